Source: an optimization exercise on an open RTL-to-GDS flow (aim: small area, a short achievable clock period and few clock cycles per item). Production flows keep margins and buffers that such runs may drop. Where RTL was checked, it was by simulation tests only, not by an equivalence proof against the original. The runs stand in the order in which they began. Some may have run side by side, so a run need not build on the results above it, and the first need not be the original design. The series may have gaps, and a smaller design here may also do less where the tests do not look. Function not checked in runs 2 to 7: the RTL went through the layout flow alone.

<file path="config.mk">
export PLATFORM = sky130hd
export DESIGN_NAME = octahedral_normal_encoder_unit
export DESIGN_NICKNAME = octahedral_normal_encoder_unit
export VERILOG_FILES = /design/flow/design.v
export SDC_FILE = /design/flow/constraint.sdc
export NUM_CORES = 4
export LEC_CHECK = 0
export CAP_MARGIN = 20
export CORE_MARGIN = 2
export CORE_UTILIZATION = 40
export SLEW_MARGIN = 20
</file>
<file path="constraint.sdc">
create_clock -name core_clock -period 5.0 [get_ports {i_clk}]
set_input_delay 1.0000 -clock core_clock [delete_from_list [all_inputs] [get_ports {i_clk}]]
set_output_delay 1.0000 -clock core_clock [all_outputs]
set_load 0.01 [all_outputs]
</file>
<file path="design.v">
package octne_pkg;
    localparam int QBITS     = 15;
    localparam int HALF_BITS = 16;
    localparam int SIDE_NEG_U = 2;
    localparam int SIDE_NEG_V = 1;
    localparam int SIDE_ZERO  = 0;
    typedef logic [2:0] t_side;
endpackage
module octne_div_step #(
    parameter int RW = 18
) (
    input  logic                         i_clk,
    input  logic                         i_en,
    input  logic [RW-1:0]                i_den,
    input  logic [RW-1:0]                i_rem_u,
    input  logic [octne_pkg::QBITS-1:0]  i_low_u,
    input  logic [RW-1:0]                i_rem_v,
    input  logic [octne_pkg::QBITS-1:0]  i_low_v,
    input  octne_pkg::t_side             i_side,
    output logic [RW-1:0]                o_den,
    output logic [RW-1:0]                o_rem_u,
    output logic [octne_pkg::QBITS-1:0]  o_low_u,
    output logic [RW-1:0]                o_rem_v,
    output logic [octne_pkg::QBITS-1:0]  o_low_v,
    output octne_pkg::t_side             o_side
);
    logic [RW:0]      w_t_u, w_t_v, w_d_u, w_d_v;
    logic             w_ge_u, w_ge_v;
    logic [RW-1:0]    n_rem_u, n_rem_v;
    logic [octne_pkg::QBITS-1:0] n_low_u, n_low_v;
    always_comb begin
        w_t_u  = {i_rem_u, i_low_u[octne_pkg::QBITS-1]};
        w_t_v  = {i_rem_v, i_low_v[octne_pkg::QBITS-1]};
        w_d_u  = w_t_u - {1'b0, i_den};
        w_d_v  = w_t_v - {1'b0, i_den};
        w_ge_u = (w_t_u >= {1'b0, i_den});
        w_ge_v = (w_t_v >= {1'b0, i_den});
        n_rem_u = w_ge_u ? w_d_u[RW-1:0] : w_t_u[RW-1:0];
        n_rem_v = w_ge_v ? w_d_v[RW-1:0] : w_t_v[RW-1:0];
        n_low_u = {i_low_u[octne_pkg::QBITS-2:0], w_ge_u};
        n_low_v = {i_low_v[octne_pkg::QBITS-2:0], w_ge_v};
    end
    always_ff @(posedge i_clk) begin
        if (i_en) begin
            o_den   <= i_den;
            o_rem_u <= n_rem_u;
            o_low_u <= n_low_u;
            o_rem_v <= n_rem_v;
            o_low_v <= n_low_v;
            o_side  <= i_side;
        end
    end
endmodule
module octahedral_normal_encoder_unit #(
    parameter int COMP_WIDTH = 16
) (
    input  logic                         i_clk,
    input  logic                         i_rst_n,
    input  logic                         i_valid,
    output logic                         o_stall,
    input  logic signed [COMP_WIDTH-1:0] i_comp_x,
    input  logic signed [COMP_WIDTH-1:0] i_comp_y,
    input  logic signed [COMP_WIDTH-1:0] i_comp_z,
    output logic                         o_valid,
    input  logic                         i_stall,
    output logic [31:0]                  o_packed_oct,
    output logic                         o_zero_vector
);
    localparam int LW = COMP_WIDTH + 1;       
    localparam int RW = LW + 1;               
    localparam int NW = LW + octne_pkg::HALF_BITS;       
    localparam int NS = 4 + octne_pkg::QBITS + 1;        
    logic [NS:1] r_valid;
    logic [NS:1] w_vin;
    logic [NS:1] w_rdy;
    assign w_vin = {r_valid[NS-1:1], i_valid};
    genvar k;
    generate
        for (k = 1; k <= NS; k++) begin : g_ctl
            assign w_rdy[k] = !(i_stall && (&r_valid[NS:k]));
            always_ff @(posedge i_clk) begin
                if (!i_rst_n) begin
                    r_valid[k] <= 1'b0;
                end else if (w_rdy[k]) begin
                    r_valid[k] <= w_vin[k];
                end
            end
        end
    endgenerate
    assign o_stall = !w_rdy[1];
    assign o_valid = r_valid[NS];
    logic [COMP_WIDTH-1:0] n1_ax, n1_ay, n1_az;
    logic [COMP_WIDTH-1:0] r1_ax, r1_ay, r1_az;
    logic                  r1_nx, r1_ny, r1_nz;
    always_comb begin
        n1_ax = i_comp_x[COMP_WIDTH-1] ? (~$unsigned(i_comp_x) + 1'b1) : $unsigned(i_comp_x);
        n1_ay = i_comp_y[COMP_WIDTH-1] ? (~$unsigned(i_comp_y) + 1'b1) : $unsigned(i_comp_y);
        n1_az = i_comp_z[COMP_WIDTH-1] ? (~$unsigned(i_comp_z) + 1'b1) : $unsigned(i_comp_z);
    end
    always_ff @(posedge i_clk) begin
        if (w_rdy[1]) begin
            r1_ax <= n1_ax;
            r1_ay <= n1_ay;
            r1_az <= n1_az;
            r1_nx <= i_comp_x[COMP_WIDTH-1];
            r1_ny <= i_comp_y[COMP_WIDTH-1];
            r1_nz <= i_comp_z[COMP_WIDTH-1];
        end
    end
    logic [LW-1:0] r2_l1, r2_ax, r2_ay;
    logic          r2_nx, r2_ny, r2_nz, r2_zero;
    always_ff @(posedge i_clk) begin
        if (w_rdy[2]) begin
            r2_l1   <= LW'(r1_ax) + LW'(r1_ay) + LW'(r1_az);
            r2_ax   <= LW'(r1_ax);
            r2_ay   <= LW'(r1_ay);
            r2_nx   <= r1_nx;
            r2_ny   <= r1_ny;
            r2_nz   <= r1_nz;
            r2_zero <= ~(|{r1_ax, r1_ay, r1_az});
        end
    end
    logic [LW-1:0] r3_num_u, r3_num_v, r3_l1;
    octne_pkg::t_side         r3_side;
    always_ff @(posedge i_clk) begin
        if (w_rdy[3]) begin
            r3_num_u      <= r2_nz ? (r2_l1 - r2_ay) : r2_ax;
            r3_num_v      <= r2_nz ? (r2_l1 - r2_ax) : r2_ay;
            r3_l1         <= r2_l1;
            r3_side[octne_pkg::SIDE_NEG_U] <= r2_nx;
            r3_side[octne_pkg::SIDE_NEG_V] <= r2_ny;
            r3_side[octne_pkg::SIDE_ZERO]  <= r2_zero;
        end
    end
    logic [NW-1:0] n4_big_u, n4_big_v;
    always_comb begin
        n4_big_u = {r3_num_u, {octne_pkg::HALF_BITS{1'b0}}} - NW'({r3_num_u, 1'b0}) + NW'(r3_l1);
        n4_big_v = {r3_num_v, {octne_pkg::HALF_BITS{1'b0}}} - NW'({r3_num_v, 1'b0}) + NW'(r3_l1);
    end
    logic [RW-1:0]    w_den   [0:octne_pkg::QBITS];
    logic [RW-1:0]    w_rem_u [0:octne_pkg::QBITS];
    logic [RW-1:0]    w_rem_v [0:octne_pkg::QBITS];
    logic [octne_pkg::QBITS-1:0] w_low_u [0:octne_pkg::QBITS];
    logic [octne_pkg::QBITS-1:0] w_low_v [0:octne_pkg::QBITS];
    octne_pkg::t_side            w_side  [0:octne_pkg::QBITS];
    always_ff @(posedge i_clk) begin
        if (w_rdy[4]) begin
            w_den[0]   <= {r3_l1, 1'b0};
            w_rem_u[0] <= n4_big_u[NW-1:octne_pkg::QBITS];
            w_low_u[0] <= n4_big_u[octne_pkg::QBITS-1:0];
            w_rem_v[0] <= n4_big_v[NW-1:octne_pkg::QBITS];
            w_low_v[0] <= n4_big_v[octne_pkg::QBITS-1:0];
            w_side[0]  <= r3_side;
        end
    end
    generate
        for (k = 1; k <= octne_pkg::QBITS; k++) begin : g_div
            octne_div_step #(
                .RW (RW)
            ) u_step (
                .i_clk   (i_clk),
                .i_en    (w_rdy[4+k]),
                .i_den   (w_den[k-1]),
                .i_rem_u (w_rem_u[k-1]),
                .i_low_u (w_low_u[k-1]),
                .i_rem_v (w_rem_v[k-1]),
                .i_low_v (w_low_v[k-1]),
                .i_side  (w_side[k-1]),
                .o_den   (w_den[k]),
                .o_rem_u (w_rem_u[k]),
                .o_low_u (w_low_u[k]),
                .o_rem_v (w_rem_v[k]),
                .o_low_v (w_low_v[k]),
                .o_side  (w_side[k])
            );
        end
    endgenerate
    logic [octne_pkg::HALF_BITS-1:0] n_u, n_v;
    octne_pkg::t_side                w_last;
    always_comb begin
        w_last = w_side[octne_pkg::QBITS];
        n_u = {1'b0, w_low_u[octne_pkg::QBITS]};
        n_v = {1'b0, w_low_v[octne_pkg::QBITS]};
        if (w_last[octne_pkg::SIDE_NEG_U]) begin
            n_u = -n_u;
        end
        if (w_last[octne_pkg::SIDE_NEG_V]) begin
            n_v = -n_v;
        end
    end
    logic [31:0] r_packed;
    logic        r_zero;
    always_ff @(posedge i_clk) begin
        if (w_rdy[NS]) begin
            r_packed <= w_last[octne_pkg::SIDE_ZERO] ? 32'd0 : {n_v, n_u};
            r_zero   <= w_last[octne_pkg::SIDE_ZERO];
        end
    end
    assign o_packed_oct  = r_packed;
    assign o_zero_vector = r_zero;
endmodule
</file>
<file path="run.sh">
#!/bin/bash
# synth_recipe.tcl (not shown) runs the flow's synth.tcl, then flattens the netlist and writes it again
# the make line also repeats each setting of config.mk as NAME=value (left out here)
make -C /OpenROAD-flow-scripts/flow DESIGN_CONFIG=/design/flow/config.mk WORK_HOME=/design/flow/orfs CLKGATE_MAP_FILE= SYNTH_SCRIPT=/design/flow/synth_recipe.tcl finish
</file>
==> results of run 1 <==
## logic make-up (layout without fill, tap and decap cells)
kind of cell    Yosys count  after routing  share of synthesized area [%]
compound gates         1537           1537                           11.9
flops                  1504           1504                           55.9
simple gates           1422           1422                           8.57
fa+ha+maj               703            703                           11.4
buf+inv                 646           1030                           3.05
xor+xnor                500            500                           5.45
mux                     264            264                           3.65
other cells               0              2                              0
## cell usage after synthesis, types with 22 or more instances
master	count	area share, %
a31oi_1	56	0.44
nor4_1	33	0.26
or3_1	32	0.25
mux2i_1	53	0.66
a211oi_1	35	0.33
nand4b_1	27	0.29
a21boi_0	49	0.46
xor2_1	203	2.2
fa_1	51	1.3
nand4_1	52	0.40
and3_1	28	0.22
ha_1	652	10
mux2_2	204	2.9
nand3_1	96	0.60
nor2_1	336	1.6
inv_1	554	2.6
o21ai_0	433	2.7
clkbuf_1	75	0.35
o31ai_1	59	0.55
a211o_1	22	0.24
nand2b_1	76	0.59
nor3_1	95	0.59
a21oi_1	401	2.5
nor2b_1	101	0.79
o21a_1	65	0.61
nand2_1	448	2.1
a21o_1	218	2.0
xnor2_1	297	3.2
or2_2	22	0.17
edfxtp_1	1484	55
o21bai_1	56	0.52
## layer usage
layer  vias up  track usage (%)  routed length [um]
li1      24900                -                   -
met1     24200             20.4               74300
met2       878             36.8              106000
met3       361             2.43                5490
met4         0             8.20                8670
met5         -                0                   0
## worst max-delay path, delay by kind of cell
family        cells  cell delay (ns)
simple gates      9             1.62
buf+inv           4             1.18
## area by class of cell
| class | instances | area share [%] |
|---|---|---|
| diodes | 2 | 0.00550 |
| clock buffers | 194 | 4.72 |
| clock inverters | 116 | 1.74 |
| inverters | 554 | 2.31 |
| multi-input cells | 4426 | 36.4 |
| flip-flops and latches | 1504 | 49.4 |
| well taps | 2656 | 3.65 |
| repair buffers | 166 | 1.77 |
## metrics by stage
stage,util (%),instance area [sq um]
after global placement,42.6,85100
after CTS,45.6,91000
after floorplan,-,80500
final,45.6,91100
after global routing,45.6,91100
after detailed placement,42.6,85100
## path summary, 6_finish.rpt
check,cells after the start,slack (ns),endpoint
hold / removal,0,0.37,g_div[1].u_step.o_low_v[5]$_DFFE_PN_
setup / recovery,13,0.18,o_stall
hold reg to reg,0,0.37,g_div[1].u_step.o_low_v[5]$_DFFE_PN_
setup reg to reg,12,0.81,g_div[11].u_step.o_rem_v[14]$_DFFE_PN_
## sequential cells by signal (all words and copies together), names as in the netlist, 17 cells and up
name	flops
r3_l1	17
r3_num_v	17
g_div.u_step.o_low_u	211
w_rem_u	18
w_rem_v	18
r2_l1	17
r_valid	20
r3_num_u	17
g_div.u_step.o_rem_u	252
g_div.u_step.o_low_v	224
g_div.u_step.o_den	225
r_packed	32
g_div.u_step.o_rem_v	252
g_div.u_step.o_side	45
==> flow_metrics.env, run 1 <==
export IMPL_drc=0
export IMPL_final_max_slew_viol_count=0
export IMPL_synth_area_sq_um=80400
export IMPL_io_pins=87
export IMPL_max_stage_delay_ns=0.52
export IMPL_ys_types=81
export IMPL_nets=7575
export IMPL_synthArstFlopShare_pct=0
export IMPL_synth_edff_count=1484
export IMPL_ctsResizeCount=0
export IMPL_core_area_sq_um=200000
export IMPL_ys_seq_area_share_pct=55.9
export IMPL_grt_start_max_net_pins=86
export IMPL_grt_pass1_wl_um=299000
export IMPL_viasPerCell=5.23
export IMPL_crit_chain="clkdlybuf4s50_1 -> and3_4 -> and2_4 -> and3_4 -> and2_4 -> clkinvlp_4 -> nor3_4 -> and3_4 -> and2_4 -> and4_4 -> nand2_8 -> inv_4 -> clkdlybuf4s50_1"
export IMPL_rsz0062_at_grt="no"
export IMPL_nFillCells=17900
export IMPL_worstHoldPathType="flip-flop to flip-flop"
export IMPL_start_kind="primary input"
export IMPL_hold_start="w_low_v[0][4]$_DFFE_PN_"
export IMPL_area_growth_pct=13.3
export IMPL_drtAntennaViolNets=0
export IMPL_drive_gt1_share_pct=8.86
export IMPL_dp_hpwl_um=155000
export IMPL_start_util_pct=40.3
export IMPL_cts_hold_buf=0
export IMPL_synth_seq_cells=1504
export IMPL_routedWlPerCell_um=20.2
export IMPL_clk_latency_ns=0.84
export IMPL_crit_fanout=3
export IMPL_cts_root_buffer="clkbuf_16"
export IMPL_die_y_um=452
export IMPL_worst_slack_ns=0.185
export IMPL_gr_total_overflow=0
export IMPL_cpMaxStageDelayCell="clkdlybuf4s50_1"
export IMPL_synth_avg_cell_area_sq_um=12.2
export IMPL_cts_tree="built"
export IMPL_post_cts_setup_buffer_count=0
export IMPL_io_buffers=86
export IMPL_cp_end_kind="primary output"
export IMPL_grt_pass1_vias=51600
export IMPL_finalHoldViolations=0
export IMPL_die_area_sq_um=205000
export IMPL_instances_no_fill=9618
export IMPL_mostFrequentLayoutCells="edfxtp_1, ha_1, inv_1"
export IMPL_crit_type="primary input to primary output"
export IMPL_track_usage_pct=19.0
export IMPL_placed_cells=9305
export IMPL_final_common_cell="edfxtp_1"
export IMPL_crit_arrival_ns=3.82
export IMPL_dieWidth_um=452
export IMPL_cp_required_ns=4.00
export IMPL_status="complete, no violations"
export IMPL_yosysWarningCount=104
export IMPL_dpl_worst_slack_ns=0.147
export IMPL_regArea_sq_um=45000
export IMPL_drt_wl_total_um=194000
export IMPL_clock_path_buffers=3
export IMPL_fin_crit_ns=4.82
export IMPL_drtIter0Drc=2706
export IMPL_finalSetupTns_ns=0
export IMPL_htree_levels=4
export IMPL_holdWs_ns=0.365
export IMPL_setup_viol=0
export IMPL_place_congestion=0.925
export IMPL_cts_sinks=1504
export IMPL_num_vias=50300
export IMPL_timing_final_crit_share_pct=96.3
export IMPL_worst_slew_pin_transition_ns=1.12
export IMPL_multi_input_area_sq_um=33200
export IMPL_r2r_start="g_div[10].u_step.o_low_v[10]$_DFFE_PN_"
export IMPL_rows=164
export IMPL_antenna_found_initial=2
export IMPL_timing_fmax_ghz=0.208
export IMPL_relSlewSlack_pct=24.5
export IMPL_numCtsBuffers=168
export IMPL_cts_clk_slew_worst_paths_ns=0.06
export IMPL_dr_pass1_iters=5
export IMPL_drv_cap=0
export IMPL_clock_skew_ns=0.0711
export IMPL_synth_cells=6576
export IMPL_synth_ff_type="edfxtp_1"
export IMPL_cp_startpoint="i_stall"
Testbench counts, summed over its fixed seeds: cycles 12,168, items 12,000.
Power of run 1 is left out: the tool's default activity adds up to more than one toggle a clock period on the data nets, which glitch-free logic cannot reach.
==> run 2: changes to the inputs <==
==> design.v (replaced) <==
package octne_pkg;
    localparam int QBITS     = 15;
    localparam int HALF_BITS = 16;
    localparam int LW        = 17;
endpackage
module octne_div_step (
    input  logic [octne_pkg::LW-1:0]     i_den,
    input  logic [octne_pkg::LW-1:0]     i_rem_u,
    input  logic [octne_pkg::QBITS-1:0]  i_low_u,
    input  logic [octne_pkg::LW-1:0]     i_rem_v,
    input  logic [octne_pkg::QBITS-1:0]  i_low_v,
    output logic [octne_pkg::LW-1:0]     o_rem_u,
    output logic [octne_pkg::QBITS-1:0]  o_low_u,
    output logic [octne_pkg::LW-1:0]     o_rem_v,
    output logic [octne_pkg::QBITS-1:0]  o_low_v
);
    localparam int LW = octne_pkg::LW;
    localparam int QB = octne_pkg::QBITS;
    logic [LW:0] w_t_u, w_t_v, w_d_u, w_d_v;
    always_comb begin
        w_t_u = {i_rem_u, i_low_u[QB-1]};
        w_t_v = {i_rem_v, i_low_v[QB-1]};
        w_d_u = w_t_u - {1'b0, i_den};
        w_d_v = w_t_v - {1'b0, i_den};
        o_rem_u = w_d_u[LW] ? w_t_u[LW-1:0] : w_d_u[LW-1:0];
        o_rem_v = w_d_v[LW] ? w_t_v[LW-1:0] : w_d_v[LW-1:0];
        o_low_u = {i_low_u[QB-2:0], ~w_d_u[LW]};
        o_low_v = {i_low_v[QB-2:0], ~w_d_v[LW]};
    end
endmodule
module octahedral_normal_encoder_unit #(
    parameter int COMP_WIDTH = 16
) (
    input  logic                         i_clk,
    input  logic                         i_rst_n,
    input  logic                         i_valid,
    output logic                         o_stall,
    input  logic signed [COMP_WIDTH-1:0] i_comp_x,
    input  logic signed [COMP_WIDTH-1:0] i_comp_y,
    input  logic signed [COMP_WIDTH-1:0] i_comp_z,
    output logic                         o_valid,
    input  logic                         i_stall,
    output logic [31:0]                  o_packed_oct,
    output logic                         o_zero_vector
);
    localparam int LW = octne_pkg::LW;
    localparam int QB = octne_pkg::QBITS;
    localparam logic [QB-1:0] REGMASK = 15'b101_0101_0101_0101;
    localparam bit FE_REG = 1'b1;
    localparam int REC = 3 + LW + 2 * (LW + QB);
    logic w_adv;              
    logic r_hv, r_sv;         
    logic w_push, w_pop;
    logic w_fin_v;            
    assign w_adv   = ~r_sv;
    assign w_push  = w_adv & w_fin_v;
    assign w_pop   = r_hv & ~i_stall;
    assign o_stall = r_sv;
    assign o_valid = r_hv;
    always_ff @(posedge i_clk) begin
        if (!i_rst_n) begin
            r_hv  <= 1'b0;
            r_sv  <= 1'b0;
        end else begin
            r_hv  <= (r_hv & ~w_pop) | r_sv | w_push;
            r_sv  <= r_hv & ~w_pop & (r_sv | w_push);
        end
    end
    logic [COMP_WIDTH-1:0] n_ax, n_ay, n_az;
    logic [COMP_WIDTH-1:0] r0_au, r0_av, r0_az;
    logic                  r0_nx, r0_ny, r0_fold, r0_v;
    always_comb begin
        n_ax = i_comp_x[COMP_WIDTH-1] ? (~$unsigned(i_comp_x) + 1'b1) : $unsigned(i_comp_x);
        n_ay = i_comp_y[COMP_WIDTH-1] ? (~$unsigned(i_comp_y) + 1'b1) : $unsigned(i_comp_y);
        n_az = i_comp_z[COMP_WIDTH-1] ? (~$unsigned(i_comp_z) + 1'b1) : $unsigned(i_comp_z);
    end
    always_ff @(posedge i_clk) begin
        if (!i_rst_n) begin
            r0_v <= 1'b0;
        end else if (w_adv) begin
            r0_v <= i_valid;
        end
    end
    always_ff @(posedge i_clk) begin
        if (w_adv) begin
            r0_au   <= i_comp_z[COMP_WIDTH-1] ? n_ay : n_ax;
            r0_av   <= i_comp_z[COMP_WIDTH-1] ? n_ax : n_ay;
            r0_az   <= n_az;
            r0_nx   <= i_comp_x[COMP_WIDTH-1];
            r0_ny   <= i_comp_y[COMP_WIDTH-1];
            r0_fold <= i_comp_z[COMP_WIDTH-1];
        end
    end
    logic [LW-1:0]   n_l1;
    logic [31:0]     n_m_u, n_m_v;
    logic [REC-1:0]  w_fe;
    always_comb begin
        n_l1  = LW'(r0_au) + LW'(r0_av) + LW'(r0_az);
        n_m_u = {r0_au, 15'd0} - 32'(r0_au) + 32'(n_l1[LW-1:1]);
        n_m_v = {r0_av, 15'd0} - 32'(r0_av) + 32'(n_l1[LW-1:1]);
        w_fe  = {r0_nx, r0_ny, r0_fold, n_l1,
                 n_m_u[31:QB], n_m_u[QB-1:0],
                 n_m_v[31:QB], n_m_v[QB-1:0]};
    end
    logic [REC-1:0] w_rec [0:QB];
    logic           w_vld [0:QB];
    generate
        if (FE_REG) begin : g_fe_reg
            logic [REC-1:0] r_rec;
            logic           r_v;
            always_ff @(posedge i_clk) begin
                if (!i_rst_n) begin
                    r_v <= 1'b0;
                end else if (w_adv) begin
                    r_v <= r0_v;
                end
            end
            always_ff @(posedge i_clk) begin
                if (w_adv) begin
                    r_rec <= w_fe;
                end
            end
            assign w_rec[0] = r_rec;
            assign w_vld[0] = r_v;
        end else begin : g_fe_comb
            assign w_rec[0] = w_fe;
            assign w_vld[0] = r0_v;
        end
    endgenerate
    genvar k;
    generate
        for (k = 0; k < QB; k++) begin : g_div
            logic [REC-1:0] n_rec;
            octne_div_step u_step (
                .i_den   (w_rec[k][2*(LW+QB) +: LW]),
                .i_rem_u (w_rec[k][LW+2*QB +: LW]),
                .i_low_u (w_rec[k][LW+QB +: QB]),
                .i_rem_v (w_rec[k][QB +: LW]),
                .i_low_v (w_rec[k][0 +: QB]),
                .o_rem_u (n_rec[LW+2*QB +: LW]),
                .o_low_u (n_rec[LW+QB +: QB]),
                .o_rem_v (n_rec[QB +: LW]),
                .o_low_v (n_rec[0 +: QB])
            );
            assign n_rec[REC-1:2*(LW+QB)] = w_rec[k][REC-1:2*(LW+QB)];
            if (REGMASK[k]) begin : g_reg
                logic [REC-1:0] r_rec;
                logic           r_v;
                always_ff @(posedge i_clk) begin
                    if (!i_rst_n) begin
                        r_v <= 1'b0;
                    end else if (w_adv) begin
                        r_v <= w_vld[k];
                    end
                end
                always_ff @(posedge i_clk) begin
                    if (w_adv) begin
                        r_rec <= n_rec;
                    end
                end
                assign w_rec[k+1] = r_rec;
                assign w_vld[k+1] = r_v;
            end else begin : g_comb
                assign w_rec[k+1] = n_rec;
                assign w_vld[k+1] = w_vld[k];
            end
        end
    endgenerate
    logic [REC-1:0] w_last;
    logic [LW-1:0]  w_den, w_rem_u, w_rem_v;
    logic [QB-1:0]  w_q_u, w_q_v;
    logic           w_nx, w_ny, w_fold, w_zero, w_tie_u, w_tie_v;
    logic [15:0]    w_m_u, w_m_v, n_u, n_v;
    logic           w_c_u, w_c_v;
    logic [32:0]    w_fin;
    always_comb begin
        w_last  = w_rec[QB];
        w_nx    = w_last[REC-1];
        w_ny    = w_last[REC-2];
        w_fold  = w_last[REC-3];
        w_den   = w_last[2*(LW+QB) +: LW];
        w_rem_u = w_last[LW+2*QB +: LW];
        w_q_u   = w_last[LW+QB +: QB];
        w_rem_v = w_last[QB +: LW];
        w_q_v   = w_last[0 +: QB];
        w_zero  = ~(|w_den);
        w_tie_u = ~(|w_rem_u) & ~w_den[0];
        w_tie_v = ~(|w_rem_v) & ~w_den[0];
        w_m_u   = (w_nx & ~w_fold) ? 16'hffff : ((w_fold & ~w_nx) ? 16'h7fff : 16'h0000);
        w_m_v   = (w_ny & ~w_fold) ? 16'hffff : ((w_fold & ~w_ny) ? 16'h7fff : 16'h0000);
        w_c_u   = w_fold ? (w_tie_u ^ w_nx) : w_nx;
        w_c_v   = w_fold ? (w_tie_v ^ w_ny) : w_ny;
        n_u     = (({1'b0, w_q_u} ^ w_m_u) + 16'(w_c_u)) ^ {w_fold & w_nx, 15'd0};
        n_v     = (({1'b0, w_q_v} ^ w_m_v) + 16'(w_c_v)) ^ {w_fold & w_ny, 15'd0};
        w_fin   = {w_zero, w_zero ? 32'd0 : {n_v, n_u}};
    end
    assign w_fin_v = w_vld[QB];
    logic [32:0] r_skid, r_out;
    always_ff @(posedge i_clk) begin
        if (w_adv) begin
            r_skid <= w_fin;
        end
        if (~r_hv | w_pop) begin
            r_out <= r_sv ? r_skid : w_fin;
        end
    end
    assign o_packed_oct  = r_out[31:0];
    assign o_zero_vector = r_out[32];
endmodule
--- a/config.mk
+++ b/config.mk
@@ -6,6 +6,8 @@
 export NUM_CORES = 4
 export LEC_CHECK = 0
+export ABC_CLOCK_PERIOD_IN_PS = 2500
 export CAP_MARGIN = 20
 export CORE_MARGIN = 2
 export CORE_UTILIZATION = 40
+export SETUP_SLACK_MARGIN = 2.0
 export SLEW_MARGIN = 20
==> run 2 against run 1 <==
Now fails the layout checks on negative setup slack. Synthesized cell count shrank 8.0%. Cell count grew 5.6%. Global-route usage grew 4.2 points. Wire length shrank 0.38%. Sequential cell count shrank 619. Die area shrank 21%. First-iteration DRC count grew 14%. Count of clock-buffer cells in the layout shrank 70. Final area grew 1.3%. Via count grew 7.2%. Fmax shrank 14%. Highest routed layer is now met5.
==> flow_metrics.env, run 2 <==
export IMPL_nFillCells=12700
export IMPL_synth_top_area_share_pct=39.9
export IMPL_final_max_slew_viol_count=0
export IMPL_io_pins=87
export IMPL_synth_area_sq_um=63200
export IMPL_nets=8744
export IMPL_rsz0062_at_grt="yes"
export IMPL_setup_viol=265
export IMPL_holdWs_ns=0.383
export IMPL_final_common_cell="buf_4"
export IMPL_fin_util_pct=58.9
export IMPL_clock_path_buffers=3
export IMPL_worst_slack_ns=-0.623
export IMPL_yosysTopAreaCell="edfxtp_1"
export IMPL_so_faults="negative setup slack"
export IMPL_largest_register="g_div.g_reg.r_rec"
export IMPL_finalHoldViolations=0
export IMPL_crit_fanout=4
export IMPL_crit_type="flip-flop to flip-flop"
export IMPL_dieWidth_um=401
export IMPL_numCtsBuffers=99
export IMPL_synth_xor_area_share_pct=8.04
export IMPL_drtIter0Drc=3088
export IMPL_antenna_cells=0
export IMPL_synthAdderAreaFrac_pct=14.0
export IMPL_relSlewSlack_pct=30.6
export IMPL_drc=0
export IMPL_cts_sinks=885
export IMPL_dp_hpwl_um=145000
export IMPL_crit_arrival_ns=6.14
export IMPL_htree_levels=3
export IMPL_grt_pass1_wl_um=296000
export IMPL_synthMuxAreaShare_pct=5.15
export IMPL_die_area_sq_um=161000
export IMPL_cts_root_buffer="clkbuf_16"
export IMPL_drt_wl_total_um=193000
export IMPL_status="finished with violations"
export IMPL_synth_comb_area_leader="compound AO/OA/AOI/OAI gates"
export IMPL_cts_clk_slew_worst_paths_ns=0.07
export IMPL_cp_required_ns=5.52
export IMPL_yosysMostFrequentCell="edfxtp_1"
export IMPL_worstHoldPathType="flip-flop to flip-flop"
export IMPL_die_y_um=401
export IMPL_reg_largest_list="g_div.g_reg.r_rec x672, g_fe_reg.r_rec x84"
export IMPL_largest_reg_flops=672
export IMPL_timing_final_crit_share_pct=112
export IMPL_cpMaxStageDelayCell="fa_1"
export IMPL_ys_seq_area_share_pct=41.4
export IMPL_synth_seq_cells=885
export IMPL_dr_pass1_iters=5
export IMPL_drive_gt1_share_pct=39.6
export IMPL_io_buffers=86
export IMPL_antenna_found_initial=5
export IMPL_synthArstFlopShare_pct=0
export IMPL_drv_cap=0
export IMPL_grt_pass1_vias=54300
export IMPL_start_kind="flip-flop"
export IMPL_worst_slew_pin_transition_ns=1.04
export IMPL_synth_compound_area_share_pct=17.1
export IMPL_place_congestion=0.907
export IMPL_gr_total_overflow=0
export IMPL_timing_fmax_ghz=0.178
export IMPL_yosysWarningCount=6
export IMPL_num_vias=53900
export IMPL_cpMostUsedCell="o21ai_2"
export IMPL_synth_cells=6050
export IMPL_cp_end_kind="flip-flop"
export IMPL_dpl_worst_slack_ns=-0.763
export IMPL_clk_latency_ns=0.77
export IMPL_synth_avg_cell_area_sq_um=10.4
export IMPL_synth_simple_gate_area_share_pct=10.9
export IMPL_synth_ff_type="edfxtp_1"
export IMPL_fin_crit_ns=5.62
export IMPL_routedWlPerCell_um=19.0
export IMPL_grt_start_max_net_pins=173
export IMPL_viasPerCell=5.31
export IMPL_rows=145
export IMPL_ys_types=100
export IMPL_area_growth_pct=46.1
export IMPL_ys_top_cells_by_area="edfxtp_1, ha_1, xnor2_1, a21oi_1, xor2_1"
export IMPL_start_util_pct=40.3
export IMPL_clock_skew_ns=0.0689
export IMPL_synth_edff_count=840
export IMPL_mostFrequentLayoutCells="buf_4, edfxtp_1, ha_1"
export IMPL_max_stage_delay_ns=0.55
export IMPL_synthTopCellsByCount="edfxtp_1, ha_1, nand2_1, inv_1, a21oi_1"
export IMPL_cts_tree="built"
export IMPL_regArea_sq_um=26100
export IMPL_multi_input_area_sq_um=41500
export IMPL_core_area_sq_um=157000
export IMPL_track_usage_pct=23.2
export IMPL_ff2ff_setup_slack_ns=-0.62
export IMPL_drtAntennaViolNets=0
-- run 2: cell types whose count changed after synthesis, moves of 31 or more --
cell	change
edfxtp_1	-644
inv_1	-106
o21ai_0	-97
o221ai_1	+79
mux2i_1	+75
a21o_1	-71
xnor2_1	+49
mux2_2	-45
o21a_1	+42
nor3_1	+37
a21boi_0	-34
a22o_1	+31
-- run 2: path summary, 6_finish.rpt --
check | end | depth (start not counted) | from
worst min-delay path | g_div[8].g_reg.r_rec[4]$_DFFE_PN_ | 0 | g_div[6].g_reg.r_rec[2]$_DFFE_PN_
worst max-delay path | g_fe_reg.r_rec[30]$_DFFE_PN_ | 27 | r0_az[1]$_DFFE_PN_
worst max register to register | g_fe_reg.r_rec[30]$_DFFE_PN_ | 27 | r0_az[1]$_DFFE_PN_
worst min register to register | g_div[8].g_reg.r_rec[4]$_DFFE_PN_ | 0 | g_div[6].g_reg.r_rec[2]$_DFFE_PN_
-- run 2: area by class of cell --
class,count,share of cell area (%)
Timing Repair inverter,1,0.0122
Multi-Input combinational cell,4612,45.0
Clock buffer,124,2.91
Sequential cell,885,28.3
Inverter,454,1.91
Clock inverter,64,0.933
Timing Repair Buffer,1962,18.1
Tap cell,2058,2.79
-- run 2: timing repair --
action | 4_1_cts | 5_1_grt
setup endpoints to repair | 397 | 406
gates cloned | 28 | 0
gates resized for setup | 716 | 565
hold buffers | 0 | 0
setup buffers | 217 | 117
pin swaps | 261 | 277
-- run 2: worst max-delay path, delay by kind of cell (launching register included) --
kind	cells	cell delay [ns]
and+or+nand+nor	4	0.49
buffers and inverters	4	0.43
DFF	1	0.40
AOI/OAI and AO/OA	12	2.19
xor gates and xnor gates	2	0.35
adders and majority gates	5	1.54
-- run 2: layer usage --
layer | share of wire (%) | wire length (um) | track usage [%]
met2 | 51 | 97800 | 41.9
met1 | 43 | 82300 | 28.8
met3 | 3.4 | 6660 | 2.57
met4 | 3.4 | 6650 | 7.50
met5 | 0.0062 | 12 | 0
-- run 2: cell families (layout without fill, tap and decap cells) --
family | count (synthesis) | in the layout
AOI/OAI and AO/OA | 1606 | 1606
xor gates and xnor gates | 566 | 566
adders and majority gates | 677 | 677
buffers and inverters | 558 | 2605
DFF | 885 | 885
muxes | 300 | 300
and+or+nand+nor | 1458 | 1463
-- run 2: stage by stage --
stage / setup TNS (ns) / cells / area, sq um
after global routing: -139.38 / 10200 / 92300
after floorplan: -6796.49 / 6050 / 65300
after detailed placement: -124.02 / 9609 / 79600
after global placement: -112.47 / 9609 / 79600
after CTS: -80.72 / 10000 / 88600
final: -84.43 / 10200 / 92300
Power of run 2 is left out for the same reason.
==> run 3: changes to the inputs <==
--- a/design.v
+++ b/design.v
@@ -46,5 +46,5 @@
     localparam int LW = octne_pkg::LW;
     localparam int QB = octne_pkg::QBITS;
-    localparam logic [QB-1:0] REGMASK = 15'b101_0101_0101_0101;
+    localparam logic [QB-1:0] REGMASK = 15'b111_1111_1111_1111;
     localparam bit FE_REG = 1'b1;
     localparam int REC = 3 + LW + 2 * (LW + QB);
--- a/config.mk
+++ b/config.mk
@@ -6,8 +6,8 @@
 export NUM_CORES = 4
 export LEC_CHECK = 0
-export ABC_CLOCK_PERIOD_IN_PS = 2500
+export ABC_CLOCK_PERIOD_IN_PS = 1600
 export CAP_MARGIN = 20
 export CORE_MARGIN = 2
 export CORE_UTILIZATION = 40
-export SETUP_SLACK_MARGIN = 2.0
+export SETUP_SLACK_MARGIN = 3.2
 export SLEW_MARGIN = 20
==> run 3 against run 2 <==
The layout still fails its checks (negative setup slack). Clock skew barely moved. Register-to-register slack improved by 0.26 ns. Via count decreased by 3.3%. Largest cell class is now registers. Sequential cell count up 595. Worst hold slack lost 0.019 ns. Die area increased by 28%. Critical path depth down 6. Critical path type unchanged. Wire length is 10% higher. First-iteration DRC count decreased by 5.1%. Non-clock buffer count shrank 1445. Synthesized cell count up 8.2%.
==> flow_metrics.env, run 3 <==
export IMPL_setup_viol=23
export IMPL_numCtsBuffers=169
export IMPL_track_usage_pct=20.1
export IMPL_htree_levels=4
export IMPL_synthArstFlopShare_pct=0
export IMPL_nets=7891
export IMPL_yosysMostFrequentCell="edfxtp_1"
export IMPL_ys_top_cells_by_area="edfxtp_1, ha_1, mux2_2, xnor2_1, a21oi_1"
export IMPL_area_growth_pct=20.8
export IMPL_r2r_start="r0_au[2]$_DFFE_PN_"
export IMPL_dpl_instance_area_sq_um=87200
export IMPL_timing_fmax_ghz=0.186
export IMPL_finalHoldViolations=0
export IMPL_drive_gt1_share_pct=21.0
export IMPL_cts_sinks=1480
export IMPL_synth_simple_gate_area_share_pct=7.73
export IMPL_cp_required_ns=5.55
export IMPL_regArea_sq_um=43900
export IMPL_start_util_pct=40.2
export IMPL_use_met3_pct=2.69
export IMPL_routedWlPerCell_um=21.4
export IMPL_grt_pass1_wl_um=315000
export IMPL_viasPerCell=5.23
export IMPL_yosysWarningCount=6
export IMPL_cts_clk_slew_worst_paths_ns=0.06
export IMPL_crit_chain="fa_1 -> ha_1 -> a21o_1 -> a21oi_2 -> o21ai_2 -> a31o_2 -> or4_4 -> a31o_4 -> a21oi_4 -> xnor2_4 -> xor2_1 -> ha_1 -> nand4_1 -> or4_4 -> o21ai_2 -> buf_6 -> nand2_4 -> a31oi_4 -> a31oi_2 -> nor2b_2 -> xnor2_1"
export IMPL_ys_seq_area_share_pct=54.1
export IMPL_hold_start="g_div[5].g_reg.r_rec[45]$_DFFE_PN_"
export IMPL_fin_util_pct=48.6
export IMPL_largest_register="g_div.g_reg.r_rec"
export IMPL_crit_fanout=3
export IMPL_largest_reg_flops=1260
export IMPL_antenna_found_initial=2
export IMPL_drtIter0Drc=2930
export IMPL_synthTopCellsByCount="edfxtp_1, ha_1, inv_1, a21oi_1, nor2_1"
export IMPL_rsz0062_at_grt="yes"
export IMPL_gr_total_overflow=0
export IMPL_synth_cells=6549
export IMPL_num_vias=52100
export IMPL_final_max_slew_viol_count=0
export IMPL_drc=0
export IMPL_ys_types=92
export IMPL_fin_crit_ns=5.36
export IMPL_hold_depth=0
export IMPL_grt_start_max_net_pins=167
export IMPL_synth_top_area_share_pct=52.8
export IMPL_dieWidth_um=455
export IMPL_cp_end_kind="flip-flop"
export IMPL_cts_root_buffer="clkbuf_16"
export IMPL_dpl_worst_slack_ns=-0.963
export IMPL_use_met2_pct=39.4
export IMPL_crit_arrival_ns=5.91
export IMPL_so_faults="negative setup slack"
export IMPL_die_area_sq_um=207000
export IMPL_rows=165
export IMPL_cts_hold_buf=0
export IMPL_synth_xor_area_share_pct=6.14
export IMPL_yosysTopAreaCell="edfxtp_1"
export IMPL_synth_area_sq_um=81200
export IMPL_reg_largest_list="g_div.g_reg.r_rec x1260, g_fe_reg.r_rec x84"
export IMPL_synth_comb_area_leader="compound AO/OA/AOI/OAI gates"
export IMPL_timing_rr_end="g_fe_reg.r_rec[26]$_DFFE_PN_"
export IMPL_holdWs_ns=0.364
export IMPL_relSlewSlack_pct=29.2
export IMPL_io_buffers=86
export IMPL_ff2ff_setup_slack_ns=-0.36
export IMPL_status="finished with violations"
export IMPL_drt_wl_total_um=213000
export IMPL_worst_slack_ns=-0.363
export IMPL_dp_hpwl_um=162000
export IMPL_final_common_cell="edfxtp_1"
export IMPL_final_area_sq_um=98200
export IMPL_r2r_cells=21
export IMPL_synth_seq_cells=1480
export IMPL_io_pins=87
export IMPL_max_stage_delay_ns=0.59
export IMPL_synth_ff_type="edfxtp_1"
export IMPL_crit_type="flip-flop to flip-flop"
export IMPL_min_to="g_div[6].g_reg.r_rec[46]$_DFFE_PN_"
export IMPL_clock_skew_ns=0.0694
export IMPL_die_y_um=455
export IMPL_synthMuxAreaShare_pct=6.96
export IMPL_synthAdderAreaFrac_pct=10.9
export IMPL_place_congestion=0.978
export IMPL_mostFrequentLayoutCells="edfxtp_1, ha_1, inv_1"
export IMPL_start_kind="flip-flop"
export IMPL_synth_edff_count=1428
export IMPL_clk_latency_ns=0.83
export IMPL_synth_compound_area_share_pct=11.5
export IMPL_worst_slew_pin_transition_ns=1.06
export IMPL_worstHoldPathType="flip-flop to flip-flop"
export IMPL_top_usage_layer="met2"
export IMPL_grt_pass1_vias=53500
export IMPL_drv_cap=0
export IMPL_nFillCells=17600
export IMPL_clock_path_buffers=3
export IMPL_drtAntennaViolNets=0
export IMPL_cts_tree="built"
export IMPL_dr_pass1_iters=6
export IMPL_timing_final_crit_share_pct=107
export IMPL_cpMaxStageDelayCell="fa_1"
export IMPL_core_area_sq_um=202000
export IMPL_multi_input_area_sq_um=38300
export IMPL_synth_avg_cell_area_sq_um=12.4
export IMPL_use_met1_pct=20.6
==> run 3: changes by cell type in the layout (fill, tap and decap cells not counted), moves of 61 or more <==
| cell | previous run | this run |
|---|---|---|
| o221ai_2 | 70 | 0 |
| edfxtp_1 | 840 | 1428 |
| mux2_2 | 91 | 269 |
| nand2_1 | 319 | 252 |
| nand2_2 | 79 | 5 |
| nor2b_1 | 57 | 125 |
| a21oi_1 | 302 | 374 |
| o21ai_2 | 89 | 28 |
| buf_4 | 1616 | 321 |
| clkbuf_16 | 102 | 177 |
| buf_6 | 172 | 76 |
==> run 3: layout make-up <==
class / count / share of cell area, %
Timing Repair Buffer: 517 / 4.96
Clock buffer: 198 / 4.49
Antenna cell: 2 / 0.00510
Clock inverter: 114 / 1.32
Multi-Input combinational cell: 4488 / 39.0
Inverter: 505 / 2.02
Sequential cell: 1480 / 44.8
Tap cell: 2672 / 3.41
Timing Repair inverter: 1 / 0.0166
==> run 3: worst max-delay path: cells and delay by family (launching register included) <==
kind / cells / cell delay (ns)
DFF: 1 / 0.42
adders and majority gates: 3 / 1.18
buffers and inverters: 1 / 0.14
AOI/OAI and AO/OA: 9 / 1.55
xor gates and xnor gates: 3 / 0.43
and+or+nand+nor: 5 / 1.36
==> run 3: what timing repair did <==
action / 4_1_cts / 5_1_grt
pin swaps: 149 / 130
endpoints found under the setup margin: 2154 / 2161
resized for setup: 336 / 463
gates cloned: 3 / 7
setup buffers: 74 / 94
==> run 3: stage by stage <==
step,std cells,setup TNS [ns]
floorplan,6549,-
global placement,9484,-20.06
detailed placement,9484,-22.49
CTS,9873,-3.84
global route,9976,-9.30
finish,9977,-3.71
==> run 3: cells by family (layout without fill, tap and decap cells) <==
logic type               count (synthesis)  count (layout)
buffers and inverters                  582            1335
flip-flops                            1480            1480
other                                    0               2
multiplexers                           510             510
AND/OR/NAND/NOR                       1299            1299
XOR/XNOR                               563             564
AO/OA/AOI/OAI                         1438            1438
adder cells (fa/ha/maj)                677             677
==> run 3: layer usage <==
metal / wire length, um / up-vias
li1: - / 25600
met1: 78200 / 25400
met2: 118000 / 739
met3: 5560 / 399
met4: 11900 / 0
met5: 0 / -
==> run 3: worst max path at each step <==
stage,end,depth (start not counted),slack (ns),start
2_1_floorplan,g_div[0].g_reg.r_rec[0]$_DFFE_PN_,4,-17.28,r_sv$_SDFF_PN0_
3_3_place_gp,g_fe_reg.r_rec[26]$_DFFE_PN_,23,-0.93,r0_au[1]$_DFFE_PN_
3_5_place_dp,g_fe_reg.r_rec[29]$_DFFE_PN_,23,-0.96,r0_au[1]$_DFFE_PN_
4_1_cts,g_fe_reg.r_rec[29]$_DFFE_PN_,24,-0.35,r0_az[2]$_DFFE_PN_
5_1_grt,g_fe_reg.r_rec[26]$_DFFE_PN_,23,-0.59,r0_au[2]$_DFFE_PN_
6_report,g_fe_reg.r_rec[26]$_DFFE_PN_,21,-0.36,r0_au[2]$_DFFE_PN_
Power of run 3 is left out for the same reason.
==> run 4: changes to the inputs <==
--- a/design.v
+++ b/design.v
@@ -17,15 +17,93 @@
     localparam int LW = octne_pkg::LW;
     localparam int QB = octne_pkg::QBITS;
-    logic [LW:0] w_t_u, w_t_v, w_d_u, w_d_v;
-    always_comb begin
-        w_t_u = {i_rem_u, i_low_u[QB-1]};
-        w_t_v = {i_rem_v, i_low_v[QB-1]};
-        w_d_u = w_t_u - {1'b0, i_den};
-        w_d_v = w_t_v - {1'b0, i_den};
-        o_rem_u = w_d_u[LW] ? w_t_u[LW-1:0] : w_d_u[LW-1:0];
-        o_rem_v = w_d_v[LW] ? w_t_v[LW-1:0] : w_d_v[LW-1:0];
-        o_low_u = {i_low_u[QB-2:0], ~w_d_u[LW]};
-        o_low_v = {i_low_v[QB-2:0], ~w_d_v[LW]};
-    end
+    logic u_ge, v_ge;
+    octne_sub_sel u_lane (
+        .i_t   ({i_rem_u, i_low_u[QB-1]}),
+        .i_d   (i_den),
+        .o_ge  (u_ge),
+        .o_r   (o_rem_u)
+    );
+    octne_sub_sel v_lane (
+        .i_t   ({i_rem_v, i_low_v[QB-1]}),
+        .i_d   (i_den),
+        .o_ge  (v_ge),
+        .o_r   (o_rem_v)
+    );
+    assign o_low_u = {i_low_u[QB-2:0], u_ge};
+    assign o_low_v = {i_low_v[QB-2:0], v_ge};
+endmodule
+module octne_sub_sel (
+    input  logic [octne_pkg::LW:0]   i_t,
+    input  logic [octne_pkg::LW-1:0] i_d,
+    output logic                     o_ge,
+    output logic [octne_pkg::LW-1:0] o_r
+);
+    localparam int W  = octne_pkg::LW + 1;    
+    localparam int NL = 5;                     
+    logic [W:0] g [0:NL];
+    logic [W:0] p [0:NL];
+    genvar i, l;
+    generate
+        assign g[0][0] = 1'b1;
+        assign p[0][0] = 1'b0;
+        for (i = 0; i < W; i++) begin : g_pg
+            logic b;
+            assign b = (i < W - 1) ? ~i_d[i] : 1'b1;
+            assign g[0][i+1] = i_t[i] & b;
+            assign p[0][i+1] = i_t[i] ^ b;
+        end
+        for (l = 0; l < NL; l++) begin : g_lvl
+            for (i = 0; i <= W; i++) begin : g_node
+                if ((i >> l) & 1) begin : g_op
+                    localparam int J = ((i >> l) << l) - 1;
+                    assign g[l+1][i] = g[l][i] | (p[l][i] & g[l][J]);
+                    assign p[l+1][i] = p[l][i] & p[l][J];
+                end else begin : g_pass
+                    assign g[l+1][i] = g[l][i];
+                    assign p[l+1][i] = p[l][i];
+                end
+            end
+        end
+        assign o_ge = g[NL][W];
+        for (i = 0; i < W - 1; i++) begin : g_out
+            assign o_r[i] = o_ge ? (p[0][i+1] ^ g[NL][i]) : i_t[i];
+        end
+    endgenerate
+endmodule
+module octne_add #(
+    parameter int W = 16
+) (
+    input  logic [W-1:0] i_a,
+    input  logic [W-1:0] i_b,
+    input  logic         i_cin,
+    output logic [W-1:0] o_s
+);
+    localparam int NL = $clog2(W + 1);
+    logic [W:0] g [0:NL];
+    logic [W:0] p [0:NL];
+    genvar i, l;
+    generate
+        assign g[0][0] = i_cin;
+        assign p[0][0] = 1'b0;
+        for (i = 0; i < W; i++) begin : g_pg
+            assign g[0][i+1] = i_a[i] & i_b[i];
+            assign p[0][i+1] = i_a[i] ^ i_b[i];
+        end
+        for (l = 0; l < NL; l++) begin : g_lvl
+            for (i = 0; i <= W; i++) begin : g_node
+                if ((i >> l) & 1) begin : g_op
+                    localparam int J = ((i >> l) << l) - 1;
+                    assign g[l+1][i] = g[l][i] | (p[l][i] & g[l][J]);
+                    assign p[l+1][i] = p[l][i] & p[l][J];
+                end else begin : g_pass
+                    assign g[l+1][i] = g[l][i];
+                    assign p[l+1][i] = p[l][i];
+                end
+            end
+        end
+        for (i = 0; i < W; i++) begin : g_sum
+            assign o_s[i] = p[0][i+1] ^ g[NL][i];
+        end
+    endgenerate
 endmodule
 module octahedral_normal_encoder_unit #(
@@ -67,12 +145,17 @@
         end
     end
+    logic                  w_sx, w_sy, w_sz;
     logic [COMP_WIDTH-1:0] n_ax, n_ay, n_az;
     logic [COMP_WIDTH-1:0] r0_au, r0_av, r0_az;
     logic                  r0_nx, r0_ny, r0_fold, r0_v;
-    always_comb begin
-        n_ax = i_comp_x[COMP_WIDTH-1] ? (~$unsigned(i_comp_x) + 1'b1) : $unsigned(i_comp_x);
-        n_ay = i_comp_y[COMP_WIDTH-1] ? (~$unsigned(i_comp_y) + 1'b1) : $unsigned(i_comp_y);
-        n_az = i_comp_z[COMP_WIDTH-1] ? (~$unsigned(i_comp_z) + 1'b1) : $unsigned(i_comp_z);
-    end
+    assign w_sx = i_comp_x[COMP_WIDTH-1];
+    assign w_sy = i_comp_y[COMP_WIDTH-1];
+    assign w_sz = i_comp_z[COMP_WIDTH-1];
+    octne_add #(.W(COMP_WIDTH)) u_abs_x (
+        .i_a(i_comp_x ^ {COMP_WIDTH{w_sx}}), .i_b('0), .i_cin(w_sx), .o_s(n_ax));
+    octne_add #(.W(COMP_WIDTH)) u_abs_y (
+        .i_a(i_comp_y ^ {COMP_WIDTH{w_sy}}), .i_b('0), .i_cin(w_sy), .o_s(n_ay));
+    octne_add #(.W(COMP_WIDTH)) u_abs_z (
+        .i_a(i_comp_z ^ {COMP_WIDTH{w_sz}}), .i_b('0), .i_cin(w_sz), .o_s(n_az));
     always_ff @(posedge i_clk) begin
         if (!i_rst_n) begin
@@ -84,22 +167,47 @@
     always_ff @(posedge i_clk) begin
         if (w_adv) begin
-            r0_au   <= i_comp_z[COMP_WIDTH-1] ? n_ay : n_ax;
-            r0_av   <= i_comp_z[COMP_WIDTH-1] ? n_ax : n_ay;
+            r0_au   <= w_sz ? n_ay : n_ax;
+            r0_av   <= w_sz ? n_ax : n_ay;
             r0_az   <= n_az;
-            r0_nx   <= i_comp_x[COMP_WIDTH-1];
-            r0_ny   <= i_comp_y[COMP_WIDTH-1];
-            r0_fold <= i_comp_z[COMP_WIDTH-1];
-        end
-    end
-    logic [LW-1:0]   n_l1;
-    logic [31:0]     n_m_u, n_m_v;
-    logic [REC-1:0]  w_fe;
+            r0_nx   <= w_sx;
+            r0_ny   <= w_sy;
+            r0_fold <= w_sz;
+        end
+    end
+    logic [COMP_WIDTH-1:0] w_cs_s, w_cs_c;
+    logic [LW:0]           w_su_s, w_su_c, w_sv_s, w_sv_c, w_nau, w_nav;
+    logic [LW-1:0]         n_l1;
+    logic [LW:0]           n_s_u, n_s_v;
+    logic [COMP_WIDTH-1:0] n_dec_u, n_dec_v;
+    logic [LW-1:0]         n_r0_u, n_r0_v;
+    logic [REC-1:0]        w_fe;
     always_comb begin
-        n_l1  = LW'(r0_au) + LW'(r0_av) + LW'(r0_az);
-        n_m_u = {r0_au, 15'd0} - 32'(r0_au) + 32'(n_l1[LW-1:1]);
-        n_m_v = {r0_av, 15'd0} - 32'(r0_av) + 32'(n_l1[LW-1:1]);
-        w_fe  = {r0_nx, r0_ny, r0_fold, n_l1,
-                 n_m_u[31:QB], n_m_u[QB-1:0],
-                 n_m_v[31:QB], n_m_v[QB-1:0]};
+        w_cs_s = r0_au ^ r0_av ^ r0_az;
+        w_cs_c = (r0_au & r0_av) | (r0_au & r0_az) | (r0_av & r0_az);
+        w_nau  = ~{2'b00, r0_au};
+        w_nav  = ~{2'b00, r0_av};
+        w_su_s = {2'b00, r0_av} ^ {2'b00, r0_az} ^ w_nau;
+        w_su_c = ({2'b00, r0_av} & {2'b00, r0_az}) | ({2'b00, r0_av} & w_nau)
+               | ({2'b00, r0_az} & w_nau);
+        w_sv_s = {2'b00, r0_au} ^ {2'b00, r0_az} ^ w_nav;
+        w_sv_c = ({2'b00, r0_au} & {2'b00, r0_az}) | ({2'b00, r0_au} & w_nav)
+               | ({2'b00, r0_az} & w_nav);
+    end
+    octne_add #(.W(LW)) u_l1 (
+        .i_a({1'b0, w_cs_s}), .i_b({w_cs_c, 1'b0}), .i_cin(1'b0), .o_s(n_l1));
+    octne_add #(.W(LW+1)) u_su (
+        .i_a(w_su_s), .i_b({w_su_c[LW-1:0], 1'b0}), .i_cin(1'b1), .o_s(n_s_u));
+    octne_add #(.W(LW+1)) u_sv (
+        .i_a(w_sv_s), .i_b({w_sv_c[LW-1:0], 1'b0}), .i_cin(1'b1), .o_s(n_s_v));
+    octne_add #(.W(COMP_WIDTH)) u_dec_u (
+        .i_a(r0_au), .i_b('1), .i_cin(1'b0), .o_s(n_dec_u));
+    octne_add #(.W(COMP_WIDTH)) u_dec_v (
+        .i_a(r0_av), .i_b('1), .i_cin(1'b0), .o_s(n_dec_v));
+    always_comb begin
+        n_r0_u = n_s_u[LW] ? {1'b0, n_dec_u} : {1'b0, r0_au[COMP_WIDTH-1:1], r0_au[0] | n_s_u[LW-1]};
+        n_r0_v = n_s_v[LW] ? {1'b0, n_dec_v} : {1'b0, r0_av[COMP_WIDTH-1:1], r0_av[0] | n_s_v[LW-1]};
+        w_fe   = {r0_nx, r0_ny, r0_fold, n_l1,
+                  n_r0_u, n_s_u[QB:1],
+                  n_r0_v, n_s_v[QB:1]};
     end
     logic [REC-1:0] w_rec [0:QB];
@@ -171,5 +279,5 @@
     logic [QB-1:0]  w_q_u, w_q_v;
     logic           w_nx, w_ny, w_fold, w_zero, w_tie_u, w_tie_v;
-    logic [15:0]    w_m_u, w_m_v, n_u, n_v;
+    logic [15:0]    w_m_u, w_m_v, w_inc_u, w_inc_v, n_u, n_v;
     logic           w_c_u, w_c_v;
     logic [32:0]    w_fin;
@@ -191,7 +299,13 @@
         w_c_u   = w_fold ? (w_tie_u ^ w_nx) : w_nx;
         w_c_v   = w_fold ? (w_tie_v ^ w_ny) : w_ny;
-        n_u     = (({1'b0, w_q_u} ^ w_m_u) + 16'(w_c_u)) ^ {w_fold & w_nx, 15'd0};
-        n_v     = (({1'b0, w_q_v} ^ w_m_v) + 16'(w_c_v)) ^ {w_fold & w_ny, 15'd0};
-        w_fin   = {w_zero, w_zero ? 32'd0 : {n_v, n_u}};
+    end
+    octne_add #(.W(16)) u_out_u (
+        .i_a({1'b0, w_q_u} ^ w_m_u), .i_b('0), .i_cin(w_c_u), .o_s(w_inc_u));
+    octne_add #(.W(16)) u_out_v (
+        .i_a({1'b0, w_q_v} ^ w_m_v), .i_b('0), .i_cin(w_c_v), .o_s(w_inc_v));
+    always_comb begin
+        n_u   = w_inc_u ^ {w_fold & w_nx, 15'd0};
+        n_v   = w_inc_v ^ {w_fold & w_ny, 15'd0};
+        w_fin = {w_zero, w_zero ? 32'd0 : {n_v, n_u}};
     end
     assign w_fin_v = w_vld[QB];
--- a/config.mk
+++ b/config.mk
@@ -6,8 +6,7 @@
 export NUM_CORES = 4
 export LEC_CHECK = 0
-export ABC_CLOCK_PERIOD_IN_PS = 1600
 export CAP_MARGIN = 20
 export CORE_MARGIN = 2
 export CORE_UTILIZATION = 40
-export SETUP_SLACK_MARGIN = 3.2
+export SETUP_SLACK_MARGIN = 2.6
 export SLEW_MARGIN = 20
==> run 4 against run 3 <==
The run now finishes clean. Cell count down 2.8%. Critical path type unchanged. Area after synthesis down 4.9%. Register-to-register slack better by 1.7 ns. Clock skew down 0.028 ns.
==> flow_metrics.env, run 4 <==
export IMPL_crit_chain="inv_2 -> fa_2 -> inv_2 -> ha_4 -> inv_2 -> fa_2 -> nor2b_2 -> o21ai_2 -> a21boi_2 -> o21ai_2 -> a2111oi_4 -> nor2_1 -> a21oi_2 -> a21o_1 -> fa_2"
export IMPL_drtAntennaViolNets=0
export IMPL_cts_clk_slew_worst_paths_ns=0.06
export IMPL_synth_edff_count=1426
export IMPL_clock_skew_ns=0.0412
export IMPL_drtIter0Drc=2582
export IMPL_nets=7848
export IMPL_fin_crit_ns=3.66
export IMPL_yosysTopAreaCell="edfxtp_1"
export IMPL_area_growth_pct=34.2
export IMPL_die_area_sq_um=197000
export IMPL_ys_seq_area_share_pct=56.8
export IMPL_rows=161
export IMPL_drive_gt1_share_pct=35.8
export IMPL_cts_tree="built"
export IMPL_ys_types=82
export IMPL_timing_final_crit_share_pct=73.3
export IMPL_min_to="g_div[7].g_reg.r_rec[46]$_DFFE_PN_"
export IMPL_synth_area_sq_um=77300
export IMPL_final_max_slew_viol_count=0
export IMPL_crit_type="flip-flop to flip-flop"
export IMPL_timing_rr_end="g_fe_reg.r_rec[79]$_DFFE_PN_"
export IMPL_cts_root_buffer="clkbuf_16"
export IMPL_core_area_sq_um=192000
export IMPL_yosysMostFrequentCell="edfxtp_1"
export IMPL_io_buffers=86
export IMPL_cp_end_kind="flip-flop"
export IMPL_viasPerCell=5.22
export IMPL_synth_top_area_share_pct=55.4
export IMPL_start_util_pct=40.2
export IMPL_final_common_cell="edfxtp_1"
export IMPL_grt_start_max_net_pins=168
export IMPL_crit_fanout=3
export IMPL_worstHoldPathType="flip-flop to flip-flop"
export IMPL_reg_largest_list="g_div.g_reg.r_rec x1260, g_fe_reg.r_rec x82"
export IMPL_multi_input_area_sq_um=38800
export IMPL_die_y_um=444
export IMPL_nFillCells=15300
export IMPL_hold_start="g_div[6].g_reg.r_rec[45]$_DFFE_PN_"
export IMPL_largest_register="g_div.g_reg.r_rec"
export IMPL_finalSetupTns_ns=0
export IMPL_synth_seq_cells=1478
export IMPL_relSlewSlack_pct=27.2
export IMPL_yosysWarningCount=17
export IMPL_place_congestion=0.889
export IMPL_track_usage_pct=20.2
export IMPL_dieWidth_um=444
export IMPL_timing_fmax_ghz=0.273
export IMPL_worst_slack_ns=1.34
export IMPL_largest_reg_flops=1260
export IMPL_io_pins=87
export IMPL_clk_latency_ns=0.82
export IMPL_cp_top_family="adder cells"
export IMPL_r2r_cells=15
export IMPL_gr_total_overflow=0
export IMPL_cp_num_buf_inv=3
export IMPL_r2r_start="r0_av[1]$_DFFE_PN_"
export IMPL_drt_wl_total_um=204000
export IMPL_synthTopCellsByCount="edfxtp_1, inv_1, ha_1, a21oi_1, nor2_1"
export IMPL_numCtsBuffers=164
export IMPL_rsz0062_at_grt="yes"
export IMPL_cts_sinks=1478
export IMPL_dp_hpwl_um=126000
export IMPL_dr_pass1_iters=7
export IMPL_antenna_found_initial=2
export IMPL_synthArstFlopShare_pct=0
export IMPL_ys_top_cells_by_area="edfxtp_1, ha_1, fa_1, a21oi_1, xnor2_1"
export IMPL_grt_pass1_wl_um=305000
export IMPL_regArea_sq_um=43900
export IMPL_status="complete, no violations"
export IMPL_finalHoldViolations=0
export IMPL_htree_levels=4
export IMPL_synth_ff_type="edfxtp_1"
export IMPL_start_kind="flip-flop"
export IMPL_crit_arrival_ns=4.19
export IMPL_cp_required_ns=5.53
export IMPL_grt_pass1_vias=53100
export IMPL_worst_slew_pin_transition_ns=1.09
export IMPL_max_stage_delay_ns=0.47
export IMPL_cpMaxStageDelayCell="fa_2"
export IMPL_drc=0
export IMPL_drv_cap=0
export IMPL_routedWlPerCell_um=21.0
export IMPL_synth_avg_cell_area_sq_um=12.7
export IMPL_synth_cells=6101
export IMPL_num_vias=50700
export IMPL_hold_depth=0
export IMPL_setup_viol=0
export IMPL_mostFrequentLayoutCells="edfxtp_1, inv_1, buf_4"
export IMPL_clock_path_buffers=3
export IMPL_ff2ff_setup_slack_ns=1.34
export IMPL_dpl_worst_slack_ns=0.266
run 4: worst max path at each step:
stage               slack, ns          startpoint                                 to  cells after the start
floorplan              -17.25     r_sv$_SDFF_PN0_  g_div[0].g_reg.r_rec[0]$_DFFE_PN_                      4
global placement         0.21  r0_av[1]$_DFFE_PN_       g_fe_reg.r_rec[79]$_DFFE_PN_                     15
detailed placement       0.27  r0_av[1]$_DFFE_PN_       g_fe_reg.r_rec[79]$_DFFE_PN_                     15
CTS                      1.31  r0_au[1]$_DFFE_PN_       g_fe_reg.r_rec[79]$_DFFE_PN_                     15
global route             1.26  r0_av[1]$_DFFE_PN_       g_fe_reg.r_rec[79]$_DFFE_PN_                     15
finish                   1.34  r0_av[1]$_DFFE_PN_       g_fe_reg.r_rec[79]$_DFFE_PN_                     15
run 4: worst register-to-register path, cell delays in order (launching register included):
cell and delay, ns:
edfxtp_1 0.41, inv_2 0.10, fa_2 0.47, inv_2 0.10, ha_4 0.13, inv_2 0.03, fa_2 0.35, nor2b_2 0.13
o21ai_2 0.08, a21boi_2 0.19, o21ai_2 0.11, a2111oi_4 0.39, nor2_1 0.10, a21oi_2 0.21, a21o_1 0.16, fa_2 0.42
run 4: final cells by class:
type,count,share of cell area [%]
clock buffers,190,4.13
well taps,2526,3.05
diodes,5,0.0121
multi-input cells,3900,37.4
clock inverters,109,1.31
repair inverters,1,0.00483
flip-flops and latches,1478,42.3
inverters,609,2.22
repair buffers,879,9.58
run 4: per-layer routing:
layer / GRT usage, % / vias up / share of wire (%) / routed length (um)
met3: 2.79 / 578 / 3.0 / 6150
met5: 0 / - / 0 / 0
li1: - / 23900 / - / -
met2: 38.4 / 1150 / 54 / 111000
met4: 13.6 / 0 / 7.8 / 15900
met1: 20.2 / 25000 / 35 / 71300
run 4: per-stage QoR:
step                      std cells  hold slack [ns]  area (sq um)  util, %
after floorplan                6101            0.400         77300        -
after global placement         8669            0.400         81600     42.4
after detailed placement       8669            0.405         81600     42.4
after CTS                      9521            0.400         99300     51.7
after global routing           9696            0.408        104000     54.0
final                          9697            0.399        104000     54.0
run 4: kinds of logic (layout without fill, tap and decap cells):
logic type	count (synthesis)	count (layout)	share of synthesized area (%)
mux	203	203	2.94
compound gates	1228	1234	9.89
xor+xnor	485	485	5.50
flops	1478	1478	56.8
simple gates	1215	1215	7.14
other cells	0	5	0
fa+ha+maj	763	763	14.1
buf+inv	729	1788	3.68
run 4: timing repair:
action | CTS | global route
hold buffers | 0 | 0
pin swaps | 355 | 269
gates resized for setup | 1750 | 743
gates cloned | 64 | 6
endpoints found under the setup margin | 741 | 1079
setup buffers | 489 | 165
Power of run 4 is left out for the same reason.
==> run 5: changes to the inputs <==
--- a/design.v
+++ b/design.v
@@ -124,5 +124,5 @@
     localparam int LW = octne_pkg::LW;
     localparam int QB = octne_pkg::QBITS;
-    localparam logic [QB-1:0] REGMASK = 15'b111_1111_1111_1111;
+    localparam logic [QB-1:0] REGMASK = 15'b101_0101_0101_0101;
     localparam bit FE_REG = 1'b1;
     localparam int REC = 3 + LW + 2 * (LW + QB);
--- a/config.mk
+++ b/config.mk
@@ -9,4 +9,4 @@
 export CORE_MARGIN = 2
 export CORE_UTILIZATION = 40
-export SETUP_SLACK_MARGIN = 2.6
+export SETUP_SLACK_MARGIN = 1.6
 export SLEW_MARGIN = 20
==> run 5 against run 4 <==
The layout now fails its checks (negative setup slack). Cell count decreased by 16%. Utilization increased by 0.19 points. Register-to-register slack got worse by 1.8 ns. Global-route usage decreased by 0.59 points. Critical endpoint is now g_div[4].g_reg.r_rec[51]$_DFFE_PN_. Largest cell class is now multi-input combinational cells.
==> flow_metrics.env, run 5 <==
export IMPL_cts_tree="built"
export IMPL_rsz0062_at_grt="yes"
export IMPL_instances_no_fill=8189
export IMPL_grt_start_max_net_pins=147
export IMPL_ys_top_cells_by_area="edfxtp_1, ha_1, fa_1, mux2_2, xnor2_1"
export IMPL_worstHoldPathType="flip-flop to flip-flop"
export IMPL_crit_type="flip-flop to flip-flop"
export IMPL_fin_crit_ns=5.45
export IMPL_final_area_sq_um=78800
export IMPL_crit_fanout=8
export IMPL_drt_wl_total_um=149000
export IMPL_yosysMostFrequentCell="edfxtp_1"
export IMPL_synth_cells=4912
export IMPL_status="finished with violations"
export IMPL_relSlewSlack_pct=16.9
export IMPL_fin_util_pct=54.2
export IMPL_cts_root_buffer="clkbuf_16"
export IMPL_drv_cap=0
export IMPL_cp_required_ns=5.43
export IMPL_hold_depth=0
export IMPL_yosysWarningCount=17
export IMPL_mostFrequentLayoutCells="buf_4, edfxtp_1, ha_1"
export IMPL_so_faults="negative setup slack"
export IMPL_numCtsBuffers=99
export IMPL_setup_viol=241
export IMPL_timing_final_crit_share_pct=109
export IMPL_synth_edff_count=838
export IMPL_clock_path_buffers=3
export IMPL_worst_slack_ns=-0.454
export IMPL_synth_ff_type="edfxtp_1"
export IMPL_final_common_cell="buf_4"
export IMPL_num_vias=41300
export IMPL_area_growth_pct=34.5
export IMPL_synth_area_sq_um=58600
export IMPL_dieWidth_um=387
export IMPL_drc=0
export IMPL_cts_hold_buf=0
export IMPL_cts_sinks=883
export IMPL_start_util_pct=40.3
export IMPL_cts_clk_slew_worst_paths_ns=0.06
export IMPL_rows=140
export IMPL_gr_total_overflow=0
export IMPL_nets=7008
export IMPL_clock_skew_ns=0.0669
export IMPL_yosysTopAreaCell="edfxtp_1"
export IMPL_antenna_cells=0
export IMPL_synth_seq_cells=883
export IMPL_largest_reg_flops=672
export IMPL_timing_fmax_ghz=0.183
export IMPL_htree_levels=3
export IMPL_largest_register="g_div.g_reg.r_rec"
export IMPL_clk_latency_ns=0.75
export IMPL_grt_pass1_wl_um=231000
export IMPL_placed_cells=7695
export IMPL_dr_pass1_iters=5
export IMPL_ys_types=87
export IMPL_core_area_sq_um=146000
export IMPL_io_pins=87
export IMPL_final_max_slew_viol_count=0
export IMPL_crit_arrival_ns=5.89
export IMPL_drive_gt1_share_pct=35.4
export IMPL_worst_slew_pin_transition_ns=1.25
export IMPL_ys_seq_area_share_pct=44.5
export IMPL_synth_top_area_share_pct=42.9
export IMPL_dp_hpwl_um=110000
export IMPL_drtIter0Drc=1602
export IMPL_track_usage_pct=19.6
export IMPL_drtAntennaViolNets=0
export IMPL_reg_largest_list="g_div.g_reg.r_rec x672, g_fe_reg.r_rec x82"
export IMPL_cp_end_kind="flip-flop"
export IMPL_viasPerCell=5.04
export IMPL_start_kind="flip-flop"
export IMPL_synthArstFlopShare_pct=0
export IMPL_grt_pass1_vias=43200
export IMPL_synth_avg_cell_area_sq_um=11.9
export IMPL_routedWlPerCell_um=18.1
export IMPL_r2r_cells=22
export IMPL_die_y_um=387
export IMPL_antenna_found_initial=1
export IMPL_io_buffers=86
export IMPL_dpl_instance_area_sq_um=70000
export IMPL_place_congestion=0.853
export IMPL_holdWs_ns=0.408
export IMPL_die_area_sq_um=150000
export IMPL_synthTopCellsByCount="edfxtp_1, ha_1, inv_1, nor2_1, xnor2_1"
export IMPL_finalHoldViolations=0
==> run 5: cell count changes in the layout (fill, tap and decap cells not counted), moves of 71 or more <==
cell | previous run | this run
a21oi_2 | 228 | 62
mux2_2 | 85 | 177
clkbuf_16 | 173 | 100
buf_4 | 428 | 1010
a21oi_1 | 288 | 217
nor2_4 | 223 | 11
inv_1 | 490 | 332
mux2_4 | 78 | 171
buf_6 | 197 | 105
edfxtp_1 | 1426 | 838
==> run 5: path summary, 6_finish.rpt <==
path	from	end	slack [ns]
worst max-delay path	g_div[2].g_reg.r_rec[50]$_DFFE_PN_	g_div[4].g_reg.r_rec[51]$_DFFE_PN_	-0.45
worst max register to register	g_div[2].g_reg.r_rec[50]$_DFFE_PN_	g_div[4].g_reg.r_rec[51]$_DFFE_PN_	-0.45
worst min register to register	g_div[6].g_reg.r_rec[42]$_DFFE_PN_	g_div[8].g_reg.r_rec[44]$_DFFE_PN_	0.41
worst min-delay path	g_div[6].g_reg.r_rec[42]$_DFFE_PN_	g_div[8].g_reg.r_rec[44]$_DFFE_PN_	0.41
==> run 5: layer usage <==
metal	up-vias	routed length, um	global-route usage [%]
met2	484	81700	38.3
met1	20000	56600	20.9
li1	20500	-	-
met3	257	3120	2.16
met4	0	7130	8.79
met5	-	0	0
==> run 5: cell type report <==
class / count / area, sq um
Fill cell: 12200 / 66700
Multi-Input combinational cell: 3533 / 34600
Timing Repair Buffer: 1257 / 10800
Tap cell: 1917 / 2400
Sequential cell: 883 / 26100
Clock buffer: 125 / 2630
Clock inverter: 55 / 758
Inverter: 419 / 1600
==> run 5: cells by family (layout without fill, tap and decap cells) <==
group,after synthesis,in the layout,synth area share (%)
buffers and inverters,503,1856,3.30
multiplexers,472,472,8.91
XOR/XNOR,467,467,6.98
flip-flops,883,883,44.5
adder cells (fa/ha/maj),763,763,18.6
AND/OR/NAND/NOR,904,904,7.59
AO/OA/AOI/OAI,920,927,10.1
==> run 5: timing repair <==
item / CTS / global route
gates resized for setup: 406 / 181
setup endpoints to repair: 371 / 352
pin swaps: 193 / 173
endpoints found under the hold margin: 0 / 0
setup buffers: 194 / 99
cloned: 20 / 0
==> run 5: critical path, stage by stage, from the launching register on <==
cell and delay [ns]:
edfxtp_1 0.43, ha_4 0.31, o211ai_1 0.09, a21oi_2 0.21, o21ai_2 0.11, o21ai_2 0.19, nand3_2 0.15, a311oi_4 0.27
a21oi_2 0.11, buf_12 0.15, mux2_4 0.31, inv_2 0.07, ha_4 0.19, nor2b_4 0.12, o31a_1 0.28, o41ai_2 0.31
buf_4 0.16, o211ai_1 0.16, o41a_1 0.48, a31o_4 0.26, a21oi_4 0.20, o22ai_4 0.21, mux2_4 0.38
==> run 5: through the flow <==
step	setup WS, ns	TNS [ns]
after floorplan	-8.36	-6744.43
after global placement	-0.842	-107.16
after detailed placement	-0.823	-119.16
after CTS	-0.606	-63.96
after global routing	-0.696	-98.13
final	-0.454	-53.99
Power of run 5 is left out for the same reason.
==> run 6: changes to the inputs <==
--- a/design.v
+++ b/design.v
@@ -6,68 +6,32 @@
 module octne_div_step (
     input  logic [octne_pkg::LW-1:0]     i_den,
-    input  logic [octne_pkg::LW-1:0]     i_rem_u,
+    input  logic [octne_pkg::LW:0]       i_rem_u,
     input  logic [octne_pkg::QBITS-1:0]  i_low_u,
-    input  logic [octne_pkg::LW-1:0]     i_rem_v,
+    input  logic [octne_pkg::LW:0]       i_rem_v,
     input  logic [octne_pkg::QBITS-1:0]  i_low_v,
-    output logic [octne_pkg::LW-1:0]     o_rem_u,
+    output logic [octne_pkg::LW:0]       o_rem_u,
     output logic [octne_pkg::QBITS-1:0]  o_low_u,
-    output logic [octne_pkg::LW-1:0]     o_rem_v,
+    output logic [octne_pkg::LW:0]       o_rem_v,
     output logic [octne_pkg::QBITS-1:0]  o_low_v
 );
     localparam int LW = octne_pkg::LW;
     localparam int QB = octne_pkg::QBITS;
-    logic u_ge, v_ge;
-    octne_sub_sel u_lane (
-        .i_t   ({i_rem_u, i_low_u[QB-1]}),
-        .i_d   (i_den),
-        .o_ge  (u_ge),
-        .o_r   (o_rem_u)
+    logic s_u, s_v;
+    assign s_u = i_rem_u[LW];
+    assign s_v = i_rem_v[LW];
+    octne_add #(.W(LW+1)) u_lane (
+        .i_a   ({i_rem_u[LW-1:0], i_low_u[QB-1]}),
+        .i_b   ({1'b0, i_den} ^ {(LW+1){~s_u}}),
+        .i_cin (~s_u),
+        .o_s   (o_rem_u)
     );
-    octne_sub_sel v_lane (
-        .i_t   ({i_rem_v, i_low_v[QB-1]}),
-        .i_d   (i_den),
-        .o_ge  (v_ge),
-        .o_r   (o_rem_v)
+    octne_add #(.W(LW+1)) v_lane (
+        .i_a   ({i_rem_v[LW-1:0], i_low_v[QB-1]}),
+        .i_b   ({1'b0, i_den} ^ {(LW+1){~s_v}}),
+        .i_cin (~s_v),
+        .o_s   (o_rem_v)
     );
-    assign o_low_u = {i_low_u[QB-2:0], u_ge};
-    assign o_low_v = {i_low_v[QB-2:0], v_ge};
-endmodule
-module octne_sub_sel (
-    input  logic [octne_pkg::LW:0]   i_t,
-    input  logic [octne_pkg::LW-1:0] i_d,
-    output logic                     o_ge,
-    output logic [octne_pkg::LW-1:0] o_r
-);
-    localparam int W  = octne_pkg::LW + 1;    
-    localparam int NL = 5;                     
-    logic [W:0] g [0:NL];
-    logic [W:0] p [0:NL];
-    genvar i, l;
-    generate
-        assign g[0][0] = 1'b1;
-        assign p[0][0] = 1'b0;
-        for (i = 0; i < W; i++) begin : g_pg
-            logic b;
-            assign b = (i < W - 1) ? ~i_d[i] : 1'b1;
-            assign g[0][i+1] = i_t[i] & b;
-            assign p[0][i+1] = i_t[i] ^ b;
-        end
-        for (l = 0; l < NL; l++) begin : g_lvl
-            for (i = 0; i <= W; i++) begin : g_node
-                if ((i >> l) & 1) begin : g_op
-                    localparam int J = ((i >> l) << l) - 1;
-                    assign g[l+1][i] = g[l][i] | (p[l][i] & g[l][J]);
-                    assign p[l+1][i] = p[l][i] & p[l][J];
-                end else begin : g_pass
-                    assign g[l+1][i] = g[l][i];
-                    assign p[l+1][i] = p[l][i];
-                end
-            end
-        end
-        assign o_ge = g[NL][W];
-        for (i = 0; i < W - 1; i++) begin : g_out
-            assign o_r[i] = o_ge ? (p[0][i+1] ^ g[NL][i]) : i_t[i];
-        end
-    endgenerate
+    assign o_low_u = {i_low_u[QB-2:0], ~o_rem_u[LW]};
+    assign o_low_v = {i_low_v[QB-2:0], ~o_rem_v[LW]};
 endmodule
 module octne_add #(
@@ -124,7 +88,7 @@
     localparam int LW = octne_pkg::LW;
     localparam int QB = octne_pkg::QBITS;
-    localparam logic [QB-1:0] REGMASK = 15'b101_0101_0101_0101;
-    localparam bit FE_REG = 1'b1;
-    localparam int REC = 3 + LW + 2 * (LW + QB);
+    localparam int RW = LW + 1;               
+    localparam logic [QB-2:0] REGMASK = 14'b11_1111_1111_1111;
+    localparam int REC = 3 + LW + 2 * (RW + QB);
     logic w_adv;              
     logic r_hv, r_sv;         
@@ -179,7 +143,4 @@
     logic [LW-1:0]         n_l1;
     logic [LW:0]           n_s_u, n_s_v;
-    logic [COMP_WIDTH-1:0] n_dec_u, n_dec_v;
-    logic [LW-1:0]         n_r0_u, n_r0_v;
-    logic [REC-1:0]        w_fe;
     always_comb begin
         w_cs_s = r0_au ^ r0_av ^ r0_az;
@@ -200,56 +161,70 @@
     octne_add #(.W(LW+1)) u_sv (
         .i_a(w_sv_s), .i_b({w_sv_c[LW-1:0], 1'b0}), .i_cin(1'b1), .o_s(n_s_v));
-    octne_add #(.W(COMP_WIDTH)) u_dec_u (
-        .i_a(r0_au), .i_b('1), .i_cin(1'b0), .o_s(n_dec_u));
-    octne_add #(.W(COMP_WIDTH)) u_dec_v (
-        .i_a(r0_av), .i_b('1), .i_cin(1'b0), .o_s(n_dec_v));
-    always_comb begin
-        n_r0_u = n_s_u[LW] ? {1'b0, n_dec_u} : {1'b0, r0_au[COMP_WIDTH-1:1], r0_au[0] | n_s_u[LW-1]};
-        n_r0_v = n_s_v[LW] ? {1'b0, n_dec_v} : {1'b0, r0_av[COMP_WIDTH-1:1], r0_av[0] | n_s_v[LW-1]};
-        w_fe   = {r0_nx, r0_ny, r0_fold, n_l1,
-                  n_r0_u, n_s_u[QB:1],
-                  n_r0_v, n_s_v[QB:1]};
+    logic [LW-1:0] ra_l1;
+    logic [LW:0]   ra_s_u, ra_s_v;
+    logic          ra_nx, ra_ny, ra_fold, ra_v;
+    always_ff @(posedge i_clk) begin
+        if (!i_rst_n) begin
+            ra_v <= 1'b0;
+        end else if (w_adv) begin
+            ra_v <= r0_v;
+        end
     end
-    logic [REC-1:0] w_rec [0:QB];
-    logic           w_vld [0:QB];
-    generate
-        if (FE_REG) begin : g_fe_reg
-            logic [REC-1:0] r_rec;
-            logic           r_v;
-            always_ff @(posedge i_clk) begin
-                if (!i_rst_n) begin
-                    r_v <= 1'b0;
-                end else if (w_adv) begin
-                    r_v <= r0_v;
-                end
-            end
-            always_ff @(posedge i_clk) begin
-                if (w_adv) begin
-                    r_rec <= w_fe;
-                end
-            end
-            assign w_rec[0] = r_rec;
-            assign w_vld[0] = r_v;
-        end else begin : g_fe_comb
-            assign w_rec[0] = w_fe;
-            assign w_vld[0] = r0_v;
+    always_ff @(posedge i_clk) begin
+        if (w_adv) begin
+            ra_l1   <= n_l1;
+            ra_s_u  <= n_s_u;
+            ra_s_v  <= n_s_v;
+            ra_nx   <= r0_nx;
+            ra_ny   <= r0_ny;
+            ra_fold <= r0_fold;
         end
-    endgenerate
+    end
+    logic [1:0]     w_k_u, w_k_v;
+    logic [LW:0]    n_r1_u, n_r1_v;
+    logic [REC-1:0] w_first;
+    assign w_k_u = ra_s_u[QB+1:QB] + 2'd1;
+    assign w_k_v = ra_s_v[QB+1:QB] + 2'd1;
+    octne_add #(.W(LW+1)) u_r1_u (
+        .i_a(~ra_s_u), .i_b({{(LW-1){1'b0}}, w_k_u}), .i_cin(1'b0), .o_s(n_r1_u));
+    octne_add #(.W(LW+1)) u_r1_v (
+        .i_a(~ra_s_v), .i_b({{(LW-1){1'b0}}, w_k_v}), .i_cin(1'b0), .o_s(n_r1_v));
+    assign w_first = {ra_nx, ra_ny, ra_fold, ra_l1,
+                      n_r1_u, ra_s_u[QB-1:1], ~n_r1_u[LW],
+                      n_r1_v, ra_s_v[QB-1:1], ~n_r1_v[LW]};
+    logic [REC-1:0] w_rec [0:QB-1];
+    logic           w_vld [0:QB-1];
+    logic [REC-1:0] r_first;
+    logic           r_first_v;
+    always_ff @(posedge i_clk) begin
+        if (!i_rst_n) begin
+            r_first_v <= 1'b0;
+        end else if (w_adv) begin
+            r_first_v <= ra_v;
+        end
+    end
+    always_ff @(posedge i_clk) begin
+        if (w_adv) begin
+            r_first <= w_first;
+        end
+    end
+    assign w_rec[0] = r_first;
+    assign w_vld[0] = r_first_v;
     genvar k;
     generate
-        for (k = 0; k < QB; k++) begin : g_div
+        for (k = 0; k < QB - 1; k++) begin : g_div
             logic [REC-1:0] n_rec;
             octne_div_step u_step (
-                .i_den   (w_rec[k][2*(LW+QB) +: LW]),
-                .i_rem_u (w_rec[k][LW+2*QB +: LW]),
-                .i_low_u (w_rec[k][LW+QB +: QB]),
-                .i_rem_v (w_rec[k][QB +: LW]),
+                .i_den   (w_rec[k][2*(RW+QB) +: LW]),
+                .i_rem_u (w_rec[k][RW+2*QB +: RW]),
+                .i_low_u (w_rec[k][RW+QB +: QB]),
+                .i_rem_v (w_rec[k][QB +: RW]),
                 .i_low_v (w_rec[k][0 +: QB]),
-                .o_rem_u (n_rec[LW+2*QB +: LW]),
-                .o_low_u (n_rec[LW+QB +: QB]),
-                .o_rem_v (n_rec[QB +: LW]),
+                .o_rem_u (n_rec[RW+2*QB +: RW]),
+                .o_low_u (n_rec[RW+QB +: QB]),
+                .o_rem_v (n_rec[QB +: RW]),
                 .o_low_v (n_rec[0 +: QB])
             );
-            assign n_rec[REC-1:2*(LW+QB)] = w_rec[k][REC-1:2*(LW+QB)];
+            assign n_rec[REC-1:2*(RW+QB)] = w_rec[k][REC-1:2*(RW+QB)];
             if (REGMASK[k]) begin : g_reg
                 logic [REC-1:0] r_rec;
@@ -276,5 +251,6 @@
     endgenerate
     logic [REC-1:0] w_last;
-    logic [LW-1:0]  w_den, w_rem_u, w_rem_v;
+    logic [LW-1:0]  w_den;
+    logic [RW-1:0]  w_rem_u, w_rem_v, w_dx;
     logic [QB-1:0]  w_q_u, w_q_v;
     logic           w_nx, w_ny, w_fold, w_zero, w_tie_u, w_tie_v;
@@ -283,16 +259,19 @@
     logic [32:0]    w_fin;
     always_comb begin
-        w_last  = w_rec[QB];
+        w_last  = w_rec[QB-1];
         w_nx    = w_last[REC-1];
         w_ny    = w_last[REC-2];
         w_fold  = w_last[REC-3];
-        w_den   = w_last[2*(LW+QB) +: LW];
-        w_rem_u = w_last[LW+2*QB +: LW];
-        w_q_u   = w_last[LW+QB +: QB];
-        w_rem_v = w_last[QB +: LW];
+        w_den   = w_last[2*(RW+QB) +: LW];
+        w_rem_u = w_last[RW+2*QB +: RW];
+        w_q_u   = w_last[RW+QB +: QB];
+        w_rem_v = w_last[QB +: RW];
         w_q_v   = w_last[0 +: QB];
+        w_dx    = {1'b0, w_den};
         w_zero  = ~(|w_den);
-        w_tie_u = ~(|w_rem_u) & ~w_den[0];
-        w_tie_v = ~(|w_rem_v) & ~w_den[0];
+        w_tie_u = ~w_den[0] & (~(|w_rem_u) |
+                  ~(|((w_rem_u ^ w_dx) ^ {(w_rem_u[RW-2:0] | w_dx[RW-2:0]), 1'b0})));
+        w_tie_v = ~w_den[0] & (~(|w_rem_v) |
+                  ~(|((w_rem_v ^ w_dx) ^ {(w_rem_v[RW-2:0] | w_dx[RW-2:0]), 1'b0})));
         w_m_u   = (w_nx & ~w_fold) ? 16'hffff : ((w_fold & ~w_nx) ? 16'h7fff : 16'h0000);
         w_m_v   = (w_ny & ~w_fold) ? 16'hffff : ((w_fold & ~w_ny) ? 16'h7fff : 16'h0000);
@@ -309,5 +288,5 @@
         w_fin = {w_zero, w_zero ? 32'd0 : {n_v, n_u}};
     end
-    assign w_fin_v = w_vld[QB];
+    assign w_fin_v = w_vld[QB-1];
     logic [32:0] r_skid, r_out;
     always_ff @(posedge i_clk) begin
--- a/config.mk
+++ b/config.mk
@@ -9,4 +9,4 @@
 export CORE_MARGIN = 2
 export CORE_UTILIZATION = 40
-export SETUP_SLACK_MARGIN = 1.6
+export SETUP_SLACK_MARGIN = 2.0
 export SLEW_MARGIN = 20
==> run 6 against run 5 <==
The run now finishes clean. Cell count up 11%. Fmax rose by 53%. Worst hold slack lost 0.015 ns. Final area rose by 18%. Area after synthesis increased by 33%. Count of clock-buffer cells in the layout rose by 61. Largest cell class is now registers. Setup slack better by 1.9 ns. Highest routed layer unchanged. First-iteration DRC count grew 60%. Wire length rose by 14%. Clock skew shrank 0.022 ns. Register-to-register slack better by 1.9 ns.
==> flow_metrics.env, run 6 <==
export IMPL_synth_edff_count=1428
export IMPL_ys_types=77
export IMPL_largest_reg_flops=1204
export IMPL_cpMaxStageDelayCell="or3_4"
export IMPL_crit_fanout=4
export IMPL_clock_path_buffers=3
export IMPL_die_area_sq_um=198000
export IMPL_core_area_sq_um=193000
export IMPL_max_stage_delay_ns=0.39
export IMPL_io_buffers=86
export IMPL_crit_type="flip-flop to flip-flop"
export IMPL_dpl_instance_area_sq_um=81900
export IMPL_drive_gt1_share_pct=16.5
export IMPL_grt_pass1_wl_um=262000
export IMPL_htree_levels=4
export IMPL_final_max_slew_viol_count=0
export IMPL_yosysMostFrequentCell="edfxtp_1"
export IMPL_io_pins=87
export IMPL_rows=161
export IMPL_numCtsBuffers=157
export IMPL_synth_seq_cells=1480
export IMPL_setup_viol=0
export IMPL_timing_final_crit_share_pct=71.5
export IMPL_reg_largest_list="g_div.g_reg.r_rec x1204, r_first x86"
export IMPL_drc=0
export IMPL_cp_end_kind="flip-flop"
export IMPL_final_area_sq_um=92800
export IMPL_finalSetupTns_ns=0
export IMPL_status="complete, no violations"
export IMPL_synthTopCellsByCount="edfxtp_1, xnor2_1, inv_1, ha_1, a21oi_1"
export IMPL_largest_register="g_div.g_reg.r_rec"
export IMPL_drtIter0Drc=2556
export IMPL_timing_fmax_ghz=0.280
export IMPL_cts_tree="built"
export IMPL_crit_arrival_ns=4.11
export IMPL_grt_pass1_vias=46500
export IMPL_synth_ff_type="edfxtp_1"
export IMPL_dr_pass1_iters=6
export IMPL_yosysWarningCount=14
export IMPL_cts_sinks=1480
export IMPL_drtAntennaViolNets=0
export IMPL_dieWidth_um=445
export IMPL_ys_top_cells_by_area="edfxtp_1, xnor2_1, ha_1, fa_1, inv_1"
export IMPL_synth_top_area_share_pct=55.2
export IMPL_worst_slew_pin_transition_ns=1.09
export IMPL_grt_start_max_net_pins=176
export IMPL_antenna_found_initial=7
export IMPL_fin_crit_ns=3.57
export IMPL_area_growth_pct=19.5
export IMPL_gr_total_overflow=0
export IMPL_die_y_um=445
export IMPL_fin_util_pct=48.1
export IMPL_synth_cells=5885
export IMPL_start_util_pct=40.3
export IMPL_clk_latency_ns=0.81
export IMPL_cp_top_family="simple AND/OR/NAND/NOR gates"
export IMPL_drt_wl_total_um=170000
export IMPL_viasPerCell=5.00
export IMPL_crit_chain="inv_2 -> buf_4 -> ha_1 -> xnor2_1 -> nor4_1 -> nand3_1 -> nor4_2 -> o21ai_1 -> xnor2_1 -> ha_2 -> nand4_1 -> a2bb2o_4 -> nand3_4 -> or3_4 -> a32o_1"
export IMPL_yosysTopAreaCell="edfxtp_1"
export IMPL_cp_num_buf_inv=2
export IMPL_nets=7211
export IMPL_mostFrequentLayoutCells="edfxtp_1, xnor2_1, inv_1"
export IMPL_cts_root_buffer="clkbuf_16"
export IMPL_nFillCells=16600
export IMPL_relSlewSlack_pct=27.6
export IMPL_finalHoldViolations=0
export IMPL_cts_clk_slew_worst_paths_ns=0.06
export IMPL_dp_hpwl_um=123000
export IMPL_place_congestion=0.859
export IMPL_ys_seq_area_share_pct=56.6
export IMPL_drv_cap=0
export IMPL_synth_area_sq_um=77700
export IMPL_clock_skew_ns=0.0452
export IMPL_num_vias=45400
export IMPL_cp_required_ns=5.54
export IMPL_track_usage_pct=17.0
export IMPL_synth_avg_cell_area_sq_um=13.2
export IMPL_rsz0062_at_grt="yes"
export IMPL_worstHoldPathType="flip-flop to flip-flop"
export IMPL_routedWlPerCell_um=18.7
export IMPL_start_kind="flip-flop"
export IMPL_cpMostUsedCell="xnor2_1"
export IMPL_synthArstFlopShare_pct=0
export IMPL_final_common_cell="edfxtp_1"
## run 6: cell types whose count changed after synthesis, sizes merged, moves of 48 or more
cell	delta
nor2	-50
mux2i	-54
edfxtp	+590
a21o	-54
inv	+231
nand2b	-69
nand3	+70
a2111oi	+52
o21a	-48
mux2	-368
xnor2	+590
## run 6: metrics by stage
| step | setup WS [ns] | hold slack (ns) | instances |
|---|---|---|---|
| final | 1.43 | 0.393 | 9081 |
| after global routing | 1.21 | 0.386 | 9081 |
| after detailed placement | 0.771 | 0.405 | 8471 |
| after floorplan | -17.28 | 0.400 | 5885 |
| after global placement | 0.757 | 0.401 | 8471 |
| after CTS | 1.39 | 0.383 | 8948 |
## run 6: repair_timing
action                     CTS  global route
hold buffers                 0             0
pin swaps                  109           212
gates resized for setup    259           341
hold endpoints to repair     0             0
gates cloned                 1             0
setup buffers              188           131
setup endpoints to repair  338           217
## run 6: cell families (layout without fill, tap and decap cells)
family	count (synthesis)	after routing	synth area share (%)
multiplexers	50	50	0.661
buffers and inverters	736	1403	3.62
adder cells (fa/ha/maj)	735	735	13.5
flip-flops	1480	1480	56.6
AO/OA/AOI/OAI	851	852	7.13
other	0	2	0
XOR/XNOR	1089	1089	12.3
AND/OR/NAND/NOR	944	944	6.22
## run 6: cell type report
cell class / instances / area (sq um) / area share (%)
clock inverters: 102 / 1300 / 1.40
inverters: 650 / 2450 / 2.64
well taps: 2526 / 3160 / 3.40
flip-flops and latches: 1480 / 43900 / 47.3
clock buffers: 186 / 4060 / 4.37
multi-input cells: 3670 / 33700 / 36.3
repair buffers: 465 / 4270 / 4.60
diodes: 2 / 5.00 / 0.00539
## run 6: worst paths after layout
kind                                        from                                 end  slack (ns)  cells after the start
max          g_div[13].g_reg.r_rec[67]$_DFFE_PN_                 r_out[15]$_DFFE_PN_        1.43                     15
min           g_div[0].g_reg.r_rec[41]$_DFFE_PN_  g_div[1].g_reg.r_rec[42]$_DFFE_PN_        0.39                      0
max reg2reg  g_div[13].g_reg.r_rec[67]$_DFFE_PN_                 r_out[15]$_DFFE_PN_        1.43                     15
min reg2reg   g_div[0].g_reg.r_rec[41]$_DFFE_PN_  g_div[1].g_reg.r_rec[42]$_DFFE_PN_        0.39                      0
## run 6: layer usage
metal	global-route usage, %	up-vias	share of wire, %
li1	-	22100	-
met1	19.9	22300	41
met2	31.5	743	53
met3	2.29	308	2.9
met4	6.38	0	3.5
met5	0	-	0
Power of run 6 is left out for the same reason.
==> run 7: changes to the inputs <==
--- a/config.mk
+++ b/config.mk
@@ -9,4 +9,4 @@
 export CORE_MARGIN = 2
 export CORE_UTILIZATION = 40
-export SETUP_SLACK_MARGIN = 2.0
+export SETUP_SLACK_MARGIN = 2.5
 export SLEW_MARGIN = 20
==> run 7 against run 6 <==
Non-clock buffer count increased by 588. Via count is 8.4% higher. Critical endpoint unchanged. Cell count increased by 6.5%. Utilization up 7.2 points. Final area increased by 15%.
==> flow_metrics.env, run 7 <==
export IMPL_worstHoldPathType="flip-flop to flip-flop"
export IMPL_routedWlPerCell_um=19.9
export IMPL_place_congestion=0.859
export IMPL_synthTopCellsByCount="edfxtp_1, xnor2_1, inv_1, ha_1, a21oi_1"
export IMPL_reg_largest_list="g_div.g_reg.r_rec x1204, r_first x86"
export IMPL_viasPerCell=5.09
export IMPL_dp_hpwl_um=123000
export IMPL_drtIter0Drc=2848
export IMPL_synthArstFlopShare_pct=0
export IMPL_multi_input_area_sq_um=41600
export IMPL_synth_ff_type="edfxtp_1"
export IMPL_drtAntennaViolNets=0
export IMPL_synth_edff_count=1428
export IMPL_cts_clk_slew_worst_paths_ns=0.06
export IMPL_clock_path_buffers=3
export IMPL_dr_pass1_iters=6
export IMPL_status="complete, no violations"
export IMPL_io_buffers=86
export IMPL_clk_latency_ns=0.82
export IMPL_grt_start_max_net_pins=176
export IMPL_cts_hold_buf=0
export IMPL_drive_gt1_share_pct=36.1
export IMPL_ys_top_cells_by_area="edfxtp_1, xnor2_1, ha_1, fa_1, inv_1"
export IMPL_crit_type="flip-flop to flip-flop"
export IMPL_core_area_sq_um=193000
export IMPL_crit_chain="inv_2 -> ha_1 -> xnor2_1 -> nor4_1 -> nand3_1 -> nor4_2 -> o21ai_1 -> xnor2_1 -> ha_2 -> nand4_1 -> a2bb2o_4 -> nand3_4 -> or3_4 -> a32o_1"
export IMPL_clock_skew_ns=0.0467
export IMPL_drc=0
export IMPL_yosysTopAreaCell="edfxtp_1"
export IMPL_antenna_found_initial=5
export IMPL_cp_end_kind="flip-flop"
export IMPL_cp_required_ns=5.55
export IMPL_drt_wl_total_um=193000
export IMPL_io_pins=87
export IMPL_final_common_cell="edfxtp_1"
export IMPL_relSlewSlack_pct=30.2
export IMPL_synth_area_sq_um=77700
export IMPL_yosysWarningCount=14
export IMPL_start_util_pct=40.3
export IMPL_rows=161
export IMPL_ys_seq_area_share_pct=56.6
export IMPL_cp_top_family="simple AND/OR/NAND/NOR gates"
export IMPL_largest_register="g_div.g_reg.r_rec"
export IMPL_cts_sinks=1480
export IMPL_synth_avg_cell_area_sq_um=13.2
export IMPL_cts_tree="built"
export IMPL_cp_num_buf_inv=1
export IMPL_synth_top_area_share_pct=55.2
export IMPL_nFillCells=14800
export IMPL_finalHoldViolations=0
export IMPL_dieWidth_um=445
export IMPL_fin_util_pct=55.3
export IMPL_start_kind="flip-flop"
export IMPL_cts_root_buffer="clkbuf_16"
export IMPL_setup_viol=0
export IMPL_nets=7801
export IMPL_synth_seq_cells=1480
export IMPL_largest_reg_flops=1204
export IMPL_area_growth_pct=37.3
export IMPL_crit_fanout=4
export IMPL_timing_final_crit_share_pct=71.4
export IMPL_cpMaxStageDelayCell="edfxtp_1"
export IMPL_die_y_um=445
export IMPL_htree_levels=4
export IMPL_track_usage_pct=18.5
export IMPL_mostFrequentLayoutCells="edfxtp_1, xnor2_1, buf_4"
export IMPL_die_area_sq_um=198000
export IMPL_num_vias=49200
export IMPL_regArea_sq_um=43900
export IMPL_timing_fmax_ghz=0.280
export IMPL_worst_slew_pin_transition_ns=1.05
export IMPL_rsz0062_at_grt="yes"
export IMPL_synth_cells=5885
export IMPL_max_stage_delay_ns=0.41
export IMPL_cpMostUsedCell="xnor2_1"
export IMPL_fin_crit_ns=3.57
export IMPL_finalSetupTns_ns=0
export IMPL_grt_pass1_vias=50500
export IMPL_final_max_slew_viol_count=0
export IMPL_grt_pass1_wl_um=285000
export IMPL_drv_cap=0
export IMPL_ys_types=77
export IMPL_yosysMostFrequentCell="edfxtp_1"
export IMPL_gr_total_overflow=0
export IMPL_numCtsBuffers=157
export IMPL_crit_arrival_ns=4.12
-- run 7: cell counts after synthesis --
Identical to the previous run, type by type.
-- run 7: final cells by class --
cell class | instances | area share [%]
multi-input cells | 3670 | 39.1
clock inverters | 102 | 1.22
repair buffers | 1053 | 9.45
well taps | 2526 | 2.96
repair inverters | 2 | 0.00939
clock buffers | 186 | 3.81
inverters | 650 | 2.30
flip-flops and latches | 1480 | 41.2
diodes | 3 | 0.00704
-- run 7: cells by family after synthesis --
logic type | after synthesis | share of synthesized area, %
AOI/OAI and AO/OA | 851 | 7.13
xor gates and xnor gates | 1089 | 12.3
adders and majority gates | 735 | 13.5
buffers and inverters | 736 | 3.62
DFF | 1480 | 56.6
muxes | 50 | 0.661
and+or+nand+nor | 944 | 6.22
-- run 7: path summary, 6_finish.rpt --
kind / startpoint / endpoint / slack [ns] / depth (start not counted)
hold / removal: g_div[0].g_reg.r_rec[41]$_DFFE_PN_ / g_div[1].g_reg.r_rec[42]$_DFFE_PN_ / 0.39 / 0
setup reg to reg: g_div[13].g_reg.r_rec[75]$_DFFE_PN_ / r_out[15]$_DFFE_PN_ / 1.43 / 14
hold reg to reg: g_div[0].g_reg.r_rec[41]$_DFFE_PN_ / g_div[1].g_reg.r_rec[42]$_DFFE_PN_ / 0.39 / 0
setup / recovery: g_div[13].g_reg.r_rec[75]$_DFFE_PN_ / r_out[15]$_DFFE_PN_ / 1.43 / 14
-- run 7: repair_timing --
item / 4_1_cts / 5_1_grt
endpoints found under the setup margin: 1971 / 1188
pin swaps: 665 / 721
gates resized for setup: 1436 / 867
cloned: 7 / 4
setup buffers: 574 / 325
-- run 7: metal layers --
metal | track usage, % | wire length, um | vias to the layer above
met5 | 0 | 0 | -
met4 | 8.03 | 9560 | 0
met3 | 2.49 | 6070 | 441
met2 | 34.2 | 103000 | 1007
met1 | 21.2 | 74600 | 24500
li1 | - | - | 23300
-- run 7: worst register-to-register path, stage by stage (launching register included) --
cell and delay, ns:
edfxtp_1 0.41, inv_2 0.08, ha_1 0.25, xnor2_1 0.13
nor4_1 0.28, nand3_1 0.18, nor4_2 0.24, o21ai_1 0.10
xnor2_1 0.16, ha_2 0.24, nand4_1 0.16, a2bb2o_4 0.35
nand3_4 0.09, or3_4 0.39, a32o_1 0.27
-- run 7: stage by stage --
step / instance area, sq um / hold slack [ns] / instances / worst slack (ns)
after floorplan: 77700 / 0.400 / 5885 / -17.28
after global placement: 81900 / 0.401 / 8471 / 0.757
after detailed placement: 81900 / 0.405 / 8471 / 0.771
after CTS: 98700 / 0.383 / 9340 / 1.39
after global routing: 107000 / 0.386 / 9672 / 1.21
final: 107000 / 0.392 / 9672 / 1.43
Power of run 7 is left out for the same reason.
==> run 8: changes to the inputs <==
--- a/design.v
+++ b/design.v
@@ -43,5 +43,5 @@
     output logic [W-1:0] o_s
 );
-    localparam int NL = $clog2(W + 1);
+    localparam int NL = (W >= 32) ? 6 : (W >= 16) ? 5 : (W >= 8) ? 4 : (W >= 4) ? 3 : 2;
     logic [W:0] g [0:NL];
     logic [W:0] p [0:NL];
@@ -280,10 +280,10 @@
     end
     octne_add #(.W(16)) u_out_u (
-        .i_a({1'b0, w_q_u} ^ w_m_u), .i_b('0), .i_cin(w_c_u), .o_s(w_inc_u));
+        .i_a({1'b0, w_q_u} ^ w_m_u), .i_b('0), .i_cin(1'b1), .o_s(w_inc_u));
     octne_add #(.W(16)) u_out_v (
-        .i_a({1'b0, w_q_v} ^ w_m_v), .i_b('0), .i_cin(w_c_v), .o_s(w_inc_v));
+        .i_a({1'b0, w_q_v} ^ w_m_v), .i_b('0), .i_cin(1'b1), .o_s(w_inc_v));
     always_comb begin
-        n_u   = w_inc_u ^ {w_fold & w_nx, 15'd0};
-        n_v   = w_inc_v ^ {w_fold & w_ny, 15'd0};
+        n_u   = (w_c_u ? w_inc_u : ({1'b0, w_q_u} ^ w_m_u)) ^ {w_fold & w_nx, 15'd0};
+        n_v   = (w_c_v ? w_inc_v : ({1'b0, w_q_v} ^ w_m_v)) ^ {w_fold & w_ny, 15'd0};
         w_fin = {w_zero, w_zero ? 32'd0 : {n_v, n_u}};
     end
--- a/config.mk
+++ b/config.mk
@@ -9,4 +9,4 @@
 export CORE_MARGIN = 2
 export CORE_UTILIZATION = 40
-export SETUP_SLACK_MARGIN = 2.5
+export SETUP_SLACK_MARGIN = 2.0
 export SLEW_MARGIN = 20
==> run 8 against run 7 <==
Global-route usage fell by 3.1 points. Register-to-register slack worse by 0.15 ns. First-iteration DRC count decreased by 36%. Synthesized cell count fell by 5.2%. Critical endpoint is now ra_l1[15]$_DFFE_PN_. Wire length fell by 21%. Cell count decreased by 7.2%. Utilization down 4.3 points. Count of clock-buffer cells in the layout increased by 1. Setup slack lost 0.15 ns. Area after synthesis down 1.9%. Die area decreased by 1.9%.
==> flow_metrics.env, run 8 <==
export IMPL_drv_cap=0
export IMPL_start_kind="flip-flop"
export IMPL_synth_edff_count=1428
export IMPL_mostFrequentLayoutCells="edfxtp_1, xnor2_1, buf_4"
export IMPL_grt_pass1_vias=45700
export IMPL_cts_root_buffer="clkbuf_16"
export IMPL_crit_arrival_ns=4.25
export IMPL_synthArstFlopShare_pct=0
export IMPL_wl_met2_um=84900
export IMPL_relSlewSlack_pct=39.5
export IMPL_timing_rr_end="ra_l1[15]$_DFFE_PN_"
export IMPL_final_max_slew_viol_count=0
export IMPL_synth_cells=5577
export IMPL_timing_fmax_ghz=0.268
export IMPL_rsz0062_at_grt="yes"
export IMPL_ys_types=87
export IMPL_routedWlPerCell_um=17.0
export IMPL_clk_latency_ns=0.80
export IMPL_drtAntennaViolNets=0
export IMPL_worstHoldPathType="flip-flop to flip-flop"
export IMPL_regArea_sq_um=43900
export IMPL_largest_reg_flops=1204
export IMPL_cts_sinks=1480
export IMPL_synth_avg_cell_area_sq_um=13.7
export IMPL_synth_ff_type="edfxtp_1"
export IMPL_htree_levels=4
export IMPL_synth_seq_cells=1480
export IMPL_drc=0
export IMPL_grt_pass1_wl_um=237000
export IMPL_drtIter0Drc=1834
export IMPL_r2r_start="r0_av[1]$_DFFE_PN_"
export IMPL_finalSetupTns_ns=0
export IMPL_finalHoldViolations=0
export IMPL_crit_fanout=2
export IMPL_viasPerCell=4.87
export IMPL_multi_input_area_sq_um=36000
export IMPL_reg_largest_list="g_div.g_reg.r_rec x1204, r_first x86"
export IMPL_synth_top_area_share_pct=56.3
export IMPL_ff2ff_setup_slack_ns=1.27
export IMPL_drive_gt1_share_pct=24.7
export IMPL_crit_type="flip-flop to flip-flop"
export IMPL_cts_tree="built"
export IMPL_synthTopCellsByCount="edfxtp_1, xnor2_1, ha_1, inv_1, nor2_1"
export IMPL_hold_depth=0
export IMPL_yosysWarningCount=14
export IMPL_worst_slew_pin_transition_ns=0.901
export IMPL_area_growth_pct=27.1
export IMPL_start_util_pct=40.2
export IMPL_io_pins=87
export IMPL_place_congestion=0.819
export IMPL_yosysTopAreaCell="edfxtp_1"
export IMPL_timing_final_crit_share_pct=74.5
export IMPL_fin_crit_ns=3.73
export IMPL_largest_register="g_div.g_reg.r_rec"
export IMPL_cp_end_kind="flip-flop"
export IMPL_dr_pass1_iters=5
export IMPL_dr_max_layer_used="met4"
export IMPL_gr_total_overflow=0
export IMPL_die_area_sq_um=194000
export IMPL_cp_required_ns=5.52
export IMPL_dieWidth_um=440
export IMPL_wl_met1_um=56800
export IMPL_nets=7123
export IMPL_yosysMostFrequentCell="edfxtp_1"
export IMPL_r2r_cells=15
export IMPL_nFillCells=15600
export IMPL_cts_clk_slew_worst_paths_ns=0.06
export IMPL_cts_hold_buf=0
export IMPL_grt_start_max_net_pins=148
export IMPL_drt_wl_total_um=153000
export IMPL_num_vias=43700
export IMPL_track_usage_pct=15.4
export IMPL_min_to="g_div[5].g_reg.r_rec[38]$_DFFE_PN_"
export IMPL_antenna_found_initial=1
export IMPL_die_y_um=440
export IMPL_dp_hpwl_um=102000
export IMPL_clock_skew_ns=0.0414
export IMPL_ys_seq_area_share_pct=57.7
export IMPL_setup_viol=0
export IMPL_ys_top_cells_by_area="edfxtp_1, ha_1, xnor2_1, fa_1, xor2_1"
export IMPL_clock_path_buffers=3
export IMPL_synth_area_sq_um=76100
export IMPL_core_area_sq_um=190000
export IMPL_hold_start="g_div[4].g_reg.r_rec[37]$_DFFE_PN_"
export IMPL_status="complete, no violations"
export IMPL_routed_wl_met3_um=4110
export IMPL_io_buffers=86
export IMPL_final_common_cell="edfxtp_1"
export IMPL_rows=160
export IMPL_numCtsBuffers=158
run 8: worst max-delay path by stage:
stage	cells past startpoint	start	to
2_1_floorplan	2	r_sv$_SDFF_PN0_	g_div[0].g_reg.r_rec[0]$_DFFE_PN_
3_3_place_gp	15	r0_av[1]$_DFFE_PN_	ra_l1[15]$_DFFE_PN_
3_5_place_dp	15	r0_av[1]$_DFFE_PN_	ra_l1[15]$_DFFE_PN_
4_1_cts	15	r0_av[1]$_DFFE_PN_	ra_l1[15]$_DFFE_PN_
5_1_grt	21	r0_av[1]$_DFFE_PN_	ra_l1[13]$_DFFE_PN_
6_report	15	r0_av[1]$_DFFE_PN_	ra_l1[15]$_DFFE_PN_
run 8: cells by family after synthesis:
| logic type | Yosys count | share of synthesized area (%) |
|---|---|---|
| multiplexers | 62 | 0.835 |
| buffers and inverters | 565 | 2.85 |
| XOR/XNOR | 1006 | 11.6 |
| AO/OA/AOI/OAI | 773 | 6.86 |
| adder cells (fa/ha/maj) | 731 | 13.7 |
| flip-flops | 1480 | 57.7 |
| AND/OR/NAND/NOR | 960 | 6.47 |
run 8: cell type report:
type                    count  area share (%)
flip-flops and latches   1480            45.4
clock buffers             187            4.21
diodes                      2         0.00517
well taps                2511            3.25
inverters                 477            1.85
clock inverters           100            1.27
multi-input cells        3534            37.3
repair buffers            689            6.74
run 8: repair_timing:
item	CTS	global route
gates cloned	8	3
pin swaps	359	384
gates resized for setup	607	527
setup buffers	344	180
setup endpoints to repair	348	241
run 8: metrics by stage:
stage / hold WS [ns] / cell area, sq um / setup WS (ns) / util (%) / instances
after CTS: 0.371 / 92000 / 1.15 / 48.5 / 8795
final: 0.380 / 96700 / 1.27 / 51.0 / 8980
after global placement: 0.401 / 80400 / 0.461 / 42.4 / 8156
after detailed placement: 0.405 / 80400 / 0.443 / 42.4 / 8156
after floorplan: 0.400 / 76100 / -16.99 / - / 5577
after global routing: 0.381 / 96700 / 1.10 / 51.0 / 8979
run 8: critical path: stages (launching register included):
cell and delay (ns):
edfxtp_1 0.36, inv_2 0.07, fa_1 0.51, inv_2 0.10, ha_4 0.13, inv_2 0.04
fa_2 0.36, nor2b_2 0.14, o21ai_2 0.08, a21boi_2 0.19, o21ai_2 0.10, a2111o_1 0.44
a31oi_4 0.22, a21oi_2 0.09, o21bai_1 0.17, fa_2 0.45
run 8: per-layer routing:
metal  vias up  global-route usage [%]
met5         -                       0
met1     21200                    15.9
li1      21600                       -
met4         0                    7.20
met2       587                    30.0
met3       305                    2.42
Testbench counts for the RTL of run 8, summed over its fixed seeds: cycles 12,152, items 12,000.
Power of run 8 is left out for the same reason.
==> run 9: changes to the inputs <==
--- a/design.v
+++ b/design.v
@@ -111,5 +111,7 @@
     logic                  w_sx, w_sy, w_sz;
     logic [COMP_WIDTH-1:0] n_ax, n_ay, n_az;
-    logic [COMP_WIDTH-1:0] r0_au, r0_av, r0_az;
+    logic [COMP_WIDTH-1:0] w_au, w_av;
+    logic [COMP_WIDTH-1:0] n_cs, n_cl, n_cu, n_cv;
+    logic [COMP_WIDTH-1:0] r0_cs, r0_cl, r0_cu, r0_cv;
     logic                  r0_nx, r0_ny, r0_fold, r0_v;
     assign w_sx = i_comp_x[COMP_WIDTH-1];
@@ -122,4 +124,12 @@
     octne_add #(.W(COMP_WIDTH)) u_abs_z (
         .i_a(i_comp_z ^ {COMP_WIDTH{w_sz}}), .i_b('0), .i_cin(w_sz), .o_s(n_az));
+    always_comb begin
+        w_au = w_sz ? n_ay : n_ax;
+        w_av = w_sz ? n_ax : n_ay;
+        n_cs = w_au ^ w_av ^ n_az;
+        n_cl = (w_au & w_av) | (w_au & n_az) | (w_av & n_az);
+        n_cu = (~w_au & w_av) | (~w_au & n_az) | (w_av & n_az);
+        n_cv = (w_au & ~w_av) | (w_au & n_az) | (~w_av & n_az);
+    end
     always_ff @(posedge i_clk) begin
         if (!i_rst_n) begin
@@ -131,7 +141,8 @@
     always_ff @(posedge i_clk) begin
         if (w_adv) begin
-            r0_au   <= w_sz ? n_ay : n_ax;
-            r0_av   <= w_sz ? n_ax : n_ay;
-            r0_az   <= n_az;
+            r0_cs   <= n_cs;
+            r0_cl   <= n_cl;
+            r0_cu   <= n_cu;
+            r0_cv   <= n_cv;
             r0_nx   <= w_sx;
             r0_ny   <= w_sy;
@@ -139,26 +150,12 @@
         end
     end
-    logic [COMP_WIDTH-1:0] w_cs_s, w_cs_c;
-    logic [LW:0]           w_su_s, w_su_c, w_sv_s, w_sv_c, w_nau, w_nav;
     logic [LW-1:0]         n_l1;
     logic [LW:0]           n_s_u, n_s_v;
-    always_comb begin
-        w_cs_s = r0_au ^ r0_av ^ r0_az;
-        w_cs_c = (r0_au & r0_av) | (r0_au & r0_az) | (r0_av & r0_az);
-        w_nau  = ~{2'b00, r0_au};
-        w_nav  = ~{2'b00, r0_av};
-        w_su_s = {2'b00, r0_av} ^ {2'b00, r0_az} ^ w_nau;
-        w_su_c = ({2'b00, r0_av} & {2'b00, r0_az}) | ({2'b00, r0_av} & w_nau)
-               | ({2'b00, r0_az} & w_nau);
-        w_sv_s = {2'b00, r0_au} ^ {2'b00, r0_az} ^ w_nav;
-        w_sv_c = ({2'b00, r0_au} & {2'b00, r0_az}) | ({2'b00, r0_au} & w_nav)
-               | ({2'b00, r0_az} & w_nav);
-    end
     octne_add #(.W(LW)) u_l1 (
-        .i_a({1'b0, w_cs_s}), .i_b({w_cs_c, 1'b0}), .i_cin(1'b0), .o_s(n_l1));
+        .i_a({1'b0, r0_cs}), .i_b({r0_cl, 1'b0}), .i_cin(1'b0), .o_s(n_l1));
     octne_add #(.W(LW+1)) u_su (
-        .i_a(w_su_s), .i_b({w_su_c[LW-1:0], 1'b0}), .i_cin(1'b1), .o_s(n_s_u));
+        .i_a({2'b11, ~r0_cs}), .i_b({1'b0, r0_cu, 1'b0}), .i_cin(1'b1), .o_s(n_s_u));
     octne_add #(.W(LW+1)) u_sv (
-        .i_a(w_sv_s), .i_b({w_sv_c[LW-1:0], 1'b0}), .i_cin(1'b1), .o_s(n_s_v));
+        .i_a({2'b11, ~r0_cs}), .i_b({1'b0, r0_cv, 1'b0}), .i_cin(1'b1), .o_s(n_s_v));
     logic [LW-1:0] ra_l1;
     logic [LW:0]   ra_s_u, ra_s_v;
==> run 9 against run 8 <==
Sequential share of layout area increased by 1.2 points. First-iteration DRC count rose by 3.3%. Wire length rose by 1.7%. Critical path depth down 1. Final area fell by 1.4%. Via count decreased by 0.93%. Synthesized cell count rose by 0.30%. Cell count is 0.62% lower. Largest cell class unchanged. Highest routed layer unchanged.
==> flow_metrics.env, run 9 <==
export IMPL_status="complete, no violations"
export IMPL_crit_type="flip-flop to flip-flop"
export IMPL_synth_xor_area_share_pct=11.5
export IMPL_htree_levels=4
export IMPL_start_util_pct=40.3
export IMPL_clock_skew_ns=0.0387
export IMPL_crit_chain="xnor2_1 -> ha_1 -> nand2_2 -> o31ai_4 -> buf_6 -> a21oi_4 -> buf_12 -> o311ai_4 -> nand2_1 -> nand4b_1 -> nand2_2 -> nor2_2 -> fa_2 -> inv_1"
export IMPL_final_common_cell="edfxtp_1"
export IMPL_regArea_sq_um=44400
export IMPL_finalHoldViolations=0
export IMPL_synthMuxAreaShare_pct=0.716
export IMPL_clk_latency_ns=0.80
export IMPL_drt_wl_total_um=155000
export IMPL_synthAdderAreaFrac_pct=13.7
export IMPL_synth_compound_area_share_pct=6.52
export IMPL_setup_viol=0
export IMPL_nFillCells=15900
export IMPL_crit_fanout=3
export IMPL_synth_avg_cell_area_sq_um=13.7
export IMPL_hold_depth=0
export IMPL_finalSetupTns_ns=0
export IMPL_largest_register="g_div.g_reg.r_rec"
export IMPL_largest_reg_flops=1204
export IMPL_cp_top_family="adder cells"
export IMPL_ys_top_cells_by_area="edfxtp_1, ha_1, xnor2_1, fa_1, xor2_1"
export IMPL_yosysMostFrequentCell="edfxtp_1"
export IMPL_routed_wl_met3_um=3850
export IMPL_fin_crit_ns=3.25
export IMPL_track_usage_pct=15.8
export IMPL_cts_hold_buf=0
export IMPL_cp_num_buf_inv=3
export IMPL_rows=160
export IMPL_drtAntennaViolNets=0
export IMPL_cts_tree="built"
export IMPL_dr_pass1_iters=5
export IMPL_dp_hpwl_um=110000
export IMPL_timing_final_crit_share_pct=65.0
export IMPL_gr_total_overflow=0
export IMPL_synth_seq_cells=1496
export IMPL_synthArstFlopShare_pct=0
export IMPL_rsz0062_at_grt="yes"
export IMPL_instances_no_fill=8924
export IMPL_ys_types=86
export IMPL_placed_cells=8173
export IMPL_cts_sinks=1496
export IMPL_cts_clk_slew_worst_paths_ns=0.06
export IMPL_max_stage_delay_ns=0.54
export IMPL_ys_seq_area_share_pct=58.0
export IMPL_final_max_slew_viol_count=0
export IMPL_yosysWarningCount=14
export IMPL_yosysTopAreaCell="edfxtp_1"
export IMPL_routedWlPerCell_um=17.4
export IMPL_die_y_um=442
export IMPL_worstHoldPathType="flip-flop to flip-flop"
export IMPL_place_congestion=0.820
export IMPL_core_area_sq_um=190000
export IMPL_mostFrequentLayoutCells="edfxtp_1, xnor2_1, ha_1"
export IMPL_numCtsBuffers=159
export IMPL_r2r_cells=14
export IMPL_dr_max_layer_used="met4"
export IMPL_grt_pass1_wl_um=241000
export IMPL_die_area_sq_um=195000
export IMPL_cpMostUsedCell="nand2_2"
export IMPL_synth_ff_type="edfxtp_1"
export IMPL_multi_input_area_sq_um=35200
export IMPL_cp_end_kind="flip-flop"
export IMPL_relSlewSlack_pct=37.7
export IMPL_io_buffers=86
export IMPL_synth_edff_count=1444
export IMPL_wl_met2_um=87300
export IMPL_synth_cells=5594
export IMPL_viasPerCell=4.85
export IMPL_synth_top_area_share_pct=56.6
export IMPL_crit_arrival_ns=3.77
export IMPL_clock_path_buffers=3
export IMPL_grt_start_max_net_pins=171
export IMPL_num_vias=43300
export IMPL_path_depth=14
export IMPL_drive_gt1_share_pct=22.7
export IMPL_cts_root_buffer="clkbuf_16"
export IMPL_synth_simple_gate_area_share_pct=7.04
export IMPL_cp_required_ns=5.52
export IMPL_dieWidth_um=442
export IMPL_start_kind="flip-flop"
export IMPL_synthTopCellsByCount="edfxtp_1, xnor2_1, ha_1, inv_1, nor2_1"
export IMPL_area_growth_pct=24.5
export IMPL_synth_area_sq_um=76600
export IMPL_drv_cap=0
export IMPL_worst_slew_pin_transition_ns=0.934
export IMPL_wl_met1_um=55600
export IMPL_cpMaxStageDelayCell="edfxtp_1"
export IMPL_timing_fmax_ghz=0.308
export IMPL_antenna_found_initial=3
export IMPL_nets=7065
export IMPL_io_pins=87
export IMPL_reg_largest_list="g_div.g_reg.r_rec x1204, r_first x86"
export IMPL_drc=0
export IMPL_grt_pass1_vias=45500
export IMPL_drtIter0Drc=1895
export IMPL_synth_comb_area_leader="adder cells"
-- run 9: cell count changes after synthesis, moves of 15 or more --
| cell | delta |
|---|---|
| nand2b_1 | +73 |
| a21oi_1 | -50 |
| inv_1 | -39 |
| xnor2_1 | -39 |
| a21o_1 | +35 |
| xor2_1 | +34 |
| o21a_1 | +23 |
| a21boi_0 | -20 |
| a31oi_1 | -19 |
| clkbuf_1 | +19 |
| and3_1 | -17 |
| edfxtp_1 | +16 |
| or2_2 | +16 |
| and2_1 | +15 |
-- run 9: per-stage QoR --
stage	utilization, %	setup slack [ns]	cell area, sq um	hold WS [ns]
5_1_grt	50.1	1.68	95300	0.392
3_5_place_dp	42.6	0.368	81000	0.405
4_1_cts	48.1	1.70	91600	0.380
2_1_floorplan	-	-17.22	76800	0.400
3_3_place_gp	42.6	0.381	81000	0.401
6_report	50.1	1.75	95300	0.388
-- run 9: timing repair --
item                                    in CTS  in global routing
cloned                                       3                  1
setup buffers                              262                193
gates resized for setup                    585                397
pin swaps                                  333                413
endpoints found under the setup margin     401                225
-- run 9: routing by layer --
layer	global-route usage [%]	up-vias
met1	15.8	21000
met2	31.3	558
li1	-	21400
met3	2.31	331
met4	7.99	0
met5	0	-
-- run 9: cell type report --
| class | instances | share of cell area [%] |
|---|---|---|
| Tap cell | 2511 | 3.30 |
| Inverter | 438 | 1.74 |
| Antenna cell | 2 | 0.00525 |
| Multi-Input combinational cell | 3571 | 36.9 |
| Sequential cell | 1496 | 46.6 |
| Timing Repair Buffer | 616 | 6.17 |
| Clock inverter | 90 | 0.820 |
| Clock buffer | 200 | 4.47 |
-- run 9: cells by family after synthesis --
group | count (synthesis)
compound gates | 740
buf+inv | 527
simple gates | 1046
mux | 53
flops | 1496
xor+xnor | 1001
fa+ha+maj | 731
-- run 9: worst paths after layout --
path	start	endpoint	slack, ns
max	r_first[68]$_DFFE_PN_	g_div[0].g_reg.r_rec[63]$_DFFE_PN_	1.75
min	g_div[0].g_reg.r_rec[84]$_DFFE_PN_	g_div[1].g_reg.r_rec[84]$_DFFE_PN_	0.39
max reg2reg	r_first[68]$_DFFE_PN_	g_div[0].g_reg.r_rec[63]$_DFFE_PN_	1.75
min reg2reg	g_div[0].g_reg.r_rec[84]$_DFFE_PN_	g_div[1].g_reg.r_rec[84]$_DFFE_PN_	0.39
Testbench counts for the RTL of run 9, summed over its fixed seeds: cycles 12,152, items 12,000.
Power of run 9 is left out for the same reason.
==> run 10: changes to the inputs <==
--- a/config.mk
+++ b/config.mk
@@ -8,5 +8,6 @@
 export CAP_MARGIN = 20
 export CORE_MARGIN = 2
-export CORE_UTILIZATION = 40
+export CORE_UTILIZATION = 55
+export CTS_BUF_LIST = sky130_fd_sc_hd__clkbuf_4 sky130_fd_sc_hd__clkbuf_8
 export SETUP_SLACK_MARGIN = 2.0
 export SLEW_MARGIN = 20
==> run 10 against run 9 <==
Fmax up 0.11%. Via count is 1.8% higher. Global-route usage up 6.6 points. Highest routed layer unchanged. Cell count down 6.9%. Count of clock-buffer cells in the layout increased by 153. Wire length is 2.6% higher. Sequential cell count unchanged. Die area is 27% lower.
==> flow_metrics.env, run 10 <==
export IMPL_synthAdderAreaFrac_pct=13.7
export IMPL_synth_area_sq_um=76600
export IMPL_crit_fanout=8
export IMPL_dr_pass1_iters=5
export IMPL_track_usage_pct=22.4
export IMPL_clock_skew_ns=0.0733
export IMPL_timing_fmax_ghz=0.308
export IMPL_cp_top_family="compound AO/OA/AOI/OAI gates"
export IMPL_regArea_sq_um=44400
export IMPL_synth_cells=5594
export IMPL_die_area_sq_um=142000
export IMPL_grt_start_max_net_pins=180
export IMPL_gr_total_overflow=0
export IMPL_rsz0062_at_grt="yes"
export IMPL_nFillCells=9881
export IMPL_crit_arrival_ns=3.97
export IMPL_cp_required_ns=5.72
export IMPL_dieWidth_um=377
export IMPL_synthArstFlopShare_pct=0
export IMPL_num_vias=44100
export IMPL_synth_comb_area_leader="adder cells"
export IMPL_cts_sinks=1496
export IMPL_nets=7127
export IMPL_drv_cap=0
export IMPL_crit_chain="buf_12 -> xnor2_1 -> ha_1 -> o21ai_1 -> o21a_1 -> a311o_1 -> o211ai_1 -> nand2_1 -> o21ai_2 -> nor2_2 -> fa_2 -> inv_1"
export IMPL_worst_slew_pin_transition_ns=1.04
export IMPL_timing_final_crit_share_pct=64.9
export IMPL_synth_top_area_share_pct=56.6
export IMPL_dpl_instance_area_sq_um=80200
export IMPL_multi_input_area_sq_um=34800
export IMPL_grt_pass1_vias=45900
export IMPL_cp_num_buf_inv=2
export IMPL_routedWlPerCell_um=19.2
export IMPL_start_util_pct=55.5
export IMPL_synth_simple_gate_area_share_pct=7.04
export IMPL_reg_largest_list="g_div.g_reg.r_rec x1204, r_first x86"
export IMPL_dpl_worst_slack_ns=0.516
export IMPL_die_y_um=377
export IMPL_io_buffers=86
export IMPL_synth_compound_area_share_pct=6.52
export IMPL_cts_tree="built"
export IMPL_finalHoldViolations=0
export IMPL_largest_reg_flops=1204
export IMPL_synth_seq_cells=1496
export IMPL_mostFrequentLayoutCells="edfxtp_1, xnor2_1, ha_1"
export IMPL_grt_pass1_wl_um=246000
export IMPL_setup_viol=0
export IMPL_clock_path_buffers=4
export IMPL_drc=0
export IMPL_largest_register="g_div.g_reg.r_rec"
export IMPL_cp_end_kind="flip-flop"
export IMPL_yosysTopAreaCell="edfxtp_1"
export IMPL_ys_types=86
export IMPL_max_stage_delay_ns=0.51
export IMPL_synthMuxAreaShare_pct=0.716
export IMPL_status="complete, no violations"
export IMPL_drive_gt1_share_pct=23.3
export IMPL_synth_edff_count=1444
export IMPL_fin_crit_ns=3.25
export IMPL_final_area_sq_um=93600
export IMPL_synthTopCellsByCount="edfxtp_1, xnor2_1, ha_1, inv_1, nor2_1"
export IMPL_synth_ff_type="edfxtp_1"
export IMPL_antenna_found_initial=5
export IMPL_numCtsBuffers=274
export IMPL_htree_levels=5
export IMPL_core_area_sq_um=138000
export IMPL_rows=136
export IMPL_final_max_slew_viol_count=0
export IMPL_yosysWarningCount=14
export IMPL_io_pins=87
export IMPL_final_common_cell="edfxtp_1"
export IMPL_viasPerCell=5.31
export IMPL_dp_hpwl_um=112000
export IMPL_cts_clk_slew_worst_paths_ns=0.06
export IMPL_place_congestion=0.857
export IMPL_synth_xor_area_share_pct=11.5
export IMPL_drt_wl_total_um=159000
export IMPL_start_kind="flip-flop"
export IMPL_relSlewSlack_pct=30.5
export IMPL_cpMaxStageDelayCell="fa_2"
export IMPL_synth_avg_cell_area_sq_um=13.7
export IMPL_instances_no_fill=8305
export IMPL_placed_cells=7466
export IMPL_finalSetupTns_ns=0
export IMPL_yosysMostFrequentCell="edfxtp_1"
export IMPL_worstHoldPathType="flip-flop to flip-flop"
export IMPL_drtAntennaViolNets=0
export IMPL_drtIter0Drc=1983
export IMPL_ys_top_cells_by_area="edfxtp_1, ha_1, xnor2_1, fa_1, xor2_1"
export IMPL_worst_slack_ns=1.75
export IMPL_cts_root_buffer="clkbuf_8"
export IMPL_crit_type="flip-flop to flip-flop"
export IMPL_area_growth_pct=22.3
export IMPL_clk_latency_ns=0.96
export IMPL_ys_seq_area_share_pct=58.0
## run 10: changes by cell type in the layout (fill, tap and decap cells not counted), moves of 18 or more
cell       before  now
clkbuf_4        0   72
clkbuf_8        9  281
ha_1          465  483
buf_4         408  362
clkinv_1       31   49
clkbuf_16     162    3
clkbuf_1       30    0
## run 10: cell families (layout without fill, tap and decap cells)
group	Yosys count	in the layout
multiplexers	53	53
adder cells (fa/ha/maj)	731	731
flip-flops	1496	1496
AO/OA/AOI/OAI	740	740
AND/OR/NAND/NOR	1046	1046
buffers and inverters	527	1440
other	0	4
XOR/XNOR	1001	1001
## run 10: worst paths after layout
kind / start / endpoint / slack, ns / depth (start not counted)
hold reg to reg: ra_l1[7]$_DFFE_PN_ / r_first[73]$_DFFE_PN_ / 0.38 / 0
hold / removal: ra_l1[7]$_DFFE_PN_ / r_first[73]$_DFFE_PN_ / 0.38 / 0
setup reg to reg: g_div[6].g_reg.r_rec[65]$_DFFE_PN_ / g_div[7].g_reg.r_rec[63]$_DFFE_PN_ / 1.75 / 12
setup / recovery: g_div[6].g_reg.r_rec[65]$_DFFE_PN_ / g_div[7].g_reg.r_rec[63]$_DFFE_PN_ / 1.75 / 12
## run 10: final cells by class
type,count,area share (%)
Antenna cell,4,0.0107
Clock buffer,353,4.71
Clock inverter,86,0.706
Inverter,438,1.77
Multi-Input combinational cell,3571,37.2
Sequential cell,1496,47.4
Tap cell,1794,2.40
Timing Repair Buffer,563,5.81
## run 10: through the flow
stage	utilization [%]	hold slack, ns
floorplan	-	0.400
global placement	58.2	0.401
detailed placement	58.2	0.405
CTS	65.2	0.364
global route	67.9	0.371
finish	67.9	0.376
## run 10: per-layer routing
layer / global-route usage, % / vias to the layer above / wire length (um)
met2: 42.7 / 711 / 87100
met3: 3.34 / 417 / 4550
met5: 0 / - / 0
li1: - / 21500 / -
met1: 24.1 / 21400 / 59600
met4: 10.7 / 0 / 7980
## run 10: repair_timing
| action | CTS | global route |
|---|---|---|
| gates cloned | 0 | 3 |
| pin swaps | 308 | 385 |
| setup buffers | 241 | 152 |
| hold buffers | 0 | 0 |
| setup endpoints to repair | 390 | 235 |
| gates resized for setup | 439 | 455 |
| hold endpoints to repair | 0 | 0 |
Power of run 10 is left out for the same reason.
==> run 11: changes to the inputs <==
--- a/design.v
+++ b/design.v
@@ -92,19 +92,14 @@
     localparam int REC = 3 + LW + 2 * (RW + QB);
     logic w_adv;              
-    logic r_hv, r_sv;         
-    logic w_push, w_pop;
+    logic r_hv;               
     logic w_fin_v;            
-    assign w_adv   = ~r_sv;
-    assign w_push  = w_adv & w_fin_v;
-    assign w_pop   = r_hv & ~i_stall;
-    assign o_stall = r_sv;
+    assign w_adv   = ~(r_hv & i_stall);
+    assign o_stall = ~w_adv;
     assign o_valid = r_hv;
     always_ff @(posedge i_clk) begin
         if (!i_rst_n) begin
-            r_hv  <= 1'b0;
-            r_sv  <= 1'b0;
-        end else begin
-            r_hv  <= (r_hv & ~w_pop) | r_sv | w_push;
-            r_sv  <= r_hv & ~w_pop & (r_sv | w_push);
+            r_hv <= 1'b0;
+        end else if (w_adv) begin
+            r_hv <= w_fin_v;
         end
     end
@@ -286,11 +281,8 @@
     end
     assign w_fin_v = w_vld[QB-1];
-    logic [32:0] r_skid, r_out;
-    always_ff @(posedge i_clk) begin
-        if (w_adv) begin
-            r_skid <= w_fin;
-        end
-        if (~r_hv | w_pop) begin
-            r_out <= r_sv ? r_skid : w_fin;
+    logic [32:0] r_out;
+    always_ff @(posedge i_clk) begin
+        if (w_adv) begin
+            r_out <= w_fin;
         end
     end
==> run 11 against run 10 <==
Still clean on timing, DRC and antenna. First-iteration DRC count rose by 7.4%. Utilization rose by 0.63 points. Count of clock-buffer cells in the layout fell by 46. Clock skew fell by 0.015 ns. Wire length rose by 4.2%. Register-to-register slack got worse by 0.03 ns. Cell count rose by 1.6%. Sequential share of layout area fell by 0.98 points. Final area rose by 0.55%. Fmax fell by 1.0%. Sequential cell count fell by 34. Die area fell by 0.82%. Critical path type unchanged. Highest routed layer unchanged.
==> flow_metrics.env, run 11 <==
export IMPL_io_buffers=86
export IMPL_cts_hold_buf=0
export IMPL_worst_slack_ns=1.72
export IMPL_crit_type="flip-flop to flip-flop"
export IMPL_final_common_cell="edfxtp_1"
export IMPL_dpl_worst_slack_ns=0.442
export IMPL_yosysTopAreaCell="edfxtp_1"
export IMPL_clock_skew_ns=0.0579
export IMPL_place_congestion=0.898
export IMPL_drtAntennaViolNets=0
export IMPL_holdWs_ns=0.395
export IMPL_antenna_found_initial=5
export IMPL_largest_register="g_div.g_reg.r_rec"
export IMPL_max_stage_delay_ns=0.46
export IMPL_mostFrequentLayoutCells="edfxtp_1, xnor2_1, ha_1"
export IMPL_die_y_um=376
export IMPL_drt_wl_total_um=166000
export IMPL_drive_gt1_share_pct=25.0
export IMPL_relSlewSlack_pct=25.1
export IMPL_cp_end_kind="flip-flop"
export IMPL_final_max_slew_viol_count=0
export IMPL_cp_top_family="compound AO/OA/AOI/OAI gates"
export IMPL_worst_slew_pin_transition_ns=1.12
export IMPL_yosysWarningCount=14
export IMPL_grt_pass1_vias=45600
export IMPL_io_pins=87
export IMPL_area_growth_pct=24.0
export IMPL_rows=136
export IMPL_num_vias=44700
export IMPL_cp_num_buf_inv=1
export IMPL_crit_fanout=5
export IMPL_setup_viol=0
export IMPL_viasPerCell=5.30
export IMPL_grt_pass1_wl_um=251000
export IMPL_ys_seq_area_share_pct=57.6
export IMPL_drv_cap=0
export IMPL_timing_fmax_ghz=0.305
export IMPL_crit_chain="buf_12 -> xnor2_2 -> ha_1 -> and2_4 -> a311oi_4 -> o22a_4 -> a31oi_4 -> or4_4 -> a31o_4 -> a21o_1 -> xor2_1"
export IMPL_core_area_sq_um=137000
export IMPL_dr_pass1_iters=5
export IMPL_drtIter0Drc=2130
export IMPL_drc=0
export IMPL_yosysMostFrequentCell="edfxtp_1"
export IMPL_synthTopCellsByCount="edfxtp_1, xnor2_1, ha_1, inv_1, nor2_1"
export IMPL_routedWlPerCell_um=19.7
export IMPL_synth_top_area_share_pct=57.1
export IMPL_cpMaxStageDelayCell="or4_4"
export IMPL_synth_ff_type="edfxtp_1"
export IMPL_gr_total_overflow=0
export IMPL_rsz0062_at_grt="yes"
export IMPL_synth_seq_cells=1462
export IMPL_start_util_pct=55.3
export IMPL_htree_levels=4
export IMPL_synth_area_sq_um=75900
export IMPL_cts_root_buffer="clkbuf_8"
export IMPL_track_usage_pct=23.2
export IMPL_synthArstFlopShare_pct=0
export IMPL_dp_hpwl_um=113000
export IMPL_timing_final_crit_share_pct=65.6
export IMPL_cp_required_ns=5.68
export IMPL_cts_clk_slew_worst_paths_ns=0.06
export IMPL_finalHoldViolations=0
export IMPL_synth_edff_count=1444
export IMPL_worstHoldPathType="flip-flop to flip-flop"
export IMPL_grt_start_max_net_pins=164
export IMPL_ys_top_cells_by_area="edfxtp_1, ha_1, xnor2_1, fa_1, inv_1"
export IMPL_numCtsBuffers=239
export IMPL_cts_tree="built"
export IMPL_largest_reg_flops=1204
export IMPL_clock_path_buffers=3
export IMPL_synth_avg_cell_area_sq_um=13.5
export IMPL_reg_largest_list="g_div.g_reg.r_rec x1204, r_first x86, r_out x33"
export IMPL_status="complete, no violations"
export IMPL_fin_crit_ns=3.28
export IMPL_start_kind="flip-flop"
export IMPL_nets=7221
export IMPL_ys_types=74
export IMPL_die_area_sq_um=141000
export IMPL_crit_arrival_ns=3.96
export IMPL_dieWidth_um=376
export IMPL_clk_latency_ns=0.96
export IMPL_cts_sinks=1462
export IMPL_synth_cells=5631
## run 11: worst reg2reg max path, cell delays in order, from the launching register on
cell      delay (ns)
edfxtp_1        0.43
buf_12          0.18
xnor2_2         0.14
ha_1            0.33
and2_4          0.18
a311oi_4        0.37
o22a_4          0.25
a31oi_4         0.10
or4_4           0.46
a31o_4          0.25
a21o_1          0.20
xor2_1          0.14
## run 11: layout make-up
cell class | instances | area [sq um]
antenna | 4 | 10.0
clock buffer | 307 | 3810
clock inverter | 132 | 1070
fill | 9801 | 43200
inverter | 480 | 1800
multi-input combinational | 3607 | 35400
sequential | 1462 | 43700
tap | 1794 | 2240
timing repair buffer | 648 | 6080
## run 11: path summary, 6_finish.rpt
check | from | endpoint | slack [ns] | cells past startpoint
setup / recovery | g_div[4].g_reg.r_rec[32]$_DFFE_PN_ | g_div[5].g_reg.r_rec[0]$_DFFE_PN_ | 1.72 | 11
hold reg to reg | g_div[6].g_reg.r_rec[11]$_DFFE_PN_ | g_div[7].g_reg.r_rec[12]$_DFFE_PN_ | 0.39 | 0
hold / removal | g_div[6].g_reg.r_rec[11]$_DFFE_PN_ | g_div[7].g_reg.r_rec[12]$_DFFE_PN_ | 0.39 | 0
setup reg to reg | g_div[4].g_reg.r_rec[32]$_DFFE_PN_ | g_div[5].g_reg.r_rec[0]$_DFFE_PN_ | 1.72 | 11
## run 11: kinds of logic (layout without fill, tap and decap cells)
kind of cell             count (synthesis)  in the layout  synth area share (%)
flip-flops                            1462           1462                  57.6
AND/OR/NAND/NOR                       1110           1112                  7.30
XOR/XNOR                               987            987                  11.4
AO/OA/AOI/OAI                          738            738                  6.58
adder cells (fa/ha/maj)                731            731                  13.8
buffers and inverters                  564           1567                  2.83
multiplexers                            39             39                 0.541
other                                    0              4                     0
## run 11: what timing repair did
| item | 4_1_cts | 5_1_grt |
|---|---|---|
| gates cloned | 8 | 2 |
| pin swaps | 316 | 372 |
| setup buffers | 264 | 223 |
| setup endpoints to repair | 346 | 220 |
| gates resized for setup | 599 | 512 |
## run 11: layer usage
layer / track usage (%) / vias up / wire length, um
met1: 25.3 / 21900 / 61800
met5: 0 / - / 0
met2: 44.7 / 674 / 92100
met4: 9.31 / 0 / 7050
met3: 3.22 / 364 / 5070
li1: - / 21800 / -
## run 11: through the flow
| stage | cells | TNS (ns) | cell area [sq um] | util [%] |
|---|---|---|---|---|
| after CTS | 8205 | 0 | 89300 | 65.0 |
| after floorplan | 5631 | -95.46 | 76000 | - |
| final | 8434 | 0 | 94100 | 68.5 |
| after detailed placement | 7494 | 0 | 79300 | 57.8 |
| after global routing | 8433 | 0 | 94100 | 68.5 |
| after global placement | 7494 | 0 | 79300 | 57.8 |
Testbench counts for the RTL of run 11, summed over its fixed seeds: cycles 12,152, items 12,000.
Power of run 11 is left out for the same reason.
==> run 12: changes to the inputs <==
--- a/config.mk
+++ b/config.mk
@@ -12,2 +12,4 @@
 export SETUP_SLACK_MARGIN = 2.0
 export SLEW_MARGIN = 20
+export SYNTH_HIERARCHICAL = 1
+export SYNTH_MINIMUM_KEEP_SIZE = 0
==> run 12 against run 11 <==
Non-clock buffer count shrank 331. Count of clock-buffer cells in the layout is 6 lower. Highest routed layer unchanged. First-iteration DRC count increased by 25%. Still clean on timing, DRC and antenna. Critical path depth increased by 1. Wire length up 7.5%. Sequential cell count grew 2. Setup slack improved by 0.21 ns. Utilization shrank 7.5 points.
==> flow_metrics.env, run 12 <==
export IMPL_synth_seq_cells=1464
export IMPL_reg_largest_list="g_div.g_reg.r_rec x1204, r_first x86, r_out x33"
export IMPL_ys_top_cells_by_area="edfxtp_1, ha_1, xnor2_1, fa_1, buf_4"
export IMPL_core_area_sq_um=156000
export IMPL_synth_area_sq_um=86300
export IMPL_cpMaxStageDelayCell="fa_1"
export IMPL_crit_arrival_ns=3.74
export IMPL_synth_compound_area_share_pct=11.1
export IMPL_grt_pass1_vias=49900
export IMPL_status="complete, no violations"
export IMPL_num_vias=49000
export IMPL_max_stage_delay_ns=0.55
export IMPL_relSlewSlack_pct=37.5
export IMPL_cts_clk_slew_worst_paths_ns=0.06
export IMPL_crit_fanout=2
export IMPL_crit_type="primary input to flip-flop"
export IMPL_yosysMostFrequentCell="edfxtp_1"
export IMPL_grt_start_max_net_pins=171
export IMPL_start_kind="primary input"
export IMPL_start_util_pct=55.3
export IMPL_drive_gt1_share_pct=15.5
export IMPL_synthAdderAreaFrac_pct=14.6
export IMPL_fin_crit_ns=3.07
export IMPL_cts_tree="built"
export IMPL_io_pins=87
export IMPL_ys_types=71
export IMPL_cts_root_buffer="clkbuf_8"
export IMPL_drc=0
export IMPL_synth_xor_area_share_pct=10.2
export IMPL_viasPerCell=5.34
export IMPL_holdWs_ns=0.289
export IMPL_place_congestion=0.850
export IMPL_synth_top_area_share_pct=50.3
export IMPL_rows=145
export IMPL_gr_total_overflow=0
export IMPL_dieWidth_um=400
export IMPL_routedWlPerCell_um=19.5
export IMPL_clock_path_buffers=3
export IMPL_numCtsBuffers=241
export IMPL_nets=7836
export IMPL_worstHoldPathType="primary input to flip-flop"
export IMPL_io_buffers=86
export IMPL_yosysTopAreaCell="edfxtp_1"
export IMPL_cpMostUsedCell="fa_2"
export IMPL_antenna_found_initial=1
export IMPL_drt_wl_total_um=178000
export IMPL_die_y_um=400
export IMPL_synthTopCellsByCount="edfxtp_1, xnor2_1, inv_1, ha_1, buf_4"
export IMPL_cp_required_ns=5.67
export IMPL_worst_slew_pin_transition_ns=0.937
export IMPL_finalHoldViolations=0
export IMPL_synth_edff_count=1446
export IMPL_synth_cells=6738
export IMPL_synthMuxAreaShare_pct=0.757
export IMPL_ys_seq_area_share_pct=50.8
export IMPL_hold_depth=1
export IMPL_synth_avg_cell_area_sq_um=12.8
export IMPL_mostFrequentLayoutCells="edfxtp_1, xnor2_1, inv_1"
export IMPL_finalSetupTns_ns=0
export IMPL_area_growth_pct=10.5
export IMPL_rsz0062_at_grt="yes"
export IMPL_synth_simple_gate_area_share_pct=4.57
export IMPL_dr_pass1_iters=8
export IMPL_yosysWarningCount=20
export IMPL_clock_skew_ns=0.0505
export IMPL_largest_reg_flops=1204
export IMPL_largest_register="g_div.g_reg.r_rec"
export IMPL_setup_viol=0
export IMPL_synth_comb_area_leader="adder cells"
export IMPL_timing_final_crit_share_pct=61.4
export IMPL_crit_chain="buf_6 -> xor2_2 -> fa_2 -> a211oi_4 -> o21ai_2 -> a21o_1 -> a21oi_2 -> fa_2 -> inv_2 -> mux2i_4 -> fa_1 -> inv_1"
export IMPL_cp_end_kind="flip-flop"
export IMPL_cts_hold_buf=0
export IMPL_htree_levels=4
export IMPL_clk_latency_ns=0.95
export IMPL_track_usage_pct=22.4
export IMPL_timing_fmax_ghz=0.326
export IMPL_cts_sinks=1464
export IMPL_drtAntennaViolNets=0
export IMPL_r2r_cells=10
export IMPL_synth_ff_type="edfxtp_1"
export IMPL_drv_cap=0
export IMPL_grt_pass1_wl_um=277000
export IMPL_dp_hpwl_um=133000
export IMPL_final_common_cell="edfxtp_1"
export IMPL_die_area_sq_um=160000
export IMPL_drtIter0Drc=2658
export IMPL_synthArstFlopShare_pct=0
export IMPL_final_max_slew_viol_count=0
-- run 12: changes by cell type after synthesis, sizes merged, moves of 66 or more --
cell / before / now
buf: 52 / 485
inv: 479 / 677
a21oi: 162 / 355
a21o: 98 / 269
nor2: 345 / 190
nand3: 38 / 179
o21ai: 127 / 254
nor2b: 110 / 2
ha: 557 / 634
o211ai: 4 / 77
and2: 66 / 0
-- run 12: cell type report --
cell class	instances	area, sq um
inverters	678	2560
fillers	12300	60700
clock buffers	301	3770
multi-input cells	4216	38400
flip-flops and latches	1464	43800
well taps	2058	2570
clock inverters	136	1140
repair buffers	317	3120
diodes	2	5.00
-- run 12: Yosys stat by module, one instance, submodules excluded, a selection --
module | cells inside | copies in the design | area, sq um
octahedral_normal_encoder_unit | 2075 | 1 | 48400
octne_div_step | 70 | 14 | 586
-- run 12: worst max-delay path, delay by kind of cell --
kind | cells | cell delay [ns]
XOR/XNOR | 1 | 0.17
adder cells (fa/ha/maj) | 3 | 1.43
buffers and inverters | 3 | 0.25
AO/OA/AOI/OAI | 4 | 0.80
multiplexers | 1 | 0.09
-- run 12: per-layer routing --
| layer | track usage, % | vias to the layer above | part of all wire (%) |
|---|---|---|---|
| met1 | 26.6 | 24000 | 41 |
| met4 | 7.40 | 0 | 3.0 |
| met5 | 0 | - | 0 |
| met3 | 3.01 | 281 | 2.6 |
| li1 | - | 24000 | - |
| met2 | 41.6 | 682 | 54 |
-- run 12: worst paths after layout --
path | startpoint | endpoint | slack (ns)
max | i_comp_x[0] | r0_cs[7]$_DFFE_PN_ | 1.93
max reg2reg | g_div[11].g_reg.r_rec[65]$_DFFE_PN_ | g_div[12].g_reg.r_rec[33]$_DFFE_PN_ | 2.00
min | i_comp_x[15] | r0_nx$_DFFE_PN_ | 0.29
min reg2reg | g_div[12].g_reg.r_rec[84]$_DFFE_PN_ | g_div[13].g_reg.r_rec[84]$_DFFE_PN_ | 0.38
-- run 12: kinds of logic after synthesis --
group	count (synthesis)
DFF	1464
AOI/OAI and AO/OA	1357
buffers and inverters	1211
xor gates and xnor gates	1000
adders and majority gates	867
and+or+nand+nor	772
muxes	65
other	2
-- run 12: what timing repair did --
action                                  CTS  global route
endpoints found under the hold margin     0             0
gates resized for setup                 201           270
setup buffers                           112            69
cloned                                    2             1
pin swaps                                58           131
endpoints found under the setup margin  269           132
-- run 12: metrics by stage --
step           setup WS [ns]  utilization (%)  instances  instance area [sq um]
3_3_place_gp           0.182             55.3       8549                  86300
6_report                1.93             61.1       9172                  95300
4_1_cts                 1.89             59.7       9100                  93200
2_1_floorplan        -0.0710                -       6889                  86900
5_1_grt                 1.90             61.1       9172                  95300
3_5_place_dp           0.169             55.3       8549                  86300
Power of run 12 is left out for the same reason.
==> run 13: changes to the inputs <==
--- a/design.v
+++ b/design.v
@@ -90,5 +90,6 @@
     localparam int RW = LW + 1;               
     localparam logic [QB-2:0] REGMASK = 14'b11_1111_1111_1111;
-    localparam int REC = 3 + LW + 2 * (RW + QB);
+    localparam int LB = QB - 1;
+    localparam int REC = 3 + LW + 2 * (RW + LB);
     logic w_adv;              
     logic r_hv;               
@@ -183,6 +184,6 @@
         .i_a(~ra_s_v), .i_b({{(LW-1){1'b0}}, w_k_v}), .i_cin(1'b0), .o_s(n_r1_v));
     assign w_first = {ra_nx, ra_ny, ra_fold, ra_l1,
-                      n_r1_u, ra_s_u[QB-1:1], ~n_r1_u[LW],
-                      n_r1_v, ra_s_v[QB-1:1], ~n_r1_v[LW]};
+                      n_r1_u, ra_s_u[QB-1:1],
+                      n_r1_v, ra_s_v[QB-1:1]};
     logic [REC-1:0] w_rec [0:QB-1];
     logic           w_vld [0:QB-1];
@@ -207,16 +208,19 @@
         for (k = 0; k < QB - 1; k++) begin : g_div
             logic [REC-1:0] n_rec;
+            logic [QB-1:0]  w_lo_u, w_lo_v;
             octne_div_step u_step (
-                .i_den   (w_rec[k][2*(RW+QB) +: LW]),
-                .i_rem_u (w_rec[k][RW+2*QB +: RW]),
-                .i_low_u (w_rec[k][RW+QB +: QB]),
-                .i_rem_v (w_rec[k][QB +: RW]),
-                .i_low_v (w_rec[k][0 +: QB]),
-                .o_rem_u (n_rec[RW+2*QB +: RW]),
-                .o_low_u (n_rec[RW+QB +: QB]),
-                .o_rem_v (n_rec[QB +: RW]),
-                .o_low_v (n_rec[0 +: QB])
+                .i_den   (w_rec[k][2*(RW+LB) +: LW]),
+                .i_rem_u (w_rec[k][RW+2*LB +: RW]),
+                .i_low_u ({w_rec[k][RW+LB +: LB], ~w_rec[k][RW+2*LB+RW-1]}),
+                .i_rem_v (w_rec[k][LB +: RW]),
+                .i_low_v ({w_rec[k][0 +: LB], ~w_rec[k][LB+RW-1]}),
+                .o_rem_u (n_rec[RW+2*LB +: RW]),
+                .o_low_u (w_lo_u),
+                .o_rem_v (n_rec[LB +: RW]),
+                .o_low_v (w_lo_v)
             );
-            assign n_rec[REC-1:2*(RW+QB)] = w_rec[k][REC-1:2*(RW+QB)];
+            assign n_rec[RW+LB +: LB] = w_lo_u[QB-1:1];
+            assign n_rec[0 +: LB]     = w_lo_v[QB-1:1];
+            assign n_rec[REC-1:2*(RW+LB)] = w_rec[k][REC-1:2*(RW+LB)];
             if (REGMASK[k]) begin : g_reg
                 logic [REC-1:0] r_rec;
@@ -255,9 +259,9 @@
         w_ny    = w_last[REC-2];
         w_fold  = w_last[REC-3];
-        w_den   = w_last[2*(RW+QB) +: LW];
-        w_rem_u = w_last[RW+2*QB +: RW];
-        w_q_u   = w_last[RW+QB +: QB];
-        w_rem_v = w_last[QB +: RW];
-        w_q_v   = w_last[0 +: QB];
+        w_den   = w_last[2*(RW+LB) +: LW];
+        w_rem_u = w_last[RW+2*LB +: RW];
+        w_q_u   = {w_last[RW+LB +: LB], ~w_rem_u[RW-1]};
+        w_rem_v = w_last[LB +: RW];
+        w_q_v   = {w_last[0 +: LB], ~w_rem_v[RW-1]};
         w_dx    = {1'b0, w_den};
         w_zero  = ~(|w_den);
==> run 13 against run 12 <==
Cell count down 0.61%. Sequential cell count down 30. Critical endpoint is now r0_cs[12]$_DFFE_PN_. Largest cell class unchanged. Worst hold slack better by 0.088 ns. First-iteration DRC count up 9.2%. Fmax up 1.3%. Critical path depth down 1.
==> flow_metrics.env, run 13 <==
export IMPL_use_met1_pct=28.6
export IMPL_relSlewSlack_pct=30.4
export IMPL_numCtsBuffers=237
export IMPL_ff2ff_setup_slack_ns=2.05
export IMPL_fin_crit_ns=3.03
export IMPL_timing_rr_end="g_div[5].g_reg.r_rec[29]$_DFFE_PN_"
export IMPL_clock_skew_ns=0.0586
export IMPL_hold_depth=0
export IMPL_cp_top_family="adder cells"
export IMPL_io_buffers=86
export IMPL_cpMaxStageDelayCell="fa_1"
export IMPL_rsz0062_at_grt="yes"
export IMPL_cts_tree="built"
export IMPL_cp_required_ns=5.70
export IMPL_max_stage_delay_ns=0.52
export IMPL_timing_fmax_ghz=0.330
export IMPL_cts_root_buffer="clkbuf_8"
export IMPL_timing_final_crit_share_pct=60.6
export IMPL_worst_slew_pin_transition_ns=1.04
export IMPL_drtIter0Drc=2903
export IMPL_drt_wl_total_um=181000
export IMPL_die_y_um=398
export IMPL_cp_num_buf_inv=2
export IMPL_drc=0
export IMPL_r2r_cells=9
export IMPL_worstHoldPathType="flip-flop to flip-flop"
export IMPL_htree_levels=4
export IMPL_nets=7797
export IMPL_cts_sinks=1434
export IMPL_drive_gt1_share_pct=16.0
export IMPL_drv_cap=0
export IMPL_min_to="g_div[4].g_reg.r_rec[9]$_DFFE_PN_"
export IMPL_mostFrequentLayoutCells="edfxtp_1, xnor2_1, inv_1"
export IMPL_dieWidth_um=398
export IMPL_top_usage_layer="met2"
export IMPL_setup_viol=0
export IMPL_crit_chain="clkdlybuf4s50_1 -> xor2_1 -> ha_1 -> nand3_2 -> nor3_4 -> nor2_4 -> o21a_4 -> o311ai_4 -> mux2i_4 -> fa_1 -> inv_1"
export IMPL_crit_type="primary input to flip-flop"
export IMPL_start_kind="primary input"
export IMPL_die_area_sq_um=158000
export IMPL_dp_hpwl_um=134000
export IMPL_cts_clk_slew_worst_paths_ns=0.06
export IMPL_clock_path_buffers=3
export IMPL_synth_area_sq_um=85300
export IMPL_hold_start="g_div[3].g_reg.r_rec[8]$_DFFE_PN_"
export IMPL_finalSetupTns_ns=0
export IMPL_synth_cells=6706
export IMPL_dr_pass1_iters=5
export IMPL_num_vias=48800
export IMPL_largest_reg_flops=1176
export IMPL_finalHoldViolations=0
export IMPL_grt_pass1_vias=48800
export IMPL_r2r_start="g_div[4].g_reg.r_rec[31]$_DFFE_PN_"
export IMPL_drtAntennaViolNets=0
export IMPL_cts_hold_buf=0
export IMPL_start_util_pct=55.4
export IMPL_grt_pass1_wl_um=277000
export IMPL_final_common_cell="edfxtp_1"
export IMPL_synth_avg_cell_area_sq_um=12.7
export IMPL_clk_latency_ns=0.99
export IMPL_core_area_sq_um=154000
export IMPL_place_congestion=0.852
export IMPL_rows=144
export IMPL_area_growth_pct=10.2
export IMPL_reg_largest_list="g_div.g_reg.r_rec x1176, r_first x84, r_out x33"
export IMPL_gr_total_overflow=0
export IMPL_viasPerCell=5.35
export IMPL_grt_start_max_net_pins=174
export IMPL_use_met3_pct=3.15
export IMPL_antenna_found_initial=4
export IMPL_largest_register="g_div.g_reg.r_rec"
export IMPL_yosysWarningCount=20
export IMPL_routedWlPerCell_um=19.9
export IMPL_status="complete, no violations"
export IMPL_final_max_slew_viol_count=0
export IMPL_crit_fanout=4
export IMPL_use_met2_pct=39.8
export IMPL_track_usage_pct=22.9
export IMPL_crit_arrival_ns=3.73
export IMPL_cp_end_kind="flip-flop"
export IMPL_io_pins=87
[run 13: how the worst max path moves through the flow]
stage / startpoint / end / slack, ns / cells after the start
after detailed placement: i_comp_y[15] / r0_cv[7]$_DFFE_PN_ / 0.25 / 13
after CTS: r_hv$_SDFFE_PN0N_ / o_stall / 1.69 / 4
after floorplan: i_stall / g_div[0].g_reg.r_rec[0]$_DFFE_PN_ / 0.002 / 2
after global placement: i_comp_y[15] / r0_cv[7]$_DFFE_PN_ / 0.34 / 13
after global routing: g_div[13].g_reg.r_rec[81]$_DFFE_PN_ / r_out[15]$_SDFFCE_PP0N_ / 1.88 / 13
final: i_comp_y[6] / r0_cs[12]$_DFFE_PN_ / 1.97 / 11
[run 13: area by class of cell]
class / count / area [sq um]
Fill cell: 12200 / 60000
Tap cell: 2044 / 2560
Inverter: 676 / 2550
Timing Repair Buffer: 314 / 3110
Multi-Input combinational cell: 4216 / 38200
Antenna cell: 3 / 7.51
Clock buffer: 299 / 3750
Clock inverter: 130 / 1020
Sequential cell: 1434 / 42900
[run 13: per-layer routing]
| metal | wire length, um | share of wire (%) | vias to the layer above |
|---|---|---|---|
| met3 | 6090 | 3.4 | 305 |
| met4 | 7520 | 4.2 | 4 |
| met1 | 75600 | 42 | 23700 |
| met5 | 25 | 0.014 | - |
| met2 | 91700 | 51 | 809 |
| li1 | - | - | 23900 |
[run 13: worst register-to-register path: cells and delay by family, from the launching register on]
family | cells | cell delay (ns)
DFF | 1 | 0.43
buffers and inverters | 2 | 0.32
AOI/OAI and AO/OA | 3 | 0.57
and+or+nand+nor | 1 | 0.39
xor gates and xnor gates | 1 | 0.13
adders and majority gates | 2 | 0.85
[run 13: metrics by stage]
stage	cells	worst slack, ns	util, %	area [sq um]	hold WS, ns
after floorplan	6857	0.00180	-	86000	0.400
after global placement	8512	0.336	55.5	85500	0.401
after detailed placement	8512	0.247	55.5	85500	0.405
after CTS	9040	1.69	59.8	92100	0.379
after global routing	9115	1.88	61.1	94100	0.347
final	9116	1.97	61.1	94100	0.376
[run 13: what timing repair did]
action                                  in CTS  in global routing
pin swaps                                   45                108
endpoints found under the setup margin     210                123
setup buffers                               97                 70
resized for setup                          196                269
gates cloned                                 2                  3
Testbench counts for the RTL of run 13, summed over its fixed seeds: cycles 12,152, items 12,000.
Power of run 13 is left out for the same reason.
==> run 14: changes to the inputs <==
--- a/config.mk
+++ b/config.mk
@@ -10,5 +10,5 @@
 export CORE_UTILIZATION = 55
 export CTS_BUF_LIST = sky130_fd_sc_hd__clkbuf_4 sky130_fd_sc_hd__clkbuf_8
-export SETUP_SLACK_MARGIN = 2.0
+export SETUP_SLACK_MARGIN = 2.3
 export SLEW_MARGIN = 20
 export SYNTH_HIERARCHICAL = 1
==> run 14 against run 13 <==
Still clean on timing, DRC and antenna. Register-to-register slack is essentially flat. Non-clock buffer count increased by 662. Count of clock-buffer cells in the layout stayed put. Sequential share of layout area down 5.0 points. First-iteration DRC count grew 4.5%. Fmax up 0.95%. Cell count is 7.3% higher. Wire length up 9.9%. Setup slack gained 0.029 ns. Utilization rose by 7.5 points. Clock skew up 0.0046 ns. Synthesized cell count is the same. Highest routed layer unchanged.
==> flow_metrics.env, run 14 <==
export IMPL_clock_skew_ns=0.0632
export IMPL_mostFrequentLayoutCells="edfxtp_1, buf_4, inv_1"
export IMPL_cts_root_buffer="clkbuf_8"
export IMPL_worst_slew_pin_transition_ns=1.32
export IMPL_final_common_cell="edfxtp_1"
export IMPL_cts_hold_buf=0
export IMPL_htree_levels=4
export IMPL_drive_gt1_share_pct=31.4
export IMPL_largest_reg_flops=1176
export IMPL_rows=144
export IMPL_crit_fanout=3
export IMPL_cts_sinks=1434
export IMPL_dieWidth_um=398
export IMPL_multi_input_area_sq_um=43900
export IMPL_numCtsBuffers=237
export IMPL_crit_arrival_ns=3.71
export IMPL_start_kind="primary input"
export IMPL_drtAntennaViolNets=0
export IMPL_routedWlPerCell_um=20.3
export IMPL_nets=8459
export IMPL_cp_end_kind="flip-flop"
export IMPL_relSlewSlack_pct=12.3
export IMPL_drt_wl_total_um=199000
export IMPL_area_growth_pct=23.8
export IMPL_die_area_sq_um=158000
export IMPL_nFillCells=10900
export IMPL_final_max_slew_viol_count=0
export IMPL_die_y_um=398
export IMPL_cp_required_ns=5.71
export IMPL_io_buffers=86
export IMPL_r2r_start="g_div[13].g_reg.r_rec[81]$_DFFE_PN_"
export IMPL_dp_hpwl_um=134000
export IMPL_timing_final_crit_share_pct=60.0
export IMPL_grt_pass1_vias=52300
export IMPL_clock_path_buffers=3
export IMPL_grt_start_max_net_pins=174
export IMPL_gr_total_overflow=0
export IMPL_place_congestion=0.852
export IMPL_synth_avg_cell_area_sq_um=12.7
export IMPL_regArea_sq_um=42900
export IMPL_fin_crit_ns=3.00
export IMPL_synth_area_sq_um=85300
export IMPL_status="complete, no violations"
export IMPL_antenna_found_initial=6
export IMPL_num_vias=52500
export IMPL_drc=0
export IMPL_timing_rr_end="r_out[9]$_SDFFCE_PP0N_"
export IMPL_finalSetupTns_ns=0
export IMPL_synth_cells=6706
export IMPL_reg_largest_list="g_div.g_reg.r_rec x1176, r_first x84, r_out x33"
export IMPL_drtIter0Drc=3034
export IMPL_grt_pass1_wl_um=295000
export IMPL_largest_register="g_div.g_reg.r_rec"
export IMPL_clk_latency_ns=1.00
export IMPL_track_usage_pct=24.3
export IMPL_hold_start="i_comp_x[15]"
export IMPL_crit_type="primary input to flip-flop"
export IMPL_cts_clk_slew_worst_paths_ns=0.06
export IMPL_viasPerCell=5.37
export IMPL_timing_fmax_ghz=0.333
export IMPL_rsz0062_at_grt="yes"
export IMPL_min_to="r0_nx$_DFFE_PN_"
export IMPL_worstHoldPathType="primary input to flip-flop"
export IMPL_start_util_pct=55.4
export IMPL_ff2ff_setup_slack_ns=2.04
export IMPL_dpl_worst_slack_ns=0.247
export IMPL_r2r_cells=13
export IMPL_worst_slack_ns=2.00
export IMPL_finalHoldViolations=0
export IMPL_hold_depth=2
export IMPL_cts_tree="built"
export IMPL_setup_viol=0
export IMPL_placed_cells=8512
export IMPL_drv_cap=0
export IMPL_io_pins=87
export IMPL_yosysWarningCount=20
export IMPL_core_area_sq_um=154000
export IMPL_dr_pass1_iters=6
export IMPL_instances_no_fill=9777
==> run 14: changes by cell type in the layout (fill, tap and decap cells not counted), moves of 76 or more <==
cell / delta
a21oi_1: -98
a21oi_2: +77
buf_4: +528
buf_6: +76
ha_1: -123
ha_4: +96
xnor2_1: -153
xnor2_2: +84
==> run 14: worst max path at each step <==
stage | startpoint | end | slack [ns] | depth (start not counted)
5_1_grt | g_div[13].g_reg.r_rec[81]$_DFFE_PN_ | r_out[8]$_SDFFCE_PP0N_ | 1.93 | 14
3_3_place_gp | i_comp_y[15] | r0_cv[7]$_DFFE_PN_ | 0.34 | 13
6_report | i_comp_x[15] | r0_cs[7]$_DFFE_PN_ | 2.00 | 13
4_1_cts | g_div[4].g_reg.r_rec[31]$_DFFE_PN_ | g_div[5].g_reg.r_rec[29]$_DFFE_PN_ | 2.09 | 9
2_1_floorplan | i_stall | g_div[0].g_reg.r_rec[0]$_DFFE_PN_ | 0.002 | 2
3_5_place_dp | i_comp_y[15] | r0_cv[7]$_DFFE_PN_ | 0.25 | 13
==> run 14: per-layer routing <==
layer	wire [um]	share of wire [%]	vias up	track usage (%)
li1	-	-	25300	-
met1	80000	40	25900	29.8
met2	103000	52	1012	42.8
met3	6730	3.4	358	3.33
met4	9100	4.6	4	10.8
met5	21	0.011	-	0
==> run 14: critical path: stages <==
cell	delay, ns
buf_12	0.11
xor2_4	0.17
fa_2	0.36
a211oi_2	0.22
buf_4	0.17
o21ai_4	0.07
a21o_1	0.18
a21oi_2	0.17
fa_2	0.47
inv_2	0.11
mux2i_4	0.09
fa_1	0.53
inv_1	0.04
==> run 14: final cells by class <==
type                            instances  share of cell area [%]
Tap cell                             2044                    2.42
Multi-Input combinational cell       4216                    41.5
Antenna cell                            2                 0.00474
Clock buffer                          299                    3.55
Sequential cell                      1434                    40.6
Inverter                              676                    2.43
Clock inverter                        130                   0.970
Timing Repair Buffer                  976                    8.51
==> run 14: timing repair <==
action,4_1_cts,5_1_grt
setup buffers,531,287
pin swaps,452,515
setup endpoints to repair,435,256
gates cloned,11,5
gates resized for setup,959,658
==> run 14: metrics by stage <==
stage                     utilization, %  hold WS, ns  area, sq um
after floorplan                        -        0.400        86000
after global placement              55.5        0.401        85500
after detailed placement            55.5        0.405        85500
after CTS                           64.3        0.259        99000
after global routing                68.6        0.315       106000
final                               68.6        0.368       106000
Power of run 14 is left out for the same reason.
==> run 15: changes to the inputs <==
--- a/design.v
+++ b/design.v
@@ -36,5 +36,6 @@
 endmodule
 module octne_add #(
-    parameter int W = 16
+    parameter int W  = 16,
+    parameter int BW = W
 ) (
     input  logic [W-1:0] i_a,
@@ -51,6 +52,11 @@
         assign p[0][0] = 1'b0;
         for (i = 0; i < W; i++) begin : g_pg
-            assign g[0][i+1] = i_a[i] & i_b[i];
-            assign p[0][i+1] = i_a[i] ^ i_b[i];
+            if (i < BW) begin : g_ab
+                assign g[0][i+1] = i_a[i] & i_b[i];
+                assign p[0][i+1] = i_a[i] ^ i_b[i];
+            end else begin : g_a
+                assign g[0][i+1] = 1'b0;
+                assign p[0][i+1] = i_a[i];
+            end
         end
         for (l = 0; l < NL; l++) begin : g_lvl
@@ -114,9 +120,9 @@
     assign w_sy = i_comp_y[COMP_WIDTH-1];
     assign w_sz = i_comp_z[COMP_WIDTH-1];
-    octne_add #(.W(COMP_WIDTH)) u_abs_x (
+    octne_add #(.W(COMP_WIDTH), .BW(0)) u_abs_x (
         .i_a(i_comp_x ^ {COMP_WIDTH{w_sx}}), .i_b('0), .i_cin(w_sx), .o_s(n_ax));
-    octne_add #(.W(COMP_WIDTH)) u_abs_y (
+    octne_add #(.W(COMP_WIDTH), .BW(0)) u_abs_y (
         .i_a(i_comp_y ^ {COMP_WIDTH{w_sy}}), .i_b('0), .i_cin(w_sy), .o_s(n_ay));
-    octne_add #(.W(COMP_WIDTH)) u_abs_z (
+    octne_add #(.W(COMP_WIDTH), .BW(0)) u_abs_z (
         .i_a(i_comp_z ^ {COMP_WIDTH{w_sz}}), .i_b('0), .i_cin(w_sz), .o_s(n_az));
     always_comb begin
@@ -179,7 +185,7 @@
     assign w_k_u = ra_s_u[QB+1:QB] + 2'd1;
     assign w_k_v = ra_s_v[QB+1:QB] + 2'd1;
-    octne_add #(.W(LW+1)) u_r1_u (
+    octne_add #(.W(LW+1), .BW(2)) u_r1_u (
         .i_a(~ra_s_u), .i_b({{(LW-1){1'b0}}, w_k_u}), .i_cin(1'b0), .o_s(n_r1_u));
-    octne_add #(.W(LW+1)) u_r1_v (
+    octne_add #(.W(LW+1), .BW(2)) u_r1_v (
         .i_a(~ra_s_v), .i_b({{(LW-1){1'b0}}, w_k_v}), .i_cin(1'b0), .o_s(n_r1_v));
     assign w_first = {ra_nx, ra_ny, ra_fold, ra_l1,
@@ -275,7 +281,7 @@
         w_c_v   = w_fold ? (w_tie_v ^ w_ny) : w_ny;
     end
-    octne_add #(.W(16)) u_out_u (
+    octne_add #(.W(16), .BW(0)) u_out_u (
         .i_a({1'b0, w_q_u} ^ w_m_u), .i_b('0), .i_cin(1'b1), .o_s(w_inc_u));
-    octne_add #(.W(16)) u_out_v (
+    octne_add #(.W(16), .BW(0)) u_out_v (
         .i_a({1'b0, w_q_v} ^ w_m_v), .i_b('0), .i_cin(1'b1), .o_s(w_inc_v));
     always_comb begin
--- a/config.mk
+++ b/config.mk
@@ -10,5 +10,5 @@
 export CORE_UTILIZATION = 55
 export CTS_BUF_LIST = sky130_fd_sc_hd__clkbuf_4 sky130_fd_sc_hd__clkbuf_8
-export SETUP_SLACK_MARGIN = 2.3
+export SETUP_SLACK_MARGIN = 1.7
 export SLEW_MARGIN = 20
 export SYNTH_HIERARCHICAL = 1
==> run 15 against run 14 <==
Final area decreased by 17%. Sequential cell count unchanged. Synthesized cell count down 5.9%. Setup slack worse by 0.22 ns. Wire length down 15%.
==> flow_metrics.env, run 15 <==
export IMPL_start_kind="primary input"
export IMPL_cp_startpoint="i_comp_x[15]"
export IMPL_htree_levels=4
export IMPL_crit_chain="clkdlybuf4s50_1 -> clkbuf_8 -> xor2_1 -> ha_1 -> nand3_4 -> nor4_1 -> xor2_1 -> buf_4 -> mux2i_2 -> inv_1 -> fa_1"
export IMPL_nets=7056
export IMPL_io_buffers=86
export IMPL_regArea_sq_um=42900
export IMPL_grt_pass1_vias=45300
export IMPL_ff2ff_setup_slack_ns=1.83
export IMPL_final_common_cell="edfxtp_1"
export IMPL_nFillCells=11900
export IMPL_path_depth=11
export IMPL_cts_tree="built"
export IMPL_place_congestion=0.858
export IMPL_clock_path_buffers=3
export IMPL_r2r_start="g_div[8].g_reg.r_rec[31]$_DFFE_PN_"
export IMPL_r2r_cells=9
export IMPL_cts_sinks=1434
export IMPL_cp_required_ns=5.67
export IMPL_drc=0
export IMPL_yosysWarningCount=23
export IMPL_core_area_sq_um=148000
export IMPL_cts_hold_buf=0
export IMPL_timing_fmax_ghz=0.311
export IMPL_drtIter0Drc=2704
export IMPL_synth_avg_cell_area_sq_um=13.0
export IMPL_synth_area_sq_um=82400
export IMPL_setup_viol=0
export IMPL_crit_fanout=17
export IMPL_cts_clk_slew_worst_paths_ns=0.06
export IMPL_final_max_slew_viol_count=0
export IMPL_reg_largest_list="g_div.g_reg.r_rec x1176, r_first x84, r_out x33"
export IMPL_cp_num_buf_inv=4
export IMPL_fin_crit_ns=3.22
export IMPL_synth_cells=6311
export IMPL_mostFrequentLayoutCells="edfxtp_1, xnor2_1, inv_1"
export IMPL_routedWlPerCell_um=20.3
export IMPL_finalHoldViolations=0
export IMPL_finalSetupTns_ns=0
export IMPL_drtAntennaViolNets=0
export IMPL_cpMaxStageDelayCell="clkdlybuf4s50_1"
export IMPL_antenna_found_initial=5
export IMPL_max_stage_delay_ns=0.47
export IMPL_rows=141
export IMPL_crit_end="r0_cv[12]$_DFFE_PN_"
export IMPL_clk_latency_ns=0.94
export IMPL_start_util_pct=55.6
export IMPL_crit_type="primary input to flip-flop"
export IMPL_hold_start="g_div[8].g_reg.r_rec[83]$_DFFE_PN_"
export IMPL_dieWidth_um=391
export IMPL_cts_root_buffer="clkbuf_8"
export IMPL_cp_end_kind="flip-flop"
export IMPL_dp_hpwl_um=128000
export IMPL_track_usage_pct=22.5
export IMPL_timing_rr_end="g_div[9].g_reg.r_rec[29]$_DFFE_PN_"
export IMPL_gr_total_overflow=0
export IMPL_worst_slew_pin_transition_ns=0.982
export IMPL_crit_arrival_ns=3.89
export IMPL_largest_register="g_div.g_reg.r_rec"
export IMPL_cpMostUsedCell="xor2_1"
export IMPL_grt_start_max_net_pins=209
export IMPL_cp_top_family="buffers and inverters"
export IMPL_grt_pass1_wl_um=262000
export IMPL_area_growth_pct=6.32
export IMPL_io_pins=87
export IMPL_largest_reg_flops=1176
export IMPL_status="complete, no violations"
export IMPL_numCtsBuffers=237
export IMPL_num_vias=45200
export IMPL_multi_input_area_sq_um=33200
export IMPL_rsz0062_at_grt="yes"
export IMPL_drt_wl_total_um=169000
export IMPL_drv_cap=0
export IMPL_die_area_sq_um=153000
export IMPL_relSlewSlack_pct=34.1
export IMPL_dr_pass1_iters=5
export IMPL_clock_skew_ns=0.0548
export IMPL_drive_gt1_share_pct=10.8
export IMPL_worstHoldPathType="flip-flop to flip-flop"
export IMPL_die_y_um=391
export IMPL_viasPerCell=5.40
export IMPL_timing_final_crit_share_pct=64.4
==> run 15: worst reg2reg max path: stages, from the launching register on <==
cell and delay (ns):
edfxtp_1 0.48, buf_4 0.23, buf_4 0.17, xnor2_1 0.12
ha_1 0.39, o211ai_2 0.16, or3_4 0.45, a21o_1 0.22
o21ai_1 0.24, fa_1 0.45
==> run 15: how the worst min path moves through the flow <==
stage | to | slack (ns) | cells past startpoint
global placement | g_div[1].g_reg.r_rec[41]$_DFFE_PN_ | 0.40 | 0
floorplan | g_div[0].g_reg.r_rec[81]$_DFFE_PN_ | 0.40 | 0
global route | g_div[1].g_reg.r_rec[2]$_DFFE_PN_ | 0.38 | 0
detailed placement | g_div[0].g_reg.r_rec[2]$_DFFE_PN_ | 0.40 | 0
CTS | g_div[0].g_reg.r_rec[34]$_DFFE_PN_ | 0.39 | 0
finish | g_div[9].g_reg.r_rec[83]$_DFFE_PN_ | 0.40 | 0
==> run 15: what timing repair did <==
action / CTS / global route
pin swaps: 1 / 1
setup buffers: 55 / 6
cloned: 1 / 0
gates resized for setup: 17 / 38
endpoints found under the setup margin: 65 / 45
==> run 15: metal layers <==
metal / vias to the layer above / wire [um] / global-route usage (%)
met2: 776 / 85600 / 39.3
met5: - / 0 / 0
li1: 22200 / - / -
met3: 278 / 5750 / 3.09
met1: 22000 / 72300 / 28.7
met4: 0 / 5860 / 7.77
==> run 15: area by class of cell <==
class | instances | share of cell area [%]
multi-input cells | 3764 | 37.9
repair buffers | 198 | 2.32
diodes | 1 | 0.00286
flip-flops and latches | 1434 | 49.0
well taps | 1930 | 2.76
clock buffers | 298 | 4.26
clock inverters | 139 | 1.22
inverters | 603 | 2.59
==> run 15: through the flow <==
step	hold slack (ns)	setup WS (ns)	cells	cell area, sq um	util, %
global placement	0.400	0.622	7866	81800	55.2
detailed placement	0.405	0.547	7866	81800	55.2
CTS	0.385	1.70	8359	87300	58.9
global route	0.384	1.66	8367	87600	59.1
floorplan	0.400	0.00180	6329	82500	-
finish	0.398	1.78	8367	87600	59.1
Testbench counts for the RTL of run 15, summed over its fixed seeds: cycles 12,152, items 12,000.
Power of run 15 is left out for the same reason.
==> run 16: changes to the inputs <==
--- a/config.mk
+++ b/config.mk
@@ -10,5 +10,5 @@
 export CORE_UTILIZATION = 55
 export CTS_BUF_LIST = sky130_fd_sc_hd__clkbuf_4 sky130_fd_sc_hd__clkbuf_8
-export SETUP_SLACK_MARGIN = 1.7
+export SETUP_SLACK_MARGIN = 2.0
 export SLEW_MARGIN = 20
 export SYNTH_HIERARCHICAL = 1
==> run 16 against run 15 <==
Synthesized cell count did not move. First-iteration DRC count rose by 2.2%. Critical path depth fell by 2. Critical endpoint is now g_div[6].g_reg.r_rec[61]$_DFFE_PN_.
==> flow_metrics.env, run 16 <==
export IMPL_start_util_pct=55.6
export IMPL_crit_type="flip-flop to flip-flop"
export IMPL_dp_hpwl_um=128000
export IMPL_num_vias=45900
export IMPL_cts_clk_slew_worst_paths_ns=0.07
export IMPL_final_max_slew_viol_count=0
export IMPL_start_kind="flip-flop"
export IMPL_clk_latency_ns=0.94
export IMPL_cts_sinks=1434
export IMPL_die_area_sq_um=153000
export IMPL_drv_cap=0
export IMPL_finalHoldViolations=0
export IMPL_cp_end_kind="flip-flop"
export IMPL_cp_startpoint="g_div[5].g_reg.r_rec[63]$_DFFE_PN_"
export IMPL_routedWlPerCell_um=20.5
export IMPL_drtAntennaViolNets=0
export IMPL_worst_slew_pin_transition_ns=0.982
export IMPL_yosysWarningCount=23
export IMPL_nets=7160
export IMPL_place_congestion=0.858
export IMPL_synth_avg_cell_area_sq_um=13.0
export IMPL_grt_start_max_net_pins=209
export IMPL_drtIter0Drc=2763
export IMPL_drc=0
export IMPL_crit_fanout=8
export IMPL_cts_tree="built"
export IMPL_status="complete, no violations"
export IMPL_clock_skew_ns=0.0544
export IMPL_clock_path_buffers=3
export IMPL_cp_required_ns=5.68
export IMPL_grt_pass1_wl_um=264000
export IMPL_drive_gt1_share_pct=15.6
export IMPL_gr_total_overflow=0
export IMPL_finalSetupTns_ns=0
export IMPL_worstHoldPathType="flip-flop to flip-flop"
export IMPL_timing_fmax_ghz=0.333
export IMPL_worst_slack_ns=2.00
export IMPL_largest_register="g_div.g_reg.r_rec"
export IMPL_rows=141
export IMPL_use_met1_pct=28.9
export IMPL_area_growth_pct=9.30
export IMPL_dpl_worst_slack_ns=0.547
export IMPL_drt_wl_total_um=174000
export IMPL_use_met3_pct=3.09
export IMPL_fin_crit_ns=3.00
export IMPL_io_buffers=86
export IMPL_track_usage_pct=22.7
export IMPL_dr_pass1_iters=7
export IMPL_r2r_start="g_div[5].g_reg.r_rec[63]$_DFFE_PN_"
export IMPL_dieWidth_um=391
export IMPL_final_common_cell="edfxtp_1"
export IMPL_rsz0062_at_grt="yes"
export IMPL_hold_start="g_div[8].g_reg.r_rec[83]$_DFFE_PN_"
export IMPL_largest_reg_flops=1176
export IMPL_io_pins=87
export IMPL_mostFrequentLayoutCells="edfxtp_1, xnor2_1, inv_1"
export IMPL_cts_hold_buf=0
export IMPL_numCtsBuffers=237
export IMPL_reg_largest_list="g_div.g_reg.r_rec x1176, r_first x84, r_out x33"
export IMPL_crit_arrival_ns=3.68
export IMPL_holdWs_ns=0.398
export IMPL_top_usage_layer="met2"
export IMPL_core_area_sq_um=148000
export IMPL_viasPerCell=5.41
export IMPL_setup_viol=0
export IMPL_die_y_um=391
export IMPL_grt_pass1_vias=45700
export IMPL_cts_root_buffer="clkbuf_8"
export IMPL_antenna_found_initial=4
export IMPL_synth_area_sq_um=82400
export IMPL_synth_cells=6311
export IMPL_relSlewSlack_pct=34.5
export IMPL_use_met2_pct=39.7
export IMPL_htree_levels=4
export IMPL_timing_final_crit_share_pct=60.0
[run 16: path summary, 6_finish.rpt]
check / end / slack [ns] / cells after the start
setup / recovery: g_div[6].g_reg.r_rec[61]$_DFFE_PN_ / 2.00 / 9
setup reg to reg: g_div[6].g_reg.r_rec[61]$_DFFE_PN_ / 2.00 / 9
hold reg to reg: g_div[9].g_reg.r_rec[83]$_DFFE_PN_ / 0.40 / 0
hold / removal: g_div[9].g_reg.r_rec[83]$_DFFE_PN_ / 0.40 / 0
[run 16: per-stage QoR]
step                      area, sq um  util (%)  instances
after floorplan                 82500         -       6329
after global placement          81800      55.2       7866
after detailed placement        81800      55.2       7866
after CTS                       88200      59.5       8393
after global routing            90000      60.7       8471
final                           90000      60.7       8472
[run 16: cell type report]
class	count	area [sq um]
diodes	2	5.00
clock buffers	298	3730
clock inverters	139	1060
fillers	11700	58200
inverters	603	2280
multi-input cells	3765	34700
flip-flops and latches	1434	42900
well taps	1930	2410
repair buffers	301	2980
[run 16: critical path, cell delays in order, from the launching register on]
cell and delay [ns]:
edfxtp_1 0.51, buf_12 0.20, buf_4 0.14, xnor2_1 0.12, ha_1 0.34, o211ai_2 0.11, or3_4 0.43, a21o_4 0.24
o21ai_2 0.19, fa_1 0.45
[run 16: metal layers]
metal / share of wire (%) / wire length, um
met4: 3.6 / 6220
met1: 42 / 73400
met3: 3.3 / 5820
met5: 0 / 0
met2: 51 / 88500
[run 16: what timing repair did]
action,4_1_cts,5_1_grt
cloned,1,3
endpoints found under the setup margin,218,126
setup buffers,89,73
gates resized for setup,142,208
pin swaps,20,87
Power of run 16 is left out for the same reason.
==> run 17: changes to the inputs <==
--- a/config.mk
+++ b/config.mk
@@ -6,9 +6,10 @@
 export NUM_CORES = 4
 export LEC_CHECK = 0
+export ABC_AREA = 1
 export CAP_MARGIN = 20
 export CORE_MARGIN = 2
 export CORE_UTILIZATION = 55
 export CTS_BUF_LIST = sky130_fd_sc_hd__clkbuf_4 sky130_fd_sc_hd__clkbuf_8
-export SETUP_SLACK_MARGIN = 2.0
+export SETUP_SLACK_MARGIN = 1.7
 export SLEW_MARGIN = 20
 export SYNTH_HIERARCHICAL = 1
==> run 17 against run 16 <==
Still clean on timing, DRC and antenna. Worst hold slack got worse by 0.026 ns. Sequential share of layout area is 0.68 points lower. Final area increased by 1.4%. Via count is 16% higher. Synthesized cell count increased by 38%. Non-clock buffer count fell by 155. Die area increased by 4.4%.
==> flow_metrics.env, run 17 <==
export IMPL_track_usage_pct=23.4
export IMPL_cts_root_buffer="clkbuf_8"
export IMPL_start_util_pct=55.2
export IMPL_place_congestion=0.857
export IMPL_clock_path_buffers=4
export IMPL_viasPerCell=4.90
export IMPL_r2r_cells=12
export IMPL_synth_avg_cell_area_sq_um=9.86
export IMPL_drt_wl_total_um=184000
export IMPL_num_vias=53400
export IMPL_core_area_sq_um=156000
export IMPL_worst_slew_pin_transition_ns=1.03
export IMPL_clk_latency_ns=0.97
export IMPL_start_kind="primary input"
export IMPL_fin_util_pct=58.7
export IMPL_drc=0
export IMPL_rows=145
export IMPL_io_buffers=86
export IMPL_cts_clk_slew_worst_paths_ns=0.06
export IMPL_area_growth_pct=6.21
export IMPL_hold_start="r_first[41]$_DFFE_PN_"
export IMPL_finalSetupTns_ns=0
export IMPL_largest_register="g_div.g_reg.r_rec"
export IMPL_cts_tree="built"
export IMPL_nFillCells=13300
export IMPL_htree_levels=5
export IMPL_crit_fanout=12
export IMPL_rsz0062_at_grt="no"
export IMPL_dr_pass1_iters=5
export IMPL_r2r_start="r_first[63]$_DFFE_PN_"
export IMPL_multi_input_area_sq_um=33600
export IMPL_numCtsBuffers=277
export IMPL_routedWlPerCell_um=16.8
export IMPL_die_y_um=399
export IMPL_grt_start_max_net_pins=173
export IMPL_regArea_sq_um=42900
export IMPL_fin_crit_ns=3.16
export IMPL_cp_end_kind="flip-flop"
export IMPL_die_area_sq_um=160000
export IMPL_hold_depth=0
export IMPL_largest_reg_flops=1176
export IMPL_grt_pass1_vias=52600
export IMPL_final_max_slew_viol_count=0
export IMPL_synth_area_sq_um=86000
export IMPL_cp_required_ns=5.63
export IMPL_synth_cells=8717
export IMPL_status="complete, no violations"
export IMPL_cp_startpoint="i_comp_y[0]"
export IMPL_timing_rr_end="g_div[0].g_reg.r_rec[62]$_DFFE_PN_"
export IMPL_reg_largest_list="g_div.g_reg.r_rec x1176, r_first x84, r_out x33"
export IMPL_drtAntennaViolNets=0
export IMPL_dieWidth_um=399
export IMPL_setup_viol=0
export IMPL_clock_skew_ns=0.0671
export IMPL_io_pins=87
export IMPL_cts_sinks=1434
export IMPL_timing_fmax_ghz=0.316
export IMPL_mostFrequentLayoutCells="nand2_1, edfxtp_1, inv_1"
export IMPL_timing_final_crit_share_pct=63.3
export IMPL_dp_hpwl_um=140000
export IMPL_grt_pass1_wl_um=289000
export IMPL_crit_end="r0_cu[8]$_DFFE_PN_"
export IMPL_nets=9474
export IMPL_finalHoldViolations=0
export IMPL_drv_cap=0
export IMPL_drtIter0Drc=3091
export IMPL_yosysWarningCount=23
export IMPL_ff2ff_setup_slack_ns=1.87
export IMPL_gr_total_overflow=0
export IMPL_antenna_found_initial=7
export IMPL_crit_type="primary input to flip-flop"
export IMPL_final_common_cell="nand2_1"
export IMPL_drive_gt1_share_pct=10.7
export IMPL_relSlewSlack_pct=31.3
export IMPL_crit_arrival_ns=3.79
export IMPL_worstHoldPathType="flip-flop to flip-flop"
export IMPL_cts_hold_buf=0
run 17: final cells by class:
type	count	area share, %
multi-input cells	5352	36.8
diodes	5	0.0137
repair buffers	146	1.58
clock inverters	109	0.852
clock buffers	359	4.91
well taps	2058	2.82
flip-flops and latches	1434	47.0
inverters	1445	6.11
run 17: worst max-delay path, stage by stage:
cell	delay [ns]
clkdlybuf4s50_1	0.43
xor2_1	0.16
ha_1	0.24
inv_1	0.10
nor2_4	0.05
nand2_2	0.12
clkinv_2	0.18
ha_1	0.26
xor2_2	0.22
o21ai_0	0.49
inv_1	0.13
fa_1	0.41
run 17: routing by layer:
layer / GRT usage [%] / vias to the layer above / part of all wire [%]
met3: 3.21 / 363 / 3.5
li1: - / 27200 / -
met2: 41.8 / 943 / 51
met4: 9.55 / 2 / 4.0
met1: 28.5 / 25000 / 42
met5: 0 / - / 0.0071
run 17: worst min-delay path by stage:
| stage | end | slack (ns) |
|---|---|---|
| final | g_div[0].g_reg.r_rec[42]$_DFFE_PN_ | 0.37 |
| after global routing | g_div[3].g_reg.r_rec[83]$_DFFE_PN_ | 0.37 |
| after CTS | g_div[3].g_reg.r_rec[83]$_DFFE_PN_ | 0.36 |
| after detailed placement | g_div[0].g_reg.r_rec[11]$_DFFE_PN_ | 0.40 |
| after global placement | g_div[10].g_reg.r_rec[81]$_DFFE_PN_ | 0.40 |
| after floorplan | g_div[0].g_reg.r_rec[81]$_DFFE_PN_ | 0.40 |
run 17: what timing repair did:
action,CTS,global route
pin swaps,1,0
cloned,1,0
gates resized for setup,10,9
setup endpoints to repair,9,23
setup buffers,3,23
run 17: stage by stage:
stage,setup WS (ns),std cells,hold WS (ns),instance area [sq um]
global placement,0.565,10400,0.400,85800
detailed placement,0.435,10400,0.405,85800
global route,1.71,10900,0.368,91300
finish,1.84,10900,0.372,91300
CTS,1.58,10900,0.355,91100
floorplan,0.0180,8738,0.400,86100
Power of run 17 is left out for the same reason.
==> run 18: changes to the inputs <==
--- a/config.mk
+++ b/config.mk
@@ -6,10 +6,9 @@
 export NUM_CORES = 4
 export LEC_CHECK = 0
-export ABC_AREA = 1
 export CAP_MARGIN = 20
 export CORE_MARGIN = 2
 export CORE_UTILIZATION = 55
 export CTS_BUF_LIST = sky130_fd_sc_hd__clkbuf_4 sky130_fd_sc_hd__clkbuf_8
-export SETUP_SLACK_MARGIN = 1.7
+export SETUP_SLACK_MARGIN = 2.15
 export SLEW_MARGIN = 20
 export SYNTH_HIERARCHICAL = 1
==> run 18 against run 17 <==
Still clean on timing, DRC and antenna. Setup slack improved by 0.19 ns. First-iteration DRC count shrank 7.9%. Final area rose by 3.5%. Global-route usage shrank 0.21 points. Critical path type is now flip-flop to flip-flop.
==> flow_metrics.env, run 18 <==
export IMPL_dr_pass1_iters=5
export IMPL_cts_root_buffer="clkbuf_8"
export IMPL_timing_fmax_ghz=0.337
export IMPL_htree_levels=4
export IMPL_cpMostUsedCell="fa_2"
export IMPL_worstHoldPathType="flip-flop to flip-flop"
export IMPL_cts_clk_slew_worst_paths_ns=0.06
export IMPL_grt_pass1_wl_um=270000
export IMPL_io_pins=87
export IMPL_drv_cap=0
export IMPL_hold_depth=0
export IMPL_grt_start_max_net_pins=209
export IMPL_finalHoldViolations=0
export IMPL_finalSetupTns_ns=0
export IMPL_clock_skew_ns=0.0636
export IMPL_place_congestion=0.858
export IMPL_synth_avg_cell_area_sq_um=13.0
export IMPL_largest_register="g_div.g_reg.r_rec"
export IMPL_core_area_sq_um=148000
export IMPL_worst_slew_pin_transition_ns=0.959
export IMPL_die_y_um=391
export IMPL_drive_gt1_share_pct=22.3
export IMPL_clock_path_buffers=3
export IMPL_reg_largest_list="g_div.g_reg.r_rec x1176, r_first x84, r_out x33"
export IMPL_area_growth_pct=14.8
export IMPL_routedWlPerCell_um=20.6
export IMPL_viasPerCell=5.42
export IMPL_crit_fanout=3
export IMPL_holdWs_ns=0.397
export IMPL_synth_cells=6311
export IMPL_dieWidth_um=391
export IMPL_crit_arrival_ns=3.65
export IMPL_antenna_found_initial=4
export IMPL_drtIter0Drc=2847
export IMPL_numCtsBuffers=237
export IMPL_dpl_instance_area_sq_um=81800
export IMPL_num_vias=47300
export IMPL_r2r_cells=9
export IMPL_track_usage_pct=23.2
export IMPL_drc=0
export IMPL_crit_type="flip-flop to flip-flop"
export IMPL_max_stage_delay_ns=0.45
export IMPL_status="complete, no violations"
export IMPL_crit_chain="buf_12 -> buf_4 -> inv_1 -> fa_2 -> a211oi_4 -> or3_4 -> a21o_4 -> o21ai_4 -> fa_2"
export IMPL_worst_slack_ns=2.03
export IMPL_io_buffers=86
export IMPL_relSlewSlack_pct=36.1
export IMPL_drt_wl_total_um=180000
export IMPL_synth_area_sq_um=82400
export IMPL_die_area_sq_um=153000
export IMPL_setup_viol=0
export IMPL_dp_hpwl_um=128000
export IMPL_largest_reg_flops=1176
export IMPL_fin_crit_ns=2.97
export IMPL_final_common_cell="edfxtp_1"
export IMPL_cts_hold_buf=0
export IMPL_dpl_worst_slack_ns=0.547
export IMPL_gr_total_overflow=0
export IMPL_clk_latency_ns=0.95
export IMPL_cts_tree="built"
export IMPL_cts_sinks=1434
export IMPL_rows=141
export IMPL_start_kind="flip-flop"
export IMPL_cp_required_ns=5.68
export IMPL_cp_end_kind="flip-flop"
export IMPL_yosysWarningCount=23
export IMPL_final_area_sq_um=94500
export IMPL_timing_final_crit_share_pct=59.4
export IMPL_final_max_slew_viol_count=0
export IMPL_mostFrequentLayoutCells="edfxtp_1, xnor2_1, inv_1"
export IMPL_cpMaxStageDelayCell="fa_2"
export IMPL_start_util_pct=55.6
export IMPL_drtAntennaViolNets=0
export IMPL_nets=7409
export IMPL_rsz0062_at_grt="yes"
export IMPL_grt_pass1_vias=47000
## run 18: area by class of cell
class / instances / area (sq um)
Tap cell: 1930 / 2410
Clock inverter: 139 / 1060
Sequential cell: 1434 / 42900
Fill cell: 11200 / 53700
Timing Repair Buffer: 550 / 5260
Inverter: 603 / 2290
Multi-Input combinational cell: 3765 / 36900
Antenna cell: 3 / 7.51
Clock buffer: 298 / 3730
## run 18: critical path, delay by kind of cell (launching register included)
family | cells | cell delay [ns]
AO/OA/AOI/OAI | 3 | 0.48
AND/OR/NAND/NOR | 1 | 0.41
buffers and inverters | 3 | 0.61
adder cells (fa/ha/maj) | 2 | 0.80
flip-flops | 1 | 0.41
## run 18: metrics by stage
step | instances | util [%]
final | 8722 | 63.8
after global routing | 8720 | 63.8
after CTS | 8535 | 61.0
after detailed placement | 7866 | 55.2
after global placement | 7866 | 55.2
after floorplan | 6329 | -
## run 18: worst paths after layout
kind,start,endpoint,slack [ns]
worst max-delay path,g_div[9].g_reg.r_rec[31]$_DFFE_PN_,g_div[10].g_reg.r_rec[29]$_DFFE_PN_,2.03
worst min-delay path,g_div[8].g_reg.r_rec[83]$_DFFE_PN_,g_div[9].g_reg.r_rec[83]$_DFFE_PN_,0.40
worst max register to register,g_div[9].g_reg.r_rec[31]$_DFFE_PN_,g_div[10].g_reg.r_rec[29]$_DFFE_PN_,2.03
worst min register to register,g_div[8].g_reg.r_rec[83]$_DFFE_PN_,g_div[9].g_reg.r_rec[83]$_DFFE_PN_,0.40
## run 18: per-layer routing
metal  global-route usage, %  up-vias  share of wire [%]
met5                       0        -                  0
met4                    9.67        0                4.5
met3                    3.19      326                3.4
met2                    40.4      877                 51
met1                    29.2    23200                 42
li1                        -    22800                  -
## run 18: repair_timing
| item | in CTS | in global routing |
|---|---|---|
| endpoints found under the setup margin | 378 | 158 |
| pin swaps | 148 | 260 |
| setup buffers | 228 | 179 |
| resized for setup | 373 | 413 |
| cloned | 4 | 4 |
Power of run 18 is left out for the same reason.
==> run 19: changes to the inputs <==
--- a/config.mk
+++ b/config.mk
@@ -8,7 +8,7 @@
 export CAP_MARGIN = 20
 export CORE_MARGIN = 2
-export CORE_UTILIZATION = 55
+export CORE_UTILIZATION = 65
 export CTS_BUF_LIST = sky130_fd_sc_hd__clkbuf_4 sky130_fd_sc_hd__clkbuf_8
-export SETUP_SLACK_MARGIN = 2.15
+export SETUP_SLACK_MARGIN = 2.0
 export SLEW_MARGIN = 20
 export SYNTH_HIERARCHICAL = 1
==> run 19 against run 18 <==
Global-route usage rose by 3.0 points. Critical path depth did not move. Synthesized cell count did not move. Still clean. Non-clock buffer count fell by 289. Clock skew fell by 0.012 ns. Sequential cell count did not move. Highest routed layer is now met5. Utilization rose by 6.9 points.
==> flow_metrics.env, run 19 <==
export IMPL_yosysWarningCount=23
export IMPL_place_congestion=0.872
export IMPL_grt_start_max_net_pins=179
export IMPL_cts_clk_slew_worst_paths_ns=0.06
export IMPL_cts_hold_buf=0
export IMPL_cp_top_family="adder cells"
export IMPL_largest_reg_flops=1176
export IMPL_synth_cells=6311
export IMPL_cp_num_buf_inv=2
export IMPL_reg_largest_list="g_div.g_reg.r_rec x1176, r_first x84, r_out x33"
export IMPL_rows=130
export IMPL_crit_fanout=7
export IMPL_synth_avg_cell_area_sq_um=13.0
export IMPL_grt_pass1_vias=45900
export IMPL_nets=7119
export IMPL_cts_tree="built"
export IMPL_worstHoldPathType="flip-flop to flip-flop"
export IMPL_crit_chain="buf_6 -> buf_4 -> xnor2_1 -> ha_1 -> nand3_2 -> or3_4 -> a21o_1 -> o21ai_2 -> fa_1"
export IMPL_cts_root_buffer="clkbuf_8"
export IMPL_routedWlPerCell_um=21.0
export IMPL_drc=0
export IMPL_dpl_worst_slack_ns=0.539
export IMPL_cp_end_kind="flip-flop"
export IMPL_die_y_um=360
export IMPL_worst_slew_pin_transition_ns=1.13
export IMPL_cpMaxStageDelayCell="edfxtp_1"
export IMPL_drive_gt1_share_pct=14.8
export IMPL_io_buffers=86
export IMPL_antenna_found_initial=6
export IMPL_core_area_sq_um=126000
export IMPL_cts_sinks=1434
export IMPL_final_max_slew_viol_count=0
export IMPL_clock_path_buffers=3
export IMPL_placed_cells=7586
export IMPL_max_stage_delay_ns=0.45
export IMPL_crit_type="flip-flop to flip-flop"
export IMPL_clock_skew_ns=0.0517
export IMPL_area_growth_pct=7.86
export IMPL_dr_pass1_iters=5
export IMPL_rsz0062_at_grt="yes"
export IMPL_numCtsBuffers=235
export IMPL_mostFrequentLayoutCells="edfxtp_1, xnor2_1, inv_1"
export IMPL_fin_crit_ns=2.99
export IMPL_start_util_pct=65.5
export IMPL_cp_required_ns=5.68
export IMPL_drv_cap=0
export IMPL_relSlewSlack_pct=24.8
export IMPL_crit_arrival_ns=3.67
export IMPL_instances_no_fill=8144
export IMPL_status="complete, no violations"
export IMPL_io_pins=87
export IMPL_timing_final_crit_share_pct=59.7
export IMPL_dieWidth_um=360
export IMPL_drtIter0Drc=3173
export IMPL_largest_register="g_div.g_reg.r_rec"
export IMPL_gr_total_overflow=0
export IMPL_start_kind="flip-flop"
export IMPL_timing_fmax_ghz=0.335
export IMPL_drtAntennaViolNets=0
export IMPL_r2r_start="r_first[63]$_DFFE_PN_"
export IMPL_finalHoldViolations=0
export IMPL_worst_slack_ns=2.01
export IMPL_num_vias=46100
export IMPL_htree_levels=4
export IMPL_cp_startpoint="r_first[63]$_DFFE_PN_"
export IMPL_viasPerCell=5.67
export IMPL_finalSetupTns_ns=0
export IMPL_nFillCells=8836
export IMPL_setup_viol=0
export IMPL_drt_wl_total_um=171000
export IMPL_grt_pass1_wl_um=260000
export IMPL_final_common_cell="edfxtp_1"
export IMPL_die_area_sq_um=130000
export IMPL_hold_start="r_first[40]$_DFFE_PN_"
export IMPL_synth_area_sq_um=82400
export IMPL_clk_latency_ns=0.96
export IMPL_dp_hpwl_um=125000
export IMPL_track_usage_pct=26.3
-- run 19: cell count changes in the layout (fill, tap and decap cells not counted), moves of 33 or more --
cell | previous run | this run
buf_4 | 370 | 130
xnor2_1 | 646 | 703
ha_1 | 488 | 542
a21oi_1 | 190 | 237
a21oi_2 | 86 | 42
clkdlybuf4s50_1 | 47 | 80
dlygate4sd2_1 | 34 | 1
xnor2_2 | 62 | 29
-- run 19: timing repair --
item	4_1_cts	5_1_grt
resized for setup	119	190
setup endpoints to repair	183	87
setup buffers	79	44
pin swaps	9	47
gates cloned	4	1
-- run 19: layout make-up --
cell class                 count  area, sq um  share of cell area [%]
antenna                        6         15.0                  0.0169
clock buffer                 311         3820                    4.30
clock inverter               113          727                   0.818
inverter                     603         2280                    2.56
multi-input combinational   3766        34500                    38.8
sequential                  1434        42900                    48.3
tap                         1650         2060                    2.32
timing repair buffer         261         2580                    2.91
-- run 19: per-stage QoR --
step                      hold slack [ns]  utilization [%]  instance area [sq um]
after detailed placement            0.405             64.8                  81400
after global placement              0.401             64.8                  81400
after floorplan                     0.400                -                  82500
final                               0.405             70.6                  88800
after global routing                0.407             70.6                  88800
after CTS                           0.400             69.5                  87400
-- run 19: path summary, 6_finish.rpt --
path,cells after the start,slack (ns),endpoint
max,9,2.01,g_div[0].g_reg.r_rec[61]$_DFFE_PN_
max reg2reg,9,2.01,g_div[0].g_reg.r_rec[61]$_DFFE_PN_
min,0,0.41,g_div[0].g_reg.r_rec[41]$_DFFE_PN_
min reg2reg,0,0.41,g_div[0].g_reg.r_rec[41]$_DFFE_PN_
-- run 19: metal layers --
| metal | GRT usage (%) | share of wire [%] |
|---|---|---|
| met5 | 0 | 0.023 |
| met4 | 11.6 | 4.8 |
| met3 | 3.55 | 3.7 |
| met2 | 45.6 | 51 |
| met1 | 33.0 | 41 |
Power of run 19 is left out for the same reason.
==> run 20: changes to the inputs <==
--- a/config.mk
+++ b/config.mk
@@ -8,7 +8,7 @@
 export CAP_MARGIN = 20
 export CORE_MARGIN = 2
-export CORE_UTILIZATION = 65
+export CORE_UTILIZATION = 70
 export CTS_BUF_LIST = sky130_fd_sc_hd__clkbuf_4 sky130_fd_sc_hd__clkbuf_8
-export SETUP_SLACK_MARGIN = 2.0
+export SETUP_SLACK_MARGIN = 1.9
 export SLEW_MARGIN = 20
 export SYNTH_HIERARCHICAL = 1
==> run 20 against run 19 <==
Critical endpoint is now g_div[10].g_reg.r_rec[30]$_DFFE_PN_. Register-to-register slack got worse by 0.06 ns. Final area down 1.9%. Wire length down 2.7%.
==> flow_metrics.env, run 20 <==
export IMPL_final_max_slew_viol_count=0
export IMPL_clock_skew_ns=0.0486
export IMPL_setup_viol=0
export IMPL_cts_root_buffer="clkbuf_8"
export IMPL_cp_required_ns=5.67
export IMPL_clock_path_buffers=3
export IMPL_drive_gt1_share_pct=12.2
export IMPL_dpl_worst_slack_ns=0.590
export IMPL_drc=0
export IMPL_fin_crit_ns=3.04
export IMPL_rows=125
export IMPL_finalHoldViolations=0
export IMPL_core_area_sq_um=117000
export IMPL_grt_start_max_net_pins=176
export IMPL_finalSetupTns_ns=0
export IMPL_timing_fmax_ghz=0.329
export IMPL_status="complete, no violations"
export IMPL_synth_area_sq_um=82400
export IMPL_track_usage_pct=27.9
export IMPL_worstHoldPathType="flip-flop to flip-flop"
export IMPL_mostFrequentLayoutCells="edfxtp_1, xnor2_1, inv_1"
export IMPL_dr_pass1_iters=5
export IMPL_relSlewSlack_pct=33.6
export IMPL_largest_register="g_div.g_reg.r_rec"
export IMPL_timing_rr_end="g_div[10].g_reg.r_rec[30]$_DFFE_PN_"
export IMPL_worst_slack_ns=1.96
export IMPL_cp_end_kind="flip-flop"
export IMPL_min_to="g_div[6].g_reg.r_rec[2]$_DFFE_PN_"
export IMPL_timing_final_crit_share_pct=60.8
export IMPL_worst_slew_pin_transition_ns=0.996
export IMPL_multi_input_area_sq_um=33500
export IMPL_drtAntennaViolNets=0
export IMPL_synth_avg_cell_area_sq_um=13.0
export IMPL_dp_hpwl_um=125000
export IMPL_regArea_sq_um=42900
export IMPL_dpl_instance_area_sq_um=81300
export IMPL_ff2ff_setup_slack_ns=1.96
export IMPL_grt_pass1_wl_um=257000
export IMPL_final_common_cell="edfxtp_1"
export IMPL_yosysWarningCount=23
export IMPL_io_pins=87
export IMPL_nFillCells=7652
export IMPL_routedWlPerCell_um=20.9
export IMPL_place_congestion=0.879
export IMPL_cts_clk_slew_worst_paths_ns=0.06
export IMPL_drv_cap=0
export IMPL_numCtsBuffers=228
export IMPL_cts_tree="built"
export IMPL_htree_levels=4
export IMPL_start_util_pct=70.7
export IMPL_start_kind="flip-flop"
export IMPL_viasPerCell=5.78
export IMPL_gr_total_overflow=0
export IMPL_grt_pass1_vias=46200
export IMPL_hold_depth=0
export IMPL_dieWidth_um=347
export IMPL_largest_reg_flops=1176
export IMPL_nets=7058
export IMPL_crit_fanout=5
export IMPL_die_y_um=347
export IMPL_crit_type="flip-flop to flip-flop"
export IMPL_r2r_start="g_div[9].g_reg.r_rec[31]$_DFFE_PN_"
export IMPL_cts_sinks=1434
export IMPL_die_area_sq_um=120000
export IMPL_num_vias=46000
export IMPL_area_growth_pct=5.84
export IMPL_drtIter0Drc=3452
export IMPL_cts_hold_buf=0
export IMPL_reg_largest_list="g_div.g_reg.r_rec x1176, r_first x84, r_out x33"
export IMPL_r2r_cells=11
export IMPL_io_buffers=86
export IMPL_rsz0062_at_grt="yes"
export IMPL_synth_cells=6311
export IMPL_clk_latency_ns=0.95
export IMPL_antenna_found_initial=6
export IMPL_crit_arrival_ns=3.71
export IMPL_hold_start="g_div[5].g_reg.r_rec[1]$_DFFE_PN_"
export IMPL_final_area_sq_um=87200
export IMPL_drt_wl_total_um=166000
run 20: worst max-delay path, stage by stage (launching register included):
cell and delay [ns]:
edfxtp_1 0.35, buf_4 0.18, buf_4 0.18, buf_4 0.15, xnor2_1 0.14, ha_1 0.19
a21oi_1 0.23, a2bb2oi_1 0.48, a21o_4 0.23, o21ai_2 0.08, fa_1 0.39, xor2_1 0.15
run 20: metrics by stage:
stage	utilization (%)	hold WS (ns)	cells
after floorplan	-	0.400	6329
after global placement	69.8	0.400	7458
after detailed placement	69.8	0.405	7458
after CTS	74.3	0.397	7937
after global routing	74.8	0.417	7960
final	74.8	0.396	7961
run 20: worst max path at each step:
stage,endpoint,startpoint
floorplan,g_div[0].g_reg.r_rec[0]$_DFFE_PN_,i_stall
global placement,r0_cs[15]$_DFFE_PN_,i_comp_y[15]
detailed placement,r0_cs[15]$_DFFE_PN_,i_comp_y[15]
CTS,o_stall,r_hv$_SDFFE_PN0N_
global route,r_out[15]$_SDFFCE_PP0N_,g_div[13].g_reg.r_rec[81]$_DFFE_PN_
finish,g_div[10].g_reg.r_rec[30]$_DFFE_PN_,g_div[9].g_reg.r_rec[31]$_DFFE_PN_
run 20: metal layers:
layer / vias up / wire length [um] / GRT usage [%]
met5: - / 36 / 0
met4: 6 / 7890 / 13.4
met3: 315 / 7040 / 3.96
met2: 1032 / 83700 / 47.9
met1: 22600 / 67500 / 35.1
li1: 22100 / - / -
run 20: layout make-up:
| type | instances | area share, % |
|---|---|---|
| multi-input cells | 3765 | 38.5 |
| repair buffers | 208 | 2.31 |
| clock buffers | 318 | 4.42 |
| diodes | 6 | 0.0172 |
| flip-flops and latches | 1434 | 49.2 |
| well taps | 1524 | 2.19 |
| clock inverters | 103 | 0.782 |
| inverters | 603 | 2.62 |
run 20: repair_timing:
action	in CTS	in global routing
gates resized for setup	42	90
endpoints found under the setup margin	115	72
pin swaps	1	6
cloned	2	0
setup buffers	56	18
Power of run 20 is left out for the same reason.

## afterwards: timing with drivers on the ports
No port has a modelled driver above. Below, the same layouts with a new extraction and two added sets of constraints. Step 1, drivers: a clkbuf_16 drives i_clk and a buf_2 each remaining input, both assumed. Step 2 also shifts input and output timing later by t, the mid clock arrival at the registers, as if the neighbouring blocks saw the same clock. Slacks: ideal / step 1 / step 2; pairs: ideal / step 1.
| run | t, ns | setup WS [ns] | clock arrival spread, ns | pins driven straight from the clock port |
|---|---|---|---|---|
| run 1 | 0.888 | 0.185 / 0.158 / 0.158 | 0.074 / 0.074 | 1 |
| run 2 | 0.809 | -0.623 / -0.623 / -0.623 | 0.087 / 0.086 | 1 |
| run 3 | 0.879 | -0.363 / -0.363 / -0.363 | 0.074 / 0.073 | 1 |
| run 4 | 0.878 | 1.337 / 1.337 / 1.337 | 0.044 / 0.044 | 1 |
| run 5 | 0.784 | -0.454 / -0.454 / -0.454 | 0.069 / 0.069 | 1 |
| run 6 | 0.879 | 1.427 / 1.427 / 1.408 | 0.045 / 0.045 | 1 |
| run 7 | 0.881 | 1.429 / 1.429 / 1.429 | 0.047 / 0.047 | 1 |
| run 8 | 0.863 | 1.274 / 1.274 / 1.274 | 0.043 / 0.043 | 1 |
| run 9 | 0.853 | 1.751 / 1.751 / 1.204 | 0.039 / 0.039 | 1 |
| run 10 | 0.995 | 1.755 / 1.755 / 1.126 | 0.080 / 0.080 | 1 |
| run 11 | 1.006 | 1.721 / 1.721 / 0.792 | 0.061 / 0.062 | 1 |
| run 12 | 0.998 | 1.931 / 1.958 / 0.960 | 0.058 / 0.058 | 1 |
| run 13 | 1.032 | 1.970 / 2.024 / 0.991 | 0.067 / 0.067 | 1 |
| run 14 | 1.048 | 1.999 / 2.028 / 0.980 | 0.069 / 0.070 | 1 |
| run 15 | 0.994 | 1.782 / 1.828 / 0.841 | 0.069 / 0.069 | 1 |
| run 16 | 0.997 | 1.999 / 1.999 / 1.109 | 0.074 / 0.074 | 1 |
| run 17 | 1.011 | 1.836 / 1.867 / 0.881 | 0.090 / 0.091 | 1 |
| run 18 | 0.993 | 2.029 / 2.029 / 1.217 | 0.071 / 0.071 | 1 |
| run 19 | 1.009 | 2.015 / 2.015 / 1.069 | 0.052 / 0.052 | 1 |
| run 20 | 0.995 | 1.959 / 1.959 / 1.105 | 0.053 / 0.054 | 1 |
The setup slack of run 14, which loses most, moves by +0.029 ns with the drivers and by -1.019 ns with both steps.
